Source: an optimization exercise on an open RTL-to-GDS flow (aim: a short achievable clock period and few clock cycles). Production flows keep margins and buffers that such runs may drop. Where RTL was checked, it was by simulation tests only, not by an equivalence proof against the original. Order is by start time. A run may have started before the one above it ended, and the first run may already hold edits. Not every run is shown, and edits may drop behaviour that the tests do not exercise. No functional check of the RTL was part of runs 3, 4 and 7 to 9.

==> design/flow/design.v <==
package cksre_pkg;
  localparam int DEF_MAX_WIDTH  = 32;
  localparam int DEF_MAX_HEIGHT = 1024;
  localparam int PIX_W      = 16;
  localparam int KEY_W      = 16;
  localparam int CFG_WID_W  = 6;
  localparam int CFG_HGT_W  = 11;
  localparam int CFG_IDX_W  = 2;
  localparam int CFG_DATA_W = 16;
  localparam int KIND_W     = 3;
  localparam int VALUE_W    = 16;
  localparam int ROW_OUT_W  = 10;
  localparam int CMP_W      = 16;
  localparam logic [CFG_IDX_W-1:0] REG_KEY    = 2'd0;
  localparam logic [CFG_IDX_W-1:0] REG_WIDTH  = 2'd1;
  localparam logic [CFG_IDX_W-1:0] REG_HEIGHT = 2'd2;
  localparam logic [KEY_W-1:0]     KEY_RESET    = 16'd0;
  localparam logic [CFG_WID_W-1:0] WIDTH_RESET  = 6'd32;
  localparam logic [CFG_HGT_W-1:0] HEIGHT_RESET = 11'd1024;
  localparam logic [KIND_W-1:0] KIND_LEN   = 3'd0;
  localparam logic [KIND_W-1:0] KIND_COL   = 3'd1;
  localparam logic [KIND_W-1:0] KIND_PIX   = 3'd2;
  localparam logic [KIND_W-1:0] KIND_ROW   = 3'd3;
  localparam logic [KIND_W-1:0] KIND_TOTAL = 3'd4;
  localparam logic [VALUE_W-1:0] INDEX_MAX = 16'hFFFF;
  typedef struct packed {
    logic              accept;
    logic              emit;
    logic [KIND_W-1:0] kind;
    logic              last;
    logic              sprite_end;
  } cmd_t;
  typedef struct packed {
    logic opaque;
    logic row_end;
    logic sprite_end;
    logic run_nonzero;
    logic last_pix;
    logic out_free;
  } sts_t;
endpackage
module cksre_ram #(
  parameter int WIDTH = 16,
  parameter int DEPTH = 32,
  parameter int ADDR_W = (DEPTH > 1) ? $clog2(DEPTH) : 1
) (
  input  logic              clk,
  input  logic              wr_en,
  input  logic [ADDR_W-1:0] wr_addr,
  input  logic [WIDTH-1:0]  wr_data,
  input  logic [ADDR_W-1:0] rd_addr,
  output logic [WIDTH-1:0]  rd_data
);
  logic [WIDTH-1:0] mem [DEPTH];
  always_ff @(posedge clk) begin
    if (wr_en) begin
      mem[wr_addr] <= wr_data;
    end
    rd_data <= mem[rd_addr];
  end
endmodule
module cksre_ctrl
(
  input  logic clk,
  input  logic rst,
  input  logic in_valid,
  output logic in_ready,
  input  cksre_pkg::sts_t sts,
  output cksre_pkg::cmd_t cmd
);
  localparam logic [2:0] S_IDLE = 3'd0;
  localparam logic [2:0] S_LEN  = 3'd1;
  localparam logic [2:0] S_COL  = 3'd2;
  localparam logic [2:0] S_PIX  = 3'd3;
  localparam logic [2:0] S_ROW  = 3'd4;
  localparam logic [2:0] S_TOT  = 3'd5;
  logic [2:0] state;
  logic [2:0] state_next;
  logic       row_end;
  logic       sprite_end;
  logic       flush;
  assign in_ready = (state == S_IDLE);
  assign flush = sts.opaque ? sts.row_end : sts.run_nonzero;
  always_comb begin
    state_next     = state;
    cmd.accept     = 1'b0;
    cmd.emit       = 1'b0;
    cmd.kind       = cksre_pkg::KIND_LEN;
    cmd.last       = 1'b0;
    cmd.sprite_end = sprite_end;
    case (state)
      S_IDLE: begin
        if (in_valid) begin
          cmd.accept = 1'b1;
          if (flush) begin
            state_next = S_LEN;
          end else if (sts.row_end) begin
            state_next = S_ROW;
          end
        end
      end
      S_LEN: begin
        cmd.kind = cksre_pkg::KIND_LEN;
        cmd.emit = sts.out_free;
        if (sts.out_free) begin
          state_next = S_COL;
        end
      end
      S_COL: begin
        cmd.kind = cksre_pkg::KIND_COL;
        cmd.emit = sts.out_free;
        if (sts.out_free) begin
          state_next = S_PIX;
        end
      end
      S_PIX: begin
        cmd.kind = cksre_pkg::KIND_PIX;
        cmd.emit = sts.out_free;
        cmd.last = sts.last_pix && !row_end;
        if (sts.out_free && sts.last_pix) begin
          state_next = row_end ? S_ROW : S_IDLE;
        end
      end
      S_ROW: begin
        cmd.kind = cksre_pkg::KIND_ROW;
        cmd.emit = sts.out_free;
        cmd.last = !sprite_end;
        if (sts.out_free) begin
          state_next = sprite_end ? S_TOT : S_IDLE;
        end
      end
      S_TOT: begin
        cmd.kind = cksre_pkg::KIND_TOTAL;
        cmd.emit = sts.out_free;
        cmd.last = 1'b1;
        if (sts.out_free) begin
          state_next = S_IDLE;
        end
      end
      default: begin
        state_next = S_IDLE;
      end
    endcase
  end
  always_ff @(posedge clk) begin
    if (rst) begin
      state      <= S_IDLE;
      row_end    <= 1'b0;
      sprite_end <= 1'b0;
    end else begin
      state <= state_next;
      if (cmd.accept) begin
        row_end    <= sts.row_end;
        sprite_end <= sts.sprite_end;
      end
    end
  end
endmodule
module cksre_dp
#(
  parameter int MAX_WIDTH  = cksre_pkg::DEF_MAX_WIDTH,
  parameter int MAX_HEIGHT = cksre_pkg::DEF_MAX_HEIGHT
) (
  input  logic                  clk,
  input  logic                  rst,
  input  logic                  cfg_valid,
  input  logic [cksre_pkg::CFG_IDX_W-1:0]  cfg_index,
  input  logic [cksre_pkg::CFG_DATA_W-1:0] cfg_data,
  input  logic [cksre_pkg::PIX_W-1:0]      pixel,
  input  cksre_pkg::cmd_t                  cmd,
  output cksre_pkg::sts_t                  sts,
  output logic                  out_valid,
  input  logic                  out_ready,
  output logic [cksre_pkg::KIND_W-1:0]     word_kind,
  output logic [cksre_pkg::VALUE_W-1:0]    word_value,
  output logic                  row_empty,
  output logic [cksre_pkg::ROW_OUT_W-1:0]  row_number,
  output logic                  last_of_burst
);
  localparam int IDX_W = (MAX_WIDTH > 1) ? $clog2(MAX_WIDTH) : 1;
  localparam int LEN_W = $clog2(MAX_WIDTH + 1);
  localparam int ROW_W = (MAX_HEIGHT > 1) ? $clog2(MAX_HEIGHT) : 1;
  logic [cksre_pkg::KEY_W-1:0]     key;
  logic [cksre_pkg::CFG_WID_W-1:0] width;
  logic [cksre_pkg::CFG_HGT_W-1:0] height;
  logic [LEN_W-1:0]   run_len;
  logic [IDX_W-1:0]   run_start;
  logic [IDX_W-1:0]   column;
  logic [ROW_W-1:0]   row;
  logic [cksre_pkg::VALUE_W-1:0] write_index;
  logic [cksre_pkg::VALUE_W-1:0] row_first;
  logic               row_has_seg;
  logic [IDX_W-1:0]   idx;
  logic [IDX_W-1:0]   idx_next;
  logic [cksre_pkg::PIX_W-1:0]   rd_data;
  logic               buf_wr;
  logic [cksre_pkg::CMP_W-1:0]   w_eff;
  logic [cksre_pkg::CMP_W-1:0]   h_eff;
  logic               index_step;
  logic               row_word;
  logic [cksre_pkg::VALUE_W-1:0]   out_value;
  logic                 out_empty;
  logic [cksre_pkg::ROW_OUT_W-1:0] out_row;
  always_comb begin
    if (width == '0) begin
      w_eff = cksre_pkg::CMP_W'(1);
    end else if (cksre_pkg::CMP_W'(width) > cksre_pkg::CMP_W'(MAX_WIDTH)) begin
      w_eff = cksre_pkg::CMP_W'(MAX_WIDTH);
    end else begin
      w_eff = cksre_pkg::CMP_W'(width);
    end
    if (height == '0) begin
      h_eff = cksre_pkg::CMP_W'(1);
    end else if (cksre_pkg::CMP_W'(height) > cksre_pkg::CMP_W'(MAX_HEIGHT)) begin
      h_eff = cksre_pkg::CMP_W'(MAX_HEIGHT);
    end else begin
      h_eff = cksre_pkg::CMP_W'(height);
    end
  end
  assign sts.opaque      = (pixel != key);
  assign sts.row_end     = (cksre_pkg::CMP_W'(column) + cksre_pkg::CMP_W'(1)) >= w_eff;
  assign sts.sprite_end  = (cksre_pkg::CMP_W'(row) + cksre_pkg::CMP_W'(1)) >= h_eff;
  assign sts.run_nonzero = (run_len != '0);
  assign sts.last_pix    = (LEN_W'(idx) == (run_len - LEN_W'(1)));
  assign sts.out_free    = !out_valid || out_ready;
  assign buf_wr = cmd.accept && sts.opaque && (run_len < LEN_W'(MAX_WIDTH));
  always_comb begin
    idx_next = idx;
    if (cmd.emit && (cmd.kind == cksre_pkg::KIND_LEN)) begin
      idx_next = '0;
    end else if (cmd.emit && (cmd.kind == cksre_pkg::KIND_PIX) && !sts.last_pix) begin
      idx_next = idx + IDX_W'(1);
    end
  end
  cksre_ram #(
    .WIDTH (cksre_pkg::PIX_W),
    .DEPTH (MAX_WIDTH)
  ) u_run_buf (
    .clk     (clk),
    .wr_en   (buf_wr),
    .wr_addr (run_len[IDX_W-1:0]),
    .wr_data (pixel),
    .rd_addr (idx_next),
    .rd_data (rd_data)
  );
  assign index_step = cmd.emit &&
                      ((cmd.kind == cksre_pkg::KIND_LEN) || (cmd.kind == cksre_pkg::KIND_COL) ||
                       (cmd.kind == cksre_pkg::KIND_PIX));
  assign row_word = cmd.emit && (cmd.kind == cksre_pkg::KIND_ROW) && row_has_seg;
  always_comb begin
    out_value = '0;
    out_empty = 1'b0;
    out_row   = '0;
    case (cmd.kind)
      cksre_pkg::KIND_LEN:   out_value = cksre_pkg::VALUE_W'(run_len);
      cksre_pkg::KIND_COL:   out_value = cksre_pkg::VALUE_W'(run_start);
      cksre_pkg::KIND_PIX:   out_value = rd_data;
      cksre_pkg::KIND_ROW: begin
        out_value = row_has_seg ? row_first : '0;
        out_empty = !row_has_seg;
        out_row   = cksre_pkg::ROW_OUT_W'(row);
      end
      cksre_pkg::KIND_TOTAL: out_value = write_index;
      default:    out_value = '0;
    endcase
  end
  always_ff @(posedge clk) begin
    if (rst) begin
      key         <= cksre_pkg::KEY_RESET;
      width       <= cksre_pkg::WIDTH_RESET;
      height      <= cksre_pkg::HEIGHT_RESET;
      run_len     <= '0;
      run_start   <= '0;
      column      <= '0;
      row         <= '0;
      write_index <= '0;
      row_first   <= '0;
      row_has_seg <= 1'b0;
      idx         <= '0;
      out_valid   <= 1'b0;
    end else begin
      idx <= idx_next;
      if (cfg_valid) begin
        case (cfg_index)
          cksre_pkg::REG_KEY:    key    <= cfg_data[cksre_pkg::KEY_W-1:0];
          cksre_pkg::REG_WIDTH:  width  <= cfg_data[cksre_pkg::CFG_WID_W-1:0];
          cksre_pkg::REG_HEIGHT: height <= cfg_data[cksre_pkg::CFG_HGT_W-1:0];
          default: begin
          end
        endcase
      end
      if (cmd.accept) begin
        column <= sts.row_end ? '0 : column + IDX_W'(1);
        if (sts.opaque) begin
          if (run_len == '0) begin
            run_start <= column;
            if (!row_has_seg) begin
              row_first   <= write_index;
              row_has_seg <= 1'b1;
            end
          end
          if (run_len < LEN_W'(MAX_WIDTH)) begin
            run_len <= run_len + LEN_W'(1);
          end
        end
      end
      if (index_step && (write_index != cksre_pkg::INDEX_MAX)) begin
        write_index <= write_index + cksre_pkg::VALUE_W'(1);
      end
      if (cmd.emit) begin
        out_valid <= 1'b1;
        case (cmd.kind)
          cksre_pkg::KIND_PIX: begin
            if (sts.last_pix) begin
              run_len <= '0;
            end
          end
          cksre_pkg::KIND_ROW: begin
            row_has_seg <= 1'b0;
            row_first   <= '0;
            row         <= cmd.sprite_end ? '0 : row + ROW_W'(1);
          end
          cksre_pkg::KIND_TOTAL: begin
            write_index <= '0;
            run_len     <= '0;
            run_start   <= '0;
          end
          default: begin
          end
        endcase
      end else if (out_ready) begin
        out_valid <= 1'b0;
      end
    end
  end
  always_ff @(posedge clk) begin
    if (cmd.emit) begin
      word_kind     <= cmd.kind;
      word_value    <= out_value;
      row_empty     <= out_empty;
      row_number    <= out_row;
      last_of_burst <= cmd.last;
    end
  end
endmodule
module color_key_sprite_run_encoder
#(
  parameter int MAX_WIDTH  = cksre_pkg::DEF_MAX_WIDTH,
  parameter int MAX_HEIGHT = cksre_pkg::DEF_MAX_HEIGHT
) (
  input  logic                  clk,
  input  logic                  rst,
  input  logic                  cfg_valid,
  output logic                  cfg_ready,
  input  logic [cksre_pkg::CFG_IDX_W-1:0]  cfg_index,
  input  logic [cksre_pkg::CFG_DATA_W-1:0] cfg_data,
  input  logic                  in_valid,
  output logic                  in_ready,
  input  logic [cksre_pkg::PIX_W-1:0]      pixel,
  output logic                  out_valid,
  input  logic                  out_ready,
  output logic [cksre_pkg::KIND_W-1:0]     word_kind,
  output logic [cksre_pkg::VALUE_W-1:0]    word_value,
  output logic                  row_empty,
  output logic [cksre_pkg::ROW_OUT_W-1:0]  row_number,
  output logic                  last_of_burst
);
  cksre_pkg::cmd_t cmd;
  cksre_pkg::sts_t sts;
  assign cfg_ready = 1'b1;
  cksre_ctrl u_ctrl (
    .clk      (clk),
    .rst      (rst),
    .in_valid (in_valid),
    .in_ready (in_ready),
    .sts      (sts),
    .cmd      (cmd)
  );
  cksre_dp #(
    .MAX_WIDTH  (MAX_WIDTH),
    .MAX_HEIGHT (MAX_HEIGHT)
  ) u_dp (
    .clk           (clk),
    .rst           (rst),
    .cfg_valid     (cfg_valid),
    .cfg_index     (cfg_index),
    .cfg_data      (cfg_data),
    .pixel         (pixel),
    .cmd           (cmd),
    .sts           (sts),
    .out_valid     (out_valid),
    .out_ready     (out_ready),
    .word_kind     (word_kind),
    .word_value    (word_value),
    .row_empty     (row_empty),
    .row_number    (row_number),
    .last_of_burst (last_of_burst)
  );
endmodule
==> design/flow/run.sh <==
#!/bin/bash
# synth_recipe.tcl (not shown) runs the flow's synth.tcl, then flattens the netlist and writes it again
# the make line also repeats each setting of config.mk as NAME=value (left out here)
make -C /OpenROAD-flow-scripts/flow DESIGN_CONFIG=/design/flow/config.mk WORK_HOME=/design/flow/orfs CLKGATE_MAP_FILE= SYNTH_SCRIPT=/design/flow/synth_recipe.tcl finish
==> design/flow/config.mk <==
export PLATFORM = sky130hd
export DESIGN_NAME = color_key_sprite_run_encoder
export DESIGN_NICKNAME = color_key_sprite_run_encoder
export VERILOG_FILES = /design/flow/design.v
export SDC_FILE = /design/flow/constraint.sdc
export NUM_CORES = 4
export LEC_CHECK = 0
export CAP_MARGIN = 20
export CORE_MARGIN = 2
export CORE_UTILIZATION = 40
export SLEW_MARGIN = 20
==> design/flow/constraint.sdc <==
create_clock -name core_clock -period 5.0 [get_ports {clk}]
set_input_delay 1.0000 -clock core_clock [delete_from_list [all_inputs] [get_ports {clk}]]
set_output_delay 1.0000 -clock core_clock [all_outputs]
set_load 0.01 [all_outputs]
==> impl_results.html, run 1 <==
<table>
<tr><th>Metric</th><th>Value</th></tr>
<tr><th colspan="2">Run status</th></tr>
<tr><td>Result of the run</td><td>complete, no violations</td></tr>
<tr><th colspan="2">Timing</th></tr>
<tr><td>Share of the clock period used by the worst path after layout</td><td>0.889</td></tr>
<tr><td>Setup slack of the critical path after layout</td><td>0.554 ns</td></tr>
<tr><td>Count of final hold-check violations</td><td>0</td></tr>
<tr><td>Largest clock skew in the final design</td><td>0.0219 ns</td></tr>
<tr><td>Final-report max-slew violation count</td><td>0</td></tr>
<tr><td>Clock period minus final worst setup slack</td><td>4.45 ns</td></tr>
<tr><td>Unrepaired setup endpoints after global routing</td><td>false</td></tr>
<tr><td>Achievable frequency</td><td>225 MHz</td></tr>
<tr><td>Worst Max-Slew Pin Slew</td><td>1.03 ns</td></tr>
<tr><td>Final TNS setup</td><td>0 ns</td></tr>
<tr><td>Headroom to the max-slew limit</td><td>0.311</td></tr>
<tr><td>Endpoints failing setup</td><td>0</td></tr>
<tr><th colspan="2">Detailed routing</th></tr>
<tr><td>Wire per inst</td><td>24.0 um</td></tr>
<tr><td>Post-detailed-route count of antenna-violating nets</td><td>0</td></tr>
<tr><td>Iteration-0 DRC count of the detailed router</td><td>2177</td></tr>
<tr><td># DRC</td><td>0</td></tr>
<tr><td>Pre-Repair DR Iteration Count</td><td>6</td></tr>
<tr><td>Total wire length after detailed routing</td><td>77300 um</td></tr>
<tr><td>Routed via count divided by cell count</td><td>5.66</td></tr>
<tr><td>Count of vias placed by the detailed router</td><td>18200</td></tr>
<tr><th colspan="2">Worst setup path</th></tr>
<tr><td>Worst Path Arrival</td><td>4.92 ns</td></tr>
<tr><td>Critical path start-end classification</td><td>flip-flop to flip-flop</td></tr>
<tr><td>Worst Setup Start Kind</td><td>flip-flop</td></tr>
<tr><td>CP endpoint kind</td><td>flip-flop</td></tr>
<tr><td>Data required time at the worst endpoint</td><td>5.47 ns</td></tr>
<tr><td>Biggest fanout along the worst timing path</td><td>55</td></tr>
<tr><th colspan="2">Synth</th></tr>
<tr><td>Post-Syn Area</td><td>0.0271 mm^2</td></tr>
<tr><td>Most instantiated library cell after synthesis</td><td>edfxtp_1</td></tr>
<tr><td>Number of flops mapped to enable cells by yosys</td><td>543</td></tr>
<tr><td>Register area share after synthesis</td><td>0.689</td></tr>
<tr><td>Top cell type by total area after synthesis</td><td>edfxtp_1</td></tr>
<tr><td>Cell types occupying the most area after synthesis</td><td>edfxtp_1, dfxtp_1, nand2_1</td></tr>
<tr><td>Synthesized netlist cell count</td><td>2157</td></tr>
<tr><td>Number of storage elements in the synthesis netlist</td><td>662</td></tr>
<tr><td>Top-area cell type share of the netlist area</td><td>0.601</td></tr>
<tr><td>Prevailing post-synth register cell</td><td>edfxtp_1</td></tr>
<tr><td>Share of synthesized flip-flops with an asynchronous set or reset</td><td>0</td></tr>
<tr><td>Most common library cells after synthesis</td><td>edfxtp_1, nand2_1, a21oi_1</td></tr>
<tr><td>Synthesized area divided by synthesized cell count</td><td>12.6 um^2</td></tr>
<tr><td>Cell variety after synth</td><td>72</td></tr>
<tr><td>Post-synthesis net count</td><td>2222</td></tr>
<tr><td>Number of warnings reported in the yosys synthesis log</td><td>3</td></tr>
<tr><th colspan="2">Place</th></tr>
<tr><td>Dpl hpwl</td><td>50600 um</td></tr>
<tr><td>RePlAce Congestion</td><td>0.885</td></tr>
<tr><td>Setup Slack @ Placement</td><td>0.393 ns</td></tr>
<tr><td>Port buffer count</td><td>71</td></tr>
<tr><th colspan="2">Floorplanning</th></tr>
<tr><td>Placement Rows</td><td>95</td></tr>
<tr><td>Starting Density</td><td>0.404</td></tr>
<tr><td>Die height</td><td>264 um</td></tr>
<tr><td>Full die area</td><td>0.0699 mm^2</td></tr>
<tr><td>Core footprint</td><td>0.0672 mm^2</td></tr>
<tr><td>Die X</td><td>264 um</td></tr>
<tr><td>I/O Pins</td><td>73</td></tr>
<tr><th colspan="2">Global routing</th></tr>
<tr><td>Via count of the first global-routing pass</td><td>17600</td></tr>
<tr><td>Overall track demand over capacity in global routing</td><td>0.221</td></tr>
<tr><td>Global-route wire length before repair</td><td>114000 um</td></tr>
<tr><td>Residual overflow from global routing</td><td>0</td></tr>
<tr><td>Maximum number of pins on one net before global-route repair</td><td>86</td></tr>
<tr><td>Antenna violations before repair</td><td>1</td></tr>
<tr><th colspan="2">Clock network</th></tr>
<tr><td>Number of buffers added to fix hold violations after cts</td><td>0</td></tr>
<tr><td>Post-CTS setup repair buffer count</td><td>0</td></tr>
<tr><td>Clock transition at the registers of the reported paths</td><td>0.06 ns</td></tr>
<tr><td>Clock net sink count</td><td>662</td></tr>
<tr><td># H-tree levels</td><td>3</td></tr>
<tr><td>Number of buffers between clock root and the deepest sink</td><td>3</td></tr>
<tr><td>Clock latency at the later pin of the worst-skew pair</td><td>0.61 ns</td></tr>
<tr><td>Clock tree from TritonCTS</td><td>done</td></tr>
<tr><td>Number of CTS-inserted buffers</td><td>72</td></tr>
<tr><td>Resized Gates After CTS</td><td>0</td></tr>
<tr><td>CTS root buffer</td><td>clkbuf_16</td></tr>
<tr><th colspan="2">Cells and area</th></tr>
<tr><td>Syn-to-layout area delta</td><td>16.6%</td></tr>
<tr><td>NumNets Final</td><td>2349</td></tr>
<tr><td>Share of layout cells above drive strength 1</td><td>0.0991</td></tr>
<tr><th colspan="2">Min path</th></tr>
<tr><td>Worst hold path type</td><td>flip-flop to flip-flop</td></tr>
<tr><th colspan="2">Job</th></tr>
<tr><td>Max-cap violation count</td><td>0</td></tr>
</table>
-- cells in the final DEF, fill, tap and decap left out, drive strengths merged, types with 10 or more instances in the layout --
cell type / n
edfxtp: 543
nand2: 455
a21oi: 144
nor2: 121
dfxtp: 119
buf: 106
clkbuf: 102
mux2i: 76
clkdlybuf4s50: 70
nand3: 59
o21ai: 39
and3: 35
xor2: 33
a22oi: 31
ha: 26
inv: 24
clkinv: 24
a22o: 20
a31oi: 18
o22ai: 18
xnor2: 17
a221o: 17
a311o: 17
o211ai: 16
a21boi: 16
nand4: 15
a211oi: 12
a32o: 12
nor3: 11
a21o: 11
a222oi: 11
nor4: 10
nand2b: 10
-- worst paths after layout --
kind | endpoint | start | slack [ns] | depth (start not counted)
max | u_dp.u_run_buf.rd_data[5] | u_dp.run_len[0] | 0.55 | 14
min reg2reg | u_dp.row_first[7] | u_dp.row_first[7] | 0.46 | 2
max reg2reg | u_dp.u_run_buf.rd_data[5] | u_dp.run_len[0] | 0.55 | 14
min | u_dp.row_first[7] | u_dp.row_first[7] | 0.46 | 2
-- critical path, stage by stage, from the launching register on --
cell      delay [ns]
dfxtp_1         0.33
inv_1           0.10
ha_1            0.27
o21ba_1         0.19
a221oi_1        0.61
nor2_1          0.19
o21ai_1         0.42
mux2_8          0.53
buf_12          0.27
buf_4           0.26
mux2i_1         0.19
mux2_2          0.16
o22ai_1         0.08
a21oi_1         0.50
o211ai_2        0.12
-- logic make-up after synthesis --
logic type	count (synthesis)	synth area share
flip-flops	662	0.689
other	1	0.000138
multiplexers	82	0.0311
AND/OR/NAND/NOR	768	0.122
adder cells (fa/ha/maj)	26	0.0120
buffers and inverters	146	0.0220
XOR/XNOR	50	0.0161
AO/OA/AOI/OAI	422	0.107
-- registers in the layout, summed over array words and instances, names as in the netlist, 10 cells and up --
name,count
u_dp.u_run_buf.rd_data,16
u_dp.row_number,10
u_dp.write_index,16
u_dp.u_run_buf.mem,512
u_dp.key,16
u_dp.row,10
u_dp.height,11
u_dp.word_value,16
u_dp.row_first,16
-- metal layers --
metal  share of wire  vias up  routed length (um)  GRT usage
met5         0.00017        -                  13          0
met4           0.038        2                2910     0.0817
met3           0.088      149                6780     0.0514
met2            0.46      760               35400      0.344
met1            0.42     9000               32200      0.303
li1                -     8271                   -          -
-- per-stage QoR --
step	instances	instance area, um^2	hold slack [ns]	utilization
finish	3215	31600	0.457	0.471
CTS	3214	31600	0.457	0.471
floorplan	2157	27100	0.434	-
global route	3214	31600	0.474	0.471
global placement	3083	29400	0.442	0.437
detailed placement	3083	29400	0.449	0.437
-- cell type report --
class | instances | area (um^2)
Fill cell | 5916 | 35500
Sequential cell | 662 | 18700
Multi-Input combinational cell | 1349 | 7900
Clock buffer | 102 | 2030
Timing Repair Buffer | 176 | 1590
Tap cell | 873 | 1090
Clock inverter | 29 | 228
Inverter | 23 | 86.3
Antenna cell | 1 | 2.50
Testbench counts, summed over its fixed seeds: cycles 92,034.
Power of run 1 is not shown: the default activity estimate is doubtful for this run.
==> run 2, diff against run 1 <==
==> design/flow/design.v (replaced) <==
package cksre_pkg;
  localparam int DEF_MAX_WIDTH  = 32;
  localparam int DEF_MAX_HEIGHT = 1024;
  localparam int PIX_W      = 16;
  localparam int KEY_W      = 16;
  localparam int CFG_WID_W  = 6;
  localparam int CFG_HGT_W  = 11;
  localparam int CFG_IDX_W  = 2;
  localparam int CFG_DATA_W = 16;
  localparam int KIND_W     = 3;
  localparam int VALUE_W    = 16;
  localparam int ROW_OUT_W  = 10;
  localparam int CMP_W      = 16;
  localparam logic [CFG_IDX_W-1:0] REG_KEY    = 2'd0;
  localparam logic [CFG_IDX_W-1:0] REG_WIDTH  = 2'd1;
  localparam logic [CFG_IDX_W-1:0] REG_HEIGHT = 2'd2;
  localparam logic [KEY_W-1:0]     KEY_RESET    = 16'd0;
  localparam logic [CFG_WID_W-1:0] WIDTH_RESET  = 6'd32;
  localparam logic [CFG_HGT_W-1:0] HEIGHT_RESET = 11'd1024;
  localparam logic [KIND_W-1:0] KIND_LEN   = 3'd0;
  localparam logic [KIND_W-1:0] KIND_COL   = 3'd1;
  localparam logic [KIND_W-1:0] KIND_PIX   = 3'd2;
  localparam logic [KIND_W-1:0] KIND_ROW   = 3'd3;
  localparam logic [KIND_W-1:0] KIND_TOTAL = 3'd4;
  localparam logic [VALUE_W-1:0] INDEX_MAX = 16'hFFFF;
  typedef struct packed {
    logic              accept;
    logic              emit;
    logic [KIND_W-1:0] kind;
    logic              last;
    logic              sprite_end;
  } cmd_t;
  typedef struct packed {
    logic opaque;
    logic row_end;
    logic sprite_end;
    logic run_nonzero;
    logic last_pix;
    logic out_free;
  } sts_t;
endpackage
module cksre_ram #(
  parameter int WIDTH = 16,
  parameter int DEPTH = 32,
  parameter int ADDR_W = (DEPTH > 1) ? $clog2(DEPTH) : 1
) (
  input  logic              clk,
  input  logic              wr_en,
  input  logic [ADDR_W-1:0] wr_addr,
  input  logic [WIDTH-1:0]  wr_data,
  input  logic [ADDR_W-1:0] rd_addr,
  output logic [WIDTH-1:0]  rd_data
);
  logic [WIDTH-1:0] mem [DEPTH];
  always_ff @(posedge clk) begin
    if (wr_en) begin
      mem[wr_addr] <= wr_data;
    end
  end
  assign rd_data = mem[rd_addr];
endmodule
module cksre_ctrl
#(
  parameter int PX_DEPTH = 64,
  parameter int EV_DEPTH = 32,
  parameter int MARGIN   = 6
) (
  input  logic        clk,
  input  logic        rst,
  input  logic        rstq,
  input  logic        px_v,
  input  logic [15:0] px_d,
  input  logic        ev_v,
  input  logic        ev_run,
  input  logic [5:0]  ev_len,
  input  logic [4:0]  ev_col,
  input  logic        ev_row,
  input  logic        ev_empty,
  input  logic [15:0] ev_first,
  input  logic [9:0]  ev_rownum,
  input  logic        ev_tot,
  input  logic [15:0] ev_total,
  output logic        in_ready,
  output logic        out_valid,
  input  logic        out_ready,
  output logic [2:0]  word_kind,
  output logic [15:0] word_value,
  output logic        row_empty,
  output logic [9:0]  row_number,
  output logic        last_of_burst
);
  localparam int PA = $clog2(PX_DEPTH);
  localparam int EA = $clog2(EV_DEPTH);
  localparam int EVW = 1 + 6 + 5 + 1 + 1 + 16 + 10 + 1 + 16;
  logic [PA-1:0] pwp, prp;
  logic [PA:0]   pcnt;
  logic [15:0]   prd;
  logic          pop_px;
  cksre_ram #(.WIDTH(16), .DEPTH(PX_DEPTH)) u_pf (
    .clk(clk), .wr_en(px_v), .wr_addr(pwp), .wr_data(px_d), .rd_addr(prp), .rd_data(prd)
  );
  logic [EA-1:0]  ewp, erp;
  logic [EA:0]    ecnt;
  logic [EVW-1:0] ewd, erd;
  logic           pop_ev;
  logic           e_run, e_row, e_empty, e_tot;
  logic [5:0]     e_len;
  logic [4:0]     e_col;
  logic [15:0]    e_first, e_total;
  logic [9:0]     e_rownum;
  assign ewd = {ev_run, ev_len, ev_col, ev_row, ev_empty, ev_first, ev_rownum, ev_tot, ev_total};
  assign {e_run, e_len, e_col, e_row, e_empty, e_first, e_rownum, e_tot, e_total} = erd;
  cksre_ram #(.WIDTH(EVW), .DEPTH(EV_DEPTH)) u_ef (
    .clk(clk), .wr_en(ev_v), .wr_addr(ewp), .wr_data(ewd), .rd_addr(erp), .rd_data(erd)
  );
  always_ff @(posedge clk) begin
    if (rstq) begin
      pwp <= '0; prp <= '0; pcnt <= '0;
      ewp <= '0; erp <= '0; ecnt <= '0;
      in_ready <= 1'b0;
    end else begin
      if (px_v) pwp <= pwp + 1'b1;
      if (pop_px) prp <= prp + 1'b1;
      pcnt <= pcnt + {{PA{1'b0}}, px_v} - {{PA{1'b0}}, pop_px};
      if (ev_v) ewp <= ewp + 1'b1;
      if (pop_ev) erp <= erp + 1'b1;
      ecnt <= ecnt + {{EA{1'b0}}, ev_v} - {{EA{1'b0}}, pop_ev};
      in_ready <= (pcnt <= (PA+1)'(PX_DEPTH - MARGIN)) && (ecnt <= (EA+1)'(EV_DEPTH - MARGIN));
    end
  end
  logic        g_busy;
  logic        ph_len, ph_col, ph_pix, ph_row, ph_tot;
  logic [5:0]  cnt;
  logic        cnt1;
  logic        c_row, c_empty, c_tot;
  logic [5:0]  c_len;
  logic [4:0]  c_col;
  logic [15:0] c_first, c_total;
  logic [9:0]  c_rownum;
  logic        g_fire, g_last, load;
  logic [2:0]  g_kind;
  logic [15:0] g_value;
  logic        ev_avail;
  logic [1:0]  wwp, wrp;
  logic [2:0]  wcnt;
  logic        w_full;
  logic [30:0] wf [4];
  logic        o_free, o_pop;
  assign ev_avail = (ecnt != '0);
  assign g_last = (ph_pix && cnt1 && !c_row) || (ph_row && !c_tot) || ph_tot;
  assign g_fire = g_busy && !w_full;
  assign load   = ev_avail && (!g_busy || (g_fire && g_last));
  assign pop_ev = load;
  assign pop_px = g_fire && ph_pix;
  always_comb begin
    g_kind  = cksre_pkg::KIND_LEN;
    g_value = 16'({10'd0, c_len});
    if (ph_col) begin
      g_kind  = cksre_pkg::KIND_COL;
      g_value = 16'({11'd0, c_col});
    end
    if (ph_pix) begin
      g_kind  = cksre_pkg::KIND_PIX;
      g_value = prd;
    end
    if (ph_row) begin
      g_kind  = cksre_pkg::KIND_ROW;
      g_value = c_first;
    end
    if (ph_tot) begin
      g_kind  = cksre_pkg::KIND_TOTAL;
      g_value = c_total;
    end
  end
  always_ff @(posedge clk) begin
    if (rstq) begin
      g_busy <= 1'b0;
      ph_len <= 1'b0; ph_col <= 1'b0; ph_pix <= 1'b0; ph_row <= 1'b0; ph_tot <= 1'b0;
    end else if (load) begin
      g_busy <= 1'b1;
      ph_len <= e_run;
      ph_col <= 1'b0;
      ph_pix <= 1'b0;
      ph_row <= !e_run;
      ph_tot <= 1'b0;
    end else if (g_fire) begin
      if (g_last) g_busy <= 1'b0;
      ph_len <= 1'b0;
      ph_col <= ph_len;
      ph_pix <= ph_col || (ph_pix && !cnt1);
      ph_row <= ph_pix && cnt1 && c_row;
      ph_tot <= ph_row && c_tot;
    end
  end
  always_ff @(posedge clk) begin
    if (load) begin
      c_len    <= e_len;
      c_col    <= e_col;
      c_row    <= e_row;
      c_empty  <= e_empty;
      c_first  <= e_first;
      c_rownum <= e_rownum;
      c_tot    <= e_tot;
      c_total  <= e_total;
      cnt      <= e_len;
      cnt1     <= (e_len == 6'd1);
    end else if (g_fire && ph_pix) begin
      cnt  <= cnt - 6'd1;
      cnt1 <= (cnt == 6'd2);
    end
  end
  assign o_free = !out_valid || out_ready;
  assign o_pop  = o_free && (wcnt != 3'd0);
  always_ff @(posedge clk) begin
    if (g_fire) begin
      wf[wwp] <= {g_kind, g_value, ph_row && c_empty, ph_row ? c_rownum : 10'd0, g_last};
    end
    if (rstq) begin
      wwp <= '0; wrp <= '0; wcnt <= '0; w_full <= 1'b0;
    end else begin
      if (g_fire) wwp <= wwp + 2'd1;
      if (o_pop) wrp <= wrp + 2'd1;
      wcnt   <= wcnt + {2'd0, g_fire} - {2'd0, o_pop};
      w_full <= (wcnt + {2'd0, g_fire} - {2'd0, o_pop}) == 3'd4;
    end
  end
  always_ff @(posedge clk) begin
    if (rst || rstq) begin
      out_valid <= 1'b0;
    end else if (o_free) begin
      out_valid <= (wcnt != 3'd0);
    end
    if (o_pop) begin
      {word_kind, word_value, row_empty, row_number, last_of_burst} <= wf[wrp];
    end
  end
endmodule
module cksre_dp
#(
  parameter int MAX_WIDTH  = cksre_pkg::DEF_MAX_WIDTH,
  parameter int MAX_HEIGHT = cksre_pkg::DEF_MAX_HEIGHT
) (
  input  logic        clk,
  input  logic        rst,
  input  logic        rstq,
  input  logic        cfg_valid,
  input  logic [1:0]  cfg_index,
  input  logic [15:0] cfg_data,
  input  logic        in_valid,
  input  logic        in_ready,
  input  logic [15:0] pixel,
  output logic        px_v,
  output logic [15:0] px_d,
  output logic        ev_v,
  output logic        ev_run,
  output logic [5:0]  ev_len,
  output logic [4:0]  ev_col,
  output logic        ev_row,
  output logic        ev_empty,
  output logic [15:0] ev_first,
  output logic [9:0]  ev_rownum,
  output logic        ev_tot,
  output logic [15:0] ev_total
);
  logic        s0_pv, s0_cv;
  logic [15:0] s0_pix, s0_cdata;
  logic [1:0]  s0_cidx;
  always_ff @(posedge clk) begin
    s0_pv    <= !rst && in_valid && in_ready;
    s0_cv    <= !rst && cfg_valid;
    s0_pix   <= pixel;
    s0_cdata <= cfg_data;
    s0_cidx  <= cfg_index;
  end
  logic [15:0] key;
  logic        s1_pv, s1_opq, s1_cw, s1_ch;
  logic [15:0] s1_pix;
  logic [4:0]  s1_wl;
  logic [9:0]  s1_hl;
  logic [5:0]  cw;
  logic [10:0] ch;
  assign cw = s0_cdata[5:0];
  assign ch = s0_cdata[10:0];
  always_ff @(posedge clk) begin
    if (rstq) begin
      key   <= cksre_pkg::KEY_RESET;
      s1_pv <= 1'b0;
      s1_cw <= 1'b0;
      s1_ch <= 1'b0;
    end else begin
      if (s0_cv && s0_cidx == cksre_pkg::REG_KEY) key <= s0_cdata;
      s1_pv <= s0_pv;
      s1_cw <= s0_cv && s0_cidx == cksre_pkg::REG_WIDTH;
      s1_ch <= s0_cv && s0_cidx == cksre_pkg::REG_HEIGHT;
    end
    s1_opq <= (s0_pix != key);
    s1_pix <= s0_pix;
    if (cw == 6'd0)        s1_wl <= 5'd0;
    else if (cw >= 6'd32)  s1_wl <= 5'd31;
    else                   s1_wl <= 5'(cw - 6'd1);
    if (ch == 11'd0)         s1_hl <= 10'd0;
    else if (ch >= 11'd1024) s1_hl <= 10'd1023;
    else                     s1_hl <= 10'(ch - 11'd1);
  end
  logic [4:0]  wl;
  logic [9:0]  hl;
  logic [4:0]  col;
  logic [9:0]  row;
  logic        at_re, at_lr;
  logic        run_open;
  logic [5:0]  run_len;
  logic [4:0]  run_col;
  logic        row_open;
  logic [15:0] row_first;
  logic [15:0] idx;
  logic        re, se, opq, start, flush;
  logic [15:0] idx_p1, idx_p3, idx_new;
  logic [5:0]  col_p1;
  logic [10:0] row_p1;
  assign re     = at_re;
  assign se     = at_lr;
  assign opq    = s1_opq;
  assign start  = opq && !run_open;
  assign flush  = opq ? re : run_open;
  assign idx_p1 = (idx == 16'hFFFF) ? 16'hFFFF : idx + 16'd1;
  assign idx_p3 = (idx >= 16'hFFFD) ? 16'hFFFF : idx + 16'd3;
  assign idx_new = !opq ? idx : (start ? idx_p3 : idx_p1);
  assign col_p1 = {1'b0, col} + 6'd1;
  assign row_p1 = {1'b0, row} + 11'd1;
  always_ff @(posedge clk) begin
    if (rstq) begin
      wl        <= 5'd31;
      hl        <= 10'd1023;
      col       <= '0;
      row       <= '0;
      at_re     <= 1'b0;
      at_lr     <= 1'b0;
      run_open  <= 1'b0;
      run_len   <= '0;
      run_col   <= '0;
      row_open  <= 1'b0;
      row_first <= '0;
      idx       <= '0;
      px_v      <= 1'b0;
      ev_v      <= 1'b0;
    end else begin
      px_v <= s1_pv && opq;
      ev_v <= s1_pv && (flush || re);
      if (s1_cw) begin
        wl    <= s1_wl;
        at_re <= (col >= s1_wl);
      end
      if (s1_ch) begin
        hl    <= s1_hl;
        at_lr <= (row >= s1_hl);
      end
      if (s1_pv) begin
        idx <= (re && se) ? 16'd0 : idx_new;
        if (re) begin
          col      <= '0;
          at_re    <= (wl == 5'd0);
          run_open <= 1'b0;
          run_len  <= '0;
          row_open <= 1'b0;
          if (se) begin
            row   <= '0;
            at_lr <= (hl == 10'd0);
          end else begin
            row   <= row_p1[9:0];
            at_lr <= (row_p1 >= {1'b0, hl});
          end
        end else begin
          col      <= col_p1[4:0];
          at_re    <= (col_p1 >= {1'b0, wl});
          run_open <= opq;
          run_len  <= opq ? run_len + 6'd1 : 6'd0;
          if (opq) row_open <= 1'b1;
        end
        if (start) begin
          run_col <= col;
          if (!row_open) row_first <= idx;
        end
      end
    end
    px_d      <= s1_pix;
    ev_run    <= flush;
    ev_len    <= run_len + {5'd0, opq};
    ev_col    <= start ? col : run_col;
    ev_row    <= re;
    ev_empty  <= !(row_open || opq);
    ev_first  <= row_open ? row_first : (opq ? idx : 16'd0);
    ev_rownum <= row;
    ev_tot    <= re && se;
    ev_total  <= idx_new;
  end
endmodule
module color_key_sprite_run_encoder
#(
  parameter int MAX_WIDTH  = cksre_pkg::DEF_MAX_WIDTH,
  parameter int MAX_HEIGHT = cksre_pkg::DEF_MAX_HEIGHT
) (
  input  logic                  clk,
  input  logic                  rst,
  input  logic                  cfg_valid,
  output logic                  cfg_ready,
  input  logic [cksre_pkg::CFG_IDX_W-1:0]  cfg_index,
  input  logic [cksre_pkg::CFG_DATA_W-1:0] cfg_data,
  input  logic                  in_valid,
  output logic                  in_ready,
  input  logic [cksre_pkg::PIX_W-1:0]      pixel,
  output logic                  out_valid,
  input  logic                  out_ready,
  output logic [cksre_pkg::KIND_W-1:0]     word_kind,
  output logic [cksre_pkg::VALUE_W-1:0]    word_value,
  output logic                  row_empty,
  output logic [cksre_pkg::ROW_OUT_W-1:0]  row_number,
  output logic                  last_of_burst
);
  logic        rstq;
  logic        px_v;
  logic [15:0] px_d;
  logic        ev_v, ev_run, ev_row, ev_empty, ev_tot;
  logic [5:0]  ev_len;
  logic [4:0]  ev_col;
  logic [15:0] ev_first, ev_total;
  logic [9:0]  ev_rownum;
  assign cfg_ready = 1'b1;
  always_ff @(posedge clk) begin
    rstq <= rst;
  end
  cksre_dp #(
    .MAX_WIDTH  (MAX_WIDTH),
    .MAX_HEIGHT (MAX_HEIGHT)
  ) u_dp (
    .clk       (clk),
    .rst       (rst),
    .rstq      (rstq),
    .cfg_valid (cfg_valid),
    .cfg_index (cfg_index),
    .cfg_data  (cfg_data),
    .in_valid  (in_valid),
    .in_ready  (in_ready),
    .pixel     (pixel),
    .px_v      (px_v),
    .px_d      (px_d),
    .ev_v      (ev_v),
    .ev_run    (ev_run),
    .ev_len    (ev_len),
    .ev_col    (ev_col),
    .ev_row    (ev_row),
    .ev_empty  (ev_empty),
    .ev_first  (ev_first),
    .ev_rownum (ev_rownum),
    .ev_tot    (ev_tot),
    .ev_total  (ev_total)
  );
  cksre_ctrl u_ctrl (
    .clk           (clk),
    .rst           (rst),
    .rstq          (rstq),
    .px_v          (px_v),
    .px_d          (px_d),
    .ev_v          (ev_v),
    .ev_run        (ev_run),
    .ev_len        (ev_len),
    .ev_col        (ev_col),
    .ev_row        (ev_row),
    .ev_empty      (ev_empty),
    .ev_first      (ev_first),
    .ev_rownum     (ev_rownum),
    .ev_tot        (ev_tot),
    .ev_total      (ev_total),
    .in_ready      (in_ready),
    .out_valid     (out_valid),
    .out_ready     (out_ready),
    .word_kind     (word_kind),
    .word_value    (word_value),
    .row_empty     (row_empty),
    .row_number    (row_number),
    .last_of_burst (last_of_burst)
  );
endmodule
==> run 2 against run 1 <==
Still clean; cell area rose to 4.6 times the previous value; non-clock buffer count grew 136; die area grew to 4.6 times the previous value; critical path depth fell by 7; first-iteration DRC count grew to 3.1 times the previous value; routed wire length grew to 4.2 times the previous value; flip-flop and latch count is 2706 higher; synthesized cell count grew to 2.8 times the previous value; cell count rose to 3.4 times the previous value; register-to-register slack improved by 0.80 ns.
==> impl_results.html, run 2 <==
<table>
<tr><th>Metric</th><th>Value</th></tr>
<tr><th colspan="2">Clock network</th></tr>
<tr><td>Number of buffers between clock root and the deepest sink</td><td>4</td></tr>
<tr><td># H-tree levels</td><td>5</td></tr>
<tr><td>CTS root buffer</td><td>clkbuf_16</td></tr>
<tr><td>Resized Gates After CTS</td><td>0</td></tr>
<tr><td>Number of buffers added to fix hold violations after cts</td><td>0</td></tr>
<tr><td>Post-CTS setup repair buffer count</td><td>0</td></tr>
<tr><td>Clock net sink count</td><td>3368</td></tr>
<tr><td>Number of CTS-inserted buffers</td><td>346</td></tr>
<tr><td>Clock latency at the later pin of the worst-skew pair</td><td>0.89 ns</td></tr>
<tr><td>Clock transition at the registers of the reported paths</td><td>0.06 ns</td></tr>
<tr><td>Clock tree from TritonCTS</td><td>done</td></tr>
<tr><th colspan="2">Global routing</th></tr>
<tr><td>Residual overflow from global routing</td><td>0</td></tr>
<tr><td>Global-route wire length before repair</td><td>460000 um</td></tr>
<tr><td>Maximum number of pins on one net before global-route repair</td><td>83</td></tr>
<tr><td>Via count of the first global-routing pass</td><td>62300</td></tr>
<tr><td>Overall track demand over capacity in global routing</td><td>0.197</td></tr>
<tr><td>Antenna violations before repair</td><td>9</td></tr>
<tr><th colspan="2">Cells and area</th></tr>
<tr><td>Finished Core Util</td><td>0.460</td></tr>
<tr><td>NumNets Final</td><td>6518</td></tr>
<tr><td>Leading cell type in the layout, fill and taps excluded</td><td>edfxtp_1</td></tr>
<tr><td>Number of flip-flops under the largest register name</td><td>1824</td></tr>
<tr><td>Area of the multi-input gates</td><td>0.0283 mm^2</td></tr>
<tr><td>Syn-to-layout area delta</td><td>14.3%</td></tr>
<tr><td># fillers</td><td>26200</td></tr>
<tr><td>Share of layout cells above drive strength 1</td><td>0.259</td></tr>
<tr><td>Leading registers by flop count</td><td>u_ctrl.u_ef.mem: 1824 flops, u_ctrl.u_pf.mem: 1024 flops, u_ctrl.wf: 124 flops</td></tr>
<tr><td>FF+latch area</td><td>0.0982 mm^2</td></tr>
<tr><td>Top library cells by usage in the layout, fill and taps aside</td><td>edfxtp_1, mux4_2, clkbuf_16</td></tr>
<tr><td>Most flop-heavy register</td><td>u_ctrl.u_ef.mem</td></tr>
<tr><td>Design area</td><td>0.146 mm^2</td></tr>
<tr><th colspan="2">Worst setup path</th></tr>
<tr><td>Worst Path Arrival</td><td>4.27 ns</td></tr>
<tr><td>Biggest fanout along the worst timing path</td><td>20</td></tr>
<tr><td>CP endpoint kind</td><td>flip-flop</td></tr>
<tr><td>Data required time at the worst endpoint</td><td>5.63 ns</td></tr>
<tr><td>Worst Setup Start Kind</td><td>flip-flop</td></tr>
<tr><td>Critical path start-end classification</td><td>flip-flop to flip-flop</td></tr>
<tr><th colspan="2">Place</th></tr>
<tr><td>RePlAce Congestion</td><td>0.833</td></tr>
<tr><td>Setup Slack @ Placement</td><td>1.46 ns</td></tr>
<tr><td>Dpl hpwl</td><td>183000 um</td></tr>
<tr><td>Placed instance area</td><td>0.135 mm^2</td></tr>
<tr><td>Port buffer count</td><td>71</td></tr>
<tr><th colspan="2">Min path</th></tr>
<tr><td>Origin of the worst min-delay path</td><td>u_dp.s1_pix[7]</td></tr>
<tr><td>Worst hold path type</td><td>flip-flop to flip-flop</td></tr>
<tr><th colspan="2">Floorplanning</th></tr>
<tr><td>Core footprint</td><td>0.318 mm^2</td></tr>
<tr><td>I/O Pins</td><td>73</td></tr>
<tr><td>Full die area</td><td>0.324 mm^2</td></tr>
<tr><td>Starting Density</td><td>0.402</td></tr>
<tr><td>Die X</td><td>570 um</td></tr>
<tr><td>Placement Rows</td><td>207</td></tr>
<tr><td>Die height</td><td>570 um</td></tr>
<tr><th colspan="2">Synth</th></tr>
<tr><td>Number of flops mapped to enable cells by yosys</td><td>3066</td></tr>
<tr><td>Most common library cells after synthesis</td><td>edfxtp_1, mux4_2, dfxtp_1</td></tr>
<tr><td>Register area share after synthesis</td><td>0.767</td></tr>
<tr><td>Number of storage elements in the synthesis netlist</td><td>3368</td></tr>
<tr><td>Post-synthesis net count</td><td>6181</td></tr>
<tr><td>Synthesized netlist cell count</td><td>6061</td></tr>
<tr><td>Post-Syn Area</td><td>0.128 mm^2</td></tr>
<tr><td>Synthesized area divided by synthesized cell count</td><td>21.1 um^2</td></tr>
<tr><td>Number of warnings reported in the yosys synthesis log</td><td>5</td></tr>
<tr><td>Share of synthesized flip-flops with an asynchronous set or reset</td><td>0</td></tr>
<tr><td>Prevailing post-synth register cell</td><td>edfxtp_1</td></tr>
<tr><td>Top cell type by total area after synthesis</td><td>edfxtp_1</td></tr>
<tr><td>Cell types occupying the most area after synthesis</td><td>edfxtp_1, mux4_2, dfxtp_1</td></tr>
<tr><td>Most instantiated library cell after synthesis</td><td>edfxtp_1</td></tr>
<tr><td>Cell variety after synth</td><td>69</td></tr>
<tr><td>Top-area cell type share of the netlist area</td><td>0.720</td></tr>
<tr><th colspan="2">Timing</th></tr>
<tr><td>Endpoints failing setup</td><td>0</td></tr>
<tr><td>Clock period minus final worst setup slack</td><td>3.64 ns</td></tr>
<tr><td>Headroom to the max-slew limit</td><td>0.211</td></tr>
<tr><td>Final-report max-slew violation count</td><td>0</td></tr>
<tr><td>Unrepaired setup endpoints after global routing</td><td>false</td></tr>
<tr><td>Final TNS setup</td><td>0 ns</td></tr>
<tr><td>Achievable frequency</td><td>274 MHz</td></tr>
<tr><td>Largest clock skew in the final design</td><td>0.0720 ns</td></tr>
<tr><td>Share of the clock period used by the worst path after layout</td><td>0.729</td></tr>
<tr><td>Setup slack of the critical path after layout</td><td>1.36 ns</td></tr>
<tr><td>Worst Max-Slew Pin Slew</td><td>1.18 ns</td></tr>
<tr><td>Count of final hold-check violations</td><td>0</td></tr>
<tr><th colspan="2">Detailed routing</th></tr>
<tr><td>Top routing layer in use</td><td>met5</td></tr>
<tr><td>Post-detailed-route count of antenna-violating nets</td><td>0</td></tr>
<tr><td># DRC</td><td>0</td></tr>
<tr><td>Wire length on met2</td><td>159000 um</td></tr>
<tr><td>Post-route met1 wirelength</td><td>134000 um</td></tr>
<tr><td>Iteration-0 DRC count of the detailed router</td><td>6742</td></tr>
<tr><td>Total wire length after detailed routing</td><td>323000 um</td></tr>
<tr><td>Wire per inst</td><td>29.7 um</td></tr>
<tr><td>Count of vias placed by the detailed router</td><td>61800</td></tr>
<tr><td>Detailed route wirelength on metal3</td><td>20700 um</td></tr>
<tr><td>Pre-Repair DR Iteration Count</td><td>6</td></tr>
<tr><td>Routed via count divided by cell count</td><td>5.69</td></tr>
<tr><th colspan="2">Run status</th></tr>
<tr><td>Result of the run</td><td>complete, no violations</td></tr>
<tr><th colspan="2">Job</th></tr>
<tr><td>Max-cap violation count</td><td>0</td></tr>
</table>
run 2: changes by cell type in the layout (fill, tap and decap cells not counted), moves of 46 or more:
cell / change
nand2_1: -241
dfxtp_1: +149
a22oi_1: +46
inv_1: +59
buf_4: +92
mux2_2: +83
nor2_1: +89
ha_1: +52
mux4_2: +820
edfxtp_1: +2523
clkbuf_16: +276
clkinv_2: +58
clkbuf_1: +55
run 2: worst max-delay path, cell delays in order, from the launching register on:
cell	delay, ns
dfxtp_1	0.54
nand2b_1	0.68
a221oi_1	0.76
o21ai_0	0.23
o211a_1	0.25
nor3_1	0.49
o21ai_1	0.13
a21oi_1	0.29
run 2: path summary, 6_finish.rpt:
check / end / slack (ns) / depth (start not counted)
max: u_ctrl.wf[0][19] / 1.36 / 7
min: u_dp.px_d[7] / 0.33 / 0
max reg2reg: u_ctrl.wf[0][19] / 1.36 / 7
min reg2reg: u_dp.px_d[7] / 0.33 / 0
run 2: logic make-up (layout without fill, tap and decap cells):
| kind of cell | count (synthesis) | in the layout | synth area share |
|---|---|---|---|
| buf+inv | 407 | 1022 | 0.0142 |
| xor+xnor | 80 | 80 | 0.00548 |
| simple gates | 677 | 677 | 0.0239 |
| compound gates | 467 | 467 | 0.0238 |
| mux | 978 | 978 | 0.158 |
| fa+ha+maj | 83 | 83 | 0.00825 |
| flops | 3368 | 3368 | 0.767 |
| other cells | 1 | 10 | 0.0000293 |
run 2: layout make-up:
type                       instances  area share
clock buffer                     456      0.0647
sequential                      3368       0.671
inverter                          84     0.00217
tap                             4180      0.0358
timing repair buffer             312      0.0219
clock inverter                   170      0.0105
multi-input combinational       2286       0.194
antenna                            9    0.000154
run 2: routing by layer:
| layer | up-vias | GRT usage |
|---|---|---|
| met4 | 4 | 0.0581 |
| met3 | 482 | 0.0302 |
| met2 | 2313 | 0.325 |
| met5 | - | 0 |
| li1 | 25600 | - |
| met1 | 33400 | 0.271 |
run 2: metrics by stage:
| stage | hold slack, ns | std cells |
|---|---|---|
| 3_5_place_dp | 0.312 | 10200 |
| 3_3_place_gp | 0.312 | 10200 |
| 2_1_floorplan | 0.310 | 6061 |
| 5_1_grt | 0.330 | 10900 |
| 6_report | 0.327 | 10900 |
| 4_1_cts | 0.326 | 10900 |
Testbench counts for the RTL of run 2, summed over its fixed seeds: cycles 50,761.
Power of run 2 is not shown: the default activity estimate is doubtful for this run.
==> run 3, diff against run 2 <==
--- a/design/flow/design.v
+++ b/design/flow/design.v
@@ -75,11 +75,7 @@
   input  logic [5:0]  ev_len,
   input  logic [4:0]  ev_col,
   input  logic        ev_row,
-  input  logic        ev_empty,
-  input  logic [15:0] ev_first,
-  input  logic [9:0]  ev_rownum,
   input  logic        ev_tot,
-  input  logic [15:0] ev_total,
   output logic        in_ready,
   output logic        out_valid,
   input  logic        out_ready,
@@ -91,7 +87,7 @@
 );
   localparam int PA = $clog2(PX_DEPTH);
   localparam int EA = $clog2(EV_DEPTH);
-  localparam int EVW = 1 + 6 + 5 + 1 + 1 + 16 + 10 + 1 + 16;
+  localparam int EVW = 1 + 6 + 5 + 1 + 1;
   logic [PA-1:0] pwp, prp;
   logic [PA:0]   pcnt;
   logic [15:0]   prd;
@@ -103,13 +99,11 @@
   logic [EA:0]    ecnt;
   logic [EVW-1:0] ewd, erd;
   logic           pop_ev;
-  logic           e_run, e_row, e_empty, e_tot;
+  logic           e_run, e_row, e_tot;
   logic [5:0]     e_len;
   logic [4:0]     e_col;
-  logic [15:0]    e_first, e_total;
-  logic [9:0]     e_rownum;
-  assign ewd = {ev_run, ev_len, ev_col, ev_row, ev_empty, ev_first, ev_rownum, ev_tot, ev_total};
-  assign {e_run, e_len, e_col, e_row, e_empty, e_first, e_rownum, e_tot, e_total} = erd;
+  assign ewd = {ev_run, ev_len, ev_col, ev_row, ev_tot};
+  assign {e_run, e_len, e_col, e_row, e_tot} = erd;
   cksre_ram #(.WIDTH(EVW), .DEPTH(EV_DEPTH)) u_ef (
     .clk(clk), .wr_en(ev_v), .wr_addr(ewp), .wr_data(ewd), .rd_addr(erp), .rd_data(erd)
   );
@@ -132,11 +126,13 @@
   logic        ph_len, ph_col, ph_pix, ph_row, ph_tot;
   logic [5:0]  cnt;
   logic        cnt1;
-  logic        c_row, c_empty, c_tot;
+  logic        c_row, c_tot;
   logic [5:0]  c_len;
   logic [4:0]  c_col;
-  logic [15:0] c_first, c_total;
-  logic [9:0]  c_rownum;
+  logic [15:0] g_idx;
+  logic [9:0]  g_rownum;
+  logic [15:0] g_first;
+  logic        g_has;
   logic        g_fire, g_last, load;
   logic [2:0]  g_kind;
   logic [15:0] g_value;
@@ -165,11 +161,11 @@
     end
     if (ph_row) begin
       g_kind  = cksre_pkg::KIND_ROW;
-      g_value = c_first;
+      g_value = g_first;
     end
     if (ph_tot) begin
       g_kind  = cksre_pkg::KIND_TOTAL;
-      g_value = c_total;
+      g_value = g_idx;
     end
   end
   always_ff @(posedge clk) begin
@@ -194,26 +190,48 @@
   end
   always_ff @(posedge clk) begin
     if (load) begin
-      c_len    <= e_len;
-      c_col    <= e_col;
-      c_row    <= e_row;
-      c_empty  <= e_empty;
-      c_first  <= e_first;
-      c_rownum <= e_rownum;
-      c_tot    <= e_tot;
-      c_total  <= e_total;
-      cnt      <= e_len;
-      cnt1     <= (e_len == 6'd1);
+      c_len <= e_len;
+      c_col <= e_col;
+      c_row <= e_row;
+      c_tot <= e_tot;
+      cnt   <= e_len;
+      cnt1  <= (e_len == 6'd1);
     end else if (g_fire && ph_pix) begin
       cnt  <= cnt - 6'd1;
       cnt1 <= (cnt == 6'd2);
     end
   end
+  always_ff @(posedge clk) begin
+    if (rstq) begin
+      g_idx    <= '0;
+      g_rownum <= '0;
+      g_first  <= '0;
+      g_has    <= 1'b0;
+    end else if (g_fire) begin
+      if (ph_tot) begin
+        g_idx <= '0;
+      end else if ((ph_len || ph_col || ph_pix) && g_idx != cksre_pkg::INDEX_MAX) begin
+        g_idx <= g_idx + 16'd1;
+      end
+      if (ph_len && !g_has) begin
+        g_first <= g_idx;
+        g_has   <= 1'b1;
+      end
+      if (ph_row) begin
+        g_first  <= '0;
+        g_has    <= 1'b0;
+        g_rownum <= g_rownum + 10'd1;
+      end
+      if (ph_tot) begin
+        g_rownum <= '0;
+      end
+    end
+  end
   assign o_free = !out_valid || out_ready;
   assign o_pop  = o_free && (wcnt != 3'd0);
   always_ff @(posedge clk) begin
     if (g_fire) begin
-      wf[wwp] <= {g_kind, g_value, ph_row && c_empty, ph_row ? c_rownum : 10'd0, g_last};
+      wf[wwp] <= {g_kind, g_value, ph_row && !g_has, ph_row ? g_rownum : 10'd0, g_last};
     end
     if (rstq) begin
       wwp <= '0; wrp <= '0; wcnt <= '0; w_full <= 1'b0;
@@ -256,11 +274,7 @@
   output logic [5:0]  ev_len,
   output logic [4:0]  ev_col,
   output logic        ev_row,
-  output logic        ev_empty,
-  output logic [15:0] ev_first,
-  output logic [9:0]  ev_rownum,
-  output logic        ev_tot,
-  output logic [15:0] ev_total
+  output logic        ev_tot
 );
   logic        s0_pv, s0_cv;
   logic [15:0] s0_pix, s0_cdata;
@@ -310,11 +324,7 @@
   logic        run_open;
   logic [5:0]  run_len;
   logic [4:0]  run_col;
-  logic        row_open;
-  logic [15:0] row_first;
-  logic [15:0] idx;
   logic        re, se, opq, start, flush;
-  logic [15:0] idx_p1, idx_p3, idx_new;
   logic [5:0]  col_p1;
   logic [10:0] row_p1;
   assign re     = at_re;
@@ -322,9 +332,6 @@
   assign opq    = s1_opq;
   assign start  = opq && !run_open;
   assign flush  = opq ? re : run_open;
-  assign idx_p1 = (idx == 16'hFFFF) ? 16'hFFFF : idx + 16'd1;
-  assign idx_p3 = (idx >= 16'hFFFD) ? 16'hFFFF : idx + 16'd3;
-  assign idx_new = !opq ? idx : (start ? idx_p3 : idx_p1);
   assign col_p1 = {1'b0, col} + 6'd1;
   assign row_p1 = {1'b0, row} + 11'd1;
   always_ff @(posedge clk) begin
@@ -338,9 +345,6 @@
       run_open  <= 1'b0;
       run_len   <= '0;
       run_col   <= '0;
-      row_open  <= 1'b0;
-      row_first <= '0;
-      idx       <= '0;
       px_v      <= 1'b0;
       ev_v      <= 1'b0;
     end else begin
@@ -355,13 +359,11 @@
         at_lr <= (row >= s1_hl);
       end
       if (s1_pv) begin
-        idx <= (re && se) ? 16'd0 : idx_new;
         if (re) begin
           col      <= '0;
           at_re    <= (wl == 5'd0);
           run_open <= 1'b0;
           run_len  <= '0;
-          row_open <= 1'b0;
           if (se) begin
             row   <= '0;
             at_lr <= (hl == 10'd0);
@@ -374,12 +376,8 @@
           at_re    <= (col_p1 >= {1'b0, wl});
           run_open <= opq;
           run_len  <= opq ? run_len + 6'd1 : 6'd0;
-          if (opq) row_open <= 1'b1;
-        end
-        if (start) begin
-          run_col <= col;
-          if (!row_open) row_first <= idx;
         end
+        if (start) run_col <= col;
       end
     end
     px_d      <= s1_pix;
@@ -387,11 +385,7 @@
     ev_len    <= run_len + {5'd0, opq};
     ev_col    <= start ? col : run_col;
     ev_row    <= re;
-    ev_empty  <= !(row_open || opq);
-    ev_first  <= row_open ? row_first : (opq ? idx : 16'd0);
-    ev_rownum <= row;
     ev_tot    <= re && se;
-    ev_total  <= idx_new;
   end
 endmodule
 module color_key_sprite_run_encoder
@@ -419,11 +413,9 @@
   logic        rstq;
   logic        px_v;
   logic [15:0] px_d;
-  logic        ev_v, ev_run, ev_row, ev_empty, ev_tot;
+  logic        ev_v, ev_run, ev_row, ev_tot;
   logic [5:0]  ev_len;
   logic [4:0]  ev_col;
-  logic [15:0] ev_first, ev_total;
-  logic [9:0]  ev_rownum;
   assign cfg_ready = 1'b1;
   always_ff @(posedge clk) begin
     rstq <= rst;
@@ -448,11 +440,7 @@
     .ev_len    (ev_len),
     .ev_col    (ev_col),
     .ev_row    (ev_row),
-    .ev_empty  (ev_empty),
-    .ev_first  (ev_first),
-    .ev_rownum (ev_rownum),
-    .ev_tot    (ev_tot),
-    .ev_total  (ev_total)
+    .ev_tot    (ev_tot)
   );
   cksre_ctrl u_ctrl (
     .clk           (clk),
@@ -465,11 +453,7 @@
     .ev_len        (ev_len),
     .ev_col        (ev_col),
     .ev_row        (ev_row),
-    .ev_empty      (ev_empty),
-    .ev_first      (ev_first),
-    .ev_rownum     (ev_rownum),
     .ev_tot        (ev_tot),
-    .ev_total      (ev_total),
     .in_ready      (in_ready),
     .out_valid     (out_valid),
     .out_ready     (out_ready),
--- a/design/flow/config.mk
+++ b/design/flow/config.mk
@@ -5,7 +5,10 @@
 export SDC_FILE = /design/flow/constraint.sdc
 export NUM_CORES = 4
 export LEC_CHECK = 0
+export ABC_CLOCK_PERIOD_IN_PS = 1500
 export CAP_MARGIN = 20
 export CORE_MARGIN = 2
 export CORE_UTILIZATION = 40
+export SETUP_SLACK_MARGIN = 3.0
 export SLEW_MARGIN = 20
+export TNS_END_PERCENT = 100
==> run 3 against run 2 <==
Still clean on timing, DRC and antenna; worst hold slack got worse by 0.0083 ns; synthesized area fell by 43%; synthesized cell count fell by 36%; non-clock buffer count rose by 105; via count fell by 39%; utilization rose by 2.5 points; register-to-register slack improved by 0.72 ns; sequential share of layout area fell by 5.1 points; setup slack improved by 0.72 ns; cell count fell by 36%.
==> impl_results.html, run 3 <==
<table>
<tr><th>Metric</th><th>Value</th></tr>
<tr><th colspan="2">Run status</th></tr>
<tr><td>Result of the run</td><td>complete, no violations</td></tr>
<tr><th colspan="2">Cells and area</th></tr>
<tr><td># fillers</td><td>15000</td></tr>
<tr><td>Most flop-heavy register</td><td>u_ctrl.u_pf.mem</td></tr>
<tr><td>Leading registers by flop count</td><td>u_ctrl.u_pf.mem: 1024 flops, u_ctrl.u_ef.mem: 448 flops, u_ctrl.wf: 124 flops</td></tr>
<tr><td>Share of layout cells above drive strength 1</td><td>0.321</td></tr>
<tr><td>Non-Filler Instances</td><td>6949</td></tr>
<tr><td>Top library cells by usage in the layout, fill and taps aside</td><td>edfxtp_1, mux4_2, dfxtp_1</td></tr>
<tr><td>Leading cell type in the layout, fill and taps excluded</td><td>edfxtp_1</td></tr>
<tr><td>NumNets Final</td><td>4444</td></tr>
<tr><td>Syn-to-layout area delta</td><td>20.5%</td></tr>
<tr><td>Number of flip-flops under the largest register name</td><td>1024</td></tr>
<tr><th colspan="2">Place</th></tr>
<tr><td>Total instance count after detailed placement</td><td>6371</td></tr>
<tr><td>Dpl hpwl</td><td>102000 um</td></tr>
<tr><td>RePlAce Congestion</td><td>0.818</td></tr>
<tr><td>Port buffer count</td><td>71</td></tr>
<tr><th colspan="2">Timing</th></tr>
<tr><td>Final TNS setup</td><td>0 ns</td></tr>
<tr><td>Final hold slack</td><td>0.319 ns</td></tr>
<tr><td>Largest clock skew in the final design</td><td>0.0295 ns</td></tr>
<tr><td>Headroom to the max-slew limit</td><td>0.343</td></tr>
<tr><td>Clock period minus final worst setup slack</td><td>2.93 ns</td></tr>
<tr><td>Share of the clock period used by the worst path after layout</td><td>0.585</td></tr>
<tr><td>Endpoints failing setup</td><td>0</td></tr>
<tr><td>Final-report max-slew violation count</td><td>0</td></tr>
<tr><td>Count of final hold-check violations</td><td>0</td></tr>
<tr><td>Unrepaired setup endpoints after global routing</td><td>true</td></tr>
<tr><td>Worst Max-Slew Pin Slew</td><td>0.985 ns</td></tr>
<tr><td>Achievable frequency</td><td>342 MHz</td></tr>
<tr><th colspan="2">Floorplanning</th></tr>
<tr><td>Starting Density</td><td>0.402</td></tr>
<tr><td>I/O Pins</td><td>73</td></tr>
<tr><td>Die height</td><td>433 um</td></tr>
<tr><td>Die X</td><td>433 um</td></tr>
<tr><td>Full die area</td><td>0.187 mm^2</td></tr>
<tr><td>Core footprint</td><td>0.183 mm^2</td></tr>
<tr><td>Placement Rows</td><td>157</td></tr>
<tr><th colspan="2">Synth</th></tr>
<tr><td>Cell types occupying the most area after synthesis</td><td>edfxtp_1, mux4_2, dfxtp_1</td></tr>
<tr><td>Adder-cell share of the synthesized area</td><td>0.0139</td></tr>
<tr><td>Simple-gate portion of the synthesized area</td><td>0.0369</td></tr>
<tr><td>Number of flops mapped to enable cells by yosys</td><td>1647</td></tr>
<tr><td>Post-Syn Area</td><td>0.0735 mm^2</td></tr>
<tr><td>Synthesized netlist cell count</td><td>3906</td></tr>
<tr><td>Fraction of synthesized area in multiplexers</td><td>0.138</td></tr>
<tr><td>Share of synthesized flip-flops with an asynchronous set or reset</td><td>0</td></tr>
<tr><td>Prevailing post-synth register cell</td><td>edfxtp_1</td></tr>
<tr><td>XOR/XNOR share of the synthesized area</td><td>0.0108</td></tr>
<tr><td>Cell variety after synth</td><td>65</td></tr>
<tr><td>Main combinational cell family by area after synthesis</td><td>multiplexers</td></tr>
<tr><td>Compound-Gate Fraction of Synth Area</td><td>0.0384</td></tr>
<tr><td>Synthesized area divided by synthesized cell count</td><td>18.8 um^2</td></tr>
<tr><td>Register area share after synthesis</td><td>0.746</td></tr>
<tr><td>Top cell type by total area after synthesis</td><td>edfxtp_1</td></tr>
<tr><td>Number of warnings reported in the yosys synthesis log</td><td>5</td></tr>
<tr><td>Most common library cells after synthesis</td><td>edfxtp_1, mux4_2, nor2_1</td></tr>
<tr><td>Top-area cell type share of the netlist area</td><td>0.672</td></tr>
<tr><td>Post-synthesis net count</td><td>4025</td></tr>
<tr><td>Number of storage elements in the synthesis netlist</td><td>1916</td></tr>
<tr><td>Most instantiated library cell after synthesis</td><td>edfxtp_1</td></tr>
<tr><th colspan="2">Clock network</th></tr>
<tr><td>Number of buffers added to fix hold violations after cts</td><td>0</td></tr>
<tr><td>Clock transition at the registers of the reported paths</td><td>0.06 ns</td></tr>
<tr><td>Number of CTS-inserted buffers</td><td>194</td></tr>
<tr><td>CTS root buffer</td><td>clkbuf_16</td></tr>
<tr><td>Clock tree from TritonCTS</td><td>done</td></tr>
<tr><td># H-tree levels</td><td>4</td></tr>
<tr><td>Number of buffers between clock root and the deepest sink</td><td>3</td></tr>
<tr><td>Clock net sink count</td><td>1916</td></tr>
<tr><td>Clock latency at the later pin of the worst-skew pair</td><td>0.83 ns</td></tr>
<tr><th colspan="2">Global routing</th></tr>
<tr><td>Overall track demand over capacity in global routing</td><td>0.191</td></tr>
<tr><td>Via count of the first global-routing pass</td><td>37800</td></tr>
<tr><td>Global Route met1 Usage</td><td>0.276</td></tr>
<tr><td>Antenna violations before repair</td><td>9</td></tr>
<tr><td>Maximum number of pins on one net before global-route repair</td><td>67</td></tr>
<tr><td>Global-route wire length before repair</td><td>261000 um</td></tr>
<tr><td>Residual overflow from global routing</td><td>0</td></tr>
<tr><td>Met3 usage in global routing</td><td>0.0363</td></tr>
<tr><td>Gr busiest metal</td><td>met2</td></tr>
<tr><td>GR met2 Demand/Resource</td><td>0.293</td></tr>
<tr><th colspan="2">Worst setup path</th></tr>
<tr><td>Worst Setup Start Kind</td><td>flip-flop</td></tr>
<tr><td>Data required time at the worst endpoint</td><td>5.52 ns</td></tr>
<tr><td>Critical path start-end classification</td><td>flip-flop to flip-flop</td></tr>
<tr><td>Worst Path Arrival</td><td>3.45 ns</td></tr>
<tr><td>CP endpoint kind</td><td>flip-flop</td></tr>
<tr><td>Biggest fanout along the worst timing path</td><td>6</td></tr>
<tr><th colspan="2">Job</th></tr>
<tr><td>Max-cap violation count</td><td>0</td></tr>
<tr><th colspan="2">Detailed routing</th></tr>
<tr><td># DRC</td><td>0</td></tr>
<tr><td>Total wire length after detailed routing</td><td>179000 um</td></tr>
<tr><td>Count of vias placed by the detailed router</td><td>38000</td></tr>
<tr><td>Iteration-0 DRC count of the detailed router</td><td>4315</td></tr>
<tr><td>Post-detailed-route count of antenna-violating nets</td><td>0</td></tr>
<tr><td>Routed via count divided by cell count</td><td>5.46</td></tr>
<tr><td>Pre-Repair DR Iteration Count</td><td>6</td></tr>
<tr><td>Wire per inst</td><td>25.8 um</td></tr>
<tr><th colspan="2">Min path</th></tr>
<tr><td>Worst hold path type</td><td>flip-flop to flip-flop</td></tr>
</table>
-- run 3: per-layer routing --
layer,up-vias,routed length [um]
met4,0,4860
li1,16500,-
met5,-,0
met1,20000,79600
met2,1221,83100
met3,250,11600
-- run 3: logic make-up (layout without fill, tap and decap cells) --
kind of cell,after synthesis,in the layout
AOI/OAI and AO/OA,423,423
adders and majority gates,80,80
DFF,1916,1916
other,1,6
xor gates and xnor gates,91,91
muxes,514,514
buffers and inverters,277,849
and+or+nand+nor,604,606
-- run 3: final timing paths --
| path | startpoint | slack (ns) | cells after the start | to |
|---|---|---|---|---|
| max | flip-flop | 2.07 | 7 | u_ctrl.wf[3][12] |
| min | u_dp.s1_pix[14] | 0.32 | 0 | u_dp.px_d[14] |
| max reg2reg | flip-flop | 2.07 | 7 | u_ctrl.wf[3][12] |
| min reg2reg | u_dp.s1_pix[14] | 0.32 | 0 | u_dp.px_d[14] |
-- run 3: cell type report --
type	instances	area [um^2]	share of cell area
sequential	1916	55000	0.620
multi-input combinational	1715	19400	0.218
clock buffer	264	5320	0.0601
timing repair buffer	417	4910	0.0555
tap	2464	3080	0.0348
clock inverter	87	631	0.00712
inverter	80	334	0.00377
antenna	5	12.5	0.000141
timing repair inverter	1	6.26	0.0000706
-- run 3: what timing repair did --
action,in CTS,in global routing
resized for setup,466,91
endpoints found under the setup margin,1792,561
setup buffers,173,34
pin swaps,122,49
cloned,15,0
-- run 3: critical path, cell delays in order (launching register included) --
cell	delay [ns]
dfxtp_4	0.45
buf_12	0.18
buf_16	0.14
mux4_2	0.51
mux4_2	0.57
o211a_4	0.31
a211oi_4	0.33
o21ai_2	0.14
-- run 3: through the flow --
step | worst slack [ns] | utilization | area [um^2]
6_report | 2.07 | 0.485 | 88600
5_1_grt | 2.01 | 0.485 | 88600
4_1_cts | 2.08 | 0.481 | 87900
3_5_place_dp | 1.29 | 0.427 | 78100
3_3_place_gp | 1.33 | 0.427 | 78100
2_1_floorplan | 1.80 | - | 74400
Power of run 3 is not shown: the default activity estimate is doubtful for this run.
==> run 4, diff against run 3 <==
--- a/design/flow/design.v
+++ b/design/flow/design.v
@@ -48,8 +48,10 @@
   input  logic              wr_en,
   input  logic [ADDR_W-1:0] wr_addr,
   input  logic [WIDTH-1:0]  wr_data,
-  input  logic [ADDR_W-1:0] rd_addr,
-  output logic [WIDTH-1:0]  rd_data
+  input  logic [ADDR_W-1:0] rd_addr0,
+  output logic [WIDTH-1:0]  rd_data0,
+  input  logic [ADDR_W-1:0] rd_addr1,
+  output logic [WIDTH-1:0]  rd_data1
 );
   logic [WIDTH-1:0] mem [DEPTH];
   always_ff @(posedge clk) begin
@@ -57,13 +59,14 @@
       mem[wr_addr] <= wr_data;
     end
   end
-  assign rd_data = mem[rd_addr];
+  assign rd_data0 = mem[rd_addr0];
+  assign rd_data1 = mem[rd_addr1];
 endmodule
 module cksre_ctrl
 #(
-  parameter int PX_DEPTH = 64,
-  parameter int EV_DEPTH = 32,
-  parameter int MARGIN   = 6
+  parameter int PX_DEPTH = 40,
+  parameter int EV_DEPTH = 16,
+  parameter int MARGIN   = 7
 ) (
   input  logic        clk,
   input  logic        rst,
@@ -88,39 +91,51 @@
   localparam int PA = $clog2(PX_DEPTH);
   localparam int EA = $clog2(EV_DEPTH);
   localparam int EVW = 1 + 6 + 5 + 1 + 1;
-  logic [PA-1:0] pwp, prp;
+  logic [PA-1:0] pwp, prp, prp1;
   logic [PA:0]   pcnt;
-  logic [15:0]   prd;
+  logic [15:0]   prd0, prd1, p_head;
   logic          pop_px;
   cksre_ram #(.WIDTH(16), .DEPTH(PX_DEPTH)) u_pf (
-    .clk(clk), .wr_en(px_v), .wr_addr(pwp), .wr_data(px_d), .rd_addr(prp), .rd_data(prd)
+    .clk(clk), .wr_en(px_v), .wr_addr(pwp), .wr_data(px_d),
+    .rd_addr0(prp), .rd_data0(prd0), .rd_addr1(prp1), .rd_data1(prd1)
   );
-  logic [EA-1:0]  ewp, erp;
+  logic [EA-1:0]  ewp, erp, erp1;
   logic [EA:0]    ecnt;
-  logic [EVW-1:0] ewd, erd;
+  logic           ev_v_d;
+  logic [EVW-1:0] ewd, erd0, erd1, e_head;
   logic           pop_ev;
   logic           e_run, e_row, e_tot;
   logic [5:0]     e_len;
   logic [4:0]     e_col;
   assign ewd = {ev_run, ev_len, ev_col, ev_row, ev_tot};
-  assign {e_run, e_len, e_col, e_row, e_tot} = erd;
+  assign {e_run, e_len, e_col, e_row, e_tot} = e_head;
   cksre_ram #(.WIDTH(EVW), .DEPTH(EV_DEPTH)) u_ef (
-    .clk(clk), .wr_en(ev_v), .wr_addr(ewp), .wr_data(ewd), .rd_addr(erp), .rd_data(erd)
+    .clk(clk), .wr_en(ev_v), .wr_addr(ewp), .wr_data(ewd),
+    .rd_addr0(erp), .rd_data0(erd0), .rd_addr1(erp1), .rd_data1(erd1)
   );
   always_ff @(posedge clk) begin
     if (rstq) begin
-      pwp <= '0; prp <= '0; pcnt <= '0;
-      ewp <= '0; erp <= '0; ecnt <= '0;
+      pwp <= '0; prp <= '0; prp1 <= PA'(1); pcnt <= '0;
+      ewp <= '0; erp <= '0; erp1 <= EA'(1); ecnt <= '0; ev_v_d <= 1'b0;
       in_ready <= 1'b0;
     end else begin
-      if (px_v) pwp <= pwp + 1'b1;
-      if (pop_px) prp <= prp + 1'b1;
+      if (px_v) pwp <= (pwp == PA'(PX_DEPTH - 1)) ? '0 : pwp + 1'b1;
+      if (pop_px) begin
+        prp  <= prp1;
+        prp1 <= (prp1 == PA'(PX_DEPTH - 1)) ? '0 : prp1 + 1'b1;
+      end
       pcnt <= pcnt + {{PA{1'b0}}, px_v} - {{PA{1'b0}}, pop_px};
-      if (ev_v) ewp <= ewp + 1'b1;
-      if (pop_ev) erp <= erp + 1'b1;
-      ecnt <= ecnt + {{EA{1'b0}}, ev_v} - {{EA{1'b0}}, pop_ev};
+      if (ev_v) ewp <= (ewp == EA'(EV_DEPTH - 1)) ? '0 : ewp + 1'b1;
+      if (pop_ev) begin
+        erp  <= erp1;
+        erp1 <= (erp1 == EA'(EV_DEPTH - 1)) ? '0 : erp1 + 1'b1;
+      end
+      ev_v_d <= ev_v;
+      ecnt <= ecnt + {{EA{1'b0}}, ev_v_d} - {{EA{1'b0}}, pop_ev};
       in_ready <= (pcnt <= (PA+1)'(PX_DEPTH - MARGIN)) && (ecnt <= (EA+1)'(EV_DEPTH - MARGIN));
     end
+    p_head <= pop_px ? prd1 : prd0;
+    e_head <= pop_ev ? erd1 : erd0;
   end
   logic        g_busy;
   logic        ph_len, ph_col, ph_pix, ph_row, ph_tot;
@@ -136,15 +151,14 @@
   logic        g_fire, g_last, load;
   logic [2:0]  g_kind;
   logic [15:0] g_value;
+  logic [30:0] g_word;
   logic        ev_avail;
-  logic [1:0]  wwp, wrp;
-  logic [2:0]  wcnt;
-  logic        w_full;
-  logic [30:0] wf [4];
-  logic        o_free, o_pop;
+  logic        sk_v;
+  logic [30:0] sk_word;
+  logic        o_free;
   assign ev_avail = (ecnt != '0);
   assign g_last = (ph_pix && cnt1 && !c_row) || (ph_row && !c_tot) || ph_tot;
-  assign g_fire = g_busy && !w_full;
+  assign g_fire = g_busy && !sk_v;
   assign load   = ev_avail && (!g_busy || (g_fire && g_last));
   assign pop_ev = load;
   assign pop_px = g_fire && ph_pix;
@@ -157,7 +171,7 @@
     end
     if (ph_pix) begin
       g_kind  = cksre_pkg::KIND_PIX;
-      g_value = prd;
+      g_value = p_head;
     end
     if (ph_row) begin
       g_kind  = cksre_pkg::KIND_ROW;
@@ -168,6 +182,7 @@
       g_value = g_idx;
     end
   end
+  assign g_word = {g_kind, g_value, ph_row && !g_has, ph_row ? g_rownum : 10'd0, g_last};
   always_ff @(posedge clk) begin
     if (rstq) begin
       g_busy <= 1'b0;
@@ -228,28 +243,24 @@
     end
   end
   assign o_free = !out_valid || out_ready;
-  assign o_pop  = o_free && (wcnt != 3'd0);
-  always_ff @(posedge clk) begin
-    if (g_fire) begin
-      wf[wwp] <= {g_kind, g_value, ph_row && !g_has, ph_row ? g_rownum : 10'd0, g_last};
-    end
-    if (rstq) begin
-      wwp <= '0; wrp <= '0; wcnt <= '0; w_full <= 1'b0;
-    end else begin
-      if (g_fire) wwp <= wwp + 2'd1;
-      if (o_pop) wrp <= wrp + 2'd1;
-      wcnt   <= wcnt + {2'd0, g_fire} - {2'd0, o_pop};
-      w_full <= (wcnt + {2'd0, g_fire} - {2'd0, o_pop}) == 3'd4;
-    end
-  end
   always_ff @(posedge clk) begin
     if (rst || rstq) begin
       out_valid <= 1'b0;
     end else if (o_free) begin
-      out_valid <= (wcnt != 3'd0);
+      out_valid <= sk_v || g_fire;
+    end
+    if (rstq) begin
+      sk_v <= 1'b0;
+    end else if (o_free) begin
+      sk_v <= 1'b0;
+    end else if (g_fire) begin
+      sk_v <= 1'b1;
+    end
+    if (g_fire && !o_free) begin
+      sk_word <= g_word;
     end
-    if (o_pop) begin
-      {word_kind, word_value, row_empty, row_number, last_of_burst} <= wf[wrp];
+    if (o_free) begin
+      {word_kind, word_value, row_empty, row_number, last_of_burst} <= sk_v ? sk_word : g_word;
     end
   end
 endmodule
==> run 4 against run 3 <==
Critical endpoint is now u_ctrl.ecnt[4]; register-to-register slack better by 0.40 ns; setup slack better by 0.40 ns; still clean; die area down 25%; critical path type unchanged; critical path depth up 8; worst hold slack better by 0.0061 ns; cell area down 25%; highest routed layer unchanged.
==> impl_results.html, run 4 <==
<table>
<tr><th>Metric</th><th>Value</th></tr>
<tr><th colspan="2">Run status</th></tr>
<tr><td>Result of the run</td><td>complete, no violations</td></tr>
<tr><th colspan="2">Floorplanning</th></tr>
<tr><td>Die height</td><td>374 um</td></tr>
<tr><td>Die X</td><td>374 um</td></tr>
<tr><td>Full die area</td><td>0.140 mm^2</td></tr>
<tr><td>I/O Pins</td><td>73</td></tr>
<tr><td>Starting Density</td><td>0.403</td></tr>
<tr><td>Core footprint</td><td>0.136 mm^2</td></tr>
<tr><td>Placement Rows</td><td>135</td></tr>
<tr><th colspan="2">Global routing</th></tr>
<tr><td>Residual overflow from global routing</td><td>0</td></tr>
<tr><td>Overall track demand over capacity in global routing</td><td>0.219</td></tr>
<tr><td>Global-route wire length before repair</td><td>224000 um</td></tr>
<tr><td>Via count of the first global-routing pass</td><td>32700</td></tr>
<tr><td>Maximum number of pins on one net before global-route repair</td><td>85</td></tr>
<tr><td>Antenna violations before repair</td><td>0</td></tr>
<tr><th colspan="2">Synth</th></tr>
<tr><td>Prevailing post-synth register cell</td><td>edfxtp_1</td></tr>
<tr><td>Main combinational cell family by area after synthesis</td><td>multiplexers</td></tr>
<tr><td>Register area share after synthesis</td><td>0.633</td></tr>
<tr><td>XOR/XNOR share of the synthesized area</td><td>0.0117</td></tr>
<tr><td>Cell types occupying the most area after synthesis</td><td>edfxtp_1, mux4_2, dfxtp_1</td></tr>
<tr><td>Top-area cell type share of the netlist area</td><td>0.520</td></tr>
<tr><td>Number of warnings reported in the yosys synthesis log</td><td>5</td></tr>
<tr><td>Synthesized area divided by synthesized cell count</td><td>16.5 um^2</td></tr>
<tr><td>Post-synthesis net count</td><td>3430</td></tr>
<tr><td>Number of flops mapped to enable cells by yosys</td><td>946</td></tr>
<tr><td>Most common library cells after synthesis</td><td>edfxtp_1, mux4_2, dfxtp_1</td></tr>
<tr><td>Post-Syn Area</td><td>0.0547 mm^2</td></tr>
<tr><td>Compound-Gate Fraction of Synth Area</td><td>0.0488</td></tr>
<tr><td>Most instantiated library cell after synthesis</td><td>edfxtp_1</td></tr>
<tr><td>Top cell type by total area after synthesis</td><td>edfxtp_1</td></tr>
<tr><td>Adder-cell share of the synthesized area</td><td>0.0170</td></tr>
<tr><td>Synthesized netlist cell count</td><td>3318</td></tr>
<tr><td>Cell variety after synth</td><td>66</td></tr>
<tr><td>Simple-gate portion of the synthesized area</td><td>0.0521</td></tr>
<tr><td>Share of synthesized flip-flops with an asynchronous set or reset</td><td>0</td></tr>
<tr><td>Number of storage elements in the synthesis netlist</td><td>1255</td></tr>
<tr><td>Fraction of synthesized area in multiplexers</td><td>0.213</td></tr>
<tr><th colspan="2">Clock network</th></tr>
<tr><td>Clock tree from TritonCTS</td><td>done</td></tr>
<tr><td>Clock net sink count</td><td>1255</td></tr>
<tr><td>Number of CTS-inserted buffers</td><td>130</td></tr>
<tr><td>Number of buffers added to fix hold violations after cts</td><td>0</td></tr>
<tr><td>CTS root buffer</td><td>clkbuf_16</td></tr>
<tr><td># H-tree levels</td><td>4</td></tr>
<tr><td>Clock latency at the later pin of the worst-skew pair</td><td>0.75 ns</td></tr>
<tr><td>Clock transition at the registers of the reported paths</td><td>0.06 ns</td></tr>
<tr><td>Number of buffers between clock root and the deepest sink</td><td>3</td></tr>
<tr><th colspan="2">Place</th></tr>
<tr><td>Setup Slack @ Placement</td><td>1.17 ns</td></tr>
<tr><td>Port buffer count</td><td>71</td></tr>
<tr><td>RePlAce Congestion</td><td>0.838</td></tr>
<tr><td>Dpl hpwl</td><td>88000 um</td></tr>
<tr><th colspan="2">Worst setup path</th></tr>
<tr><td>Count of cells along the worst register-to-register path</td><td>15</td></tr>
<tr><td>Critical path start-end classification</td><td>flip-flop to flip-flop</td></tr>
<tr><td>CP endpoint kind</td><td>flip-flop</td></tr>
<tr><td>Setup slack of the most critical reg-to-reg path</td><td>2.48 ns</td></tr>
<tr><td>Biggest fanout along the worst timing path</td><td>2</td></tr>
<tr><td>Data required time at the worst endpoint</td><td>5.64 ns</td></tr>
<tr><td>Worst Path Arrival</td><td>3.16 ns</td></tr>
<tr><td>Worst Setup Start Kind</td><td>flip-flop</td></tr>
<tr><th colspan="2">Cells and area</th></tr>
<tr><td>Leading cell type in the layout, fill and taps excluded</td><td>edfxtp_1</td></tr>
<tr><td>Area of the multi-input gates</td><td>0.0204 mm^2</td></tr>
<tr><td>Number of flip-flops under the largest register name</td><td>640</td></tr>
<tr><td># fillers</td><td>11200</td></tr>
<tr><td>Share of layout cells above drive strength 1</td><td>0.345</td></tr>
<tr><td>NumNets Final</td><td>3743</td></tr>
<tr><td>Most flop-heavy register</td><td>u_ctrl.u_pf.mem</td></tr>
<tr><td>Leading registers by flop count</td><td>u_ctrl.u_pf.mem: 640 flops, u_ctrl.u_ef.mem: 224 flops, u_ctrl.sk_word: 31 flops</td></tr>
<tr><td>FF+latch area</td><td>0.0347 mm^2</td></tr>
<tr><td>Top library cells by usage in the layout, fill and taps aside</td><td>edfxtp_1, mux4_2, dfxtp_1</td></tr>
<tr><td>Syn-to-layout area delta</td><td>21.4%</td></tr>
<tr><th colspan="2">Job</th></tr>
<tr><td>Max-cap violation count</td><td>0</td></tr>
<tr><th colspan="2">Detailed routing</th></tr>
<tr><td>Total wire length after detailed routing</td><td>157000 um</td></tr>
<tr><td>Pre-Repair DR Iteration Count</td><td>5</td></tr>
<tr><td>Iteration-0 DRC count of the detailed router</td><td>3437</td></tr>
<tr><td>Wire per inst</td><td>28.4 um</td></tr>
<tr><td>Count of vias placed by the detailed router</td><td>32900</td></tr>
<tr><td># DRC</td><td>0</td></tr>
<tr><td>Post-detailed-route count of antenna-violating nets</td><td>0</td></tr>
<tr><td>Routed via count divided by cell count</td><td>5.97</td></tr>
<tr><th colspan="2">Min path</th></tr>
<tr><td>Worst hold path type</td><td>flip-flop to flip-flop</td></tr>
<tr><td>Worst hold path stage count</td><td>0</td></tr>
<tr><th colspan="2">Timing</th></tr>
<tr><td>Clock period minus final worst setup slack</td><td>2.52 ns</td></tr>
<tr><td>Achievable frequency</td><td>396 MHz</td></tr>
<tr><td>Final-report max-slew violation count</td><td>0</td></tr>
<tr><td>Share of the clock period used by the worst path after layout</td><td>0.505</td></tr>
<tr><td>Headroom to the max-slew limit</td><td>0.109</td></tr>
<tr><td>Unrepaired setup endpoints after global routing</td><td>true</td></tr>
<tr><td>Final TNS setup</td><td>0 ns</td></tr>
<tr><td>Worst Max-Slew Pin Slew</td><td>1.33 ns</td></tr>
<tr><td>Largest clock skew in the final design</td><td>0.0260 ns</td></tr>
<tr><td>Count of final hold-check violations</td><td>0</td></tr>
<tr><td>Setup slack of the critical path after layout</td><td>2.48 ns</td></tr>
<tr><td>Endpoints failing setup</td><td>0</td></tr>
</table>
==> run 4: worst paths after layout <==
check | from | endpoint
worst max-delay path | u_ctrl.cnt1 | u_ctrl.ecnt[4]
worst min-delay path | u_dp.s1_pix[5] | u_dp.px_d[5]
worst max register to register | u_ctrl.cnt1 | u_ctrl.ecnt[4]
worst min register to register | u_dp.s1_pix[5] | u_dp.px_d[5]
==> run 4: repair_timing <==
action / CTS / global route
setup buffers: 146 / 63
setup endpoints to repair: 981 / 397
gates cloned: 14 / 11
resized for setup: 410 / 124
pin swaps: 96 / 89
==> run 4: critical path, cell delays in order, from the launching register on <==
cell      delay (ns)
edfxtp_1        0.38
and3b_2         0.23
a211oi_4        0.21
o21ai_2         0.11
nand2_4         0.08
buf_12          0.11
inv_6           0.03
ha_4            0.25
inv_2           0.03
ha_4            0.15
fa_2            0.37
a21oi_2         0.12
nor2_1          0.05
nor2_1          0.11
xor2_1          0.15
nor2_1          0.05
==> run 4: final cells by class <==
class,instances,share of cell area
multi-input combinational,1780,0.307
timing repair inverter,1,0.0000943
clock buffer,184,0.0561
tap,1781,0.0336
timing repair buffer,394,0.0704
sequential,1255,0.523
antenna,1,0.0000377
inverter,69,0.00409
clock inverter,48,0.00558
==> run 4: layer usage <==
layer,vias to the layer above,share of wire,GRT usage,routed length [um]
li1,13900,-,-,-
met1,17300,0.40,0.290,62500
met2,1382,0.49,0.362,77100
met3,281,0.072,0.0367,11300
met4,0,0.037,0.0875,5850
met5,-,0,0,0
==> run 4: logic make-up (layout without fill, tap and decap cells) <==
logic type / Yosys count / in the layout
other: 1 / 2
xor gates and xnor gates: 73 / 73
adders and majority gates: 73 / 73
and+or+nand+nor: 627 / 628
muxes: 603 / 603
AOI/OAI and AO/OA: 402 / 402
buffers and inverters: 284 / 696
DFF: 1255 / 1255
==> run 4: metrics by stage <==
stage          hold WS, ns  utilization  instances  instance area, um^2
5_1_grt              0.331        0.489       5512                66400
3_3_place_gp         0.310        0.425       5046                57600
2_1_floorplan        0.310            -       3318                54900
3_5_place_dp         0.314        0.425       5046                57600
6_report             0.325        0.489       5513                66400
4_1_cts              0.324        0.479       5438                65000
Power of run 4 is not shown: the default activity estimate is doubtful for this run.
==> run 5, diff against run 4 <==
--- a/design/flow/design.v
+++ b/design/flow/design.v
@@ -48,9 +48,9 @@
   input  logic              wr_en,
   input  logic [ADDR_W-1:0] wr_addr,
   input  logic [WIDTH-1:0]  wr_data,
-  input  logic [ADDR_W-1:0] rd_addr0,
+  input  logic [DEPTH-1:0]  rd_sel0,
   output logic [WIDTH-1:0]  rd_data0,
-  input  logic [ADDR_W-1:0] rd_addr1,
+  input  logic [DEPTH-1:0]  rd_sel1,
   output logic [WIDTH-1:0]  rd_data1
 );
   logic [WIDTH-1:0] mem [DEPTH];
@@ -59,8 +59,14 @@
       mem[wr_addr] <= wr_data;
     end
   end
-  assign rd_data0 = mem[rd_addr0];
-  assign rd_data1 = mem[rd_addr1];
+  always_comb begin
+    rd_data0 = '0;
+    rd_data1 = '0;
+    for (int i = 0; i < DEPTH; i++) begin
+      rd_data0 = rd_data0 | (mem[i] & {WIDTH{rd_sel0[i]}});
+      rd_data1 = rd_data1 | (mem[i] & {WIDTH{rd_sel1[i]}});
+    end
+  end
 endmodule
 module cksre_ctrl
 #(
@@ -91,17 +97,19 @@
   localparam int PA = $clog2(PX_DEPTH);
   localparam int EA = $clog2(EV_DEPTH);
   localparam int EVW = 1 + 6 + 5 + 1 + 1;
-  logic [PA-1:0] pwp, prp, prp1;
-  logic [PA:0]   pcnt;
+  logic [PA-1:0]       pwp;
+  logic [PX_DEPTH-1:0] prp, prp1;
+  logic [PA:0]         pcnt;
   logic [15:0]   prd0, prd1, p_head;
   logic          pop_px;
   cksre_ram #(.WIDTH(16), .DEPTH(PX_DEPTH)) u_pf (
     .clk(clk), .wr_en(px_v), .wr_addr(pwp), .wr_data(px_d),
-    .rd_addr0(prp), .rd_data0(prd0), .rd_addr1(prp1), .rd_data1(prd1)
+    .rd_sel0(prp), .rd_data0(prd0), .rd_sel1(prp1), .rd_data1(prd1)
   );
-  logic [EA-1:0]  ewp, erp, erp1;
-  logic [EA:0]    ecnt;
-  logic           ev_v_d;
+  logic [EA-1:0]       ewp;
+  logic [EV_DEPTH-1:0] erp, erp1;
+  logic [EA:0]         ecnt;
+  logic                ev_v_d, ev_avail;
   logic [EVW-1:0] ewd, erd0, erd1, e_head;
   logic           pop_ev;
   logic           e_run, e_row, e_tot;
@@ -111,27 +119,37 @@
   assign {e_run, e_len, e_col, e_row, e_tot} = e_head;
   cksre_ram #(.WIDTH(EVW), .DEPTH(EV_DEPTH)) u_ef (
     .clk(clk), .wr_en(ev_v), .wr_addr(ewp), .wr_data(ewd),
-    .rd_addr0(erp), .rd_data0(erd0), .rd_addr1(erp1), .rd_data1(erd1)
+    .rd_sel0(erp), .rd_data0(erd0), .rd_sel1(erp1), .rd_data1(erd1)
   );
+  assign prp1 = {prp[PX_DEPTH-2:0], prp[PX_DEPTH-1]};
+  assign erp1 = {erp[EV_DEPTH-2:0], erp[EV_DEPTH-1]};
+  logic [PA:0] pcnt_up, pcnt_dn;
+  logic [EA:0] ecnt_up, ecnt_dn;
+  assign pcnt_up = pcnt + 1'b1;
+  assign pcnt_dn = pcnt - 1'b1;
+  assign ecnt_up = ecnt + 1'b1;
+  assign ecnt_dn = ecnt - 1'b1;
   always_ff @(posedge clk) begin
     if (rstq) begin
-      pwp <= '0; prp <= '0; prp1 <= PA'(1); pcnt <= '0;
-      ewp <= '0; erp <= '0; erp1 <= EA'(1); ecnt <= '0; ev_v_d <= 1'b0;
+      pwp <= '0; prp <= PX_DEPTH'(1); pcnt <= '0;
+      ewp <= '0; erp <= EV_DEPTH'(1); ecnt <= '0; ev_v_d <= 1'b0; ev_avail <= 1'b0;
       in_ready <= 1'b0;
     end else begin
       if (px_v) pwp <= (pwp == PA'(PX_DEPTH - 1)) ? '0 : pwp + 1'b1;
-      if (pop_px) begin
-        prp  <= prp1;
-        prp1 <= (prp1 == PA'(PX_DEPTH - 1)) ? '0 : prp1 + 1'b1;
-      end
-      pcnt <= pcnt + {{PA{1'b0}}, px_v} - {{PA{1'b0}}, pop_px};
+      if (pop_px) prp <= prp1;
+      if (px_v && !pop_px) pcnt <= pcnt_up;
+      if (!px_v && pop_px) pcnt <= pcnt_dn;
       if (ev_v) ewp <= (ewp == EA'(EV_DEPTH - 1)) ? '0 : ewp + 1'b1;
-      if (pop_ev) begin
-        erp  <= erp1;
-        erp1 <= (erp1 == EA'(EV_DEPTH - 1)) ? '0 : erp1 + 1'b1;
-      end
+      if (pop_ev) erp <= erp1;
       ev_v_d <= ev_v;
-      ecnt <= ecnt + {{EA{1'b0}}, ev_v_d} - {{EA{1'b0}}, pop_ev};
+      if (ev_v_d && !pop_ev) begin
+        ecnt     <= ecnt_up;
+        ev_avail <= 1'b1;
+      end
+      if (!ev_v_d && pop_ev) begin
+        ecnt     <= ecnt_dn;
+        ev_avail <= (ecnt != (EA+1)'(1));
+      end
       in_ready <= (pcnt <= (PA+1)'(PX_DEPTH - MARGIN)) && (ecnt <= (EA+1)'(EV_DEPTH - MARGIN));
     end
     p_head <= pop_px ? prd1 : prd0;
@@ -152,11 +170,9 @@
   logic [2:0]  g_kind;
   logic [15:0] g_value;
   logic [30:0] g_word;
-  logic        ev_avail;
   logic        sk_v;
   logic [30:0] sk_word;
   logic        o_free;
-  assign ev_avail = (ecnt != '0);
   assign g_last = (ph_pix && cnt1 && !c_row) || (ph_row && !c_tot) || ph_tot;
   assign g_fire = g_busy && !sk_v;
   assign load   = ev_avail && (!g_busy || (g_fire && g_last));
@@ -300,8 +316,8 @@
   logic [15:0] key;
   logic        s1_pv, s1_opq, s1_cw, s1_ch;
   logic [15:0] s1_pix;
-  logic [4:0]  s1_wl;
-  logic [9:0]  s1_hl;
+  logic [4:0]  s1_wl, s1_wlm1;
+  logic [9:0]  s1_hl, s1_hlm1;
   logic [5:0]  cw;
   logic [10:0] ch;
   assign cw = s0_cdata[5:0];
@@ -320,15 +336,15 @@
     end
     s1_opq <= (s0_pix != key);
     s1_pix <= s0_pix;
-    if (cw == 6'd0)        s1_wl <= 5'd0;
-    else if (cw >= 6'd32)  s1_wl <= 5'd31;
-    else                   s1_wl <= 5'(cw - 6'd1);
-    if (ch == 11'd0)         s1_hl <= 10'd0;
-    else if (ch >= 11'd1024) s1_hl <= 10'd1023;
-    else                     s1_hl <= 10'(ch - 11'd1);
+    if (cw == 6'd0)        begin s1_wl <= 5'd0;  s1_wlm1 <= 5'd0;  end
+    else if (cw >= 6'd32)  begin s1_wl <= 5'd31; s1_wlm1 <= 5'd30; end
+    else                   begin s1_wl <= 5'(cw - 6'd1); s1_wlm1 <= 5'(cw - 6'd2); end
+    if (ch == 11'd0)         begin s1_hl <= 10'd0;    s1_hlm1 <= 10'd0;    end
+    else if (ch >= 11'd1024) begin s1_hl <= 10'd1023; s1_hlm1 <= 10'd1022; end
+    else                     begin s1_hl <= 10'(ch - 11'd1); s1_hlm1 <= 10'(ch - 11'd2); end
   end
-  logic [4:0]  wl;
-  logic [9:0]  hl;
+  logic [4:0]  wl, wlm1;
+  logic [9:0]  hl, hlm1;
   logic [4:0]  col;
   logic [9:0]  row;
   logic        at_re, at_lr;
@@ -348,7 +364,9 @@
   always_ff @(posedge clk) begin
     if (rstq) begin
       wl        <= 5'd31;
+      wlm1      <= 5'd30;
       hl        <= 10'd1023;
+      hlm1      <= 10'd1022;
       col       <= '0;
       row       <= '0;
       at_re     <= 1'b0;
@@ -363,10 +381,12 @@
       ev_v <= s1_pv && (flush || re);
       if (s1_cw) begin
         wl    <= s1_wl;
+        wlm1  <= s1_wlm1;
         at_re <= (col >= s1_wl);
       end
       if (s1_ch) begin
         hl    <= s1_hl;
+        hlm1  <= s1_hlm1;
         at_lr <= (row >= s1_hl);
       end
       if (s1_pv) begin
@@ -380,11 +400,11 @@
             at_lr <= (hl == 10'd0);
           end else begin
             row   <= row_p1[9:0];
-            at_lr <= (row_p1 >= {1'b0, hl});
+            at_lr <= (row >= hlm1);
           end
         end else begin
           col      <= col_p1[4:0];
-          at_re    <= (col_p1 >= {1'b0, wl});
+          at_re    <= (col >= wlm1);
           run_open <= opq;
           run_len  <= opq ? run_len + 6'd1 : 6'd0;
         end
--- a/design/flow/config.mk
+++ b/design/flow/config.mk
@@ -8,7 +8,9 @@
 export ABC_CLOCK_PERIOD_IN_PS = 1500
 export CAP_MARGIN = 20
 export CORE_MARGIN = 2
-export CORE_UTILIZATION = 40
+export CORE_UTILIZATION = 60
+export CTS_CLUSTER_DIAMETER = 80
+export CTS_CLUSTER_SIZE = 30
 export SETUP_SLACK_MARGIN = 3.0
 export SLEW_MARGIN = 20
 export TNS_END_PERCENT = 100
==> run 5 against run 4 <==
Still clean; first-iteration DRC count up 110%; critical endpoint is now u_ctrl.u_pf.mem[0][10]; cell area down 13%; largest cell class unchanged; routed wire length up 16%; critical path depth down 12; synthesized area down 4.4%; critical path type unchanged; flip-flop and latch count up 47.
==> impl_results.html, run 5 <==
<table>
<tr><th>Metric</th><th>Value</th></tr>
<tr><th colspan="2">Run status</th></tr>
<tr><td>Result of the run</td><td>complete, no violations</td></tr>
<tr><th colspan="2">Clock network</th></tr>
<tr><td>Clock latency at the later pin of the worst-skew pair</td><td>0.70 ns</td></tr>
<tr><td>Number of buffers added to fix hold violations after cts</td><td>0</td></tr>
<tr><td>CTS root buffer</td><td>clkbuf_16</td></tr>
<tr><td>Clock net sink count</td><td>1302</td></tr>
<tr><td>Number of CTS-inserted buffers</td><td>55</td></tr>
<tr><td>Clock tree from TritonCTS</td><td>done</td></tr>
<tr><td>Number of buffers between clock root and the deepest sink</td><td>3</td></tr>
<tr><td>Clock transition at the registers of the reported paths</td><td>0.10 ns</td></tr>
<tr><td># H-tree levels</td><td>2</td></tr>
<tr><th colspan="2">Timing</th></tr>
<tr><td>Achievable frequency</td><td>431 MHz</td></tr>
<tr><td>Headroom to the max-slew limit</td><td>0.414</td></tr>
<tr><td>Clock period minus final worst setup slack</td><td>2.32 ns</td></tr>
<tr><td>Share of the clock period used by the worst path after layout</td><td>0.464</td></tr>
<tr><td>Final TNS setup</td><td>0 ns</td></tr>
<tr><td>Worst Max-Slew Pin Slew</td><td>0.879 ns</td></tr>
<tr><td>Final-report max-slew violation count</td><td>0</td></tr>
<tr><td>Count of final hold-check violations</td><td>0</td></tr>
<tr><td>Largest clock skew in the final design</td><td>0.0588 ns</td></tr>
<tr><td>Endpoints failing setup</td><td>0</td></tr>
<tr><td>Unrepaired setup endpoints after global routing</td><td>true</td></tr>
<tr><th colspan="2">Worst setup path</th></tr>
<tr><td>Setup slack of the most critical reg-to-reg path</td><td>2.68 ns</td></tr>
<tr><td>CP endpoint kind</td><td>flip-flop</td></tr>
<tr><td>Count of cells along the worst register-to-register path</td><td>3</td></tr>
<tr><td>Critical path start-end classification</td><td>flip-flop to flip-flop</td></tr>
<tr><td>Highest cell delay on the worst timing path</td><td>0.63 ns</td></tr>
<tr><td>CP cell instances</td><td>or3_1, nor2_2, buf_4</td></tr>
<tr><td>Data required time at the worst endpoint</td><td>5.37 ns</td></tr>
<tr><td>Biggest fanout along the worst timing path</td><td>12</td></tr>
<tr><td>Worst Path Arrival</td><td>2.69 ns</td></tr>
<tr><td>CP max stage cell</td><td>nor2_2</td></tr>
<tr><td>Worst Setup Start Kind</td><td>flip-flop</td></tr>
<tr><th colspan="2">Cells and area</th></tr>
<tr><td>Number of flip-flops under the largest register name</td><td>640</td></tr>
<tr><td># fillers</td><td>6073</td></tr>
<tr><td>Top library cells by usage in the layout, fill and taps aside</td><td>edfxtp_1, a22oi_1, dfxtp_1</td></tr>
<tr><td>NumNets Final</td><td>4000</td></tr>
<tr><td>Leading cell type in the layout, fill and taps excluded</td><td>edfxtp_1</td></tr>
<tr><td>Syn-to-layout area delta</td><td>10.6%</td></tr>
<tr><td>Leading registers by flop count</td><td>u_ctrl.u_pf.mem: 640 flops, u_ctrl.u_ef.mem: 224 flops, u_ctrl.prp: 40 flops</td></tr>
<tr><td>Share of layout cells above drive strength 1</td><td>0.138</td></tr>
<tr><td>Most flop-heavy register</td><td>u_ctrl.u_pf.mem</td></tr>
<tr><th colspan="2">Floorplanning</th></tr>
<tr><td>Core footprint</td><td>0.0865 mm^2</td></tr>
<tr><td>Full die area</td><td>0.0894 mm^2</td></tr>
<tr><td>I/O Pins</td><td>73</td></tr>
<tr><td>Die X</td><td>299 um</td></tr>
<tr><td>Die height</td><td>299 um</td></tr>
<tr><td>Placement Rows</td><td>108</td></tr>
<tr><td>Starting Density</td><td>0.604</td></tr>
<tr><th colspan="2">Synth</th></tr>
<tr><td>Number of flops mapped to enable cells by yosys</td><td>946</td></tr>
<tr><td>Most common library cells after synthesis</td><td>edfxtp_1, a22oi_1, dfxtp_1</td></tr>
<tr><td>Cell variety after synth</td><td>77</td></tr>
<tr><td>Top cell type by total area after synthesis</td><td>edfxtp_1</td></tr>
<tr><td>Post-Syn Area</td><td>0.0522 mm^2</td></tr>
<tr><td>Number of storage elements in the synthesis netlist</td><td>1302</td></tr>
<tr><td>Synthesized area divided by synthesized cell count</td><td>13.5 um^2</td></tr>
<tr><td>Prevailing post-synth register cell</td><td>edfxtp_1</td></tr>
<tr><td>Cell types occupying the most area after synthesis</td><td>edfxtp_1, dfxtp_1, a22oi_1</td></tr>
<tr><td>Number of warnings reported in the yosys synthesis log</td><td>5</td></tr>
<tr><td>Top-area cell type share of the netlist area</td><td>0.544</td></tr>
<tr><td>Share of synthesized flip-flops with an asynchronous set or reset</td><td>0</td></tr>
<tr><td>Post-synthesis net count</td><td>3980</td></tr>
<tr><td>Most instantiated library cell after synthesis</td><td>edfxtp_1</td></tr>
<tr><td>Register area share after synthesis</td><td>0.680</td></tr>
<tr><td>Synthesized netlist cell count</td><td>3882</td></tr>
<tr><th colspan="2">Min path</th></tr>
<tr><td>Worst hold path stage count</td><td>0</td></tr>
<tr><td>Worst hold path type</td><td>flip-flop to flip-flop</td></tr>
<tr><th colspan="2">Detailed routing</th></tr>
<tr><td>Total wire length after detailed routing</td><td>182000 um</td></tr>
<tr><td>Post-detailed-route count of antenna-violating nets</td><td>0</td></tr>
<tr><td>Wire per inst</td><td>35.6 um</td></tr>
<tr><td>Count of vias placed by the detailed router</td><td>38700</td></tr>
<tr><td>Pre-Repair DR Iteration Count</td><td>12</td></tr>
<tr><td>Routed via count divided by cell count</td><td>7.59</td></tr>
<tr><td>Iteration-0 DRC count of the detailed router</td><td>7371</td></tr>
<tr><td># DRC</td><td>0</td></tr>
<tr><th colspan="2">Global routing</th></tr>
<tr><td>Via count of the first global-routing pass</td><td>37700</td></tr>
<tr><td>Overall track demand over capacity in global routing</td><td>0.397</td></tr>
<tr><td>Global-route wire length before repair</td><td>257000 um</td></tr>
<tr><td>Residual overflow from global routing</td><td>0</td></tr>
<tr><td>Antenna violations before repair</td><td>2</td></tr>
<tr><td>Maximum number of pins on one net before global-route repair</td><td>63</td></tr>
<tr><th colspan="2">Place</th></tr>
<tr><td>Dpl hpwl</td><td>98400 um</td></tr>
<tr><td>RePlAce Congestion</td><td>0.984</td></tr>
<tr><td>Port buffer count</td><td>71</td></tr>
<tr><th colspan="2">Job</th></tr>
<tr><td>Max-cap violation count</td><td>0</td></tr>
</table>
run 5: repair_timing:
action | in CTS | in global routing
setup buffers | 70 | 12
resized for setup | 251 | 82
pin swaps | 33 | 12
setup endpoints to repair | 1073 | 423
cloned | 5 | 2
run 5: cells by family after synthesis:
logic type / count (synthesis) / share of synthesized area
flops: 1302 / 0.680
compound gates: 1178 / 0.172
simple gates: 822 / 0.0783
buf+inv: 367 / 0.0268
mux: 89 / 0.0179
xor+xnor: 64 / 0.0107
fa+ha+maj: 59 / 0.0143
other cells: 1 / 0.0000718
run 5: critical path, delay by kind of cell (launching register included):
family,cells,cell delay (ns)
DFF,1,0.39
buffers and inverters,1,0.43
and+or+nand+nor,2,1.20
run 5: per-stage QoR:
stage | std cells | setup slack, ns | instance area (um^2) | hold WS, ns | utilization
after floorplan | 3882 | 2.52 | 52600 | 0.310 | -
after global placement | 4910 | 2.06 | 54300 | 0.315 | 0.628
after detailed placement | 4911 | 1.98 | 54400 | 0.318 | 0.629
after CTS | 5086 | 2.70 | 57300 | 0.337 | 0.663
after global routing | 5100 | 2.63 | 57800 | 0.342 | 0.668
final | 5101 | 2.68 | 57800 | 0.336 | 0.668
run 5: cell type report:
type,count,area [um^2],area share
multi-input cells,2215,16000,0.277
inverters,62,263,0.00455
diodes,1,2.50,0.0000433
repair buffers,266,2600,0.0450
flip-flops and latches,1302,35600,0.617
well taps,1155,1450,0.0250
clock buffers,72,1480,0.0256
clock inverters,28,354,0.00613
run 5: worst paths after layout:
check	from	to
worst max-delay path	u_ctrl.pwp[0]	u_ctrl.u_pf.mem[0][10]
worst min-delay path	u_dp.s1_pix[4]	u_dp.px_d[4]
worst max register to register	u_ctrl.pwp[0]	u_ctrl.u_pf.mem[0][10]
worst min register to register	u_dp.s1_pix[4]	u_dp.px_d[4]
run 5: metal layers:
| layer | up-vias | part of all wire | routed length (um) | global-route usage |
|---|---|---|---|---|
| met1 | 18600 | 0.34 | 62000 | 0.522 |
| met2 | 3674 | 0.43 | 77400 | 0.587 |
| li1 | 15500 | - | - | - |
| met3 | 1028 | 0.16 | 28500 | 0.124 |
| met5 | - | 0 | 0 | 0 |
| met4 | 0 | 0.075 | 13600 | 0.226 |
Testbench counts for the RTL of run 5, summed over its fixed seeds: cycles 50,766.
Power of run 5 is not shown: the default activity estimate is doubtful for this run.
==> run 6, diff against run 5 <==
--- a/design/flow/config.mk
+++ b/design/flow/config.mk
@@ -8,9 +8,7 @@
 export ABC_CLOCK_PERIOD_IN_PS = 1500
 export CAP_MARGIN = 20
 export CORE_MARGIN = 2
-export CORE_UTILIZATION = 60
-export CTS_CLUSTER_DIAMETER = 80
-export CTS_CLUSTER_SIZE = 30
+export CORE_UTILIZATION = 40
 export SETUP_SLACK_MARGIN = 3.0
 export SLEW_MARGIN = 20
 export TNS_END_PERCENT = 100
==> run 6 against run 5 <==
Sequential share of layout area is 3.4 points lower; synthesized cell count stayed put; critical path depth is 2 lower; highest routed layer is now met5.
==> impl_results.html, run 6 <==
<table>
<tr><th>Metric</th><th>Value</th></tr>
<tr><th colspan="2">Run status</th></tr>
<tr><td>Result of the run</td><td>complete, no violations</td></tr>
<tr><th colspan="2">Worst setup path</th></tr>
<tr><td>Crit. path cell count</td><td>1</td></tr>
<tr><td>CP max stage cell</td><td>edfxtp_1</td></tr>
<tr><td>CP cell instances</td><td>buf_2</td></tr>
<tr><td>Family with the most delay on the worst path</td><td>flip-flops</td></tr>
<tr><td>Data required time at the worst endpoint</td><td>4.00 ns</td></tr>
<tr><td>Count of cells along the worst register-to-register path</td><td>10</td></tr>
<tr><td>Setup slack of the most critical reg-to-reg path</td><td>2.72 ns</td></tr>
<tr><td>CP endpoint kind</td><td>output pin</td></tr>
<tr><td>Worst Setup Start Kind</td><td>flip-flop</td></tr>
<tr><td>Biggest fanout along the worst timing path</td><td>1</td></tr>
<tr><td>Number of buffers and inverters on the critical path</td><td>1</td></tr>
<tr><td>Worst Path Arrival</td><td>1.31 ns</td></tr>
<tr><td>Highest cell delay on the worst timing path</td><td>0.39 ns</td></tr>
<tr><td>Critical path start-end classification</td><td>flip-flop to output pin</td></tr>
<tr><th colspan="2">Detailed routing</th></tr>
<tr><td>Wire per inst</td><td>31.7 um</td></tr>
<tr><td># DRC</td><td>0</td></tr>
<tr><td>Count of vias placed by the detailed router</td><td>38700</td></tr>
<tr><td>Routed via count divided by cell count</td><td>6.63</td></tr>
<tr><td>Total wire length after detailed routing</td><td>185000 um</td></tr>
<tr><td>Post-detailed-route count of antenna-violating nets</td><td>0</td></tr>
<tr><td>Pre-Repair DR Iteration Count</td><td>12</td></tr>
<tr><td>Iteration-0 DRC count of the detailed router</td><td>6224</td></tr>
<tr><th colspan="2">Place</th></tr>
<tr><td>RePlAce Congestion</td><td>0.938</td></tr>
<tr><td>Port buffer count</td><td>71</td></tr>
<tr><td>Dpl hpwl</td><td>101000 um</td></tr>
<tr><th colspan="2">Global routing</th></tr>
<tr><td>Via count of the first global-routing pass</td><td>37000</td></tr>
<tr><td>Maximum number of pins on one net before global-route repair</td><td>89</td></tr>
<tr><td>Residual overflow from global routing</td><td>0</td></tr>
<tr><td>Antenna violations before repair</td><td>0</td></tr>
<tr><td>Global-route wire length before repair</td><td>260000 um</td></tr>
<tr><td>Overall track demand over capacity in global routing</td><td>0.270</td></tr>
<tr><th colspan="2">Floorplanning</th></tr>
<tr><td>I/O Pins</td><td>73</td></tr>
<tr><td>Starting Density</td><td>0.403</td></tr>
<tr><td>Full die area</td><td>0.134 mm^2</td></tr>
<tr><td>Core footprint</td><td>0.129 mm^2</td></tr>
<tr><td>Placement Rows</td><td>132</td></tr>
<tr><td>Die X</td><td>365 um</td></tr>
<tr><td>Die height</td><td>365 um</td></tr>
<tr><th colspan="2">Synth</th></tr>
<tr><td>Top-area cell type share of the netlist area</td><td>0.544</td></tr>
<tr><td>Number of storage elements in the synthesis netlist</td><td>1302</td></tr>
<tr><td>Synthesized area divided by synthesized cell count</td><td>13.5 um^2</td></tr>
<tr><td>Post-synthesis net count</td><td>3980</td></tr>
<tr><td>Number of warnings reported in the yosys synthesis log</td><td>5</td></tr>
<tr><td>Most instantiated library cell after synthesis</td><td>edfxtp_1</td></tr>
<tr><td>Most common library cells after synthesis</td><td>edfxtp_1, a22oi_1, dfxtp_1</td></tr>
<tr><td>Share of synthesized flip-flops with an asynchronous set or reset</td><td>0</td></tr>
<tr><td>Number of flops mapped to enable cells by yosys</td><td>946</td></tr>
<tr><td>Cell types occupying the most area after synthesis</td><td>edfxtp_1, dfxtp_1, a22oi_1</td></tr>
<tr><td>Prevailing post-synth register cell</td><td>edfxtp_1</td></tr>
<tr><td>Top cell type by total area after synthesis</td><td>edfxtp_1</td></tr>
<tr><td>Cell variety after synth</td><td>77</td></tr>
<tr><td>Post-Syn Area</td><td>0.0522 mm^2</td></tr>
<tr><td>Synthesized netlist cell count</td><td>3882</td></tr>
<tr><td>Register area share after synthesis</td><td>0.680</td></tr>
<tr><th colspan="2">Timing</th></tr>
<tr><td>Largest clock skew in the final design</td><td>0.0333 ns</td></tr>
<tr><td>Clock period minus final worst setup slack</td><td>2.31 ns</td></tr>
<tr><td>Worst Max-Slew Pin Slew</td><td>0.968 ns</td></tr>
<tr><td>Share of the clock period used by the worst path after layout</td><td>0.462</td></tr>
<tr><td>Achievable frequency</td><td>433 MHz</td></tr>
<tr><td>Final TNS setup</td><td>0 ns</td></tr>
<tr><td>Headroom to the max-slew limit</td><td>0.354</td></tr>
<tr><td>Endpoints failing setup</td><td>0</td></tr>
<tr><td>Unrepaired setup endpoints after global routing</td><td>true</td></tr>
<tr><td>Count of final hold-check violations</td><td>0</td></tr>
<tr><td>Final-report max-slew violation count</td><td>0</td></tr>
<tr><td>Final hold slack</td><td>0.322 ns</td></tr>
<tr><th colspan="2">Clock network</th></tr>
<tr><td>Clock transition at the registers of the reported paths</td><td>0.06 ns</td></tr>
<tr><td>Number of CTS-inserted buffers</td><td>138</td></tr>
<tr><td>CTS root buffer</td><td>clkbuf_16</td></tr>
<tr><td>Clock net sink count</td><td>1302</td></tr>
<tr><td>Number of buffers between clock root and the deepest sink</td><td>3</td></tr>
<tr><td># H-tree levels</td><td>4</td></tr>
<tr><td>Clock latency at the later pin of the worst-skew pair</td><td>0.78 ns</td></tr>
<tr><td>Clock tree from TritonCTS</td><td>done</td></tr>
<tr><td>Number of buffers added to fix hold violations after cts</td><td>0</td></tr>
<tr><th colspan="2">Cells and area</th></tr>
<tr><td>Number of flip-flops under the largest register name</td><td>640</td></tr>
<tr><td>Most flop-heavy register</td><td>u_ctrl.u_pf.mem</td></tr>
<tr><td># fillers</td><td>11300</td></tr>
<tr><td>Leading cell type in the layout, fill and taps excluded</td><td>edfxtp_1</td></tr>
<tr><td>FF+latch area</td><td>0.0357 mm^2</td></tr>
<tr><td>Share of layout cells above drive strength 1</td><td>0.172</td></tr>
<tr><td>Syn-to-layout area delta</td><td>17.3%</td></tr>
<tr><td>NumNets Final</td><td>4075</td></tr>
<tr><td>Area of the multi-input gates</td><td>0.0161 mm^2</td></tr>
<tr><td>Leading registers by flop count</td><td>u_ctrl.u_pf.mem: 640 flops, u_ctrl.u_ef.mem: 224 flops, u_ctrl.prp: 40 flops</td></tr>
<tr><td>Top library cells by usage in the layout, fill and taps aside</td><td>edfxtp_1, a22oi_1, dfxtp_1</td></tr>
<tr><th colspan="2">Min path</th></tr>
<tr><td>Worst hold path stage count</td><td>0</td></tr>
<tr><td>Worst hold path type</td><td>flip-flop to flip-flop</td></tr>
<tr><th colspan="2">Job</th></tr>
<tr><td>Max-cap violation count</td><td>0</td></tr>
</table>
==> run 6: cell count changes in the layout (fill, tap and decap cells not counted), sizes merged <==
cell / change
clkinvlp: +1
clkinv: +28
inv: -6
clkbuf: +122
bufinv: +6
bufbuf: -1
buf: -6
a22oi: +2
==> run 6: area by class of cell <==
class | count | share of cell area
multi-input combinational | 2217 | 0.263
tap | 1742 | 0.0356
inverter | 62 | 0.00419
antenna | 1 | 0.0000408
clock buffer | 197 | 0.0665
timing repair buffer | 256 | 0.0395
clock inverter | 57 | 0.00927
sequential | 1302 | 0.582
==> run 6: final timing paths <==
kind                         start              to
min reg2reg         u_dp.s1_pix[0]    u_dp.px_d[0]
min                 u_dp.s1_pix[0]    u_dp.px_d[0]
max          u_ctrl.word_value[10]  word_value[10]
max reg2reg          u_ctrl.g_busy  u_ctrl.pcnt[6]
==> run 6: per-layer routing <==
layer / wire [um] / global-route usage / part of all wire / vias to the layer above
li1: - / - / - / 15700
met1: 67500 / 0.345 / 0.36 / 18800
met2: 80000 / 0.409 / 0.43 / 3324
met3: 25400 / 0.0850 / 0.14 / 824
met4: 12000 / 0.145 / 0.065 / 2
met5: 28 / 0 / 0.00015 / -
==> run 6: metrics by stage <==
stage / setup slack, ns / std cells / cell area [um^2] / utilization
5_1_grt: 2.63 / 5833 / 61300 / 0.473
3_5_place_dp: 1.77 / 5489 / 55100 / 0.425
4_1_cts: 2.47 / 5813 / 60700 / 0.469
2_1_floorplan: 2.52 / 3882 / 52600 / -
3_3_place_gp: 1.79 / 5489 / 55100 / 0.425
6_report: 2.69 / 5834 / 61300 / 0.473
==> run 6: cell families (layout without fill, tap and decap cells) <==
logic type / Yosys count / count (layout) / synth area share
flip-flops: 1302 / 1302 / 0.680
AND/OR/NAND/NOR: 822 / 823 / 0.0783
AO/OA/AOI/OAI: 1178 / 1181 / 0.172
multiplexers: 89 / 89 / 0.0179
buffers and inverters: 367 / 572 / 0.0268
other: 1 / 2 / 0.0000718
adder cells (fa/ha/maj): 59 / 59 / 0.0143
XOR/XNOR: 64 / 64 / 0.0107
==> run 6: what timing repair did <==
action / in CTS / in global routing
setup buffers: 66 / 20
setup endpoints to repair: 1074 / 517
gates resized for setup: 237 / 120
gates cloned: 4 / 0
pin swaps: 43 / 30
Power of run 6 is not shown: the default activity estimate is doubtful for this run.
==> run 7, diff against run 6 <==
--- a/design/flow/design.v
+++ b/design/flow/design.v
@@ -41,12 +41,11 @@
 endpackage
 module cksre_ram #(
   parameter int WIDTH = 16,
-  parameter int DEPTH = 32,
-  parameter int ADDR_W = (DEPTH > 1) ? $clog2(DEPTH) : 1
+  parameter int DEPTH = 32
 ) (
   input  logic              clk,
   input  logic              wr_en,
-  input  logic [ADDR_W-1:0] wr_addr,
+  input  logic [DEPTH-1:0]  wr_sel,
   input  logic [WIDTH-1:0]  wr_data,
   input  logic [DEPTH-1:0]  rd_sel0,
   output logic [WIDTH-1:0]  rd_data0,
@@ -55,8 +54,8 @@
 );
   logic [WIDTH-1:0] mem [DEPTH];
   always_ff @(posedge clk) begin
-    if (wr_en) begin
-      mem[wr_addr] <= wr_data;
+    for (int i = 0; i < DEPTH; i++) begin
+      if (wr_en && wr_sel[i]) mem[i] <= wr_data;
     end
   end
   always_comb begin
@@ -97,17 +96,16 @@
   localparam int PA = $clog2(PX_DEPTH);
   localparam int EA = $clog2(EV_DEPTH);
   localparam int EVW = 1 + 6 + 5 + 1 + 1;
-  logic [PA-1:0]       pwp;
-  logic [PX_DEPTH-1:0] prp, prp1;
+  logic [PX_DEPTH-1:0] pwp, prp, prp1;
+  logic                pop_px_d;
   logic [PA:0]         pcnt;
   logic [15:0]   prd0, prd1, p_head;
   logic          pop_px;
   cksre_ram #(.WIDTH(16), .DEPTH(PX_DEPTH)) u_pf (
-    .clk(clk), .wr_en(px_v), .wr_addr(pwp), .wr_data(px_d),
+    .clk(clk), .wr_en(px_v), .wr_sel(pwp), .wr_data(px_d),
     .rd_sel0(prp), .rd_data0(prd0), .rd_sel1(prp1), .rd_data1(prd1)
   );
-  logic [EA-1:0]       ewp;
-  logic [EV_DEPTH-1:0] erp, erp1;
+  logic [EV_DEPTH-1:0] ewp, erp, erp1;
   logic [EA:0]         ecnt;
   logic                ev_v_d, ev_avail;
   logic [EVW-1:0] ewd, erd0, erd1, e_head;
@@ -118,29 +116,30 @@
   assign ewd = {ev_run, ev_len, ev_col, ev_row, ev_tot};
   assign {e_run, e_len, e_col, e_row, e_tot} = e_head;
   cksre_ram #(.WIDTH(EVW), .DEPTH(EV_DEPTH)) u_ef (
-    .clk(clk), .wr_en(ev_v), .wr_addr(ewp), .wr_data(ewd),
+    .clk(clk), .wr_en(ev_v), .wr_sel(ewp), .wr_data(ewd),
     .rd_sel0(erp), .rd_data0(erd0), .rd_sel1(erp1), .rd_data1(erd1)
   );
-  assign prp1 = {prp[PX_DEPTH-2:0], prp[PX_DEPTH-1]};
-  assign erp1 = {erp[EV_DEPTH-2:0], erp[EV_DEPTH-1]};
-  logic [PA:0] pcnt_up, pcnt_dn;
   logic [EA:0] ecnt_up, ecnt_dn;
-  assign pcnt_up = pcnt + 1'b1;
-  assign pcnt_dn = pcnt - 1'b1;
   assign ecnt_up = ecnt + 1'b1;
   assign ecnt_dn = ecnt - 1'b1;
   always_ff @(posedge clk) begin
     if (rstq) begin
-      pwp <= '0; prp <= PX_DEPTH'(1); pcnt <= '0;
-      ewp <= '0; erp <= EV_DEPTH'(1); ecnt <= '0; ev_v_d <= 1'b0; ev_avail <= 1'b0;
+      pwp <= PX_DEPTH'(1); prp <= PX_DEPTH'(1); prp1 <= PX_DEPTH'(2); pcnt <= '0; pop_px_d <= 1'b0;
+      ewp <= EV_DEPTH'(1); erp <= EV_DEPTH'(1); erp1 <= EV_DEPTH'(2); ecnt <= '0; ev_v_d <= 1'b0; ev_avail <= 1'b0;
       in_ready <= 1'b0;
     end else begin
-      if (px_v) pwp <= (pwp == PA'(PX_DEPTH - 1)) ? '0 : pwp + 1'b1;
-      if (pop_px) prp <= prp1;
-      if (px_v && !pop_px) pcnt <= pcnt_up;
-      if (!px_v && pop_px) pcnt <= pcnt_dn;
-      if (ev_v) ewp <= (ewp == EA'(EV_DEPTH - 1)) ? '0 : ewp + 1'b1;
-      if (pop_ev) erp <= erp1;
+      if (px_v) pwp <= {pwp[PX_DEPTH-2:0], pwp[PX_DEPTH-1]};
+      if (pop_px) begin
+        prp  <= {prp[PX_DEPTH-2:0], prp[PX_DEPTH-1]};
+        prp1 <= {prp1[PX_DEPTH-2:0], prp1[PX_DEPTH-1]};
+      end
+      pop_px_d <= pop_px;
+      pcnt <= pcnt + {{PA{1'b0}}, px_v} - {{PA{1'b0}}, pop_px_d};
+      if (ev_v) ewp <= {ewp[EV_DEPTH-2:0], ewp[EV_DEPTH-1]};
+      if (pop_ev) begin
+        erp  <= {erp[EV_DEPTH-2:0], erp[EV_DEPTH-1]};
+        erp1 <= {erp1[EV_DEPTH-2:0], erp1[EV_DEPTH-1]};
+      end
       ev_v_d <= ev_v;
       if (ev_v_d && !pop_ev) begin
         ecnt     <= ecnt_up;
--- a/design/flow/config.mk
+++ b/design/flow/config.mk
@@ -8,7 +8,9 @@
 export ABC_CLOCK_PERIOD_IN_PS = 1500
 export CAP_MARGIN = 20
 export CORE_MARGIN = 2
-export CORE_UTILIZATION = 40
+export CORE_UTILIZATION = 55
+export CTS_CLUSTER_DIAMETER = 60
+export CTS_CLUSTER_SIZE = 24
 export SETUP_SLACK_MARGIN = 3.0
 export SLEW_MARGIN = 20
 export TNS_END_PERCENT = 100
==> run 7 against run 6 <==
Utilization is 15 points higher; maximum frequency is 0.57% lower; still clean; first-iteration DRC count is 43% higher; sequential share of layout area is 2.3 points higher; largest cell class unchanged; cell area is 1.9% higher; via count is 10% higher.
==> impl_results.html, run 7 <==
<table>
<tr><th>Metric</th><th>Value</th></tr>
<tr><th colspan="2">Clock network</th></tr>
<tr><td>Clock tree from TritonCTS</td><td>done</td></tr>
<tr><td>Number of buffers added to fix hold violations after cts</td><td>0</td></tr>
<tr><td># H-tree levels</td><td>3</td></tr>
<tr><td>Number of CTS-inserted buffers</td><td>110</td></tr>
<tr><td>Number of buffers between clock root and the deepest sink</td><td>3</td></tr>
<tr><td>Clock transition at the registers of the reported paths</td><td>0.09 ns</td></tr>
<tr><td>CTS root buffer</td><td>clkbuf_16</td></tr>
<tr><td>Clock latency at the later pin of the worst-skew pair</td><td>0.76 ns</td></tr>
<tr><td>Clock net sink count</td><td>1405</td></tr>
<tr><th colspan="2">Floorplanning</th></tr>
<tr><td>Placement Rows</td><td>116</td></tr>
<tr><td>I/O Pins</td><td>73</td></tr>
<tr><td>Starting Density</td><td>0.554</td></tr>
<tr><td>Core footprint</td><td>0.100 mm^2</td></tr>
<tr><td>Die height</td><td>321 um</td></tr>
<tr><td>Full die area</td><td>0.103 mm^2</td></tr>
<tr><td>Die X</td><td>321 um</td></tr>
<tr><th colspan="2">Synth</th></tr>
<tr><td>Post-synthesis net count</td><td>4368</td></tr>
<tr><td>Top-area cell type share of the netlist area</td><td>0.512</td></tr>
<tr><td>Number of flops mapped to enable cells by yosys</td><td>946</td></tr>
<tr><td>Cell variety after synth</td><td>72</td></tr>
<tr><td>Most instantiated library cell after synthesis</td><td>edfxtp_1</td></tr>
<tr><td>Post-Syn Area</td><td>0.0554 mm^2</td></tr>
<tr><td>Number of storage elements in the synthesis netlist</td><td>1405</td></tr>
<tr><td>Most common library cells after synthesis</td><td>edfxtp_1, dfxtp_1, a22oi_1</td></tr>
<tr><td>Synthesized area divided by synthesized cell count</td><td>13.0 um^2</td></tr>
<tr><td>Synthesized netlist cell count</td><td>4267</td></tr>
<tr><td>Top cell type by total area after synthesis</td><td>edfxtp_1</td></tr>
<tr><td>Number of warnings reported in the yosys synthesis log</td><td>7</td></tr>
<tr><td>Cell types occupying the most area after synthesis</td><td>edfxtp_1, dfxtp_1, a22oi_1</td></tr>
<tr><td>Prevailing post-synth register cell</td><td>edfxtp_1</td></tr>
<tr><td>Register area share after synthesis</td><td>0.678</td></tr>
<tr><td>Share of synthesized flip-flops with an asynchronous set or reset</td><td>0</td></tr>
<tr><th colspan="2">Cells and area</th></tr>
<tr><td>Leading cell type in the layout, fill and taps excluded</td><td>edfxtp_1</td></tr>
<tr><td>Area of the multi-input gates</td><td>0.0166 mm^2</td></tr>
<tr><td>Design area</td><td>0.0625 mm^2</td></tr>
<tr><td>Share of layout cells above drive strength 1</td><td>0.140</td></tr>
<tr><td>Leading registers by flop count</td><td>u_ctrl.u_pf.mem: 640 flops, u_ctrl.u_ef.mem: 224 flops</td></tr>
<tr><td>Top library cells by usage in the layout, fill and taps aside</td><td>edfxtp_1, a22oi_1, nand2_1</td></tr>
<tr><td>NumNets Final</td><td>4360</td></tr>
<tr><td>Number of flip-flops under the largest register name</td><td>640</td></tr>
<tr><td># fillers</td><td>7623</td></tr>
<tr><td>Most flop-heavy register</td><td>u_ctrl.u_pf.mem</td></tr>
<tr><td>Finished Core Util</td><td>0.625</td></tr>
<tr><td>Syn-to-layout area delta</td><td>12.7%</td></tr>
<tr><td>FF+latch area</td><td>0.0378 mm^2</td></tr>
<tr><th colspan="2">Place</th></tr>
<tr><td>Setup Slack @ Placement</td><td>1.94 ns</td></tr>
<tr><td>Dpl hpwl</td><td>119000 um</td></tr>
<tr><td>Port buffer count</td><td>71</td></tr>
<tr><td>Placed instance area</td><td>0.0574 mm^2</td></tr>
<tr><td>RePlAce Congestion</td><td>0.961</td></tr>
<tr><th colspan="2">Timing</th></tr>
<tr><td>Endpoints failing setup</td><td>0</td></tr>
<tr><td>Clock period minus final worst setup slack</td><td>2.32 ns</td></tr>
<tr><td>Final-report max-slew violation count</td><td>0</td></tr>
<tr><td>Largest clock skew in the final design</td><td>0.0329 ns</td></tr>
<tr><td>Headroom to the max-slew limit</td><td>0.149</td></tr>
<tr><td>Worst Max-Slew Pin Slew</td><td>1.28 ns</td></tr>
<tr><td>Count of final hold-check violations</td><td>0</td></tr>
<tr><td>Share of the clock period used by the worst path after layout</td><td>0.464</td></tr>
<tr><td>Setup slack of the critical path after layout</td><td>2.68 ns</td></tr>
<tr><td>Achievable frequency</td><td>431 MHz</td></tr>
<tr><td>Unrepaired setup endpoints after global routing</td><td>true</td></tr>
<tr><td>Final TNS setup</td><td>0 ns</td></tr>
<tr><th colspan="2">Min path</th></tr>
<tr><td>Origin of the worst min-delay path</td><td>u_dp.s1_pix[3]</td></tr>
<tr><td>Worst hold path type</td><td>flip-flop to flip-flop</td></tr>
<tr><th colspan="2">Worst setup path</th></tr>
<tr><td>CP endpoint kind</td><td>output pin</td></tr>
<tr><td>CP cell instances</td><td>buf_6</td></tr>
<tr><td>Worst Setup Start Kind</td><td>flip-flop</td></tr>
<tr><td>Setup slack of the most critical reg-to-reg path</td><td>2.81 ns</td></tr>
<tr><td>CP max stage cell</td><td>edfxtp_1</td></tr>
<tr><td>Worst Path Arrival</td><td>1.32 ns</td></tr>
<tr><td>CP Launch Point</td><td>u_ctrl.word_value[15]</td></tr>
<tr><td>Family with the most delay on the worst path</td><td>flip-flops</td></tr>
<tr><td>Data required time at the worst endpoint</td><td>4.00 ns</td></tr>
<tr><td>Biggest fanout along the worst timing path</td><td>1</td></tr>
<tr><td>Number of buffers and inverters on the critical path</td><td>1</td></tr>
<tr><td>Highest cell delay on the worst timing path</td><td>0.44 ns</td></tr>
<tr><td>Reg-to-Reg Start</td><td>u_ctrl.prp[8]</td></tr>
<tr><td>Critical path start-end classification</td><td>flip-flop to output pin</td></tr>
<tr><th colspan="2">Detailed routing</th></tr>
<tr><td>Iteration-0 DRC count of the detailed router</td><td>8920</td></tr>
<tr><td>Total wire length after detailed routing</td><td>224000 um</td></tr>
<tr><td>Routed via count divided by cell count</td><td>7.53</td></tr>
<tr><td>Post-detailed-route count of antenna-violating nets</td><td>0</td></tr>
<tr><td># DRC</td><td>0</td></tr>
<tr><td>Pre-Repair DR Iteration Count</td><td>13</td></tr>
<tr><td>Wire per inst</td><td>39.5 um</td></tr>
<tr><td>Count of vias placed by the detailed router</td><td>42700</td></tr>
<tr><th colspan="2">Job</th></tr>
<tr><td>Max-cap violation count</td><td>0</td></tr>
<tr><th colspan="2">Global routing</th></tr>
<tr><td>Maximum number of pins on one net before global-route repair</td><td>80</td></tr>
<tr><td>Overall track demand over capacity in global routing</td><td>0.423</td></tr>
<tr><td>Antenna violations before repair</td><td>9</td></tr>
<tr><td>Global-route wire length before repair</td><td>302000 um</td></tr>
<tr><td>Via count of the first global-routing pass</td><td>39100</td></tr>
<tr><td>Residual overflow from global routing</td><td>0</td></tr>
<tr><th colspan="2">Run status</th></tr>
<tr><td>Result of the run</td><td>complete, no violations</td></tr>
</table>
-- run 7: cell types whose count changed in the layout (fill, tap and decap cells not counted), sizes merged, moves of 39 or more --
cell	change
clkbuf	-64
a21oi	+100
and2	+39
nand2	+146
dfxtp	+103
-- run 7: final timing paths --
kind | to | cells after the start
setup / recovery | word_value[15] | 1
hold / removal | u_dp.px_d[3] | 0
setup reg to reg | u_ctrl.p_head[10] | 5
hold reg to reg | u_dp.px_d[3] | 0
-- run 7: timing repair --
action                     CTS  global route
setup endpoints to repair  685           333
gates resized for setup    214            82
gates cloned                 7             5
pin swaps                   11            17
setup buffers               17            22
-- run 7: cell families (layout without fill, tap and decap cells) --
group / Yosys count / count (layout) / synth area share
AND/OR/NAND/NOR: 989 / 993 / 0.0865
AO/OA/AOI/OAI: 1267 / 1268 / 0.169
other: 1 / 11 / 0.0000677
buffers and inverters: 414 / 499 / 0.0292
adder cells (fa/ha/maj): 62 / 62 / 0.0141
flip-flops: 1405 / 1405 / 0.678
XOR/XNOR: 60 / 60 / 0.00948
multiplexers: 69 / 69 / 0.0132
-- run 7: cell type report --
class / count / area share
Sequential cell: 1405 / 0.605
Multi-Input combinational cell: 2453 / 0.265
Clock buffer: 132 / 0.0498
Timing Repair Buffer: 223 / 0.0323
Tap cell: 1298 / 0.0260
Clock inverter: 78 / 0.0165
Inverter: 63 / 0.00411
Timing Repair inverter: 3 / 0.000541
Antenna cell: 10 / 0.000401
-- run 7: layer usage --
layer | track usage | wire length (um) | up-vias
li1 | - | - | 16700
met1 | 0.533 | 77300 | 20500
met2 | 0.597 | 90700 | 4210
met3 | 0.197 | 37100 | 1251
met4 | 0.244 | 18300 | 19
met5 | 0.000946 | 230 | -
-- run 7: through the flow --
| step | hold WS [ns] | cells |
|---|---|---|
| 3_5_place_dp | 0.315 | 5394 |
| 6_report | 0.332 | 5665 |
| 3_3_place_gp | 0.311 | 5392 |
| 5_1_grt | 0.336 | 5655 |
| 4_1_cts | 0.332 | 5628 |
| 2_1_floorplan | 0.310 | 4267 |
Power of run 7 is not shown: the default activity estimate is doubtful for this run.
==> run 8, diff against run 7 <==
--- a/design/flow/config.mk
+++ b/design/flow/config.mk
@@ -8,9 +8,7 @@
 export ABC_CLOCK_PERIOD_IN_PS = 1500
 export CAP_MARGIN = 20
 export CORE_MARGIN = 2
-export CORE_UTILIZATION = 55
-export CTS_CLUSTER_DIAMETER = 60
-export CTS_CLUSTER_SIZE = 24
+export CORE_UTILIZATION = 40
 export SETUP_SLACK_MARGIN = 3.0
 export SLEW_MARGIN = 20
 export TNS_END_PERCENT = 100
==> run 8 against run 7 <==
Sequential share of layout area shrank 1.2 points; synthesized cell count unchanged; routed wire length increased by 0.32%; cell area increased by 2.0%; non-clock buffer count down 21; first-iteration DRC count rose by 7.3%; register-to-register slack barely moved; flip-flop and latch count unchanged; utilization shrank 16 points; via count up 1.0%; clock skew up 0.0039 ns; synthesized area did not move; critical endpoint is now last_of_burst.
==> impl_results.html, run 8 <==
<table>
<tr><th>Metric</th><th>Value</th></tr>
<tr><th colspan="2">Floorplanning</th></tr>
<tr><td>I/O Pins</td><td>73</td></tr>
<tr><td>Placement Rows</td><td>136</td></tr>
<tr><td>Full die area</td><td>0.142 mm^2</td></tr>
<tr><td>Core footprint</td><td>0.137 mm^2</td></tr>
<tr><td>Starting Density</td><td>0.403</td></tr>
<tr><td>Die height</td><td>376 um</td></tr>
<tr><td>Die X</td><td>376 um</td></tr>
<tr><th colspan="2">Synth</th></tr>
<tr><td>Prevailing post-synth register cell</td><td>edfxtp_1</td></tr>
<tr><td>Synthesized netlist cell count</td><td>4267</td></tr>
<tr><td>Number of storage elements in the synthesis netlist</td><td>1405</td></tr>
<tr><td>Cell types occupying the most area after synthesis</td><td>edfxtp_1, dfxtp_1, a22oi_1</td></tr>
<tr><td>Register area share after synthesis</td><td>0.678</td></tr>
<tr><td>Synthesized area divided by synthesized cell count</td><td>13.0 um^2</td></tr>
<tr><td>Most common library cells after synthesis</td><td>edfxtp_1, dfxtp_1, a22oi_1</td></tr>
<tr><td>Post-synthesis net count</td><td>4368</td></tr>
<tr><td>Number of warnings reported in the yosys synthesis log</td><td>7</td></tr>
<tr><td>Most instantiated library cell after synthesis</td><td>edfxtp_1</td></tr>
<tr><td>Share of synthesized flip-flops with an asynchronous set or reset</td><td>0</td></tr>
<tr><td>Top cell type by total area after synthesis</td><td>edfxtp_1</td></tr>
<tr><td>Top-area cell type share of the netlist area</td><td>0.512</td></tr>
<tr><td>Cell variety after synth</td><td>72</td></tr>
<tr><td>Number of flops mapped to enable cells by yosys</td><td>946</td></tr>
<tr><td>Post-Syn Area</td><td>0.0554 mm^2</td></tr>
<tr><th colspan="2">Detailed routing</th></tr>
<tr><td>Wire per inst</td><td>36.1 um</td></tr>
<tr><td># DRC</td><td>0</td></tr>
<tr><td>Post-detailed-route count of antenna-violating nets</td><td>0</td></tr>
<tr><td>Iteration-0 DRC count of the detailed router</td><td>9569</td></tr>
<tr><td>Pre-Repair DR Iteration Count</td><td>8</td></tr>
<tr><td>Routed via count divided by cell count</td><td>6.95</td></tr>
<tr><td>Total wire length after detailed routing</td><td>224000 um</td></tr>
<tr><td>Count of vias placed by the detailed router</td><td>43100</td></tr>
<tr><th colspan="2">Clock network</th></tr>
<tr><td>Clock transition at the registers of the reported paths</td><td>0.06 ns</td></tr>
<tr><td>Number of CTS-inserted buffers</td><td>149</td></tr>
<tr><td>CTS root buffer</td><td>clkbuf_16</td></tr>
<tr><td># H-tree levels</td><td>4</td></tr>
<tr><td>Clock net sink count</td><td>1405</td></tr>
<tr><td>Number of buffers between clock root and the deepest sink</td><td>3</td></tr>
<tr><td>Clock tree from TritonCTS</td><td>done</td></tr>
<tr><td>Clock latency at the later pin of the worst-skew pair</td><td>0.80 ns</td></tr>
<tr><th colspan="2">Cells and area</th></tr>
<tr><td>Number of flip-flops under the largest register name</td><td>640</td></tr>
<tr><td>Area of the multi-input gates</td><td>0.0166 mm^2</td></tr>
<tr><td>FF+latch area</td><td>0.0378 mm^2</td></tr>
<tr><td>Leading cell type in the layout, fill and taps excluded</td><td>edfxtp_1</td></tr>
<tr><td>Most flop-heavy register</td><td>u_ctrl.u_pf.mem</td></tr>
<tr><td>Share of layout cells above drive strength 1</td><td>0.138</td></tr>
<tr><td>Top library cells by usage in the layout, fill and taps aside</td><td>edfxtp_1, a22oi_1, nand2_1</td></tr>
<tr><td>NumNets Final</td><td>4377</td></tr>
<tr><td>Leading registers by flop count</td><td>u_ctrl.u_pf.mem: 640 flops, u_ctrl.u_ef.mem: 224 flops</td></tr>
<tr><td>Syn-to-layout area delta</td><td>14.9%</td></tr>
<tr><td># fillers</td><td>12100</td></tr>
<tr><th colspan="2">Timing</th></tr>
<tr><td>Final-report max-slew violation count</td><td>0</td></tr>
<tr><td>Worst Max-Slew Pin Slew</td><td>1.30 ns</td></tr>
<tr><td>Largest clock skew in the final design</td><td>0.0368 ns</td></tr>
<tr><td>Unrepaired setup endpoints after global routing</td><td>true</td></tr>
<tr><td>Count of final hold-check violations</td><td>0</td></tr>
<tr><td>Endpoints failing setup</td><td>0</td></tr>
<tr><td>Headroom to the max-slew limit</td><td>0.135</td></tr>
<tr><td>Clock period minus final worst setup slack</td><td>2.34 ns</td></tr>
<tr><td>Share of the clock period used by the worst path after layout</td><td>0.469</td></tr>
<tr><td>Final TNS setup</td><td>0 ns</td></tr>
<tr><td>Achievable frequency</td><td>426 MHz</td></tr>
<tr><th colspan="2">Place</th></tr>
<tr><td>RePlAce Congestion</td><td>0.949</td></tr>
<tr><td>Dpl hpwl</td><td>116000 um</td></tr>
<tr><td>Port buffer count</td><td>71</td></tr>
<tr><th colspan="2">Global routing</th></tr>
<tr><td>Antenna violations before repair</td><td>8</td></tr>
<tr><td>Met3 usage in global routing</td><td>0.128</td></tr>
<tr><td>Residual overflow from global routing</td><td>0</td></tr>
<tr><td>Global Route met1 Usage</td><td>0.385</td></tr>
<tr><td>Maximum number of pins on one net before global-route repair</td><td>152</td></tr>
<tr><td>Overall track demand over capacity in global routing</td><td>0.307</td></tr>
<tr><td>Via count of the first global-routing pass</td><td>39900</td></tr>
<tr><td>GR met2 Demand/Resource</td><td>0.439</td></tr>
<tr><td>Global-route wire length before repair</td><td>305000 um</td></tr>
<tr><td>Gr busiest metal</td><td>met2</td></tr>
<tr><th colspan="2">Worst setup path</th></tr>
<tr><td>Family with the most delay on the worst path</td><td>flip-flops</td></tr>
<tr><td>Worst Setup Start Kind</td><td>flip-flop</td></tr>
<tr><td>Biggest fanout along the worst timing path</td><td>1</td></tr>
<tr><td>CP cell instances</td><td>buf_2</td></tr>
<tr><td>Number of buffers and inverters on the critical path</td><td>1</td></tr>
<tr><td>CP endpoint kind</td><td>output pin</td></tr>
<tr><td>CP max stage cell</td><td>edfxtp_1</td></tr>
<tr><td>Highest cell delay on the worst timing path</td><td>0.40 ns</td></tr>
<tr><td>Critical path start-end classification</td><td>flip-flop to output pin</td></tr>
<tr><td>Reg-to-Reg Start</td><td>u_ctrl.prp1[21]</td></tr>
<tr><td>CP Launch Point</td><td>u_ctrl.last_of_burst</td></tr>
<tr><td>Data required time at the worst endpoint</td><td>4.00 ns</td></tr>
<tr><td>Worst Path Arrival</td><td>1.34 ns</td></tr>
<tr><td>Setup slack of the most critical reg-to-reg path</td><td>2.82 ns</td></tr>
<tr><th colspan="2">Min path</th></tr>
<tr><td>Origin of the worst min-delay path</td><td>u_dp.s1_pix[0]</td></tr>
<tr><td>Worst hold path type</td><td>flip-flop to flip-flop</td></tr>
<tr><th colspan="2">Job</th></tr>
<tr><td>Max-cap violation count</td><td>0</td></tr>
<tr><th colspan="2">Run status</th></tr>
<tr><td>Result of the run</td><td>complete, no violations</td></tr>
</table>
[run 8: cell counts after synthesis]
No cell type changed its count.
[run 8: cell type report]
type / instances / area share
Sequential cell: 1405 / 0.593
Tap cell: 1794 / 0.0352
Antenna cell: 9 / 0.000354
Clock buffer: 204 / 0.0663
Timing Repair Buffer: 202 / 0.0283
Clock inverter: 76 / 0.0126
Timing Repair inverter: 2 / 0.000393
Inverter: 63 / 0.00391
Multi-Input combinational cell: 2453 / 0.260
[run 8: metal layers]
| metal | part of all wire | vias up |
|---|---|---|
| met5 | 0.0011 | - |
| met4 | 0.081 | 12 |
| met3 | 0.17 | 1262 |
| met2 | 0.41 | 4266 |
| met1 | 0.34 | 20800 |
| li1 | - | 16800 |
[run 8: what timing repair did]
action	CTS	global route
pin swaps	13	16
gates resized for setup	196	46
cloned	9	1
hold buffers	0	0
setup endpoints to repair	426	198
setup buffers	30	15
[run 8: path summary, 6_finish.rpt]
check	endpoint	cells past startpoint
max	last_of_burst	1
min	u_dp.px_d[0]	0
max reg2reg	u_ctrl.p_head[0]	5
min reg2reg	u_dp.px_d[0]	0
[run 8: cells by family (layout without fill, tap and decap cells)]
| family | after synthesis | in the layout | synth area share |
|---|---|---|---|
| XOR/XNOR | 60 | 60 | 0.00948 |
| buffers and inverters | 414 | 547 | 0.0292 |
| other | 1 | 10 | 0.0000677 |
| AO/OA/AOI/OAI | 1267 | 1268 | 0.169 |
| adder cells (fa/ha/maj) | 62 | 62 | 0.0141 |
| flip-flops | 1405 | 1405 | 0.678 |
| AND/OR/NAND/NOR | 989 | 993 | 0.0865 |
| multiplexers | 69 | 69 | 0.0132 |
[run 8: through the flow]
| step | util | hold slack, ns | cells | setup WS, ns | cell area [um^2] |
|---|---|---|---|---|---|
| 2_1_floorplan | - | 0.310 | 4267 | 2.76 | 55500 |
| 3_3_place_gp | 0.420 | 0.312 | 5864 | 1.85 | 57800 |
| 3_5_place_dp | 0.420 | 0.312 | 5864 | 1.81 | 57800 |
| 4_1_cts | 0.460 | 0.325 | 6183 | 2.60 | 63300 |
| 5_1_grt | 0.463 | 0.327 | 6200 | 2.61 | 63700 |
| 6_report | 0.463 | 0.323 | 6208 | 2.66 | 63700 |
Power of run 8 is not shown: the default activity estimate is doubtful for this run.
==> run 9, diff against run 8 <==
--- a/design/flow/design.v
+++ b/design/flow/design.v
@@ -41,15 +41,16 @@
 endpackage
 module cksre_ram #(
   parameter int WIDTH = 16,
-  parameter int DEPTH = 32
+  parameter int DEPTH = 32,
+  parameter int ADDR_W = (DEPTH > 1) ? $clog2(DEPTH) : 1
 ) (
   input  logic              clk,
   input  logic              wr_en,
   input  logic [DEPTH-1:0]  wr_sel,
   input  logic [WIDTH-1:0]  wr_data,
-  input  logic [DEPTH-1:0]  rd_sel0,
+  input  logic [ADDR_W-1:0] rd_addr0,
   output logic [WIDTH-1:0]  rd_data0,
-  input  logic [DEPTH-1:0]  rd_sel1,
+  input  logic [ADDR_W-1:0] rd_addr1,
   output logic [WIDTH-1:0]  rd_data1
 );
   logic [WIDTH-1:0] mem [DEPTH];
@@ -58,14 +59,8 @@
       if (wr_en && wr_sel[i]) mem[i] <= wr_data;
     end
   end
-  always_comb begin
-    rd_data0 = '0;
-    rd_data1 = '0;
-    for (int i = 0; i < DEPTH; i++) begin
-      rd_data0 = rd_data0 | (mem[i] & {WIDTH{rd_sel0[i]}});
-      rd_data1 = rd_data1 | (mem[i] & {WIDTH{rd_sel1[i]}});
-    end
-  end
+  assign rd_data0 = mem[rd_addr0];
+  assign rd_data1 = mem[rd_addr1];
 endmodule
 module cksre_ctrl
 #(
@@ -96,16 +91,18 @@
   localparam int PA = $clog2(PX_DEPTH);
   localparam int EA = $clog2(EV_DEPTH);
   localparam int EVW = 1 + 6 + 5 + 1 + 1;
-  logic [PX_DEPTH-1:0] pwp, prp, prp1;
+  logic [PX_DEPTH-1:0] pwp;
+  logic [PA-1:0]       prp, prp1;
   logic                pop_px_d;
   logic [PA:0]         pcnt;
   logic [15:0]   prd0, prd1, p_head;
   logic          pop_px;
   cksre_ram #(.WIDTH(16), .DEPTH(PX_DEPTH)) u_pf (
     .clk(clk), .wr_en(px_v), .wr_sel(pwp), .wr_data(px_d),
-    .rd_sel0(prp), .rd_data0(prd0), .rd_sel1(prp1), .rd_data1(prd1)
+    .rd_addr0(prp), .rd_data0(prd0), .rd_addr1(prp1), .rd_data1(prd1)
   );
-  logic [EV_DEPTH-1:0] ewp, erp, erp1;
+  logic [EV_DEPTH-1:0] ewp;
+  logic [EA-1:0]       erp, erp1;
   logic [EA:0]         ecnt;
   logic                ev_v_d, ev_avail;
   logic [EVW-1:0] ewd, erd0, erd1, e_head;
@@ -117,28 +114,28 @@
   assign {e_run, e_len, e_col, e_row, e_tot} = e_head;
   cksre_ram #(.WIDTH(EVW), .DEPTH(EV_DEPTH)) u_ef (
     .clk(clk), .wr_en(ev_v), .wr_sel(ewp), .wr_data(ewd),
-    .rd_sel0(erp), .rd_data0(erd0), .rd_sel1(erp1), .rd_data1(erd1)
+    .rd_addr0(erp), .rd_data0(erd0), .rd_addr1(erp1), .rd_data1(erd1)
   );
   logic [EA:0] ecnt_up, ecnt_dn;
   assign ecnt_up = ecnt + 1'b1;
   assign ecnt_dn = ecnt - 1'b1;
   always_ff @(posedge clk) begin
     if (rstq) begin
-      pwp <= PX_DEPTH'(1); prp <= PX_DEPTH'(1); prp1 <= PX_DEPTH'(2); pcnt <= '0; pop_px_d <= 1'b0;
-      ewp <= EV_DEPTH'(1); erp <= EV_DEPTH'(1); erp1 <= EV_DEPTH'(2); ecnt <= '0; ev_v_d <= 1'b0; ev_avail <= 1'b0;
+      pwp <= PX_DEPTH'(1); prp <= PA'(0); prp1 <= PA'(1); pcnt <= '0; pop_px_d <= 1'b0;
+      ewp <= EV_DEPTH'(1); erp <= EA'(0); erp1 <= EA'(1); ecnt <= '0; ev_v_d <= 1'b0; ev_avail <= 1'b0;
       in_ready <= 1'b0;
     end else begin
       if (px_v) pwp <= {pwp[PX_DEPTH-2:0], pwp[PX_DEPTH-1]};
       if (pop_px) begin
-        prp  <= {prp[PX_DEPTH-2:0], prp[PX_DEPTH-1]};
-        prp1 <= {prp1[PX_DEPTH-2:0], prp1[PX_DEPTH-1]};
+        prp  <= prp1;
+        prp1 <= (prp1 == PA'(PX_DEPTH - 1)) ? '0 : prp1 + 1'b1;
       end
       pop_px_d <= pop_px;
       pcnt <= pcnt + {{PA{1'b0}}, px_v} - {{PA{1'b0}}, pop_px_d};
       if (ev_v) ewp <= {ewp[EV_DEPTH-2:0], ewp[EV_DEPTH-1]};
       if (pop_ev) begin
-        erp  <= {erp[EV_DEPTH-2:0], erp[EV_DEPTH-1]};
-        erp1 <= {erp1[EV_DEPTH-2:0], erp1[EV_DEPTH-1]};
+        erp  <= erp1;
+        erp1 <= (erp1 == EA'(EV_DEPTH - 1)) ? '0 : erp1 + 1'b1;
       end
       ev_v_d <= ev_v;
       if (ev_v_d && !pop_ev) begin
@@ -257,7 +254,11 @@
       end
     end
   end
+  logic [30:0] o_next, o_hold;
+  logic        o_load;
   assign o_free = !out_valid || out_ready;
+  assign o_next = sk_v ? sk_word : g_word;
+  assign o_load = o_free && (sk_v || g_fire);
   always_ff @(posedge clk) begin
     if (rst || rstq) begin
       out_valid <= 1'b0;
@@ -274,9 +275,10 @@
     if (g_fire && !o_free) begin
       sk_word <= g_word;
     end
-    if (o_free) begin
-      {word_kind, word_value, row_empty, row_number, last_of_burst} <= sk_v ? sk_word : g_word;
+    if (o_load) begin
+      o_hold <= o_next;
     end
+    {word_kind, word_value, row_empty, row_number, last_of_burst} <= o_free ? o_next : o_hold;
   end
 endmodule
 module cksre_dp
==> run 9 against run 8 <==
Still clean on timing, DRC and antenna; critical path depth rose by 8; flip-flop and latch count fell by 61; die area fell by 1.1%; clock skew rose by 0.010 ns; synthesized cell count fell by 0.84%; global-route usage rose by 2.6 points; critical endpoint is now u_ctrl.p_head[1]; largest cell class unchanged.
==> impl_results.html, run 9 <==
<table>
<tr><th>Metric</th><th>Value</th></tr>
<tr><th colspan="2">Run status</th></tr>
<tr><td>Result of the run</td><td>complete, no violations</td></tr>
<tr><th colspan="2">Floorplanning</th></tr>
<tr><td>Core footprint</td><td>0.136 mm^2</td></tr>
<tr><td>Full die area</td><td>0.140 mm^2</td></tr>
<tr><td>Starting Density</td><td>0.404</td></tr>
<tr><td>Placement Rows</td><td>135</td></tr>
<tr><td>I/O Pins</td><td>73</td></tr>
<tr><td>Die height</td><td>374 um</td></tr>
<tr><td>Die X</td><td>374 um</td></tr>
<tr><th colspan="2">Cells and area</th></tr>
<tr><td>NumNets Final</td><td>4718</td></tr>
<tr><td>Number of flip-flops under the largest register name</td><td>640</td></tr>
<tr><td>Leading registers by flop count</td><td>u_ctrl.u_pf.mem: 640 flops, u_ctrl.u_ef.mem: 224 flops, u_ctrl.pwp: 40 flops</td></tr>
<tr><td>Area of the multi-input gates</td><td>0.0192 mm^2</td></tr>
<tr><td>Top library cells by usage in the layout, fill and taps aside</td><td>edfxtp_1, a22oi_1, dfxtp_1</td></tr>
<tr><td>Syn-to-layout area delta</td><td>25.1%</td></tr>
<tr><td># fillers</td><td>11600</td></tr>
<tr><td>Finished Core Util</td><td>0.505</td></tr>
<tr><td>Share of layout cells above drive strength 1</td><td>0.252</td></tr>
<tr><td>Most flop-heavy register</td><td>u_ctrl.u_pf.mem</td></tr>
<tr><td>FF+latch area</td><td>0.0365 mm^2</td></tr>
<tr><td>Leading cell type in the layout, fill and taps excluded</td><td>edfxtp_1</td></tr>
<tr><th colspan="2">Clock network</th></tr>
<tr><td>Number of CTS-inserted buffers</td><td>145</td></tr>
<tr><td>Clock tree from TritonCTS</td><td>done</td></tr>
<tr><td>Clock net sink count</td><td>1344</td></tr>
<tr><td># H-tree levels</td><td>4</td></tr>
<tr><td>CTS root buffer</td><td>clkbuf_16</td></tr>
<tr><td>Number of buffers between clock root and the deepest sink</td><td>3</td></tr>
<tr><td>Clock latency at the later pin of the worst-skew pair</td><td>0.82 ns</td></tr>
<tr><td>Clock transition at the registers of the reported paths</td><td>0.06 ns</td></tr>
<tr><td>Number of buffers added to fix hold violations after cts</td><td>0</td></tr>
<tr><th colspan="2">Synth</th></tr>
<tr><td>Post-synthesis net count</td><td>4340</td></tr>
<tr><td>Most instantiated library cell after synthesis</td><td>edfxtp_1</td></tr>
<tr><td>Number of warnings reported in the yosys synthesis log</td><td>7</td></tr>
<tr><td>Cell variety after synth</td><td>76</td></tr>
<tr><td>Synthesized area divided by synthesized cell count</td><td>13.0 um^2</td></tr>
<tr><td>Share of synthesized flip-flops with an asynchronous set or reset</td><td>0</td></tr>
<tr><td>Number of flops mapped to enable cells by yosys</td><td>946</td></tr>
<tr><td>Cell types occupying the most area after synthesis</td><td>edfxtp_1, dfxtp_1, a22oi_1</td></tr>
<tr><td>Top cell type by total area after synthesis</td><td>edfxtp_1</td></tr>
<tr><td>Register area share after synthesis</td><td>0.664</td></tr>
<tr><td>Most common library cells after synthesis</td><td>edfxtp_1, a22oi_1, dfxtp_1</td></tr>
<tr><td>Top-area cell type share of the netlist area</td><td>0.518</td></tr>
<tr><td>Number of storage elements in the synthesis netlist</td><td>1344</td></tr>
<tr><td>Post-Syn Area</td><td>0.0548 mm^2</td></tr>
<tr><td>Prevailing post-synth register cell</td><td>edfxtp_1</td></tr>
<tr><td>Synthesized netlist cell count</td><td>4231</td></tr>
<tr><th colspan="2">Detailed routing</th></tr>
<tr><td>Iteration-0 DRC count of the detailed router</td><td>8908</td></tr>
<tr><td>Wire per inst</td><td>37.0 um</td></tr>
<tr><td>Post-detailed-route count of antenna-violating nets</td><td>0</td></tr>
<tr><td>Total wire length after detailed routing</td><td>241000 um</td></tr>
<tr><td># DRC</td><td>0</td></tr>
<tr><td>Routed via count divided by cell count</td><td>6.81</td></tr>
<tr><td>Pre-Repair DR Iteration Count</td><td>10</td></tr>
<tr><td>Count of vias placed by the detailed router</td><td>44400</td></tr>
<tr><th colspan="2">Job</th></tr>
<tr><td>Max-cap violation count</td><td>0</td></tr>
<tr><th colspan="2">Min path</th></tr>
<tr><td>Hold Crit Endpoint</td><td>u_dp.px_d[6]</td></tr>
<tr><td>Origin of the worst min-delay path</td><td>u_dp.s1_pix[6]</td></tr>
<tr><td>Worst hold path stage count</td><td>0</td></tr>
<tr><td>Worst hold path type</td><td>flip-flop to flip-flop</td></tr>
<tr><th colspan="2">Global routing</th></tr>
<tr><td>Overall track demand over capacity in global routing</td><td>0.333</td></tr>
<tr><td>Residual overflow from global routing</td><td>0</td></tr>
<tr><td>Via count of the first global-routing pass</td><td>41500</td></tr>
<tr><td>Global-route wire length before repair</td><td>326000 um</td></tr>
<tr><td>Maximum number of pins on one net before global-route repair</td><td>59</td></tr>
<tr><td>Antenna violations before repair</td><td>13</td></tr>
<tr><th colspan="2">Place</th></tr>
<tr><td>RePlAce Congestion</td><td>1.00</td></tr>
<tr><td>Setup Slack @ Placement</td><td>1.56 ns</td></tr>
<tr><td>Dpl hpwl</td><td>137000 um</td></tr>
<tr><td>Port buffer count</td><td>71</td></tr>
<tr><th colspan="2">Timing</th></tr>
<tr><td>Share of the clock period used by the worst path after layout</td><td>0.515</td></tr>
<tr><td>Setup slack of the critical path after layout</td><td>2.43 ns</td></tr>
<tr><td>Headroom to the max-slew limit</td><td>0.207</td></tr>
<tr><td>Final-report max-slew violation count</td><td>0</td></tr>
<tr><td>Achievable frequency</td><td>389 MHz</td></tr>
<tr><td>Count of final hold-check violations</td><td>0</td></tr>
<tr><td>Unrepaired setup endpoints after global routing</td><td>true</td></tr>
<tr><td>Final TNS setup</td><td>0 ns</td></tr>
<tr><td>Largest clock skew in the final design</td><td>0.0473 ns</td></tr>
<tr><td>Final hold slack</td><td>0.324 ns</td></tr>
<tr><td>Clock period minus final worst setup slack</td><td>2.57 ns</td></tr>
<tr><td>Worst Max-Slew Pin Slew</td><td>1.19 ns</td></tr>
<tr><td>Endpoints failing setup</td><td>0</td></tr>
<tr><th colspan="2">Worst setup path</th></tr>
<tr><td>Biggest fanout along the worst timing path</td><td>8</td></tr>
<tr><td>Number of buffers and inverters on the critical path</td><td>2</td></tr>
<tr><td>CP endpoint kind</td><td>flip-flop</td></tr>
<tr><td>Data required time at the worst endpoint</td><td>5.71 ns</td></tr>
<tr><td>Setup slack of the most critical reg-to-reg path</td><td>2.43 ns</td></tr>
<tr><td>Worst Setup Start Kind</td><td>flip-flop</td></tr>
<tr><td>Family with the most delay on the worst path</td><td>simple AND/OR/NAND/NOR gates</td></tr>
<tr><td>Highest cell delay on the worst timing path</td><td>0.54 ns</td></tr>
<tr><td>Count of cells along the worst register-to-register path</td><td>9</td></tr>
<tr><td>CP cell instances</td><td>buf_6, nor2_2, and2_4, buf_4, a22oi_1, nand2_1, nor4_1, and3_1, a221oi_2</td></tr>
<tr><td>Critical path start-end classification</td><td>flip-flop to flip-flop</td></tr>
<tr><td>Reg-to-Reg Start</td><td>u_ctrl.prp[5]</td></tr>
<tr><td>Capture instance of the worst register-to-register path</td><td>u_ctrl.p_head[1]</td></tr>
<tr><td>CP max stage cell</td><td>nor2_2</td></tr>
<tr><td>Worst Path Arrival</td><td>3.28 ns</td></tr>
</table>
run 9: changes by cell type in the layout (fill, tap and decap cells not counted), moves of 50 or more:
cell	change
nand3_1	+50
buf_4	+197
nand2_1	-122
a21oi_1	-94
and3_1	+77
buf_6	+66
buf_12	+51
a22o_1	-97
a22oi_1	+78
a221oi_1	-162
dfxtp_2	-64
and2_4	+65
run 9: logic make-up after synthesis:
group	Yosys count	share of synthesized area
AO/OA/AOI/OAI	1119	0.153
buffers and inverters	383	0.0282
other	1	0.0000684
AND/OR/NAND/NOR	1139	0.108
adder cells (fa/ha/maj)	70	0.0161
multiplexers	93	0.0183
flip-flops	1344	0.664
XOR/XNOR	82	0.0131
run 9: metal layers:
metal	routed length [um]	track usage	part of all wire	up-vias
met5	89	0.00343	0.00037	-
met4	18500	0.202	0.077	12
met1	87100	0.421	0.36	21700
li1	-	-	-	17400
met3	36200	0.133	0.15	1197
met2	99400	0.478	0.41	4094
run 9: worst max-delay path by stage:
stage | start | endpoint | slack, ns | cells past startpoint
final | u_ctrl.prp[5] | u_ctrl.p_head[1] | 2.43 | 9
after global routing | u_ctrl.prp[4] | u_ctrl.p_head[13] | 2.43 | 9
after CTS | u_ctrl.prp1[1] | u_ctrl.p_head[11] | 2.53 | 12
after detailed placement | u_ctrl.prp1[5] | u_ctrl.p_head[5] | 1.56 | 9
after global placement | u_ctrl.prp1[3] | u_ctrl.p_head[4] | 1.62 | 9
after floorplan | out_ready | u_ctrl.sk_word[0] | 2.69 | 4
run 9: timing repair:
| item | CTS | global route |
|---|---|---|
| setup endpoints to repair | 589 | 199 |
| setup buffers | 211 | 59 |
| resized for setup | 540 | 171 |
| cloned | 11 | 4 |
| pin swaps | 88 | 86 |
run 9: through the flow:
step	instance area (um^2)	std cells
global placement	58500	5958
detailed placement	58500	5958
global route	68600	6513
floorplan	55700	4231
CTS	67100	6449
finish	68600	6521
run 9: layout make-up:
cell class,instances,share of cell area
Timing Repair inverter,2,0.000310
Sequential cell,1344,0.532
Tap cell,1781,0.0325
Antenna cell,9,0.000328
Clock buffer,192,0.0592
Timing Repair Buffer,514,0.0758
Multi-Input combinational cell,2510,0.280
Inverter,92,0.00584
Clock inverter,77,0.0138
Power of run 9 is not shown: the default activity estimate is doubtful for this run.
==> run 10, diff against run 9 <==
--- a/design/flow/design.v
+++ b/design/flow/design.v
@@ -41,16 +41,15 @@
 endpackage
 module cksre_ram #(
   parameter int WIDTH = 16,
-  parameter int DEPTH = 32,
-  parameter int ADDR_W = (DEPTH > 1) ? $clog2(DEPTH) : 1
+  parameter int DEPTH = 32
 ) (
   input  logic              clk,
   input  logic              wr_en,
   input  logic [DEPTH-1:0]  wr_sel,
   input  logic [WIDTH-1:0]  wr_data,
-  input  logic [ADDR_W-1:0] rd_addr0,
+  input  logic [DEPTH-1:0]  rd_sel0,
   output logic [WIDTH-1:0]  rd_data0,
-  input  logic [ADDR_W-1:0] rd_addr1,
+  input  logic [DEPTH-1:0]  rd_sel1,
   output logic [WIDTH-1:0]  rd_data1
 );
   logic [WIDTH-1:0] mem [DEPTH];
@@ -59,8 +58,14 @@
       if (wr_en && wr_sel[i]) mem[i] <= wr_data;
     end
   end
-  assign rd_data0 = mem[rd_addr0];
-  assign rd_data1 = mem[rd_addr1];
+  always_comb begin
+    rd_data0 = '0;
+    rd_data1 = '0;
+    for (int i = 0; i < DEPTH; i++) begin
+      rd_data0 = rd_data0 | (mem[i] & {WIDTH{rd_sel0[i]}});
+      rd_data1 = rd_data1 | (mem[i] & {WIDTH{rd_sel1[i]}});
+    end
+  end
 endmodule
 module cksre_ctrl
 #(
@@ -91,18 +96,16 @@
   localparam int PA = $clog2(PX_DEPTH);
   localparam int EA = $clog2(EV_DEPTH);
   localparam int EVW = 1 + 6 + 5 + 1 + 1;
-  logic [PX_DEPTH-1:0] pwp;
-  logic [PA-1:0]       prp, prp1;
+  logic [PX_DEPTH-1:0] pwp, prp, prp1;
   logic                pop_px_d;
   logic [PA:0]         pcnt;
   logic [15:0]   prd0, prd1, p_head;
   logic          pop_px;
   cksre_ram #(.WIDTH(16), .DEPTH(PX_DEPTH)) u_pf (
     .clk(clk), .wr_en(px_v), .wr_sel(pwp), .wr_data(px_d),
-    .rd_addr0(prp), .rd_data0(prd0), .rd_addr1(prp1), .rd_data1(prd1)
+    .rd_sel0(prp), .rd_data0(prd0), .rd_sel1(prp1), .rd_data1(prd1)
   );
-  logic [EV_DEPTH-1:0] ewp;
-  logic [EA-1:0]       erp, erp1;
+  logic [EV_DEPTH-1:0] ewp, erp, erp1;
   logic [EA:0]         ecnt;
   logic                ev_v_d, ev_avail;
   logic [EVW-1:0] ewd, erd0, erd1, e_head;
@@ -114,28 +117,28 @@
   assign {e_run, e_len, e_col, e_row, e_tot} = e_head;
   cksre_ram #(.WIDTH(EVW), .DEPTH(EV_DEPTH)) u_ef (
     .clk(clk), .wr_en(ev_v), .wr_sel(ewp), .wr_data(ewd),
-    .rd_addr0(erp), .rd_data0(erd0), .rd_addr1(erp1), .rd_data1(erd1)
+    .rd_sel0(erp), .rd_data0(erd0), .rd_sel1(erp1), .rd_data1(erd1)
   );
   logic [EA:0] ecnt_up, ecnt_dn;
   assign ecnt_up = ecnt + 1'b1;
   assign ecnt_dn = ecnt - 1'b1;
   always_ff @(posedge clk) begin
     if (rstq) begin
-      pwp <= PX_DEPTH'(1); prp <= PA'(0); prp1 <= PA'(1); pcnt <= '0; pop_px_d <= 1'b0;
-      ewp <= EV_DEPTH'(1); erp <= EA'(0); erp1 <= EA'(1); ecnt <= '0; ev_v_d <= 1'b0; ev_avail <= 1'b0;
+      pwp <= PX_DEPTH'(1); prp <= PX_DEPTH'(1); prp1 <= PX_DEPTH'(2); pcnt <= '0; pop_px_d <= 1'b0;
+      ewp <= EV_DEPTH'(1); erp <= EV_DEPTH'(1); erp1 <= EV_DEPTH'(2); ecnt <= '0; ev_v_d <= 1'b0; ev_avail <= 1'b0;
       in_ready <= 1'b0;
     end else begin
       if (px_v) pwp <= {pwp[PX_DEPTH-2:0], pwp[PX_DEPTH-1]};
       if (pop_px) begin
-        prp  <= prp1;
-        prp1 <= (prp1 == PA'(PX_DEPTH - 1)) ? '0 : prp1 + 1'b1;
+        prp  <= {prp[PX_DEPTH-2:0], prp[PX_DEPTH-1]};
+        prp1 <= {prp1[PX_DEPTH-2:0], prp1[PX_DEPTH-1]};
       end
       pop_px_d <= pop_px;
       pcnt <= pcnt + {{PA{1'b0}}, px_v} - {{PA{1'b0}}, pop_px_d};
       if (ev_v) ewp <= {ewp[EV_DEPTH-2:0], ewp[EV_DEPTH-1]};
       if (pop_ev) begin
-        erp  <= erp1;
-        erp1 <= (erp1 == EA'(EV_DEPTH - 1)) ? '0 : erp1 + 1'b1;
+        erp  <= {erp[EV_DEPTH-2:0], erp[EV_DEPTH-1]};
+        erp1 <= {erp1[EV_DEPTH-2:0], erp1[EV_DEPTH-1]};
       end
       ev_v_d <= ev_v;
       if (ev_v_d && !pop_ev) begin
==> run 10 against run 9 <==
Critical path depth down 8; sequential share of layout area up 5.3 points; synthesized area up 3.1%; clock-buffer cell count up 14.
==> impl_results.html, run 10 <==
<table>
<tr><th>Metric</th><th>Value</th></tr>
<tr><th colspan="2">Run status</th></tr>
<tr><td>Result of the run</td><td>complete, no violations</td></tr>
<tr><th colspan="2">Timing</th></tr>
<tr><td>Endpoints failing setup</td><td>0</td></tr>
<tr><td>Count of final hold-check violations</td><td>0</td></tr>
<tr><td>Worst Max-Slew Pin Slew</td><td>1.28 ns</td></tr>
<tr><td>Final hold slack</td><td>0.326 ns</td></tr>
<tr><td>Unrepaired setup endpoints after global routing</td><td>true</td></tr>
<tr><td>Final-report max-slew violation count</td><td>0</td></tr>
<tr><td>Achievable frequency</td><td>443 MHz</td></tr>
<tr><td>Final TNS setup</td><td>0 ns</td></tr>
<tr><td>Largest clock skew in the final design</td><td>0.0358 ns</td></tr>
<tr><td>Share of the clock period used by the worst path after layout</td><td>0.452</td></tr>
<tr><td>Clock period minus final worst setup slack</td><td>2.26 ns</td></tr>
<tr><td>Headroom to the max-slew limit</td><td>0.148</td></tr>
<tr><th colspan="2">Global routing</th></tr>
<tr><td>Global-route wire length before repair</td><td>310000 um</td></tr>
<tr><td>Antenna violations before repair</td><td>10</td></tr>
<tr><td>Via count of the first global-routing pass</td><td>40600</td></tr>
<tr><td>Overall track demand over capacity in global routing</td><td>0.303</td></tr>
<tr><td>Maximum number of pins on one net before global-route repair</td><td>148</td></tr>
<tr><td>Residual overflow from global routing</td><td>0</td></tr>
<tr><th colspan="2">Synth</th></tr>
<tr><td>Number of storage elements in the synthesis netlist</td><td>1436</td></tr>
<tr><td>Synthesized netlist cell count</td><td>4354</td></tr>
<tr><td>Most instantiated library cell after synthesis</td><td>edfxtp_1</td></tr>
<tr><td>Cell variety after synth</td><td>73</td></tr>
<tr><td>Number of flops mapped to enable cells by yosys</td><td>946</td></tr>
<tr><td>Top-area cell type share of the netlist area</td><td>0.503</td></tr>
<tr><td>Post-Syn Area</td><td>0.0565 mm^2</td></tr>
<tr><td>Register area share after synthesis</td><td>0.677</td></tr>
<tr><td>Post-synthesis net count</td><td>4455</td></tr>
<tr><td>Share of synthesized flip-flops with an asynchronous set or reset</td><td>0</td></tr>
<tr><td>Top cell type by total area after synthesis</td><td>edfxtp_1</td></tr>
<tr><td>Synthesized area divided by synthesized cell count</td><td>13.0 um^2</td></tr>
<tr><td>Most common library cells after synthesis</td><td>edfxtp_1, dfxtp_1, a22oi_1</td></tr>
<tr><td>Cell types occupying the most area after synthesis</td><td>edfxtp_1, dfxtp_1, a22oi_1</td></tr>
<tr><td>Prevailing post-synth register cell</td><td>edfxtp_1</td></tr>
<tr><td>Number of warnings reported in the yosys synthesis log</td><td>7</td></tr>
<tr><th colspan="2">Cells and area</th></tr>
<tr><td>NumNets Final</td><td>4488</td></tr>
<tr><td>Most flop-heavy register</td><td>u_ctrl.u_pf.mem</td></tr>
<tr><td>Top library cells by usage in the layout, fill and taps aside</td><td>edfxtp_1, a22oi_1, nand2_1</td></tr>
<tr><td>Leading registers by flop count</td><td>u_ctrl.u_pf.mem: 640 flops, u_ctrl.u_ef.mem: 224 flops</td></tr>
<tr><td># fillers</td><td>12300</td></tr>
<tr><td>Number of flip-flops under the largest register name</td><td>640</td></tr>
<tr><td>Share of layout cells above drive strength 1</td><td>0.152</td></tr>
<tr><td>Syn-to-layout area delta</td><td>16.1%</td></tr>
<tr><td>Leading cell type in the layout, fill and taps excluded</td><td>edfxtp_1</td></tr>
<tr><th colspan="2">Clock network</th></tr>
<tr><td>Clock transition at the registers of the reported paths</td><td>0.06 ns</td></tr>
<tr><td>CTS root buffer</td><td>clkbuf_16</td></tr>
<tr><td># H-tree levels</td><td>4</td></tr>
<tr><td>Clock tree from TritonCTS</td><td>done</td></tr>
<tr><td>Number of buffers between clock root and the deepest sink</td><td>3</td></tr>
<tr><td>Clock net sink count</td><td>1436</td></tr>
<tr><td>Clock latency at the later pin of the worst-skew pair</td><td>0.79 ns</td></tr>
<tr><td>Number of CTS-inserted buffers</td><td>151</td></tr>
<tr><th colspan="2">Worst setup path</th></tr>
<tr><td>Number of buffers and inverters on the critical path</td><td>1</td></tr>
<tr><td>Family with the most delay on the worst path</td><td>flip-flops</td></tr>
<tr><td>CP endpoint kind</td><td>output pin</td></tr>
<tr><td>Critical path start-end classification</td><td>flip-flop to output pin</td></tr>
<tr><td>CP max stage cell</td><td>dfxtp_4</td></tr>
<tr><td>Worst Setup Start Kind</td><td>flip-flop</td></tr>
<tr><td>Biggest fanout along the worst timing path</td><td>2</td></tr>
<tr><td>Worst Path Arrival</td><td>1.26 ns</td></tr>
<tr><td>Data required time at the worst endpoint</td><td>4.00 ns</td></tr>
<tr><td>Highest cell delay on the worst timing path</td><td>0.36 ns</td></tr>
<tr><td>CP cell instances</td><td>buf_6</td></tr>
<tr><th colspan="2">Detailed routing</th></tr>
<tr><td>Pre-Repair DR Iteration Count</td><td>8</td></tr>
<tr><td>Routed via count divided by cell count</td><td>6.85</td></tr>
<tr><td>Iteration-0 DRC count of the detailed router</td><td>9274</td></tr>
<tr><td># DRC</td><td>0</td></tr>
<tr><td>Count of vias placed by the detailed router</td><td>43900</td></tr>
<tr><td>Total wire length after detailed routing</td><td>228000 um</td></tr>
<tr><td>Wire per inst</td><td>35.6 um</td></tr>
<tr><td>Post-detailed-route count of antenna-violating nets</td><td>0</td></tr>
<tr><th colspan="2">Place</th></tr>
<tr><td>Port buffer count</td><td>71</td></tr>
<tr><td>Dpl hpwl</td><td>118000 um</td></tr>
<tr><td>RePlAce Congestion</td><td>0.954</td></tr>
<tr><th colspan="2">Floorplanning</th></tr>
<tr><td>Core footprint</td><td>0.140 mm^2</td></tr>
<tr><td>Placement Rows</td><td>137</td></tr>
<tr><td>Die X</td><td>380 um</td></tr>
<tr><td>Starting Density</td><td>0.404</td></tr>
<tr><td>Die height</td><td>380 um</td></tr>
<tr><td>I/O Pins</td><td>73</td></tr>
<tr><td>Full die area</td><td>0.144 mm^2</td></tr>
<tr><th colspan="2">Min path</th></tr>
<tr><td>Worst hold path type</td><td>flip-flop to flip-flop</td></tr>
<tr><th colspan="2">Job</th></tr>
<tr><td>Max-cap violation count</td><td>0</td></tr>
</table>
## run 10: path summary, 6_finish.rpt
path / start / to / slack, ns / cells after the start
min: u_dp.s1_pix[9] / u_dp.px_d[9] / 0.33 / 0
max: u_ctrl.in_ready / in_ready / 2.74 / 1
min reg2reg: u_dp.s1_pix[9] / u_dp.px_d[9] / 0.33 / 0
max reg2reg: u_ctrl.prp[4] / u_ctrl.p_head[12] / 2.91 / 5
## run 10: cell type report
type,count,area (um^2),area share
inverters,71,282,0.00429
clock inverters,76,852,0.0130
well taps,1876,2350,0.0358
repair buffers,230,2230,0.0340
multi-input cells,2497,17100,0.261
clock buffers,206,4340,0.0662
diodes,10,25.0,0.000382
flip-flops and latches,1436,38400,0.586
## run 10: stage by stage
stage | area (um^2) | utilization | cells | worst slack (ns)
after floorplan | 56600 | - | 4354 | 2.69
after global placement | 59100 | 0.422 | 6045 | 2.02
after detailed placement | 59100 | 0.423 | 6048 | 1.97
after CTS | 64900 | 0.464 | 6373 | 2.70
after global routing | 65600 | 0.469 | 6393 | 2.71
final | 65600 | 0.469 | 6402 | 2.74
## run 10: cell families (layout without fill, tap and decap cells)
kind of cell	count (synthesis)	after routing	share of synthesized area
DFF	1436	1436	0.677
AOI/OAI and AO/OA	1283	1284	0.169
and+or+nand+nor	1003	1009	0.0863
buffers and inverters	428	583	0.0296
muxes	79	79	0.0151
adders and majority gates	62	62	0.0139
xor gates and xnor gates	62	62	0.00961
other	1	11	0.0000664
## run 10: routing by layer
metal	GRT usage	up-vias	wire length, um
met3	0.138	1263	38700
met5	0.000992	-	209
met2	0.426	4264	91100
li1	-	17200	-
met4	0.172	14	17700
met1	0.383	21200	80000
## run 10: repair_timing
action	in CTS	in global routing
setup buffers	35	12
setup endpoints to repair	1103	144
gates resized for setup	218	91
pin swaps	12	16
gates cloned	8	7
hold buffers	0	0
Testbench counts for the RTL of run 10, summed over its fixed seeds: cycles 50,767.
Power of run 10 is not shown: the default activity estimate is doubtful for this run.
==> run 11, diff against run 10 <==
--- a/design/flow/design.v
+++ b/design/flow/design.v
@@ -85,6 +85,7 @@
   input  logic        ev_row,
   input  logic        ev_tot,
   output logic        in_ready,
+  output logic        in_ready_i,
   output logic        out_valid,
   input  logic        out_ready,
   output logic [2:0]  word_kind,
@@ -98,7 +99,7 @@
   localparam int EVW = 1 + 6 + 5 + 1 + 1;
   logic [PX_DEPTH-1:0] pwp, prp, prp1;
   logic                pop_px_d;
-  logic [PA:0]         pcnt;
+  logic [PA:0]         pcnt, pcnt_b;
   logic [15:0]   prd0, prd1, p_head;
   logic          pop_px;
   cksre_ram #(.WIDTH(16), .DEPTH(PX_DEPTH)) u_pf (
@@ -127,6 +128,8 @@
       pwp <= PX_DEPTH'(1); prp <= PX_DEPTH'(1); prp1 <= PX_DEPTH'(2); pcnt <= '0; pop_px_d <= 1'b0;
       ewp <= EV_DEPTH'(1); erp <= EV_DEPTH'(1); erp1 <= EV_DEPTH'(2); ecnt <= '0; ev_v_d <= 1'b0; ev_avail <= 1'b0;
       in_ready <= 1'b0;
+      in_ready_i <= 1'b0;
+      pcnt_b <= '0;
     end else begin
       if (px_v) pwp <= {pwp[PX_DEPTH-2:0], pwp[PX_DEPTH-1]};
       if (pop_px) begin
@@ -135,6 +138,7 @@
       end
       pop_px_d <= pop_px;
       pcnt <= pcnt + {{PA{1'b0}}, px_v} - {{PA{1'b0}}, pop_px_d};
+      pcnt_b <= pcnt_b + {{PA{1'b0}}, px_v} - {{PA{1'b0}}, pop_px_d};
       if (ev_v) ewp <= {ewp[EV_DEPTH-2:0], ewp[EV_DEPTH-1]};
       if (pop_ev) begin
         erp  <= {erp[EV_DEPTH-2:0], erp[EV_DEPTH-1]};
@@ -150,6 +154,7 @@
         ev_avail <= (ecnt != (EA+1)'(1));
       end
       in_ready <= (pcnt <= (PA+1)'(PX_DEPTH - MARGIN)) && (ecnt <= (EA+1)'(EV_DEPTH - MARGIN));
+      in_ready_i <= (pcnt_b <= (PA+1)'(PX_DEPTH - MARGIN)) && (ecnt <= (EA+1)'(EV_DEPTH - MARGIN));
     end
     p_head <= pop_px ? prd1 : prd0;
     e_head <= pop_ev ? erd1 : erd0;
@@ -259,13 +264,19 @@
   end
   logic [30:0] o_next, o_hold;
   logic        o_load;
-  assign o_free = !out_valid || out_ready;
+  logic        ov_i;
+  assign o_free = !ov_i || out_ready;
   assign o_next = sk_v ? sk_word : g_word;
   assign o_load = o_free && (sk_v || g_fire);
   always_ff @(posedge clk) begin
     if (rst || rstq) begin
-      out_valid <= 1'b0;
+      ov_i <= 1'b0;
     end else if (o_free) begin
+      ov_i <= sk_v || g_fire;
+    end
+    if (rst || rstq) begin
+      out_valid <= 1'b0;
+    end else if (!out_valid || out_ready) begin
       out_valid <= sk_v || g_fire;
     end
     if (rstq) begin
@@ -296,7 +307,7 @@
   input  logic [1:0]  cfg_index,
   input  logic [15:0] cfg_data,
   input  logic        in_valid,
-  input  logic        in_ready,
+  input  logic        in_ready_i,
   input  logic [15:0] pixel,
   output logic        px_v,
   output logic [15:0] px_d,
@@ -311,7 +322,7 @@
   logic [15:0] s0_pix, s0_cdata;
   logic [1:0]  s0_cidx;
   always_ff @(posedge clk) begin
-    s0_pv    <= !rst && in_valid && in_ready;
+    s0_pv    <= !rst && in_valid && in_ready_i;
     s0_cv    <= !rst && cfg_valid;
     s0_pix   <= pixel;
     s0_cdata <= cfg_data;
@@ -446,6 +457,7 @@
   output logic                  last_of_burst
 );
   logic        rstq;
+  logic        in_ready_i;
   logic        px_v;
   logic [15:0] px_d;
   logic        ev_v, ev_run, ev_row, ev_tot;
@@ -466,7 +478,7 @@
     .cfg_index (cfg_index),
     .cfg_data  (cfg_data),
     .in_valid  (in_valid),
-    .in_ready  (in_ready),
+    .in_ready_i (in_ready_i),
     .pixel     (pixel),
     .px_v      (px_v),
     .px_d      (px_d),
@@ -490,6 +502,7 @@
     .ev_row        (ev_row),
     .ev_tot        (ev_tot),
     .in_ready      (in_ready),
+    .in_ready_i    (in_ready_i),
     .out_valid     (out_valid),
     .out_ready     (out_ready),
     .word_kind     (word_kind),
==> run 11 against run 10 <==
Still clean; setup slack worse by 0.054 ns; via count rose by 0.94%; routed wire length rose by 0.53%; synthesized cell count is 1.7% higher; clock skew is 0.0046 ns higher; utilization is 0.27 points higher; critical path depth is the same; sequential share of layout area is 0.76 points lower; critical path type unchanged; largest cell class unchanged; highest routed layer unchanged.
==> impl_results.html, run 11 <==
<table>
<tr><th>Metric</th><th>Value</th></tr>
<tr><th colspan="2">Synth</th></tr>
<tr><td>Post-synthesis net count</td><td>4543</td></tr>
<tr><td>Synthesized netlist cell count</td><td>4427</td></tr>
<tr><td>Top cell type by total area after synthesis</td><td>edfxtp_1</td></tr>
<tr><td>Cell variety after synth</td><td>71</td></tr>
<tr><td>Most instantiated library cell after synthesis</td><td>edfxtp_1</td></tr>
<tr><td>Post-Syn Area</td><td>0.0571 mm^2</td></tr>
<tr><td>Prevailing post-synth register cell</td><td>edfxtp_1</td></tr>
<tr><td>Share of synthesized flip-flops with an asynchronous set or reset</td><td>0</td></tr>
<tr><td>Number of flops mapped to enable cells by yosys</td><td>946</td></tr>
<tr><td>Most common library cells after synthesis</td><td>edfxtp_1, dfxtp_1, a22oi_1</td></tr>
<tr><td>Number of storage elements in the synthesis netlist</td><td>1445</td></tr>
<tr><td>Cell types occupying the most area after synthesis</td><td>edfxtp_1, dfxtp_1, a22oi_1</td></tr>
<tr><td>Top-area cell type share of the netlist area</td><td>0.498</td></tr>
<tr><td>Number of warnings reported in the yosys synthesis log</td><td>7</td></tr>
<tr><td>Register area share after synthesis</td><td>0.673</td></tr>
<tr><td>Synthesized area divided by synthesized cell count</td><td>12.9 um^2</td></tr>
<tr><th colspan="2">Worst setup path</th></tr>
<tr><td>Biggest fanout along the worst timing path</td><td>2</td></tr>
<tr><td>Worst Setup Start Kind</td><td>flip-flop</td></tr>
<tr><td>Setup slack of the most critical reg-to-reg path</td><td>2.81 ns</td></tr>
<tr><td>Worst Path Arrival</td><td>1.31 ns</td></tr>
<tr><td>CP cell instances</td><td>buf_6</td></tr>
<tr><td>CP max stage cell</td><td>dfxtp_4</td></tr>
<tr><td>Crit. path cell count</td><td>1</td></tr>
<tr><td>Data required time at the worst endpoint</td><td>4.00 ns</td></tr>
<tr><td>CP endpoint kind</td><td>output pin</td></tr>
<tr><td>Critical path start-end classification</td><td>flip-flop to output pin</td></tr>
<tr><td>Capture instance of the worst register-to-register path</td><td>u_ctrl.p_head[5]</td></tr>
<tr><td>Reg-to-Reg Start</td><td>u_ctrl.prp[8]</td></tr>
<tr><td>Number of buffers and inverters on the critical path</td><td>1</td></tr>
<tr><td>Count of cells along the worst register-to-register path</td><td>5</td></tr>
<tr><td>Family with the most delay on the worst path</td><td>flip-flops</td></tr>
<tr><td>Highest cell delay on the worst timing path</td><td>0.41 ns</td></tr>
<tr><th colspan="2">Detailed routing</th></tr>
<tr><td>Pre-Repair DR Iteration Count</td><td>9</td></tr>
<tr><td>Wire per inst</td><td>35.2 um</td></tr>
<tr><td>Count of vias placed by the detailed router</td><td>44300</td></tr>
<tr><td># DRC</td><td>0</td></tr>
<tr><td>Iteration-0 DRC count of the detailed router</td><td>9227</td></tr>
<tr><td>Total wire length after detailed routing</td><td>229000 um</td></tr>
<tr><td>Post-detailed-route count of antenna-violating nets</td><td>0</td></tr>
<tr><td>Routed via count divided by cell count</td><td>6.81</td></tr>
<tr><th colspan="2">Cells and area</th></tr>
<tr><td>Leading cell type in the layout, fill and taps excluded</td><td>edfxtp_1</td></tr>
<tr><td>Syn-to-layout area delta</td><td>17.0%</td></tr>
<tr><td># fillers</td><td>12500</td></tr>
<tr><td>FF+latch area</td><td>0.0386 mm^2</td></tr>
<tr><td>Area of the multi-input gates</td><td>0.0176 mm^2</td></tr>
<tr><td>Leading registers by flop count</td><td>u_ctrl.u_pf.mem: 640 flops, u_ctrl.u_ef.mem: 224 flops</td></tr>
<tr><td>Share of layout cells above drive strength 1</td><td>0.162</td></tr>
<tr><td>Most flop-heavy register</td><td>u_ctrl.u_pf.mem</td></tr>
<tr><td>NumNets Final</td><td>4596</td></tr>
<tr><td>Top library cells by usage in the layout, fill and taps aside</td><td>edfxtp_1, a22oi_1, nand2_1</td></tr>
<tr><td>Number of flip-flops under the largest register name</td><td>640</td></tr>
<tr><td>Design area</td><td>0.0668 mm^2</td></tr>
<tr><th colspan="2">Timing</th></tr>
<tr><td>Achievable frequency</td><td>432 MHz</td></tr>
<tr><td>Final TNS setup</td><td>0 ns</td></tr>
<tr><td>Setup slack of the critical path after layout</td><td>2.69 ns</td></tr>
<tr><td>Count of final hold-check violations</td><td>0</td></tr>
<tr><td>Headroom to the max-slew limit</td><td>0.135</td></tr>
<tr><td>Final hold slack</td><td>0.321 ns</td></tr>
<tr><td>Final-report max-slew violation count</td><td>0</td></tr>
<tr><td>Endpoints failing setup</td><td>0</td></tr>
<tr><td>Largest clock skew in the final design</td><td>0.0404 ns</td></tr>
<tr><td>Clock period minus final worst setup slack</td><td>2.31 ns</td></tr>
<tr><td>Worst Max-Slew Pin Slew</td><td>1.30 ns</td></tr>
<tr><td>Share of the clock period used by the worst path after layout</td><td>0.463</td></tr>
<tr><td>Unrepaired setup endpoints after global routing</td><td>true</td></tr>
<tr><th colspan="2">Global routing</th></tr>
<tr><td>Maximum number of pins on one net before global-route repair</td><td>123</td></tr>
<tr><td>Residual overflow from global routing</td><td>0</td></tr>
<tr><td>Via count of the first global-routing pass</td><td>41200</td></tr>
<tr><td>Overall track demand over capacity in global routing</td><td>0.303</td></tr>
<tr><td>Antenna violations before repair</td><td>8</td></tr>
<tr><td>Global-route wire length before repair</td><td>312000 um</td></tr>
<tr><th colspan="2">Floorplanning</th></tr>
<tr><td>Die X</td><td>382 um</td></tr>
<tr><td>Starting Density</td><td>0.403</td></tr>
<tr><td>Core footprint</td><td>0.142 mm^2</td></tr>
<tr><td>I/O Pins</td><td>73</td></tr>
<tr><td>Full die area</td><td>0.146 mm^2</td></tr>
<tr><td>Placement Rows</td><td>138</td></tr>
<tr><td>Die height</td><td>382 um</td></tr>
<tr><th colspan="2">Min path</th></tr>
<tr><td>Origin of the worst min-delay path</td><td>u_dp.s1_pix[1]</td></tr>
<tr><td>Worst hold path stage count</td><td>0</td></tr>
<tr><td>Hold Crit Endpoint</td><td>u_dp.px_d[1]</td></tr>
<tr><td>Worst hold path type</td><td>flip-flop to flip-flop</td></tr>
<tr><th colspan="2">Place</th></tr>
<tr><td>RePlAce Congestion</td><td>0.951</td></tr>
<tr><td>Dpl hpwl</td><td>119000 um</td></tr>
<tr><td>Port buffer count</td><td>71</td></tr>
<tr><td>Setup Slack @ Placement</td><td>1.81 ns</td></tr>
<tr><td>Placed instance area</td><td>0.0597 mm^2</td></tr>
<tr><th colspan="2">Clock network</th></tr>
<tr><td># H-tree levels</td><td>4</td></tr>
<tr><td>Clock tree from TritonCTS</td><td>done</td></tr>
<tr><td>Clock transition at the registers of the reported paths</td><td>0.06 ns</td></tr>
<tr><td>Number of buffers between clock root and the deepest sink</td><td>3</td></tr>
<tr><td>Number of CTS-inserted buffers</td><td>151</td></tr>
<tr><td>Clock latency at the later pin of the worst-skew pair</td><td>0.82 ns</td></tr>
<tr><td>Number of buffers added to fix hold violations after cts</td><td>0</td></tr>
<tr><td>Clock net sink count</td><td>1445</td></tr>
<tr><td>CTS root buffer</td><td>clkbuf_16</td></tr>
<tr><th colspan="2">Job</th></tr>
<tr><td>Max-cap violation count</td><td>0</td></tr>
<tr><th colspan="2">Run status</th></tr>
<tr><td>Result of the run</td><td>complete, no violations</td></tr>
</table>
## run 11: cell types whose count changed in the layout (fill, tap and decap cells not counted), sizes merged, moves of 20 or more
cell    previous run  this run
a221oi           237       266
a22o             203       233
a22oi            437       396
inv               74        94
nand4            125       145
nor2             167       191
## run 11: timing repair
| item | CTS | global route |
|---|---|---|
| setup endpoints to repair | 857 | 312 |
| resized for setup | 290 | 108 |
| pin swaps | 41 | 38 |
| setup buffers | 29 | 36 |
| gates cloned | 15 | 2 |
## run 11: kinds of logic after synthesis
family / Yosys count / share of synthesized area
AO/OA/AOI/OAI: 1276 / 0.167
XOR/XNOR: 66 / 0.0101
adder cells (fa/ha/maj): 77 / 0.0171
buffers and inverters: 444 / 0.0300
flip-flops: 1445 / 0.673
multiplexers: 80 / 0.0151
other: 1 / 0.0000657
AND/OR/NAND/NOR: 1038 / 0.0873
## run 11: area by class of cell
type                            instances  area share
Timing Repair Buffer                  251      0.0384
Multi-Input combinational cell       2544       0.264
Clock buffer                          198      0.0636
Inverter                               85     0.00502
Antenna cell                            7    0.000262
Clock inverter                         82      0.0151
Sequential cell                      1445       0.578
Tap cell                             1890      0.0354
Timing Repair inverter                  2    0.000262
## run 11: worst max path at each step
stage,from,to,slack [ns]
6_report,u_ctrl.out_valid,out_valid,2.69
5_1_grt,u_ctrl.out_valid,out_valid,2.66
4_1_cts,u_ctrl.out_valid,out_valid,2.65
3_5_place_dp,out_ready,u_ctrl.sk_word[22],1.81
3_3_place_gp,out_ready,u_ctrl.sk_word[22],1.85
2_1_floorplan,out_ready,u_ctrl.sk_word[0],2.69
## run 11: per-stage QoR
| stage | utilization | instances |
|---|---|---|
| 6_report | 0.472 | 6504 |
| 5_1_grt | 0.471 | 6497 |
| 4_1_cts | 0.465 | 6459 |
| 3_5_place_dp | 0.422 | 6135 |
| 3_3_place_gp | 0.421 | 6134 |
| 2_1_floorplan | - | 4427 |
## run 11: metal layers
layer	track usage	wire (um)	vias to the layer above
met5	0.00198	102	-
met4	0.183	18100	12
met3	0.138	37900	1244
met2	0.428	93200	4210
met1	0.378	79700	21400
li1	-	-	17400
Testbench counts for the RTL of run 11, summed over its fixed seeds: cycles 50,767.
Power of run 11 is not shown: the default activity estimate is doubtful for this run.
==> run 12, diff against run 11 <==
--- a/design/flow/design.v
+++ b/design/flow/design.v
@@ -47,10 +47,8 @@
   input  logic              wr_en,
   input  logic [DEPTH-1:0]  wr_sel,
   input  logic [WIDTH-1:0]  wr_data,
-  input  logic [DEPTH-1:0]  rd_sel0,
-  output logic [WIDTH-1:0]  rd_data0,
-  input  logic [DEPTH-1:0]  rd_sel1,
-  output logic [WIDTH-1:0]  rd_data1
+  input  logic [DEPTH-1:0]  rd_sel,
+  output logic [WIDTH-1:0]  rd_data
 );
   logic [WIDTH-1:0] mem [DEPTH];
   always_ff @(posedge clk) begin
@@ -59,11 +57,9 @@
     end
   end
   always_comb begin
-    rd_data0 = '0;
-    rd_data1 = '0;
+    rd_data = '0;
     for (int i = 0; i < DEPTH; i++) begin
-      rd_data0 = rd_data0 | (mem[i] & {WIDTH{rd_sel0[i]}});
-      rd_data1 = rd_data1 | (mem[i] & {WIDTH{rd_sel1[i]}});
+      rd_data = rd_data | (mem[i] & {WIDTH{rd_sel[i]}});
     end
   end
 endmodule
@@ -100,16 +96,16 @@
   logic [PX_DEPTH-1:0] pwp, prp, prp1;
   logic                pop_px_d;
   logic [PA:0]         pcnt, pcnt_b;
-  logic [15:0]   prd0, prd1, p_head;
+  logic [15:0]   prd0, p_head;
   logic          pop_px;
   cksre_ram #(.WIDTH(16), .DEPTH(PX_DEPTH)) u_pf (
     .clk(clk), .wr_en(px_v), .wr_sel(pwp), .wr_data(px_d),
-    .rd_sel0(prp), .rd_data0(prd0), .rd_sel1(prp1), .rd_data1(prd1)
+    .rd_sel(pop_px ? prp1 : prp), .rd_data(prd0)
   );
   logic [EV_DEPTH-1:0] ewp, erp, erp1;
   logic [EA:0]         ecnt;
   logic                ev_v_d, ev_avail;
-  logic [EVW-1:0] ewd, erd0, erd1, e_head;
+  logic [EVW-1:0] ewd, erd0, e_head;
   logic           pop_ev;
   logic           e_run, e_row, e_tot;
   logic [5:0]     e_len;
@@ -118,7 +114,7 @@
   assign {e_run, e_len, e_col, e_row, e_tot} = e_head;
   cksre_ram #(.WIDTH(EVW), .DEPTH(EV_DEPTH)) u_ef (
     .clk(clk), .wr_en(ev_v), .wr_sel(ewp), .wr_data(ewd),
-    .rd_sel0(erp), .rd_data0(erd0), .rd_sel1(erp1), .rd_data1(erd1)
+    .rd_sel(pop_ev ? erp1 : erp), .rd_data(erd0)
   );
   logic [EA:0] ecnt_up, ecnt_dn;
   assign ecnt_up = ecnt + 1'b1;
@@ -156,8 +152,8 @@
       in_ready <= (pcnt <= (PA+1)'(PX_DEPTH - MARGIN)) && (ecnt <= (EA+1)'(EV_DEPTH - MARGIN));
       in_ready_i <= (pcnt_b <= (PA+1)'(PX_DEPTH - MARGIN)) && (ecnt <= (EA+1)'(EV_DEPTH - MARGIN));
     end
-    p_head <= pop_px ? prd1 : prd0;
-    e_head <= pop_ev ? erd1 : erd0;
+    p_head <= prd0;
+    e_head <= erd0;
   end
   logic        g_busy;
   logic        ph_len, ph_col, ph_pix, ph_row, ph_tot;
==> run 12 against run 11 <==
Cell area shrank 2.6%; utilization grew 2.2 points; routed wire length shrank 28%; global-route usage shrank 6.7 points; non-clock buffer count grew 105; maximum frequency shrank 19%; clock-buffer cell count grew 12; clock skew shrank 0.016 ns; die area shrank 6.7%; setup slack lost 0.56 ns; cell count shrank 7.3%.
==> impl_results.html, run 12 <==
<table>
<tr><th>Metric</th><th>Value</th></tr>
<tr><th colspan="2">Clock network</th></tr>
<tr><td>Clock tree from TritonCTS</td><td>done</td></tr>
<tr><td>Number of buffers added to fix hold violations after cts</td><td>0</td></tr>
<tr><td>Number of buffers between clock root and the deepest sink</td><td>3</td></tr>
<tr><td>Clock net sink count</td><td>1445</td></tr>
<tr><td>CTS root buffer</td><td>clkbuf_16</td></tr>
<tr><td>Clock transition at the registers of the reported paths</td><td>0.06 ns</td></tr>
<tr><td>Number of CTS-inserted buffers</td><td>149</td></tr>
<tr><td>Clock latency at the later pin of the worst-skew pair</td><td>0.76 ns</td></tr>
<tr><td># H-tree levels</td><td>4</td></tr>
<tr><th colspan="2">Worst setup path</th></tr>
<tr><td>Biggest fanout along the worst timing path</td><td>7</td></tr>
<tr><td>Worst Setup Start Kind</td><td>flip-flop</td></tr>
<tr><td>CP endpoint kind</td><td>flip-flop</td></tr>
<tr><td>Data required time at the worst endpoint</td><td>5.62 ns</td></tr>
<tr><td>Worst Path Arrival</td><td>3.49 ns</td></tr>
<tr><td>Critical path start-end classification</td><td>flip-flop to flip-flop</td></tr>
<tr><th colspan="2">Cells and area</th></tr>
<tr><td>Number of flip-flops under the largest register name</td><td>640</td></tr>
<tr><td>Top library cells by usage in the layout, fill and taps aside</td><td>edfxtp_1, dfxtp_1, nand2_1</td></tr>
<tr><td>N_diodes</td><td>0</td></tr>
<tr><td>Share of layout cells above drive strength 1</td><td>0.222</td></tr>
<tr><td>Most flop-heavy register</td><td>u_ctrl.u_pf.mem</td></tr>
<tr><td>Syn-to-layout area delta</td><td>22.3%</td></tr>
<tr><td>Leading cell type in the layout, fill and taps excluded</td><td>edfxtp_1</td></tr>
<tr><td>Leading registers by flop count</td><td>u_ctrl.u_pf.mem: 640 flops, u_ctrl.u_ef.mem: 224 flops</td></tr>
<tr><td>NumNets Final</td><td>4263</td></tr>
<tr><th colspan="2">Timing</th></tr>
<tr><td>Count of final hold-check violations</td><td>0</td></tr>
<tr><td>Unrepaired setup endpoints after global routing</td><td>true</td></tr>
<tr><td>Largest clock skew in the final design</td><td>0.0245 ns</td></tr>
<tr><td>Headroom to the max-slew limit</td><td>0.194</td></tr>
<tr><td>Final-report max-slew violation count</td><td>0</td></tr>
<tr><td>Clock period minus final worst setup slack</td><td>2.87 ns</td></tr>
<tr><td>Final TNS setup</td><td>0 ns</td></tr>
<tr><td>Achievable frequency</td><td>348 MHz</td></tr>
<tr><td>Endpoints failing setup</td><td>0</td></tr>
<tr><td>Share of the clock period used by the worst path after layout</td><td>0.574</td></tr>
<tr><td>Worst Max-Slew Pin Slew</td><td>1.20 ns</td></tr>
<tr><th colspan="2">Detailed routing</th></tr>
<tr><td># DRC</td><td>0</td></tr>
<tr><td>Routed via count divided by cell count</td><td>5.69</td></tr>
<tr><td>Post-detailed-route count of antenna-violating nets</td><td>0</td></tr>
<tr><td>Total wire length after detailed routing</td><td>165000 um</td></tr>
<tr><td>Wire per inst</td><td>27.3 um</td></tr>
<tr><td>Iteration-0 DRC count of the detailed router</td><td>4268</td></tr>
<tr><td>Count of vias placed by the detailed router</td><td>34300</td></tr>
<tr><td>Pre-Repair DR Iteration Count</td><td>6</td></tr>
<tr><th colspan="2">Synth</th></tr>
<tr><td>Number of warnings reported in the yosys synthesis log</td><td>7</td></tr>
<tr><td>Synthesized area divided by synthesized cell count</td><td>14.0 um^2</td></tr>
<tr><td>Share of synthesized flip-flops with an asynchronous set or reset</td><td>0</td></tr>
<tr><td>Post-synthesis net count</td><td>3921</td></tr>
<tr><td>Number of storage elements in the synthesis netlist</td><td>1445</td></tr>
<tr><td>Most instantiated library cell after synthesis</td><td>edfxtp_1</td></tr>
<tr><td>Register area share after synthesis</td><td>0.722</td></tr>
<tr><td>Cell variety after synth</td><td>70</td></tr>
<tr><td>Cell types occupying the most area after synthesis</td><td>edfxtp_1, dfxtp_1, nand2_1</td></tr>
<tr><td>Top cell type by total area after synthesis</td><td>edfxtp_1</td></tr>
<tr><td>Prevailing post-synth register cell</td><td>edfxtp_1</td></tr>
<tr><td>Top-area cell type share of the netlist area</td><td>0.534</td></tr>
<tr><td>Synthesized netlist cell count</td><td>3805</td></tr>
<tr><td>Post-Syn Area</td><td>0.0532 mm^2</td></tr>
<tr><td>Most common library cells after synthesis</td><td>edfxtp_1, dfxtp_1, nand2_1</td></tr>
<tr><td>Number of flops mapped to enable cells by yosys</td><td>946</td></tr>
<tr><th colspan="2">Floorplanning</th></tr>
<tr><td>Placement Rows</td><td>133</td></tr>
<tr><td>I/O Pins</td><td>73</td></tr>
<tr><td>Die X</td><td>369 um</td></tr>
<tr><td>Full die area</td><td>0.136 mm^2</td></tr>
<tr><td>Die height</td><td>369 um</td></tr>
<tr><td>Core footprint</td><td>0.132 mm^2</td></tr>
<tr><td>Starting Density</td><td>0.404</td></tr>
<tr><th colspan="2">Job</th></tr>
<tr><td>Max-cap violation count</td><td>0</td></tr>
<tr><th colspan="2">Global routing</th></tr>
<tr><td>Residual overflow from global routing</td><td>0</td></tr>
<tr><td>Global-route wire length before repair</td><td>232000 um</td></tr>
<tr><td>Via count of the first global-routing pass</td><td>32600</td></tr>
<tr><td>Maximum number of pins on one net before global-route repair</td><td>170</td></tr>
<tr><td>Overall track demand over capacity in global routing</td><td>0.236</td></tr>
<tr><td>Antenna violations before repair</td><td>4</td></tr>
<tr><th colspan="2">Min path</th></tr>
<tr><td>Worst hold path type</td><td>flip-flop to flip-flop</td></tr>
<tr><th colspan="2">Run status</th></tr>
<tr><td>Result of the run</td><td>complete, no violations</td></tr>
<tr><th colspan="2">Place</th></tr>
<tr><td>RePlAce Congestion</td><td>0.831</td></tr>
<tr><td>Port buffer count</td><td>71</td></tr>
<tr><td>Dpl hpwl</td><td>85100 um</td></tr>
</table>
-- run 12: critical path, stage by stage (launching register included) --
cell,delay (ns)
dfxtp_4,0.34
and3b_4,0.40
buf_12,0.16
buf_12,0.10
buf_16,0.11
buf_8,0.12
mux2_4,0.43
a22o_1,0.27
a221oi_2,0.19
nand4_1,0.17
or4_1,0.43
-- run 12: through the flow --
stage	std cells	hold WS, ns	util	instance area (um^2)	worst slack [ns]
2_1_floorplan	3805	0.310	-	53900	2.58
3_3_place_gp	5505	0.312	0.427	56200	1.41
3_5_place_dp	5507	0.312	0.427	56300	1.36
4_1_cts	5984	0.327	0.488	64300	2.16
5_1_grt	6029	0.332	0.493	65000	2.12
6_report	6029	0.327	0.493	65000	2.13
-- run 12: final cells by class --
cell class | instances | area, um^2
Timing Repair inverter | 1 | 8.76
Fill cell | 11100 | 66800
Clock inverter | 68 | 703
Clock buffer | 210 | 4230
Multi-Input combinational cell | 2033 | 15100
Tap cell | 1755 | 2200
Sequential cell | 1445 | 38500
Inverter | 161 | 643
Timing Repair Buffer | 356 | 3630
-- run 12: timing repair --
action / CTS / global route
endpoints found under the hold margin: 0 / 0
gates cloned: 26 / 1
gates resized for setup: 423 / 82
endpoints found under the setup margin: 738 / 277
setup buffers: 173 / 44
pin swaps: 67 / 25
-- run 12: logic make-up (layout without fill, tap and decap cells) --
kind of cell / Yosys count / in the layout / share of synthesized area
adder cells (fa/ha/maj): 77 / 77 / 0.0184
buffers and inverters: 345 / 796 / 0.0275
multiplexers: 139 / 153 / 0.0308
XOR/XNOR: 80 / 80 / 0.0132
AO/OA/AOI/OAI: 822 / 822 / 0.110
AND/OR/NAND/NOR: 896 / 900 / 0.0783
flip-flops: 1445 / 1445 / 0.722
other: 1 / 1 / 0.0000705
-- run 12: final timing paths --
kind                                startpoint          endpoint  slack, ns  cells past startpoint
worst min-delay path            u_dp.s1_pix[1]      u_dp.px_d[1]       0.33                      0
worst max register to register     u_ctrl.sk_v  u_ctrl.p_head[9]       2.13                     10
worst max-delay path               u_ctrl.sk_v  u_ctrl.p_head[9]       2.13                     10
worst min register to register  u_dp.s1_pix[1]      u_dp.px_d[1]       0.33                      0
-- run 12: layer usage --
layer  track usage  routed length (um)
met3        0.0423               15900
met4         0.101                7490
met2         0.370               74800
met5             0                  24
met1         0.323               66400
Testbench counts for the RTL of run 12, summed over its fixed seeds: cycles 50,767.
Power of run 12 is not shown: the default activity estimate is doubtful for this run.
==> run 13, diff against run 12 <==
==> design/flow/design.v: back to that of run 10 <==
--- a/design/flow/config.mk
+++ b/design/flow/config.mk
@@ -8,7 +8,10 @@
 export ABC_CLOCK_PERIOD_IN_PS = 1500
 export CAP_MARGIN = 20
 export CORE_MARGIN = 2
-export CORE_UTILIZATION = 40
+export CORE_UTILIZATION = 50
+export CTS_CLUSTER_DIAMETER = 100
+export CTS_CLUSTER_SIZE = 20
+export PLACE_DENSITY = 0.65
 export SETUP_SLACK_MARGIN = 3.0
 export SLEW_MARGIN = 20
 export TNS_END_PERCENT = 100
==> run 13 against run 12 <==
Clock skew grew 0.018 ns; register-to-register slack improved by 0.80 ns; via count grew 26%; worst hold slack better by 0.0024 ns.
==> impl_results.html, run 13 <==
<table>
<tr><th>Metric</th><th>Value</th></tr>
<tr><th colspan="2">Floorplanning</th></tr>
<tr><td>Full die area</td><td>0.116 mm^2</td></tr>
<tr><td>Die height</td><td>340 um</td></tr>
<tr><td>Starting Density</td><td>0.503</td></tr>
<tr><td>Core footprint</td><td>0.112 mm^2</td></tr>
<tr><td>I/O Pins</td><td>73</td></tr>
<tr><td>Die X</td><td>340 um</td></tr>
<tr><td>Placement Rows</td><td>123</td></tr>
<tr><th colspan="2">Cells and area</th></tr>
<tr><td>Number of flip-flops under the largest register name</td><td>640</td></tr>
<tr><td>Top library cells by usage in the layout, fill and taps aside</td><td>edfxtp_1, a22oi_1, nand2_1</td></tr>
<tr><td>Share of layout cells above drive strength 1</td><td>0.120</td></tr>
<tr><td>NumNets Final</td><td>4399</td></tr>
<tr><td>Leading registers by flop count</td><td>u_ctrl.u_pf.mem: 640 flops, u_ctrl.u_ef.mem: 224 flops</td></tr>
<tr><td># fillers</td><td>9158</td></tr>
<tr><td>Leading cell type in the layout, fill and taps excluded</td><td>edfxtp_1</td></tr>
<tr><td>Syn-to-layout area delta</td><td>9.56%</td></tr>
<tr><td>Most flop-heavy register</td><td>u_ctrl.u_pf.mem</td></tr>
<tr><th colspan="2">Timing</th></tr>
<tr><td>Count of final hold-check violations</td><td>0</td></tr>
<tr><td>Achievable frequency</td><td>462 MHz</td></tr>
<tr><td>Unrepaired setup endpoints after global routing</td><td>true</td></tr>
<tr><td>Clock period minus final worst setup slack</td><td>2.17 ns</td></tr>
<tr><td>Share of the clock period used by the worst path after layout</td><td>0.433</td></tr>
<tr><td>Final-report max-slew violation count</td><td>0</td></tr>
<tr><td>Largest clock skew in the final design</td><td>0.0426 ns</td></tr>
<tr><td>Endpoints failing setup</td><td>0</td></tr>
<tr><td>Headroom to the max-slew limit</td><td>0.158</td></tr>
<tr><td>Worst Max-Slew Pin Slew</td><td>1.26 ns</td></tr>
<tr><td>Final TNS setup</td><td>0 ns</td></tr>
<tr><th colspan="2">Detailed routing</th></tr>
<tr><td>Iteration-0 DRC count of the detailed router</td><td>9857</td></tr>
<tr><td>Post-route met1 wirelength</td><td>73500 um</td></tr>
<tr><td>Total wire length after detailed routing</td><td>217000 um</td></tr>
<tr><td>Top routing layer in use</td><td>met5</td></tr>
<tr><td>Post-detailed-route count of antenna-violating nets</td><td>0</td></tr>
<tr><td>Count of vias placed by the detailed router</td><td>43300</td></tr>
<tr><td>Wire length on met2</td><td>85700 um</td></tr>
<tr><td>Detailed route wirelength on metal3</td><td>38600 um</td></tr>
<tr><td># DRC</td><td>0</td></tr>
<tr><td>Routed via count divided by cell count</td><td>7.37</td></tr>
<tr><td>Wire per inst</td><td>36.9 um</td></tr>
<tr><td>Pre-Repair DR Iteration Count</td><td>14</td></tr>
<tr><th colspan="2">Synth</th></tr>
<tr><td>Share of synthesized flip-flops with an asynchronous set or reset</td><td>0</td></tr>
<tr><td>Number of warnings reported in the yosys synthesis log</td><td>7</td></tr>
<tr><td>Number of storage elements in the synthesis netlist</td><td>1436</td></tr>
<tr><td>Top-area cell type share of the netlist area</td><td>0.503</td></tr>
<tr><td>Post-Syn Area</td><td>0.0565 mm^2</td></tr>
<tr><td>Cell variety after synth</td><td>73</td></tr>
<tr><td>Synthesized netlist cell count</td><td>4354</td></tr>
<tr><td>Register area share after synthesis</td><td>0.677</td></tr>
<tr><td>Top cell type by total area after synthesis</td><td>edfxtp_1</td></tr>
<tr><td>Synthesized area divided by synthesized cell count</td><td>13.0 um^2</td></tr>
<tr><td>Cell types occupying the most area after synthesis</td><td>edfxtp_1, dfxtp_1, a22oi_1</td></tr>
<tr><td>Prevailing post-synth register cell</td><td>edfxtp_1</td></tr>
<tr><td>Most instantiated library cell after synthesis</td><td>edfxtp_1</td></tr>
<tr><td>Post-synthesis net count</td><td>4455</td></tr>
<tr><td>Number of flops mapped to enable cells by yosys</td><td>946</td></tr>
<tr><td>Most common library cells after synthesis</td><td>edfxtp_1, dfxtp_1, a22oi_1</td></tr>
<tr><th colspan="2">Worst setup path</th></tr>
<tr><td>Data required time at the worst endpoint</td><td>4.00 ns</td></tr>
<tr><td>CP max stage cell</td><td>dfxtp_4</td></tr>
<tr><td>Family with the most delay on the worst path</td><td>flip-flops</td></tr>
<tr><td>Setup slack of the most critical reg-to-reg path</td><td>2.93 ns</td></tr>
<tr><td>Worst Setup Start Kind</td><td>flip-flop</td></tr>
<tr><td>Capture instance of the worst register-to-register path</td><td>u_ctrl.p_head[12]</td></tr>
<tr><td>Number of buffers and inverters on the critical path</td><td>1</td></tr>
<tr><td>Reg-to-Reg Start</td><td>u_ctrl.prp[14]</td></tr>
<tr><td>CP cell instances</td><td>buf_6</td></tr>
<tr><td>CP endpoint kind</td><td>output pin</td></tr>
<tr><td>Highest cell delay on the worst timing path</td><td>0.37 ns</td></tr>
<tr><td>Count of cells along the worst register-to-register path</td><td>6</td></tr>
<tr><td>Biggest fanout along the worst timing path</td><td>2</td></tr>
<tr><td>Critical path start-end classification</td><td>flip-flop to output pin</td></tr>
<tr><td>Worst Path Arrival</td><td>1.17 ns</td></tr>
<tr><th colspan="2">Clock network</th></tr>
<tr><td>Clock net sink count</td><td>1436</td></tr>
<tr><td>Clock latency at the later pin of the worst-skew pair</td><td>0.71 ns</td></tr>
<tr><td>CTS root buffer</td><td>clkbuf_16</td></tr>
<tr><td>Clock transition at the registers of the reported paths</td><td>0.08 ns</td></tr>
<tr><td>Number of CTS-inserted buffers</td><td>82</td></tr>
<tr><td># H-tree levels</td><td>3</td></tr>
<tr><td>Number of buffers between clock root and the deepest sink</td><td>3</td></tr>
<tr><td>Number of buffers added to fix hold violations after cts</td><td>0</td></tr>
<tr><td>Clock tree from TritonCTS</td><td>done</td></tr>
<tr><th colspan="2">Global routing</th></tr>
<tr><td>Antenna violations before repair</td><td>9</td></tr>
<tr><td>Overall track demand over capacity in global routing</td><td>0.363</td></tr>
<tr><td>Residual overflow from global routing</td><td>0</td></tr>
<tr><td>Global-route wire length before repair</td><td>298000 um</td></tr>
<tr><td>Via count of the first global-routing pass</td><td>39900</td></tr>
<tr><td>Maximum number of pins on one net before global-route repair</td><td>75</td></tr>
<tr><th colspan="2">Min path</th></tr>
<tr><td>Worst hold path type</td><td>flip-flop to flip-flop</td></tr>
<tr><td>Hold Crit Endpoint</td><td>u_dp.px_d[3]</td></tr>
<tr><td>Worst hold path stage count</td><td>0</td></tr>
<tr><td>Origin of the worst min-delay path</td><td>u_dp.s1_pix[3]</td></tr>
<tr><th colspan="2">Place</th></tr>
<tr><td>Dpl hpwl</td><td>116000 um</td></tr>
<tr><td>Port buffer count</td><td>71</td></tr>
<tr><td>RePlAce Congestion</td><td>0.981</td></tr>
<tr><th colspan="2">Job</th></tr>
<tr><td>Max-cap violation count</td><td>0</td></tr>
<tr><th colspan="2">Run status</th></tr>
<tr><td>Result of the run</td><td>complete, no violations</td></tr>
</table>
run 13: final cells by class:
class                      count  area (um^2)  area share
clock buffer                 145         2390      0.0387
clock inverter                 4         38.8    0.000627
antenna                        6         15.0    0.000243
tap                         1500         1880      0.0303
inverter                      71          274     0.00443
sequential                  1436        38400       0.621
timing repair buffer         210         1880      0.0304
multi-input combinational   2497        17000       0.275
run 13: layer usage:
| layer | track usage | up-vias |
|---|---|---|
| met5 | 0.00613 | - |
| met4 | 0.209 | 22 |
| met3 | 0.172 | 1337 |
| met2 | 0.503 | 4307 |
| met1 | 0.462 | 20800 |
| li1 | - | 16800 |
run 13: through the flow:
step           instance area [um^2]  instances  worst slack (ns)  hold WS [ns]  utilization
2_1_floorplan                 56600       4354              2.69         0.310            -
3_3_place_gp                  58600       5664              1.98         0.312        0.521
3_5_place_dp                  58600       5665              1.96         0.313        0.522
4_1_cts                       61400       5847              2.80         0.333        0.547
5_1_grt                       61900       5863              2.79         0.332        0.551
6_report                      61900       5869              2.83         0.330        0.551
run 13: worst max-delay path by stage:
stage,start,endpoint,depth (start not counted),slack [ns]
after global placement,out_ready,u_ctrl.sk_word[18],3,1.98
after global routing,u_ctrl.in_ready,in_ready,1,2.79
after CTS,u_ctrl.in_ready,in_ready,1,2.80
after detailed placement,out_ready,u_ctrl.sk_word[27],3,1.96
after floorplan,out_ready,u_ctrl.sk_word[0],4,2.69
final,u_ctrl.in_ready,in_ready,1,2.83
run 13: cells by family (layout without fill, tap and decap cells):
| kind of cell | after synthesis | in the layout | synth area share |
|---|---|---|---|
| other | 1 | 7 | 0.0000664 |
| XOR/XNOR | 62 | 62 | 0.00961 |
| adder cells (fa/ha/maj) | 62 | 62 | 0.0139 |
| buffers and inverters | 428 | 430 | 0.0296 |
| AND/OR/NAND/NOR | 1003 | 1009 | 0.0863 |
| multiplexers | 79 | 79 | 0.0151 |
| AO/OA/AOI/OAI | 1283 | 1284 | 0.169 |
| flip-flops | 1436 | 1436 | 0.677 |
run 13: timing repair:
action / CTS / global route
pin swaps: 12 / 15
setup endpoints to repair: 585 / 250
gates resized for setup: 225 / 77
gates cloned: 4 / 4
setup buffers: 29 / 12
Testbench counts for the RTL of run 13, summed over its fixed seeds: cycles 50,767.
Power of run 13 is not shown: the default activity estimate is doubtful for this run.
==> run 14, diff against run 13 <==
--- a/design/flow/design.v
+++ b/design/flow/design.v
@@ -85,6 +85,7 @@
   input  logic        ev_row,
   input  logic        ev_tot,
   output logic        in_ready,
+  output logic        in_ready_i,
   output logic        out_valid,
   input  logic        out_ready,
   output logic [2:0]  word_kind,
@@ -98,7 +99,7 @@
   localparam int EVW = 1 + 6 + 5 + 1 + 1;
   logic [PX_DEPTH-1:0] pwp, prp, prp1;
   logic                pop_px_d;
-  logic [PA:0]         pcnt;
+  logic [PA:0]         pcnt, pcnt_b;
   logic [15:0]   prd0, prd1, p_head;
   logic          pop_px;
   cksre_ram #(.WIDTH(16), .DEPTH(PX_DEPTH)) u_pf (
@@ -127,6 +128,8 @@
       pwp <= PX_DEPTH'(1); prp <= PX_DEPTH'(1); prp1 <= PX_DEPTH'(2); pcnt <= '0; pop_px_d <= 1'b0;
       ewp <= EV_DEPTH'(1); erp <= EV_DEPTH'(1); erp1 <= EV_DEPTH'(2); ecnt <= '0; ev_v_d <= 1'b0; ev_avail <= 1'b0;
       in_ready <= 1'b0;
+      in_ready_i <= 1'b0;
+      pcnt_b <= '0;
     end else begin
       if (px_v) pwp <= {pwp[PX_DEPTH-2:0], pwp[PX_DEPTH-1]};
       if (pop_px) begin
@@ -135,6 +138,7 @@
       end
       pop_px_d <= pop_px;
       pcnt <= pcnt + {{PA{1'b0}}, px_v} - {{PA{1'b0}}, pop_px_d};
+      pcnt_b <= pcnt_b + {{PA{1'b0}}, px_v} - {{PA{1'b0}}, pop_px_d};
       if (ev_v) ewp <= {ewp[EV_DEPTH-2:0], ewp[EV_DEPTH-1]};
       if (pop_ev) begin
         erp  <= {erp[EV_DEPTH-2:0], erp[EV_DEPTH-1]};
@@ -150,6 +154,7 @@
         ev_avail <= (ecnt != (EA+1)'(1));
       end
       in_ready <= (pcnt <= (PA+1)'(PX_DEPTH - MARGIN)) && (ecnt <= (EA+1)'(EV_DEPTH - MARGIN));
+      in_ready_i <= (pcnt_b <= (PA+1)'(PX_DEPTH - MARGIN)) && (ecnt <= (EA+1)'(EV_DEPTH - MARGIN));
     end
     p_head <= pop_px ? prd1 : prd0;
     e_head <= pop_ev ? erd1 : erd0;
@@ -296,7 +301,7 @@
   input  logic [1:0]  cfg_index,
   input  logic [15:0] cfg_data,
   input  logic        in_valid,
-  input  logic        in_ready,
+  input  logic        in_ready_i,
   input  logic [15:0] pixel,
   output logic        px_v,
   output logic [15:0] px_d,
@@ -311,7 +316,7 @@
   logic [15:0] s0_pix, s0_cdata;
   logic [1:0]  s0_cidx;
   always_ff @(posedge clk) begin
-    s0_pv    <= !rst && in_valid && in_ready;
+    s0_pv    <= !rst && in_valid && in_ready_i;
     s0_cv    <= !rst && cfg_valid;
     s0_pix   <= pixel;
     s0_cdata <= cfg_data;
@@ -446,6 +451,7 @@
   output logic                  last_of_burst
 );
   logic        rstq;
+  logic        in_ready_i;
   logic        px_v;
   logic [15:0] px_d;
   logic        ev_v, ev_run, ev_row, ev_tot;
@@ -466,7 +472,7 @@
     .cfg_index (cfg_index),
     .cfg_data  (cfg_data),
     .in_valid  (in_valid),
-    .in_ready  (in_ready),
+    .in_ready_i (in_ready_i),
     .pixel     (pixel),
     .px_v      (px_v),
     .px_d      (px_d),
@@ -490,6 +496,7 @@
     .ev_row        (ev_row),
     .ev_tot        (ev_tot),
     .in_ready      (in_ready),
+    .in_ready_i    (in_ready_i),
     .out_valid     (out_valid),
     .out_ready     (out_ready),
     .word_kind     (word_kind),
--- a/design/flow/config.mk
+++ b/design/flow/config.mk
@@ -8,10 +8,7 @@
 export ABC_CLOCK_PERIOD_IN_PS = 1500
 export CAP_MARGIN = 20
 export CORE_MARGIN = 2
-export CORE_UTILIZATION = 50
-export CTS_CLUSTER_DIAMETER = 100
-export CTS_CLUSTER_SIZE = 20
-export PLACE_DENSITY = 0.65
+export CORE_UTILIZATION = 40
 export SETUP_SLACK_MARGIN = 3.0
 export SLEW_MARGIN = 20
 export TNS_END_PERCENT = 100
==> run 14 against run 13 <==
Synthesized cell count increased by 1.9%; sequential share of layout area decreased by 3.5 points; maximum frequency decreased by 2.9%; cell count increased by 11%; critical path depth unchanged; setup slack got worse by 0.064 ns; cell area increased by 6.4%; first-iteration DRC count decreased by 3.1%; routed wire length increased by 4.6%; synthesized area increased by 0.92%; die area increased by 26%; largest cell class unchanged.
==> impl_results.html, run 14 <==
<table>
<tr><th>Metric</th><th>Value</th></tr>
<tr><th colspan="2">Run status</th></tr>
<tr><td>Result of the run</td><td>complete, no violations</td></tr>
<tr><th colspan="2">Cells and area</th></tr>
<tr><td>Top library cells by usage in the layout, fill and taps aside</td><td>edfxtp_1, a22oi_1, nand2_1</td></tr>
<tr><td>Non-Filler Instances</td><td>6500</td></tr>
<tr><td>Leading registers by flop count</td><td>u_ctrl.u_pf.mem: 640 flops, u_ctrl.u_ef.mem: 224 flops</td></tr>
<tr><td># fillers</td><td>12500</td></tr>
<tr><td>NumNets Final</td><td>4582</td></tr>
<tr><td>Share of layout cells above drive strength 1</td><td>0.148</td></tr>
<tr><td>Most flop-heavy register</td><td>u_ctrl.u_pf.mem</td></tr>
<tr><td>Leading cell type in the layout, fill and taps excluded</td><td>edfxtp_1</td></tr>
<tr><td>Syn-to-layout area delta</td><td>15.6%</td></tr>
<tr><td>Number of flip-flops under the largest register name</td><td>640</td></tr>
<tr><td>Design area</td><td>0.0659 mm^2</td></tr>
<tr><th colspan="2">Worst setup path</th></tr>
<tr><td>End point of the critical path</td><td>out_valid</td></tr>
<tr><td>Data required time at the worst endpoint</td><td>4.00 ns</td></tr>
<tr><td>Setup slack of the most critical reg-to-reg path</td><td>2.84 ns</td></tr>
<tr><td>Capture instance of the worst register-to-register path</td><td>u_dp.s1_hl[9]</td></tr>
<tr><td>Crit. path cell count</td><td>1</td></tr>
<tr><td>Reg-to-Reg Start</td><td>u_dp.s0_cdata[1]</td></tr>
<tr><td>CP max stage cell</td><td>dfxtp_4</td></tr>
<tr><td>CP Launch Point</td><td>u_ctrl.out_valid</td></tr>
<tr><td>CP cell instances</td><td>buf_6</td></tr>
<tr><td>Critical path start-end classification</td><td>flip-flop to output pin</td></tr>
<tr><td>Worst Path Arrival</td><td>1.23 ns</td></tr>
<tr><td>Number of buffers and inverters on the critical path</td><td>1</td></tr>
<tr><td>CP endpoint kind</td><td>output pin</td></tr>
<tr><td>Highest cell delay on the worst timing path</td><td>0.34 ns</td></tr>
<tr><td>Count of cells along the worst register-to-register path</td><td>7</td></tr>
<tr><td>Worst Setup Start Kind</td><td>flip-flop</td></tr>
<tr><td>Family with the most delay on the worst path</td><td>flip-flops</td></tr>
<tr><td>Biggest fanout along the worst timing path</td><td>2</td></tr>
<tr><th colspan="2">Floorplanning</th></tr>
<tr><td>Placement Rows</td><td>138</td></tr>
<tr><td>Full die area</td><td>0.146 mm^2</td></tr>
<tr><td>Die X</td><td>382 um</td></tr>
<tr><td>Core footprint</td><td>0.142 mm^2</td></tr>
<tr><td>I/O Pins</td><td>73</td></tr>
<tr><td>Die height</td><td>382 um</td></tr>
<tr><td>Starting Density</td><td>0.403</td></tr>
<tr><th colspan="2">Synth</th></tr>
<tr><td>Top-area cell type share of the netlist area</td><td>0.498</td></tr>
<tr><td>Cell types occupying the most area after synthesis</td><td>edfxtp_1, dfxtp_1, a22oi_1</td></tr>
<tr><td>Number of storage elements in the synthesis netlist</td><td>1444</td></tr>
<tr><td>Synthesized area divided by synthesized cell count</td><td>12.8 um^2</td></tr>
<tr><td>Most common library cells after synthesis</td><td>edfxtp_1, dfxtp_1, a22oi_1</td></tr>
<tr><td>Post-synthesis net count</td><td>4554</td></tr>
<tr><td>Top cell type by total area after synthesis</td><td>edfxtp_1</td></tr>
<tr><td>Cell variety after synth</td><td>69</td></tr>
<tr><td>Synthesized netlist cell count</td><td>4438</td></tr>
<tr><td>Register area share after synthesis</td><td>0.673</td></tr>
<tr><td>Prevailing post-synth register cell</td><td>edfxtp_1</td></tr>
<tr><td>Post-Syn Area</td><td>0.0570 mm^2</td></tr>
<tr><td>Share of synthesized flip-flops with an asynchronous set or reset</td><td>0</td></tr>
<tr><td>Most instantiated library cell after synthesis</td><td>edfxtp_1</td></tr>
<tr><td>Number of flops mapped to enable cells by yosys</td><td>946</td></tr>
<tr><td>Number of warnings reported in the yosys synthesis log</td><td>7</td></tr>
<tr><th colspan="2">Place</th></tr>
<tr><td>Total instance count after detailed placement</td><td>6134</td></tr>
<tr><td>Port buffer count</td><td>71</td></tr>
<tr><td>Placed instance area</td><td>0.0597 mm^2</td></tr>
<tr><td>RePlAce Congestion</td><td>0.945</td></tr>
<tr><td>Dpl hpwl</td><td>120000 um</td></tr>
<tr><th colspan="2">Clock network</th></tr>
<tr><td>Clock tree from TritonCTS</td><td>done</td></tr>
<tr><td>Clock net sink count</td><td>1444</td></tr>
<tr><td># H-tree levels</td><td>4</td></tr>
<tr><td>CTS root buffer</td><td>clkbuf_16</td></tr>
<tr><td>Number of CTS-inserted buffers</td><td>152</td></tr>
<tr><td>Number of buffers between clock root and the deepest sink</td><td>3</td></tr>
<tr><td>Clock latency at the later pin of the worst-skew pair</td><td>0.79 ns</td></tr>
<tr><td>Clock transition at the registers of the reported paths</td><td>0.06 ns</td></tr>
<tr><th colspan="2">Global routing</th></tr>
<tr><td>Residual overflow from global routing</td><td>0</td></tr>
<tr><td>Antenna violations before repair</td><td>5</td></tr>
<tr><td>Overall track demand over capacity in global routing</td><td>0.300</td></tr>
<tr><td>Global-route wire length before repair</td><td>310000 um</td></tr>
<tr><td>Maximum number of pins on one net before global-route repair</td><td>124</td></tr>
<tr><td>Via count of the first global-routing pass</td><td>40800</td></tr>
<tr><th colspan="2">Timing</th></tr>
<tr><td>Largest clock skew in the final design</td><td>0.0352 ns</td></tr>
<tr><td>Share of the clock period used by the worst path after layout</td><td>0.446</td></tr>
<tr><td>Headroom to the max-slew limit</td><td>0.130</td></tr>
<tr><td>Final TNS setup</td><td>0 ns</td></tr>
<tr><td>Worst Max-Slew Pin Slew</td><td>1.30 ns</td></tr>
<tr><td>Clock period minus final worst setup slack</td><td>2.23 ns</td></tr>
<tr><td>Final-report max-slew violation count</td><td>0</td></tr>
<tr><td>Achievable frequency</td><td>449 MHz</td></tr>
<tr><td>Endpoints failing setup</td><td>0</td></tr>
<tr><td>Count of final hold-check violations</td><td>0</td></tr>
<tr><td>Unrepaired setup endpoints after global routing</td><td>true</td></tr>
<tr><th colspan="2">Job</th></tr>
<tr><td>Max-cap violation count</td><td>0</td></tr>
<tr><th colspan="2">Detailed routing</th></tr>
<tr><td>Wire per inst</td><td>34.9 um</td></tr>
<tr><td>Iteration-0 DRC count of the detailed router</td><td>9552</td></tr>
<tr><td>Routed via count divided by cell count</td><td>6.81</td></tr>
<tr><td># DRC</td><td>0</td></tr>
<tr><td>Total wire length after detailed routing</td><td>227000 um</td></tr>
<tr><td>Count of vias placed by the detailed router</td><td>44300</td></tr>
<tr><td>Pre-Repair DR Iteration Count</td><td>10</td></tr>
<tr><td>Post-detailed-route count of antenna-violating nets</td><td>0</td></tr>
<tr><th colspan="2">Min path</th></tr>
<tr><td>Worst hold path type</td><td>flip-flop to flip-flop</td></tr>
</table>
## run 14: changes by cell type after synthesis, moves of 14 or more
cell      change
nor2_1       +23
clkbuf_1     +51
buf_1        -18
nand2_1      +20
o21ai_0      +14
buf_2        -27
inv_1        +16
ha_1         +14
## run 14: cells by family after synthesis
family | Yosys count | share of synthesized area
AO/OA/AOI/OAI | 1280 | 0.167
XOR/XNOR | 75 | 0.0115
adder cells (fa/ha/maj) | 77 | 0.0172
buffers and inverters | 449 | 0.0299
flip-flops | 1444 | 0.673
multiplexers | 75 | 0.0142
other | 1 | 0.0000658
AND/OR/NAND/NOR | 1037 | 0.0874
## run 14: how the worst min path moves through the flow
stage / slack [ns] / from / endpoint / cells past startpoint
after floorplan: 0.31 / u_dp.s1_pix[0] / u_dp.px_d[0] / 0
after CTS: 0.32 / u_dp.s1_pix[14] / u_dp.px_d[14] / 0
after detailed placement: 0.31 / u_dp.s1_pix[6] / u_dp.px_d[6] / 0
after global routing: 0.33 / u_dp.s1_pix[5] / u_dp.px_d[5] / 0
after global placement: 0.31 / u_dp.s1_pix[6] / u_dp.px_d[6] / 0
final: 0.31 / u_dp.s1_pix[14] / u_dp.px_d[14] / 0
## run 14: what timing repair did
item / in CTS / in global routing
setup buffers: 44 / 15
hold buffers: 0 / 0
gates cloned: 8 / 1
resized for setup: 252 / 62
pin swaps: 20 / 20
endpoints found under the setup margin: 531 / 187
## run 14: layout make-up
type	instances	area (um^2)	area share
flip-flops and latches	1444	38600	0.585
repair buffers	229	2160	0.0328
clock buffers	203	4260	0.0646
multi-input cells	2550	17400	0.264
clock inverters	82	792	0.0120
inverters	89	355	0.00539
well taps	1890	2360	0.0359
diodes	13	32.5	0.000494
## run 14: metrics by stage
stage          worst slack (ns)   util  hold slack, ns
6_report                   2.77  0.465           0.306
5_1_grt                    2.72  0.465           0.333
4_1_cts                    2.72  0.462           0.316
3_5_place_dp               2.01  0.422           0.312
3_3_place_gp               2.04  0.422           0.313
2_1_floorplan              2.71      -           0.310
## run 14: metal layers
layer | share of wire | track usage | wire, um | vias up
met5 | 0.0016 | 0.0159 | 356 | -
li1 | - | - | - | 17400
met3 | 0.18 | 0.152 | 40400 | 1250
met1 | 0.35 | 0.383 | 80200 | 21200
met2 | 0.39 | 0.407 | 88900 | 4435
met4 | 0.074 | 0.168 | 16700 | 17
Testbench counts for the RTL of run 14, summed over its fixed seeds: cycles 50,767.
Power of run 14 is not shown: the default activity estimate is doubtful for this run.

==> what the ideal ports hide <==
The results above use ideal ports. As a check the final layouts listed here were re-extracted and re-timed, cells and wires unchanged. Step 1 (the two cells are an assumption about what drives the block):
set clk [get_ports {clk}]
set_driving_cell -lib_cell sky130_fd_sc_hd__clkbuf_16 $clk
set_driving_cell -lib_cell sky130_fd_sc_hd__buf_2 [delete_from_list [all_inputs] $clk]
Step 2 also shifts input and output timing later by t, the mid clock arrival at the registers, as if the neighbouring blocks saw the same clock. Slacks: ideal ports / drivers / drivers and shift; pairs: ideal ports / drivers.
run	t, ns	setup WS [ns]	worst setup path after step 2	slew at the worst register clock pin (ns)
run 1	0.659	0.554 / 0.554 / 0.275	input to register	0.06 / 0.06
run 2	0.944	1.357 / 1.357 / 1.357	register to register	0.07 / 0.07
run 3	0.892	2.075 / 2.075 / 1.990	input to register	0.06 / 0.06
run 4	0.819	2.477 / 2.477 / 2.345	input to register	0.06 / 0.06
run 5	0.742	2.681 / 2.646 / 2.480	input to register	0.12 / 0.12
run 6	0.839	2.691 / 2.617 / 2.266	input to register	0.07 / 0.07
run 7	0.810	2.678 / 2.607 / 2.449	input to register	0.09 / 0.09
run 8	0.865	2.655 / 2.573 / 2.324	input to register	0.07 / 0.07
run 9	0.871	2.427 / 2.427 / 2.264	input to register	0.07 / 0.07
run 10	0.849	2.740 / 2.666 / 2.280	input to register	0.07 / 0.07
run 11	0.873	2.686 / 2.610 / 2.187	input to register	0.07 / 0.07
run 12	0.825	2.128 / 2.128 / 2.128	register to register	0.07 / 0.07
run 13	0.758	2.835 / 2.762 / 2.378	input to register	0.10 / 0.10
run 14	0.853	2.771 / 2.690 / 2.293	input to register	0.07 / 0.07
After both steps setup and hold are still met in every run listed. For run 11, which loses most, drivers alone change the setup slack by -0.076 ns; drivers and shift together by -0.499 ns.
